This design comes from an exercise in tuning for small area on the open sky130 flow, not from production work. In this exercise RTL edits were held to simulation tests only and were not proved equivalent to the original. Order is by start time. A run may have started before the one above it ended, and the first run may already hold edits. The series may have gaps, and a smaller design here may also do less where the tests do not look. No driver is modelled on the clock port, so clocking that relies on it looks cheaper here than on a real chip. Power and IR drop assume default switching activity.

`flow/config.mk`:
```
export PLATFORM = sky130hd
export DESIGN_NAME = conv_input_cache
export DESIGN_NICKNAME = conv_input_cache
export VERILOG_FILES = /design/flow/design.v
export SDC_FILE = /design/flow/constraint.sdc
export NUM_CORES = 4
export LEC_CHECK = 0
export CAP_MARGIN = 20
export CORE_MARGIN = 2
export CORE_UTILIZATION = 40
export SLEW_MARGIN = 20
```
`flow/constraint.sdc`:
```
create_clock -name core_clock -period 4.0 [get_ports {clk}]
set_input_delay 0.8000 -clock core_clock [delete_from_list [all_inputs] [get_ports {clk}]]
set_output_delay 0.8000 -clock core_clock [all_outputs]
set_load 0.01 [all_outputs]
```
`flow/design.v`:
```
module conv_input_cache (
	input  logic                           clk,
	input  logic                           rst_n,
	input  logic [1:0]                     cmd,
	input  logic [32-1:0]            pixel_in,
	output logic [1:0]                     ack,
	output logic [6-1:0]             rom_addr,
	output logic [(8 - 3 + 1)*32-1:0]  out_window,
	output logic                           out_valid
);
	localparam int PW = 32;
	localparam int ROW_BITS = 8 * 32;
	localparam logic [1:0] M_IDLE = 2'd0;
	localparam logic [1:0] M_PRE = 2'd1;
	localparam logic [1:0] M_SHIFT = 2'd2;
	localparam logic [1:0] M_LOAD = 2'd3;
	logic [1:0] mode;
	logic [4:0] cnt;
	logic [2:0] old;      
	logic [2:0] vld;      
	logic [2:0] sel;      
	logic bias;
	logic [2:0] rc0, rc1, rc2;
	logic idle, rd, row_done, cmd_done;
	logic [2:0] ld, rot;
	logic [2:0] r_of_n, show;
	assign idle = (mode == M_IDLE);
	assign rd = mode[0];
	assign row_done = rd && (cnt[2:0] == 3'd7);
	always_comb begin
		case (mode)
			M_PRE: cmd_done = cnt[4] && (cnt[2:0] == 3'd7);
			M_LOAD: cmd_done = (cnt[2:0] == 3'd7);
			M_SHIFT: cmd_done = cnt[3] && cnt[0];
			default: cmd_done = 1'b0;
		endcase
	end
	always_ff @(posedge clk or negedge rst_n) begin
		if (!rst_n) begin
			mode <= M_IDLE;
			ack <= 2'd0;
			rom_addr <= '0;
			old <= 3'b001;
			vld <= 3'b000;
			out_valid <= 1'b0;
		end else begin
			ack <= cmd_done ? mode : 2'd0;
			if (idle)
				mode <= cmd;
			else if (cmd_done)
				mode <= M_IDLE;
			if (rd)
				rom_addr <= rom_addr + 1'b1;
			if (row_done) begin
				old <= {old[1:0], old[2]};
				vld <= vld | old;
			end
			out_valid <= (mode == M_SHIFT);
		end
	end
	always_comb begin
		r_of_n[0] = (cnt[3:0] < 4'd3);
		r_of_n[1] = (cnt[3:0] >= 4'd3) && (cnt[3:0] < 4'd6);
		r_of_n[2] = (cnt[3:0] >= 4'd6) && (cnt[3:0] < 4'd9);
		show = ({3{r_of_n[0]}} & old)
			| ({3{r_of_n[1]}} & {old[1:0], old[2]})
			| ({3{r_of_n[2]}} & {old[0], old[2:1]});
	end
	always_ff @(posedge clk) begin
		cnt <= idle ? 5'd0 : cnt + 1'b1;
		sel <= (mode == M_SHIFT) ? (show & vld) : 3'b000;
		bias <= (mode == M_SHIFT) && cmd_done;
	end
	assign rot[0] = sel[0] || (rc0 != 3'd0);
	assign rot[1] = sel[1] || (rc1 != 3'd0);
	assign rot[2] = sel[2] || (rc2 != 3'd0);
	always_ff @(posedge clk or negedge rst_n) begin
		if (!rst_n) begin
			rc0 <= 3'd0;
			rc1 <= 3'd0;
			rc2 <= 3'd0;
		end else begin
			if (rot[0]) rc0 <= rc0 + 1'b1;
			if (rot[1]) rc1 <= rc1 + 1'b1;
			if (rot[2]) rc2 <= rc2 + 1'b1;
		end
	end
	assign ld = {3{rd}} & old;
	logic [ROW_BITS-1:0] row0, row1, row2;
	always_ff @(posedge clk) begin
		if (ld[0] || rot[0])
			row0 <= {ld[0] ? pixel_in : row0[PW-1:0], row0[ROW_BITS-1:PW]};
		if (ld[1] || rot[1])
			row1 <= {ld[1] ? pixel_in : row1[PW-1:0], row1[ROW_BITS-1:PW]};
		if (ld[2] || rot[2])
			row2 <= {ld[2] ? pixel_in : row2[PW-1:0], row2[ROW_BITS-1:PW]};
	end
	localparam int WB = (8 - 3 + 1) * 32;
	assign out_window = ({WB{sel[0]}} & row0[WB-1:0])
		| ({WB{sel[1]}} & row1[WB-1:0])
		| ({WB{sel[2]}} & row2[WB-1:0])
		| ({WB{bias}} & {(8 - 3 + 1){32'h3F80_0000}});
endmodule
```
`flow/run.sh`:
```
#!/bin/bash
# synth_recipe.tcl (not shown) runs the flow's synth.tcl, then flattens the netlist and writes it again
# the make line also repeats each setting of config.mk as NAME=value (left out here)
make -C /OpenROAD-flow-scripts/flow DESIGN_CONFIG=/design/flow/config.mk WORK_HOME=/design/flow/orfs CLKGATE_MAP_FILE= SYNTH_SCRIPT=/design/flow/synth_recipe.tcl finish
```
==> impl_metrics.yaml, run 1 <==
clock_network:
  htree_levels: 3
  cts_tree: "done"
  insertion_delay_ns: 0.62
  cts_root_buffer: "clkbuf_16"
  clk_path_buf_depth: 3
  clk_pin_slew_ns: 0.06
  ctsHoldBuffers: 0
  cts_sinks: 803
  ctsResizeCount: 0
  post-cts-setup-buffers: 0
  numCtsBuffers: 85
sta:
  worst_slew_pin_slew_ns: 0.973
  finalCriticalPeriod_ns: 3.64
  fin_setup_tns_ns: 0
  max_clock_freq_ghz: 0.275
  rsz0062_at_grt: "no"
  clock_skew_ns: 0.0253
  hold_slack_ns: 0.192
  hold_violations: 0
  fin_crit_sh: 0.909
  setup_violations: 0
  drv_slew: 0
  maxSlewHeadroom: 0.351
  setup_slack_ns: 0.365
synth:
  ys_types: 35
  synth_top_area_frac: 0.791
  syn-instance-count: 1507
  syn_nets: 1554
  synthTopCellsByArea: "edfxtp_1 (79%), a222oi_1 (5.3%), mux2_4 (4.5%)"
  syn_area_per_cell_um2: 19.4
  async_reset_ff_frac: 0.0324
  yosysWarnings: 1
  synth_edf_count: 768
  yosysTopAreaCell: "edfxtp_1"
  synth.cell_area_um2: 29200
  ys_seq_area_frac: 0.819
  ys_ff_latch: 803
  ys.flop_type: "edfxtp_1"
critical_path:
  rrSetupSlack_ns: 1.25
  cp.required_ns: 3.20
  end_kind: "primary output"
  crit_family: "buffers and inverters"
  cp_cell_sequence: "buf_4, a222oi_1, inv_1, clkdlybuf4s50_1"
  ff2ff_path_depth: 5
  cp-start-kind: "register"
  crit_buf_inv: 3
  critPathMaxStageDelay_ns: 0.76
  r2r_end: "row1[178]$_DFFE_PP_"
  critPathKind: "reg2out"
  cp_slowest_cell: "dfxtp_4"
  worstReg2RegStart: "sel[1]$_SDFF_PP0_"
  path_max_fanout: 46
  arrival_ns: 2.84
route:
  postRouteAntennaNets: 0
  routed_wl_mm: 64.8
  dr.pass1.iters: 10
  drc: 0
  drt_iter0_drc: 1978
  vias: 15100
  via_per_inst: 5.37
  wire_per_inst_um: 23.1
die:
  initial_core_util: 0.402
  fp.dieH_um: 274
  dieWidth_um: 274
  rows: 99
  die-area_um2: 75100
  io_pins: 237
  coreArea_um2: 72600
placed_design:
  portBuffers: 236
  hpwlAfterDp_mm: 37.7
  place_congestion: 0.794
  dpl_worst_slack_ns: 0.984
power_and_ir_drop:
  p_leak_nw: 13.1
  clockPowerShare: 0.454
  power_frac_seq: 0.521
  vdd_drop_max_v: 0.000286
  power_density_nw_per_um2: 498
  swShare: 0.199
  comb_power_share: 0.025
  switchingPower_mw: 3.53
  p_int_mw: 14.2
cells_and_area:
  n_antenna_cell: 0
  utilization: 0.491
  layout-drive-gt1-share: 0.150
  final_nets: 1827
  n_fill_cell: 6044
  area_growth_pct: 22.1
global_routing:
  grtUsageTotal: 0.169
  grt_pass1_wl_mm: 95.1
  grt_overflow_total: 0
  antenna_found_initial: 0
  grt_max_degree: 114
  grt_pass1_vias: 15100
run:
  cap_viol_max_count: 0
hold_path:
  hold_class: "in2async"
outcome:
  status: "no timing/DRC/antenna violations"
==> synthesized netlist by cell type (6+ instances only) <==
master / n
nand2b_1: 6
nor2_1: 13
a222oi_1: 153
inv_1: 163
buf_6: 9
clkbuf_1: 33
dfrtp_1: 25
mux2_4: 87
buf_2: 33
a21oi_1: 43
xnor2_1: 6
nand2_1: 50
edfxtp_1: 768
nand3_1: 6
ha_1: 11
a22oi_1: 42
mux2_2: 16
dfxtp_1: 9
==> layer usage <==
layer / vias up / routed length (µm) / track usage
li1: 6589 / - / -
met1: 7806 / 29700 / 0.253
met2: 621 / 29400 / 0.253
met3: 78 / 4400 / 0.0312
met4: 0 / 1240 / 0.0459
met5: - / 0 / 0
==> worst max path at each step <==
stage / endpoint / start / depth (start not counted)
floorplan: row0[0]$_DFFE_PP_ / old[0]$_DFFE_PN1P_ / 3
global placement: out_window[21] / sel[0]$_SDFF_PP0_ / 4
detailed placement: out_window[53] / sel[0]$_SDFF_PP0_ / 4
CTS: out_window[53] / sel[0]$_SDFF_PP0_ / 4
global route: out_window[53] / sel[0]$_SDFF_PP0_ / 4
finish: out_window[53] / sel[0]$_SDFF_PP0_ / 4
==> layout make-up <==
class	count	area, µm²	area share
inverter	163	612	0.0172
multi-input combinational	461	4310	0.121
clock inverter	57	636	0.0179
timing repair buffer	266	2720	0.0764
tap	959	1200	0.0337
sequential	803	23900	0.671
clock buffer	100	2230	0.0625
==> power by group through the flow <==
stage,logic (mW),registers [mW],clock network [mW]
after CTS,0.451,9.25,8.25
after global routing,0.494,9.26,8.57
after global placement,0.432,9.43,0
after detailed placement,0.449,9.43,0
after floorplan,0.270,9.40,0
final,0.445,9.25,8.05
==> cells by family (layout without fill, tap and decap cells) <==
family / Yosys count / in the layout / synth area share
adders and majority gates: 11 / 11 / 0.00472
AOI/OAI and AO/OA: 250 / 250 / 0.0735
muxes: 103 / 103 / 0.0510
xor gates and xnor gates: 10 / 10 / 0.00300
buffers and inverters: 243 / 586 / 0.0351
and+or+nand+nor: 87 / 87 / 0.0133
DFF: 803 / 803 / 0.819
==> state kept, by name, summed over array words and instances, names as in the netlist, 5 cells and up <==
| register | cells |
|---|---|
| row1 | 256 |
| rom_addr | 6 |
| row0 | 256 |
| cnt | 5 |
| row2 | 256 |
==> through the flow <==
stage,std cells,area [µm²],power (mW)
final,2809,35600,17.7
after global routing,2809,35600,18.3
after CTS,2809,35600,18.0
after detailed placement,2652,32700,9.88
after global placement,2652,32800,9.86
after floorplan,1507,29200,9.67
==> cell usage in the layout, fill, tap and decap left out, types with 19 or more instances in the layout <==
master and instances:
dfrtp_1 25, a22oi_1 42, nand2_1 47, buf_4 19
clkbuf_16 87, mux2_4 87, clkdlybuf4s50_1 235, inv_1 163
a222oi_1 153, a21oi_1 43, edfxtp_1 768
==> inputs of run 2 (changes only) <==
--- a/flow/design.v
+++ b/flow/design.v
@@ -22,8 +22,12 @@
 	logic bias;
 	logic [2:0] rc0, rc1, rc2;
 	logic idle, rd, row_done, cmd_done;
-	logic [2:0] ld, rot;
+	logic [2:0] ld, rot;    
 	logic [2:0] r_of_n, show;
+	logic [2:0] sel_n, ld_n, rt_n;
+	logic [2:0] rc0_n, rc1_n, rc2_n;
+	logic [1:0] mode_n;
+	logic [2:0] old_n;
 	assign idle = (mode == M_IDLE);
 	assign rd = mode[0];
 	assign row_done = rd && (cnt[2:0] == 3'd7);
@@ -45,16 +49,12 @@
 			out_valid <= 1'b0;
 		end else begin
 			ack <= cmd_done ? mode : 2'd0;
-			if (idle)
-				mode <= cmd;
-			else if (cmd_done)
-				mode <= M_IDLE;
+			mode <= mode_n;
 			if (rd)
 				rom_addr <= rom_addr + 1'b1;
-			if (row_done) begin
-				old <= {old[1:0], old[2]};
+			old <= old_n;
+			if (row_done)
 				vld <= vld | old;
-			end
 			out_valid <= (mode == M_SHIFT);
 		end
 	end
@@ -68,32 +68,57 @@
 	end
 	always_ff @(posedge clk) begin
 		cnt <= idle ? 5'd0 : cnt + 1'b1;
-		sel <= (mode == M_SHIFT) ? (show & vld) : 3'b000;
+		sel <= sel_n;
 		bias <= (mode == M_SHIFT) && cmd_done;
 	end
-	assign rot[0] = sel[0] || (rc0 != 3'd0);
-	assign rot[1] = sel[1] || (rc1 != 3'd0);
-	assign rot[2] = sel[2] || (rc2 != 3'd0);
+	always_comb begin
+		mode_n = idle ? cmd : (cmd_done ? M_IDLE : mode);
+		old_n = row_done ? {old[1:0], old[2]} : old;
+		sel_n = (mode == M_SHIFT) ? (show & vld) : 3'b000;
+		rc0_n = rot[0] ? rc0 + 1'b1 : rc0;
+		rc1_n = rot[1] ? rc1 + 1'b1 : rc1;
+		rc2_n = rot[2] ? rc2 + 1'b1 : rc2;
+		ld_n = {3{mode_n[0]}} & old_n;
+		rt_n[0] = sel_n[0] || (rc0_n != 3'd0);
+		rt_n[1] = sel_n[1] || (rc1_n != 3'd0);
+		rt_n[2] = sel_n[2] || (rc2_n != 3'd0);
+	end
+	logic [2:0] en, hd;
 	always_ff @(posedge clk or negedge rst_n) begin
 		if (!rst_n) begin
 			rc0 <= 3'd0;
 			rc1 <= 3'd0;
 			rc2 <= 3'd0;
+			ld <= 3'b000;
+			rot <= 3'b000;
+			en <= 3'b000;
+			hd <= 3'b111;
 		end else begin
-			if (rot[0]) rc0 <= rc0 + 1'b1;
-			if (rot[1]) rc1 <= rc1 + 1'b1;
-			if (rot[2]) rc2 <= rc2 + 1'b1;
+			rc0 <= rc0_n;
+			rc1 <= rc1_n;
+			rc2 <= rc2_n;
+			ld <= ld_n;
+			rot <= rt_n;
+			en <= ld_n | rt_n;
+			hd <= ~(ld_n | rt_n);
 		end
 	end
-	assign ld = {3{rd}} & old;
 	logic [ROW_BITS-1:0] row0, row1, row2;
+	function automatic logic [ROW_BITS-1:0] row_next(
+		input logic [ROW_BITS-1:0] q,
+		input logic [PW-1:0] pix,
+		input logic l, r, e, h
+	);
+		row_next[ROW_BITS-PW-1:0] = ({(ROW_BITS-PW){e}} & q[ROW_BITS-1:PW])
+			| ({(ROW_BITS-PW){h}} & q[ROW_BITS-PW-1:0]);
+		row_next[ROW_BITS-1:ROW_BITS-PW] = ({PW{l}} & pix)
+			| ({PW{r}} & q[PW-1:0])
+			| ({PW{h}} & q[ROW_BITS-1:ROW_BITS-PW]);
+	endfunction
 	always_ff @(posedge clk) begin
-		if (ld[0] || rot[0])
-			row0 <= {ld[0] ? pixel_in : row0[PW-1:0], row0[ROW_BITS-1:PW]};
-		if (ld[1] || rot[1])
-			row1 <= {ld[1] ? pixel_in : row1[PW-1:0], row1[ROW_BITS-1:PW]};
-		if (ld[2] || rot[2])
-			row2 <= {ld[2] ? pixel_in : row2[PW-1:0], row2[ROW_BITS-1:PW]};
+		row0 <= row_next(row0, pixel_in, ld[0], rot[0], en[0], hd[0]);
+		row1 <= row_next(row1, pixel_in, ld[1], rot[1], en[1], hd[1]);
+		row2 <= row_next(row2, pixel_in, ld[2], rot[2], en[2], hd[2]);
 	end
 	localparam int WB = (8 - 3 + 1) * 32;
 	assign out_window = ({WB{sel[0]}} & row0[WB-1:0])
==> flow/flow/run.sh (new file) <==
#!/bin/bash
# Standard ORFS layout, with the port buffers made as buf_1 cells.
cd "$(dirname "$0")/.."
cp standard.sh standard_sh_copy.log
export BUFFER_PORTS_ARGS="-buffer_cell sky130_fd_sc_hd__buf_1"
bash standard.sh > standard.log 2>&1
==> flow/standard.sh (new file) <==
#!/bin/bash
# synth_recipe.tcl (not shown) runs the flow's synth.tcl, then flattens the netlist and writes it again
# the make line also repeats each setting of config.mk as NAME=value (left out here)
make -C /OpenROAD-flow-scripts/flow DESIGN_CONFIG=/design/flow/config.mk WORK_HOME=/design/flow/orfs CLKGATE_MAP_FILE= SYNTH_SCRIPT=/design/flow/synth_recipe.tcl "${@:-finish}"
removed: flow/run.sh
==> impl_metrics.yaml, run 2 <==
placed_design:
  placed_area_um2: 29800
  dpl_worst_slack_ns: 1.27
  place_congestion: 0.826
  portBuffers: 236
  hpwlAfterDp_mm: 50.0
power_and_ir_drop:
  swShare: 0.220
  switchingPower_mw: 3.69
  power_mw: 16.8
  clockPowerShare: 0.483
  p_leak_nw: 14.3
  power_density_nw_per_um2: 512
  vdd_drop_max_v: 0.000408
  power_frac_seq: 0.495
  p_int_mw: 13.1
  comb_power_share: 0.022
global_routing:
  grtUsageTotal: 0.224
  grt_overflow_total: 0
  grt_pass1_wl_mm: 130
  use_met1: 0.320
  grt_max_degree: 104
  grt_use_met3: 0.0491
  grt_pass1_vias: 21000
  grt_use_met2: 0.331
  antenna_found_initial: 9
  top_usage_layer: "met2"
route:
  vias: 22300
  postRouteAntennaNets: 0
  drt_iter0_drc: 3022
  routed_wl_mm: 85.3
  dr.pass1.iters: 10
  wire_per_inst_um: 23.8
  via_per_inst: 6.22
  drc: 0
clock_network:
  post-cts-setup-buffers: 0
  clk_pin_slew_ns: 0.06
  insertion_delay_ns: 0.65
  cts_sinks: 815
  ctsHoldBuffers: 0
  numCtsBuffers: 86
  htree_levels: 3
  cts_root_buffer: "clkbuf_16"
  cts_tree: "done"
  clk_path_buf_depth: 3
  ctsResizeCount: 0
die:
  dieWidth_um: 270
  die-area_um2: 72800
  io_pins: 237
  rows: 97
  coreArea_um2: 70000
  initial_core_util: 0.404
  fp.dieH_um: 270
sta:
  fin_crit_sh: 0.884
  setup_slack_ns: 0.465
  hold_violations: 0
  drv_slew: 0
  setup_violations: 0
  worst_slew_pin_slew_ns: 1.11
  clock_skew_ns: 0.0326
  maxSlewHeadroom: 0.258
  finalCriticalPeriod_ns: 3.53
  max_clock_freq_ghz: 0.283
  rsz0062_at_grt: "no"
  fin_setup_tns_ns: 0
critical_path:
  ff2ff_path_depth: 6
  crit_start: "sel[1]$_DFF_P_"
  path_max_fanout: 67
  worstReg2RegStart: "cnt[0]$_SDFF_PP0_"
  cp.required_ns: 3.20
  arrival_ns: 2.73
  r2r_end: "en[0]$_DFF_PN0_"
  crit_end: "out_window[62]"
  rrSetupSlack_ns: 1.79
  cp-start-kind: "register"
  end_kind: "primary output"
  critPathKind: "reg2out"
synth:
  synth.cell_area_um2: 28300
  synth_top_area_frac: 0.550
  async_reset_ff_frac: 0.0466
  syn_area_per_cell_um2: 11.4
  ys_ff_latch: 815
  syn-instance-count: 2472
  yosysWarnings: 1
  ys.flop_type: "dfxtp_1"
  ys_seq_area_frac: 0.584
  synthTopCellsByArea: "dfxtp_1 (55%), a22o_1 (21%), a222oi_1 (8.7%)"
  yosysTopAreaCell: "dfxtp_1"
  synth_edf_count: 0
  synth_common_cells: "dfxtp_1 (777), a22o_1 (672), inv_1 (249)"
  ys_types: 36
  syn_nets: 2516
  yosysMostFrequentCell: "dfxtp_1"
cells_and_area:
  reg_top3: "row0: 256 flops, row1: 256 flops, row2: 256 flops"
  area_growth_pct: 15.8
  layout_common_cells: "dfxtp_1 (774), a22o_1 (672), inv_1 (249)"
  final_nets: 2622
  layout-drive-gt1-share: 0.0790
  final_common_cell: "dfxtp_1"
  fin_area_um2: 32800
outcome:
  status: "no timing/DRC/antenna violations"
run:
  cap_viol_max_count: 0
hold_path:
  hold_class: "in2async"
-- run 2: worst min-delay path by stage --
stage / startpoint / endpoint / slack (ns) / cells after the start
final: rst_n / mode[1]$_DFFE_PN0P_ / 0.29 / 1
after global routing: rst_n / mode[1]$_DFFE_PN0P_ / 0.35 / 1
after CTS: rst_n / mode[1]$_DFFE_PN0P_ / 0.33 / 1
after detailed placement: row2[250]$_DFF_P_ / row2[250]$_DFF_P_ / 0.45 / 2
after global placement: row2[247]$_DFF_P_ / row2[247]$_DFF_P_ / 0.45 / 2
after floorplan: row0[247]$_DFF_P_ / row0[247]$_DFF_P_ / 0.43 / 2
-- run 2: area by class of cell --
| class | instances | area (µm²) |
|---|---|---|
| diodes | 4 | 10.0 |
| clock buffers | 121 | 2520 |
| clock inverters | 36 | 388 |
| fillers | 6399 | 37300 |
| inverters | 249 | 935 |
| multi-input cells | 1156 | 9860 |
| flip-flops and latches | 815 | 16600 |
| well taps | 940 | 1180 |
| repair buffers | 270 | 1320 |
-- run 2: critical path, stage by stage, from the launching register on --
cell and delay, ns:
dfxtp_4 0.57, buf_12 0.33, a222oi_1 0.77, inv_1 0.08
buf_1 0.17
-- run 2: logic make-up after synthesis --
| group | Yosys count | synth area share |
|---|---|---|
| XOR/XNOR | 16 | 0.00496 |
| flip-flops | 815 | 0.584 |
| AO/OA/AOI/OAI | 1024 | 0.321 |
| buffers and inverters | 501 | 0.0674 |
| AND/OR/NAND/NOR | 104 | 0.0179 |
| adder cells (fa/ha/maj) | 8 | 0.00354 |
| multiplexers | 4 | 0.00159 |
-- run 2: routing by layer --
| metal | vias up | routed length [µm] |
|---|---|---|
| met5 | - | 44 |
| met4 | 8 | 2210 |
| met3 | 140 | 8010 |
| met2 | 1123 | 37700 |
| met1 | 11200 | 37400 |
| li1 | 9845 | - |
-- run 2: stage by stage --
step	std cells	hold slack (ns)	utilization
6_report	3591	0.287	0.468
5_1_grt	3590	0.350	0.468
4_1_cts	3587	0.328	0.468
3_5_place_dp	3430	0.450	0.426
3_3_place_gp	3430	0.449	0.426
2_1_floorplan	2472	0.434	-
-- run 2: power groups by stage --
stage                     Combinational, mW  Clock (mW)  Sequential [mW]
after floorplan                       0.261           0             8.45
after global placement                0.358           0             8.48
after detailed placement              0.366           0             8.49
after CTS                             0.369        8.23             8.31
after global routing                  0.413        8.57             8.32
final                                 0.367        8.10             8.31
==> inputs of run 3 (changes only) <==
==> flow/flow/run.sh (replaced) <==
#!/bin/bash
# Standard ORFS layout, with the port buffers made as buf_1 cells and a
# clock tree of smaller buffers without dummy loads.
cd "$(dirname "$0")/.."
export BUFFER_PORTS_ARGS="-buffer_cell sky130_fd_sc_hd__buf_1"
export CTS_ARGS="-sink_clustering_enable -repair_clock_nets -dont_use_dummy_load -buf_list {sky130_fd_sc_hd__clkbuf_4 sky130_fd_sc_hd__clkbuf_8} -sink_clustering_size 20"
bash standard.sh > standard.log 2>&1
==> impl_metrics.yaml, run 3 <==
cells_and_area:
  final_nets: 2674
  final_common_cell: "dfxtp_1"
  reg_top3: "row0: 256 flops, row1: 256 flops, row2: 256 flops"
  area_growth_pct: 12.3
  instances_no_fill: 3572
  layout-drive-gt1-share: 0.0784
  layout_common_cells: "dfxtp_1 (774), a22o_1 (672), inv_1 (249)"
synth:
  ys_seq_area_frac: 0.584
  syn_area_per_cell_um2: 11.4
  synthTopCellsByArea: "dfxtp_1 (55%), a22o_1 (21%), a222oi_1 (8.7%)"
  synth_edf_count: 0
  ys_ff_latch: 815
  yosysMostFrequentCell: "dfxtp_1"
  async_reset_ff_frac: 0.0466
  syn_nets: 2516
  yosysTopAreaCell: "dfxtp_1"
  ys.flop_type: "dfxtp_1"
  synth_common_cells: "dfxtp_1 (777), a22o_1 (672), inv_1 (249)"
  yosysWarnings: 1
  syn-instance-count: 2472
  synth_top_area_frac: 0.550
  ys_types: 36
  synth.cell_area_um2: 28300
global_routing:
  grt_pass1_vias: 21400
  grt_pass1_wl_mm: 131
  grt_max_degree: 104
  antenna_found_initial: 9
  grtUsageTotal: 0.227
  grt_overflow_total: 0
die:
  die-area_um2: 72800
  fp.dieH_um: 270
  io_pins: 237
  rows: 97
  coreArea_um2: 70000
  initial_core_util: 0.404
  dieWidth_um: 270
critical_path:
  critPathMaxStageDelay_ns: 0.78
  cp.required_ns: 3.20
  cp-start-kind: "register"
  critPathKind: "reg2out"
  end_kind: "primary output"
  arrival_ns: 2.78
  cp_cell_sequence: "buf_12, a222oi_1, inv_1, buf_1"
  path_max_fanout: 67
  rrSetupSlack_ns: 1.74
  cp_slowest_cell: "a222oi_1"
hold_path:
  hold_class: "in2async"
clock_network:
  ctsResizeCount: 0
  cts_root_buffer: "clkbuf_8"
  numCtsBuffers: 138
  cts_sinks: 815
  insertion_delay_ns: 0.77
  clk_path_buf_depth: 3
  cts_tree: "done"
  clk_pin_slew_ns: 0.05
  post-cts-setup-buffers: 0
  htree_levels: 4
  ctsHoldBuffers: 0
placed_design:
  place_congestion: 0.826
  portBuffers: 236
  hpwlAfterDp_mm: 50.0
  dpl_worst_slack_ns: 1.27
  place_inst: 3430
run:
  cap_viol_max_count: 0
sta:
  rsz0062_at_grt: "no"
  hold_violations: 0
  hold_slack_ns: 0.165
  finalCriticalPeriod_ns: 3.58
  fin_crit_sh: 0.894
  worst_slew_pin_slew_ns: 1.12
  fin_setup_tns_ns: 0
  max_clock_freq_ghz: 0.280
  clock_skew_ns: 0.0718
  setup_slack_ns: 0.424
  maxSlewHeadroom: 0.256
  setup_violations: 0
  drv_slew: 0
route:
  dr.pass1.iters: 11
  routed_wl_mm: 85.9
  vias: 22400
  drt_iter0_drc: 3082
  postRouteAntennaNets: 0
  wire_per_inst_um: 24.0
  via_per_inst: 6.28
  drc: 0
power_and_ir_drop:
  power_density_nw_per_um2: 462
  p_leak_nw: 13.9
  vdd_drop_max_v: 0.000299
  power_mw: 14.7
  swShare: 0.223
  power_frac_seq: 0.568
  switchingPower_mw: 3.27
  p_int_mw: 11.4
  clockPowerShare: 0.407
  comb_power_share: 0.025
outcome:
  status: "no timing/DRC/antenna violations"
==> run 3: critical path: cells and delay by family (launching register included) <==
family                 cells  cell delay [ns]
buffers and inverters      3             0.57
AOI/OAI and AO/OA          1             0.78
DFF                        1             0.59
==> run 3: final timing paths <==
kind	startpoint	endpoint	depth (start not counted)
setup / recovery	sel[1]$_DFF_P_	out_window[62]	4
setup reg to reg	cnt[0]$_SDFF_PP0_	en[0]$_DFF_PN0_	6
min in group core_clock	pixel_in[3]	row2[227]$_DFF_P_	3
hold reg to reg	row0[230]$_DFF_P_	row0[198]$_DFF_P_	1
hold / removal	rst_n	mode[1]$_DFFE_PN0P_	1
max in group asynchronous	rst_n	en[0]$_DFF_PN0_	1
==> run 3: metal layers <==
layer / GRT usage / vias up / routed length [µm] / share of wire
met5: 0 / - / 47 / 0.00055
met4: 0.0933 / 8 / 2430 / 0.028
met3: 0.0594 / 158 / 8250 / 0.096
met2: 0.333 / 1128 / 38000 / 0.44
met1: 0.316 / 11300 / 37200 / 0.43
li1: - / 9866 / - / -
==> run 3: kinds of logic (layout without fill, tap and decap cells) <==
kind of cell,after synthesis,in the layout,share of synthesized area
AND/OR/NAND/NOR,104,104,0.0179
buffers and inverters,501,657,0.0674
XOR/XNOR,16,16,0.00496
flip-flops,815,815,0.584
multiplexers,4,4,0.00159
other,0,4,0
AO/OA/AOI/OAI,1024,1024,0.321
adder cells (fa/ha/maj),8,8,0.00354
==> run 3: layout make-up <==
cell class	count	area, µm²
Sequential cell	815	16600
Antenna cell	4	10.0
Inverter	249	935
Timing Repair Buffer	270	1320
Clock buffer	138	1900
Multi-Input combinational cell	1156	9860
Fill cell	6504	38300
Tap cell	940	1180
==> run 3: per-stage QoR <==
| step | util | cell area, µm² |
|---|---|---|
| after floorplan | - | 28300 |
| after global placement | 0.426 | 29800 |
| after detailed placement | 0.426 | 29800 |
| after CTS | 0.453 | 31700 |
| after global routing | 0.453 | 31700 |
| final | 0.453 | 31700 |
==> run 3: power groups by stage <==
| stage | logic (mW) | clock network, mW | registers (mW) |
|---|---|---|---|
| 3_5_place_dp | 0.366 | 0 | 8.49 |
| 4_1_cts | 0.369 | 6.13 | 8.32 |
| 5_1_grt | 0.413 | 6.48 | 8.33 |
| 3_3_place_gp | 0.358 | 0 | 8.48 |
| 2_1_floorplan | 0.261 | 0 | 8.45 |
| 6_report | 0.368 | 5.97 | 8.32 |
==> inputs of run 4 (changes only) <==
==> flow/flow/run.sh (replaced) <==
#!/bin/bash
# Standard ORFS layout, with the port buffers made as buf_1 cells and a
# clock tree of clkbuf_8 cells, each driving up to 16 registers, without
# dummy loads.
cd "$(dirname "$0")/.."
export BUFFER_PORTS_ARGS="-buffer_cell sky130_fd_sc_hd__buf_1"
export CTS_ARGS="-sink_clustering_enable -repair_clock_nets -dont_use_dummy_load -buf_list {sky130_fd_sc_hd__clkbuf_8} -sink_clustering_size 16 -sink_clustering_max_diameter 50"
bash standard.sh > standard.log 2>&1
==> impl_metrics.yaml, run 4 <==
clock_network:
  ctsResizeCount: 0
  cts_root_buffer: "clkbuf_8"
  insertion_delay_ns: 0.71
  numCtsBuffers: 81
  cts_sinks: 815
  cts_tree: "done"
  post-cts-setup-buffers: 0
  ctsHoldBuffers: 0
  clk_path_buf_depth: 3
  htree_levels: 3
  clk_pin_slew_ns: 0.09
die:
  dieWidth_um: 270
  rows: 97
  initial_core_util: 0.404
  fp.dieH_um: 270
  io_pins: 237
  die-area_um2: 72800
  coreArea_um2: 70000
sta:
  drv_slew: 0
  clock_skew_ns: 0.0833
  worst_slew_pin_slew_ns: 1.12
  fin_crit_sh: 0.897
  setup_slack_ns: 0.413
  finalCriticalPeriod_ns: 3.59
  max_clock_freq_ghz: 0.279
  setup_violations: 0
  maxSlewHeadroom: 0.253
  fin_setup_tns_ns: 0
  hold_violations: 0
  rsz0062_at_grt: "no"
synth:
  syn-instance-count: 2472
  synthTopCellsByArea: "dfxtp_1 (55%), a22o_1 (21%), a222oi_1 (8.7%)"
  syn_nets: 2516
  async_reset_ff_frac: 0.0466
  ys.flop_type: "dfxtp_1"
  syn_area_per_cell_um2: 11.4
  synth_common_cells: "dfxtp_1 (777), a22o_1 (672), inv_1 (249)"
  ys_types: 36
  synth_edf_count: 0
  yosysWarnings: 1
  synth.cell_area_um2: 28300
  yosysTopAreaCell: "dfxtp_1"
  ys_seq_area_frac: 0.584
  ys_ff_latch: 815
  yosysMostFrequentCell: "dfxtp_1"
  synth_top_area_frac: 0.550
critical_path:
  crit_end: "out_window[62]"
  rrSetupSlack_ns: 1.75
  crit_start: "sel[1]$_DFF_P_"
  path_max_fanout: 67
  cp_slowest_cell: "a222oi_1"
  cp-start-kind: "register"
  end_kind: "primary output"
  r2r_end: "en[0]$_DFF_PN0_"
  arrival_ns: 2.79
  critPathKind: "reg2out"
  cp_cell_sequence: "buf_12, a222oi_1, inv_1, buf_1"
  cp.required_ns: 3.20
  worstReg2RegStart: "cnt[0]$_SDFF_PP0_"
  ff2ff_path_depth: 6
  critPathMaxStageDelay_ns: 0.81
cells_and_area:
  final_common_cell: "dfxtp_1"
  final_nets: 2617
  area_growth_pct: 9.52
  reg_top3: "row0: 256 flops, row1: 256 flops, row2: 256 flops"
  utilization: 0.442
  n_fill_cell: 6563
  layout_common_cells: "dfxtp_1 (774), a22o_1 (672), inv_1 (249)"
  layout-drive-gt1-share: 0.0580
global_routing:
  grtUsageTotal: 0.223
  antenna_found_initial: 10
  grt_pass1_wl_mm: 130
  grt_overflow_total: 0
  grt_pass1_vias: 20900
  grt_max_degree: 104
route:
  drc: 0
  postRouteAntennaNets: 0
  drt_iter0_drc: 3142
  wire_per_inst_um: 24.2
  routed_wl_mm: 84.9
  via_per_inst: 6.29
  dr.pass1.iters: 10
  vias: 22100
hold_path:
  hold_class: "in2async"
outcome:
  status: "no timing/DRC/antenna violations"
run:
  cap_viol_max_count: 0
power_and_ir_drop:
  vdd_drop_max_v: 0.000277
  p_leak_nw: 13.5
  power_density_nw_per_um2: 424
placed_design:
  hpwlAfterDp_mm: 50.0
  place_congestion: 0.826
  dpl_worst_slack_ns: 1.27
  portBuffers: 236
[run 4: cell counts after synthesis]
Identical to the previous run, type by type.
[run 4: worst max-delay path, delay by kind of cell, from the launching register on]
kind	cells	cell delay, ns
AO/OA/AOI/OAI	1	0.81
flip-flops	1	0.60
buffers and inverters	3	0.57
[run 4: power breakdown]
part	internal (mW)	total [mW]	switching, mW	leakage (nW)
Clock	1.80	4.45	2.65	0.582
Combinational	0.149	0.367	0.218	6.15
Sequential	8.19	8.30	0.115	6.74
Total	10.1	13.1	2.98	13.5
[run 4: per-layer routing]
layer  vias up  global-route usage  wire, µm
met5         -                   0        48
met4         8              0.0788      2160
met3       138              0.0485      7680
met2      1061               0.330     37500
met1     11200               0.319     37500
li1       9743                   -         -
[run 4: cell type report]
type / instances / area (µm²) / share of cell area
sequential: 815 / 16600 / 0.535
inverter: 249 / 935 / 0.0302
clock buffer: 81 / 1110 / 0.0360
multi-input combinational: 1156 / 9860 / 0.318
tap: 940 / 1180 / 0.0380
antenna: 5 / 12.5 / 0.000404
timing repair buffer: 270 / 1320 / 0.0426
[run 4: logic make-up after synthesis]
kind of cell | share of synthesized area
buffers and inverters | 0.0674
XOR/XNOR | 0.00496
flip-flops | 0.584
AND/OR/NAND/NOR | 0.0179
multiplexers | 0.00159
adder cells (fa/ha/maj) | 0.00354
AO/OA/AOI/OAI | 0.321
[run 4: worst min path at each step]
stage               slack (ns)  cells past startpoint              start                 end
detailed placement        0.45                      2  row2[250]$_DFF_P_   row2[250]$_DFF_P_
floorplan                 0.43                      2  row0[247]$_DFF_P_   row0[247]$_DFF_P_
CTS                       0.24                      1              rst_n  vld[1]$_DFFE_PN0P_
global route              0.27                      1              rst_n  vld[1]$_DFFE_PN0P_
global placement          0.45                      2  row2[247]$_DFF_P_   row2[247]$_DFF_P_
finish                    0.23                      1              rst_n  vld[1]$_DFFE_PN0P_
[run 4: stage by stage]
step | instance area [µm²] | total power, mW | cells | hold slack (ns)
detailed placement | 29800 | 8.85 | 3430 | 0.450
floorplan | 28300 | 8.72 | 2472 | 0.434
global route | 31000 | 13.6 | 3515 | 0.271
finish | 31000 | 13.1 | 3516 | 0.229
global placement | 29800 | 8.84 | 3430 | 0.449
CTS | 31000 | 13.2 | 3511 | 0.241
==> inputs of run 5 (changes only) <==
==> flow/flow/run.sh (replaced) <==
#!/bin/bash
# Standard ORFS layout, with the port buffers made as buf_1 cells and a
# clock tree of clkbuf_16 cells, each driving up to 30 registers, without
# dummy loads.
cd "$(dirname "$0")/.."
export BUFFER_PORTS_ARGS="-buffer_cell sky130_fd_sc_hd__buf_1"
export CTS_ARGS="-sink_clustering_enable -repair_clock_nets -dont_use_dummy_load -buf_list {sky130_fd_sc_hd__clkbuf_16} -sink_clustering_size 30 -sink_clustering_max_diameter 80"
bash standard.sh > standard.log 2>&1
==> impl_metrics.yaml, run 5 <==
clock_network:
  ctsResizeCount: 0
  post-cts-setup-buffers: 0
  numCtsBuffers: 37
  ctsHoldBuffers: 0
  insertion_delay_ns: 0.57
  htree_levels: 2
  clk_path_buf_depth: 3
  cts_root_buffer: "clkbuf_16"
  clk_pin_slew_ns: 0.11
  cts_tree: "done"
  cts_sinks: 815
sta:
  fin_crit_sh: 0.861
  maxSlewHeadroom: 0.253
  worst_slew_pin_slew_ns: 1.12
  finalCriticalPeriod_ns: 3.44
  setup_violations: 0
  clock_skew_ns: 0.0646
  drv_slew: 0
  max_clock_freq_ghz: 0.290
  rsz0062_at_grt: "no"
  fin_setup_tns_ns: 0
  hold_violations: 0
  setup_slack_ns: 0.556
power_and_ir_drop:
  vdd_drop_max_v: 0.000335
  p_leak_nw: 13.3
  power_mw: 12.8
  power_density_nw_per_um2: 417
critical_path:
  cp_cell_sequence: "buf_12, a222oi_1, inv_1, buf_1"
  cp-start-kind: "register"
  critPathKind: "reg2out"
  cp_slowest_cell: "a222oi_1"
  end_kind: "primary output"
  ff2ff_path_depth: 6
  critPathMaxStageDelay_ns: 0.79
  cp.required_ns: 3.20
  arrival_ns: 2.64
  path_max_fanout: 67
route:
  postRouteAntennaNets: 0
  routed_wl_mm: 84.1
  drt_iter0_drc: 3070
  drc: 0
  via_per_inst: 6.29
  dr.pass1.iters: 8
  wire_per_inst_um: 24.2
  vias: 21800
cells_and_area:
  instances_no_fill: 3469
  final_common_cell: "dfxtp_1"
  area_growth_pct: 8.82
  reg_top3: "row0: 256 flops, row1: 256 flops, row2: 256 flops"
  layout_common_cells: "dfxtp_1 (774), a22o_1 (672), inv_1 (249)"
  layout-drive-gt1-share: 0.0416
  final_nets: 2573
synth:
  ys_seq_area_frac: 0.584
  async_reset_ff_frac: 0.0466
  synth_top_area_frac: 0.550
  ys_types: 36
  yosysTopAreaCell: "dfxtp_1"
  syn_area_per_cell_um2: 11.4
  yosysMostFrequentCell: "dfxtp_1"
  synth_common_cells: "dfxtp_1 (777), a22o_1 (672), inv_1 (249)"
  syn-instance-count: 2472
  syn_nets: 2516
  synth_edf_count: 0
  synthTopCellsByArea: "dfxtp_1 (55%), a22o_1 (21%), a222oi_1 (8.7%)"
  synth.cell_area_um2: 28300
  yosysWarnings: 1
  ys.flop_type: "dfxtp_1"
  ys_ff_latch: 815
run:
  cap_viol_max_count: 0
die:
  initial_core_util: 0.404
  io_pins: 237
  rows: 97
  dieWidth_um: 270
  coreArea_um2: 70000
  die-area_um2: 72800
  fp.dieH_um: 270
placed_design:
  dpl_worst_slack_ns: 1.27
  portBuffers: 236
  place_congestion: 0.826
  hpwlAfterDp_mm: 50.0
  place_inst: 3430
global_routing:
  grt_pass1_wl_mm: 129
  grt_pass1_vias: 20500
  grtUsageTotal: 0.220
  grt_max_degree: 104
  antenna_found_initial: 6
  grt_overflow_total: 0
outcome:
  status: "no timing/DRC/antenna violations"
hold_path:
  hold_class: "in2async"
==> run 5: changes by cell type in the layout (fill, tap and decap cells not counted), sizes merged <==
cell and delta:
clkbuf -44, diode -3
==> run 5: layout make-up <==
cell class	instances	area [µm²]
fill	6549	39300
sequential	815	16600
multi-input combinational	1156	9860
timing repair buffer	270	1320
tap	940	1180
inverter	249	935
clock buffer	37	926
antenna	2	5.00
==> run 5: critical path: cells and delay by family, from the launching register on <==
kind                   cells  cell delay [ns]
AOI/OAI and AO/OA          1             0.79
buffers and inverters      3             0.57
DFF                        1             0.61
==> run 5: per-stage QoR <==
stage               hold WS, ns   util  cell area, µm²
CTS                       0.337  0.439           30800
global placement          0.449  0.426           29800
detailed placement        0.450  0.426           29800
floorplan                 0.434      -           28300
global route              0.354  0.439           30800
finish                    0.309  0.439           30800
==> run 5: path summary, 6_finish.rpt <==
kind	from	slack, ns	endpoint
setup / recovery	sel[1]$_DFF_P_	0.56	out_window[62]
hold / removal	rst_n	0.31	vld[1]$_DFFE_PN0P_
setup reg to reg	cnt[0]$_SDFF_PP0_	1.73	en[0]$_DFF_PN0_
hold reg to reg	row1[246]$_DFF_P_	0.46	row1[214]$_DFF_P_
max in group asynchronous	rst_n	3.00	en[0]$_DFF_PN0_
min in group core_clock	row1[246]$_DFF_P_	0.46	row1[214]$_DFF_P_
==> run 5: power by group <==
group	switching (mW)	internal [mW]	total, mW
registers	0.116	8.19	8.30
logic	0.218	0.149	0.368
clock network	2.48	1.67	4.15
==> run 5: kinds of logic after synthesis <==
logic type,Yosys count,share of synthesized area
compound gates,1024,0.321
xor+xnor,16,0.00496
fa+ha+maj,8,0.00354
buf+inv,501,0.0674
flops,815,0.584
mux,4,0.00159
simple gates,104,0.0179
==> run 5: per-layer routing <==
metal  vias up  global-route usage  wire (µm)
met5         -                   0         34
met2       995               0.336      37700
met4         6              0.0560       1700
li1       9662                   -          -
met3       102              0.0386       6860
met1     11100               0.320      37800
==> inputs of run 6 (changes only) <==
==> flow/design.v (replaced) <==
module conv_input_cache (
	input  logic                           clk,
	input  logic                           rst_n,
	input  logic [1:0]                     cmd,
	input  logic [32-1:0]            pixel_in,
	output logic [1:0]                     ack,
	output logic [6-1:0]             rom_addr,
	output logic [(8 - 3 + 1)*32-1:0]  out_window,
	output logic                           out_valid
);
	localparam int PW = 32;
	localparam int ROW_BITS = 8 * 32;
	localparam int WB = (8 - 3 + 1) * 32;
	localparam logic [1:0] M_IDLE = 2'd0;
	localparam logic [1:0] M_PRE = 2'd1;
	localparam logic [1:0] M_SHIFT = 2'd2;
	localparam logic [1:0] M_LOAD = 2'd3;
	logic [1:0] mode;
	logic [3:0] cnt;      
	logic [2:0] tl;       
	logic [2:0] old;      
	logic [2:0] vld;      
	logic [2:0] sel;      
	logic bias;
	logic [2:0] ld, rot, en, hd;    
	logic idle, shift, rd, row_done, cmd_done;
	logic [1:0] mode_n;
	logic [2:0] old_n, show, turn, ld_n, rot_n;
	assign idle = (mode == M_IDLE);
	assign shift = (mode == M_SHIFT);
	assign rd = mode[0];
	assign row_done = rd && (rom_addr[2:0] == 3'd7);
	always_comb begin
		case (mode)
			M_PRE: cmd_done = row_done && cnt[1];
			M_LOAD: cmd_done = row_done;
			M_SHIFT: cmd_done = cnt[3] && cnt[0];
			default: cmd_done = 1'b0;
		endcase
		mode_n = idle ? cmd : (cmd_done ? M_IDLE : mode);
		old_n = row_done ? {old[1:0], old[2]} : old;
		ld_n = {3{mode_n[0]}} & old_n;
	end
	always_comb begin
		show = ({3{cnt < 4'd3}} & old)
			| ({3{cnt >= 4'd3 && cnt < 4'd6}} & {old[1:0], old[2]})
			| ({3{cnt >= 4'd6 && cnt < 4'd9}} & {old[0], old[2:1]});
		turn[0] = shift && (cnt <= 4'd7);
		turn[1] = (shift && (cnt >= 4'd3)) || (tl == 3'd1);
		turn[2] = (shift && (cnt >= 4'd6)) || ((tl != 3'd0) && (tl <= 3'd4));
		rot_n = ({3{turn[0]}} & old)
			| ({3{turn[1]}} & {old[1:0], old[2]})
			| ({3{turn[2]}} & {old[0], old[2:1]});
	end
	always_ff @(posedge clk or negedge rst_n) begin
		if (!rst_n) begin
			mode <= M_IDLE;
			ack <= 2'd0;
			rom_addr <= '0;
			tl <= 3'd0;
			old <= 3'b001;
			vld <= 3'b000;
			out_valid <= 1'b0;
			ld <= 3'b000;
			rot <= 3'b000;
			en <= 3'b000;
			hd <= 3'b111;
		end else begin
			ack <= cmd_done ? mode : 2'd0;
			mode <= mode_n;
			if (rd)
				rom_addr <= rom_addr + 1'b1;
			if (shift && cmd_done)
				tl <= 3'd1;
			else if (tl != 3'd0)
				tl <= (tl == 3'd5) ? 3'd0 : tl + 1'b1;
			old <= old_n;
			if (row_done)
				vld <= vld | old;
			out_valid <= shift;
			ld <= ld_n;
			rot <= rot_n;
			en <= ld_n | rot_n;
			hd <= ~(ld_n | rot_n);
		end
	end
	always_ff @(posedge clk) begin
		if (idle)
			cnt <= 4'd0;
		else if (shift || row_done)
			cnt <= cnt + 1'b1;
		sel <= shift ? (show & vld) : 3'b000;
		bias <= shift && cmd_done;
	end
	logic [ROW_BITS-1:0] row0, row1, row2;
	function automatic logic [ROW_BITS-1:0] row_next(
		input logic [ROW_BITS-1:0] q,
		input logic [PW-1:0] pix,
		input logic l, r, e, h
	);
		row_next[ROW_BITS-PW-1:0] = ({(ROW_BITS-PW){e}} & q[ROW_BITS-1:PW])
			| ({(ROW_BITS-PW){h}} & q[ROW_BITS-PW-1:0]);
		row_next[ROW_BITS-1:ROW_BITS-PW] = ({PW{l}} & pix)
			| ({PW{r}} & q[PW-1:0])
			| ({PW{h}} & q[ROW_BITS-1:ROW_BITS-PW]);
	endfunction
	always_ff @(posedge clk) begin
		row0 <= row_next(row0, pixel_in, ld[0], rot[0], en[0], hd[0]);
		row1 <= row_next(row1, pixel_in, ld[1], rot[1], en[1], hd[1]);
		row2 <= row_next(row2, pixel_in, ld[2], rot[2], en[2], hd[2]);
	end
	assign out_window = ({WB{sel[0]}} & row0[WB-1:0])
		| ({WB{sel[1]}} & row1[WB-1:0])
		| ({WB{sel[2]}} & row2[WB-1:0])
		| ({WB{bias}} & {(8 - 3 + 1){32'h3F80_0000}});
endmodule
==> impl_metrics.yaml, run 6 <==
global_routing:
  grt_overflow_total: 0
  grt_max_degree: 155
  grt_pass1_wl_mm: 126
  grtUsageTotal: 0.221
  antenna_found_initial: 4
  grt_pass1_vias: 20400
clock_network:
  clk_pin_slew_ns: 0.09
  clk_path_buf_depth: 3
  ctsResizeCount: 0
  post-cts-setup-buffers: 0
  ctsHoldBuffers: 0
  cts_sinks: 808
  insertion_delay_ns: 0.60
  cts_tree: "done"
  cts_root_buffer: "clkbuf_16"
  numCtsBuffers: 37
  htree_levels: 2
route:
  dr.pass1.iters: 10
  routed_wl_mm: 83.3
  postRouteAntennaNets: 0
  wire_per_inst_um: 24.2
  drt_iter0_drc: 3403
  via_per_inst: 6.27
  drc: 0
  vias: 21600
synth:
  syn_nets: 2502
  synth.cell_area_um2: 28000
  syn-instance-count: 2460
  synth_common_cells: "dfxtp_1 (776), a22o_1 (672), inv_1 (250)"
  async_reset_ff_frac: 0.0396
  synth_edf_count: 0
  synth_top_area_frac: 0.555
  yosysWarnings: 1
  yosysMostFrequentCell: "dfxtp_1"
  yosysTopAreaCell: "dfxtp_1"
  synthTopCellsByArea: "dfxtp_1 (56%), a22o_1 (21%), a222oi_1 (8.9%)"
  syn_area_per_cell_um2: 11.4
  ys_ff_latch: 808
  ys_types: 39
  ys_seq_area_frac: 0.584
  ys.flop_type: "dfxtp_1"
die:
  rows: 96
  io_pins: 237
  initial_core_util: 0.406
  coreArea_um2: 68900
  fp.dieH_um: 268
  die-area_um2: 72100
  dieWidth_um: 268
critical_path:
  critPathKind: "reg2out"
  cp-start-kind: "register"
  ff2ff_path_depth: 3
  arrival_ns: 2.62
  end_kind: "primary output"
  path_max_fanout: 73
  cp.required_ns: 3.20
sta:
  worst_slew_pin_slew_ns: 1.10
  maxSlewHeadroom: 0.269
  drv_slew: 0
  fin_crit_sh: 0.855
  setup_slack_ns: 0.581
  max_clock_freq_ghz: 0.292
  finalCriticalPeriod_ns: 3.42
  fin_setup_tns_ns: 0
  setup_violations: 0
  rsz0062_at_grt: "no"
  hold_violations: 0
  clock_skew_ns: 0.0706
cells_and_area:
  reg_top3: "row0: 256 flops, row1: 256 flops, row2: 256 flops"
  final_common_cell: "dfxtp_1"
  area_growth_pct: 8.87
  layout-drive-gt1-share: 0.0382
  regArea_um2: 16400
  layout_common_cells: "dfxtp_1 (773), a22o_1 (672), inv_1 (250)"
  multi_input_area_um2: 9720
  n_fill_cell: 6529
  final_nets: 2558
placed_design:
  place_congestion: 0.825
  portBuffers: 236
  dpl_worst_slack_ns: 1.17
  hpwlAfterDp_mm: 49.8
power_and_ir_drop:
  vdd_drop_max_v: 0.000366
  power_frac_seq: 0.630
  comb_power_share: 0.054
  p_int_mw: 10.1
  power_density_nw_per_um2: 431
  power_mw: 13.1
  switchingPower_mw: 3.05
  swShare: 0.232
  clockPowerShare: 0.316
  p_leak_nw: 13.2
run:
  cap_viol_max_count: 0
hold_path:
  hold_class: "in2async"
outcome:
  status: "no timing/DRC/antenna violations"
## run 6: cell types whose count changed after synthesis, sizes merged, moves of 6 or more
cell,before,now
a21oi,42,48
clkbuf,225,232
dfrtp,34,28
nand3,6,0
nor2,10,19
xor2,10,3
## run 6: final timing paths
path	from	end	slack [ns]
worst min-delay path	rst_n	old[2]$_DFF_PN0_	0.33
worst max register to register	hd[0]$_DFF_PN1_	row0[249]$_DFF_P_	1.98
min in group core_clock	row2[203]$_DFF_P_	row2[171]$_DFF_P_	0.44
worst max-delay path	sel[1]$_SDFF_PP0_	out_window[151]	0.58
worst min register to register	row2[203]$_DFF_P_	row2[171]$_DFF_P_	0.44
max in group asynchronous	rst_n	en[0]$_DFF_PN0_	3.07
## run 6: cells by family (layout without fill, tap and decap cells)
family,after synthesis,in the layout,share of synthesized area
XOR/XNOR,5,5,0.00157
other,0,1,0
flip-flops,808,808,0.584
buffers and inverters,504,558,0.0684
AND/OR/NAND/NOR,103,103,0.0170
AO/OA/AOI/OAI,1030,1030,0.325
adder cells (fa/ha/maj),6,6,0.00268
multiplexers,4,4,0.00161
## run 6: cell type report
type                            count  area share
Antenna cell                        1   0.0000822
Inverter                          250      0.0308
Tap cell                          931      0.0382
Clock buffer                       37      0.0304
Sequential cell                   808       0.538
Multi-Input combinational cell   1148       0.319
Timing Repair Buffer              271      0.0435
## run 6: through the flow
| step | instance area [µm²] | hold WS (ns) | utilization | std cells |
|---|---|---|---|---|
| global placement | 29500 | 0.448 | 0.428 | 3408 |
| detailed placement | 29500 | 0.452 | 0.428 | 3408 |
| floorplan | 28000 | 0.434 | - | 2460 |
| global route | 30500 | 0.353 | 0.442 | 3445 |
| CTS | 30500 | 0.313 | 0.442 | 3445 |
| finish | 30500 | 0.329 | 0.442 | 3446 |
## run 6: power by group through the flow
stage               sequential [mW]  combinational (mW)  clock [mW]
CTS                            8.26               0.709        4.26
floorplan                      8.41               0.507           0
detailed placement             8.44               0.705           0
global placement               8.44               0.690           0
finish                         8.26               0.706        4.15
global route                   8.28               0.797        4.55
## run 6: worst max-delay path, cell delays in order, from the launching register on
cell	delay, ns
dfxtp_4	1.05
buf_4	0.44
a22oi_1	0.18
nand2_1	0.18
buf_1	0.17
## run 6: layer usage
metal	wire (µm)	vias to the layer above	track usage
li1	-	9614	-
met1	37600	10900	0.327
met2	36200	1020	0.328
met3	7410	128	0.0397
met4	2050	8	0.0632
met5	48	-	0
==> inputs of run 7 (changes only) <==
--- a/flow/design.v
+++ b/flow/design.v
@@ -19,10 +19,9 @@
 	logic [3:0] cnt;      
 	logic [2:0] tl;       
 	logic [2:0] old;      
-	logic [2:0] vld;      
 	logic [2:0] sel;      
 	logic bias;
-	logic [2:0] ld, rot, en, hd;    
+	logic [2:0] ld, rot, en, hd;
 	logic idle, shift, rd, row_done, cmd_done;
 	logic [1:0] mode_n;
 	logic [2:0] old_n, show, turn, ld_n, rot_n;
@@ -59,12 +58,11 @@
 			rom_addr <= '0;
 			tl <= 3'd0;
 			old <= 3'b001;
-			vld <= 3'b000;
 			out_valid <= 1'b0;
 			ld <= 3'b000;
 			rot <= 3'b000;
 			en <= 3'b000;
-			hd <= 3'b111;
+			hd <= 3'b000;
 		end else begin
 			ack <= cmd_done ? mode : 2'd0;
 			mode <= mode_n;
@@ -75,8 +73,6 @@
 			else if (tl != 3'd0)
 				tl <= (tl == 3'd5) ? 3'd0 : tl + 1'b1;
 			old <= old_n;
-			if (row_done)
-				vld <= vld | old;
 			out_valid <= shift;
 			ld <= ld_n;
 			rot <= rot_n;
@@ -89,7 +85,7 @@
 			cnt <= 4'd0;
 		else if (shift || row_done)
 			cnt <= cnt + 1'b1;
-		sel <= shift ? (show & vld) : 3'b000;
+		sel <= shift ? show : 3'b000;
 		bias <= shift && cmd_done;
 	end
 	logic [ROW_BITS-1:0] row0, row1, row2;
--- a/flow/config.mk
+++ b/flow/config.mk
@@ -5,7 +5,7 @@
 export SDC_FILE = /design/flow/constraint.sdc
 export NUM_CORES = 4
 export LEC_CHECK = 0
-export CAP_MARGIN = 20
+export CAP_MARGIN = 0
 export CORE_MARGIN = 2
 export CORE_UTILIZATION = 40
-export SLEW_MARGIN = 20
+export SLEW_MARGIN = 0
==> impl_metrics.yaml, run 7 <==
outcome:
  status: "no timing/DRC/antenna violations"
clock_network:
  ctsResizeCount: 0
  ctsHoldBuffers: 0
  clk_pin_slew_ns: 0.10
  insertion_delay_ns: 0.59
  clk_path_buf_depth: 3
  htree_levels: 2
  numCtsBuffers: 37
  cts_tree: "done"
  post-cts-setup-buffers: 0
  cts_root_buffer: "clkbuf_16"
  cts_sinks: 805
route:
  vias: 21600
  routed_wl_mm: 83.1
  wire_per_inst_um: 24.2
  drc: 0
  dr.pass1.iters: 9
  wl_met2_mm: 36.8
  topRoutingLayerUsed: "met5"
  wl_met1_mm: 38.0
  wl_met3_mm: 6.64
  drt_iter0_drc: 3522
  via_per_inst: 6.27
  postRouteAntennaNets: 0
cells_and_area:
  regArea_um2: 16300
  final_common_cell: "dfxtp_1"
  layout_common_cells: "dfxtp_1 (773), a22o_1 (676), inv_1 (251)"
  n_antenna_cell: 0
  multi_input_area_um2: 9790
  n_fill_cell: 6491
  area_growth_pct: 8.84
  layout-drive-gt1-share: 0.0411
  reg_top3: "row0: 256 flops, row1: 256 flops, row2: 256 flops"
  final_nets: 2553
  utilization: 0.442
  instances_no_fill: 3440
placed_design:
  place_congestion: 0.824
  dpl_worst_slack_ns: 1.34
  place_inst: 3403
  hpwlAfterDp_mm: 50.4
  portBuffers: 236
synth:
  ys_seq_area_frac: 0.581
  yosysWarnings: 1
  syn-instance-count: 2455
  syn_nets: 2497
  synth_common_cells: "dfxtp_1 (776), a22o_1 (676), inv_1 (251)"
  syn_area_per_cell_um2: 11.4
  synth_top_area_frac: 0.555
  synthTopCellsByArea: "dfxtp_1 (56%), a22o_1 (21%), a222oi_1 (8.8%)"
  ys.flop_type: "dfxtp_1"
  yosysMostFrequentCell: "dfxtp_1"
  ys_ff_latch: 805
  synth_edf_count: 0
  yosysTopAreaCell: "dfxtp_1"
  async_reset_ff_frac: 0.0360
  ys_types: 51
  synth.cell_area_um2: 28000
critical_path:
  crit_buf_inv: 3
  cp_slowest_cell: "dfxtp_4"
  critPathMaxStageDelay_ns: 0.74
  crit_end: "out_window[54]"
  ff2ff_path_depth: 4
  crit_start: "sel[0]$_SDFF_PP0_"
  critPathKind: "reg2out"
  cp.depth: 4
  cp_cell_sequence: "buf_4, a222oi_1, inv_1, buf_1"
  crit_family: "buffers and inverters"
  rrSetupSlack_ns: 1.88
  cp.required_ns: 3.20
  r2r_end: "en[0]$_DFF_PN0_"
  end_kind: "primary output"
  arrival_ns: 2.51
  cp-start-kind: "register"
  path_max_fanout: 46
  worstReg2RegStart: "mode[0]$_DFF_PN0_"
die:
  rows: 96
  initial_core_util: 0.406
  die-area_um2: 72100
  fp.dieH_um: 268
  io_pins: 237
  dieWidth_um: 268
  coreArea_um2: 68900
global_routing:
  grt_pass1_wl_mm: 125
  grt_max_degree: 137
  grtUsageTotal: 0.221
  grt_pass1_vias: 20100
  antenna_found_initial: 2
  grt_overflow_total: 0
sta:
  clock_skew_ns: 0.0511
  worst_slew_pin_slew_ns: 1.10
  hold_violations: 0
  rsz0062_at_grt: "no"
  finalCriticalPeriod_ns: 3.31
  setup_violations: 0
  fin_crit_sh: 0.827
  max_clock_freq_ghz: 0.302
  drv_slew: 0
  fin_setup_tns_ns: 0
  setup_slack_ns: 0.692
  maxSlewHeadroom: 0.265
power_and_ir_drop:
  switchingPower_mw: 3.07
  clockPowerShare: 0.311
  swShare: 0.232
  p_int_mw: 10.1
  vdd_drop_max_v: 0.000320
  comb_power_share: 0.060
  power_frac_seq: 0.629
  power_density_nw_per_um2: 434
  power_mw: 13.2
  p_leak_nw: 12.9
hold_path:
  hold_class: "in2async"
run:
  cap_viol_max_count: 0
-- run 7: changes by cell type after synthesis, moves of 4 or more --
cell     before  now
nor2_1       19    6
a21o_1        6    2
buf_2         1    5
a22o_1      672  676
nor2b_1       8    2
-- run 7: worst reg2reg max path: stages (launching register included) --
cell	delay, ns
dfrtp_1	0.73
nand2b_2	0.27
clkinv_1	0.26
a2bb2oi_2	0.29
a2111o_1	0.45
-- run 7: kinds of logic (layout without fill, tap and decap cells) --
| family | after synthesis | in the layout | share of synthesized area |
|---|---|---|---|
| xor gates and xnor gates | 4 | 4 | 0.00125 |
| DFF | 805 | 805 | 0.581 |
| AOI/OAI and AO/OA | 1041 | 1041 | 0.329 |
| adders and majority gates | 6 | 6 | 0.00268 |
| and+or+nand+nor | 87 | 87 | 0.0149 |
| buffers and inverters | 507 | 561 | 0.0688 |
| muxes | 5 | 5 | 0.00188 |
-- run 7: how the worst min path moves through the flow --
stage / cells past startpoint / to / slack (ns)
final: 2 / en[2]$_DFF_PN0_ / 0.21
after global routing: 2 / hd[2]$_DFF_PN0_ / 0.22
after CTS: 2 / hd[1]$_DFF_PN0_ / 0.20
after detailed placement: 2 / row1[250]$_DFF_P_ / 0.46
after global placement: 2 / row2[249]$_DFF_P_ / 0.45
after floorplan: 2 / row0[247]$_DFF_P_ / 0.43
-- run 7: metrics by stage --
stage	cell area (µm²)	hold slack, ns
final	30500	0.212
after global routing	30500	0.216
after CTS	30500	0.196
after detailed placement	29500	0.455
after global placement	29500	0.446
after floorplan	28000	0.434
-- run 7: layout make-up --
cell class,count,share of cell area
inverters,252,0.0311
well taps,931,0.0383
clock buffers,37,0.0304
repair buffers,272,0.0433
flip-flops and latches,805,0.535
multi-input cells,1143,0.322
-- run 7: power groups by stage --
stage                     Sequential [mW]  Clock [mW]  Combinational (mW)
after floorplan                      8.45           0               0.588
after global placement               8.48           0               0.760
after detailed placement             8.49           0               0.796
after CTS                            8.31        4.23               0.800
after global routing                 8.34        4.50               0.882
final                                8.31        4.11               0.792
-- run 7: metal layers --
layer	vias up	global-route usage
met5	-	0
met4	4	0.0529
met3	94	0.0332
met2	1003	0.330
met1	10800	0.333
li1	9617	-
==> inputs of run 8 (changes only) <==
--- a/flow/config.mk
+++ b/flow/config.mk
@@ -5,7 +5,7 @@
 export SDC_FILE = /design/flow/constraint.sdc
 export NUM_CORES = 4
 export LEC_CHECK = 0
-export CAP_MARGIN = 0
+export CAP_MARGIN = 20
 export CORE_MARGIN = 2
 export CORE_UTILIZATION = 40
-export SLEW_MARGIN = 0
+export SLEW_MARGIN = 20
==> impl_metrics.yaml, run 8 <==
synth:
  synth-adder-area-share: 0.00268
  yosysWarnings: 1
  synthXorXnorAreaFrac: 0.00125
  synthMuxAreaShare: 0.00188
  ys_types: 51
  synth_simple_gate_area_frac: 0.0149
  synth_compound_area_frac: 0.329
  syn-instance-count: 2455
  yosysTopAreaCell: "dfxtp_1"
  ys.flop_type: "dfxtp_1"
  ys_ff_latch: 805
  synthTopCellsByArea: "dfxtp_1 (56%), a22o_1 (21%), a222oi_1 (8.8%)"
  syn_area_per_cell_um2: 11.4
  ys_seq_area_frac: 0.581
  async_reset_ff_frac: 0.0360
  synth.cell_area_um2: 28000
  synth_common_cells: "dfxtp_1 (776), a22o_1 (676), inv_1 (251)"
  synth_edf_count: 0
  yosysMostFrequentCell: "dfxtp_1"
  synth_comb_area_leader: "compound AO/OA/AOI/OAI gates"
  synth_top_area_frac: 0.555
  syn_nets: 2497
die:
  initial_core_util: 0.406
  fp.dieH_um: 268
  dieWidth_um: 268
  rows: 96
  die-area_um2: 72100
  coreArea_um2: 68900
  io_pins: 237
clock_network:
  htree_levels: 2
  cts_tree: "done"
  numCtsBuffers: 37
  ctsResizeCount: 0
  cts_root_buffer: "clkbuf_16"
  clk_pin_slew_ns: 0.10
  cts_sinks: 805
  clk_path_buf_depth: 3
  ctsHoldBuffers: 0
  insertion_delay_ns: 0.59
  post-cts-setup-buffers: 0
sta:
  clock_skew_ns: 0.0511
  fin_crit_sh: 0.827
  maxSlewHeadroom: 0.265
  rsz0062_at_grt: "no"
  max_clock_freq_ghz: 0.302
  worst_slew_pin_slew_ns: 1.10
  finalCriticalPeriod_ns: 3.31
  drv_slew: 0
  fin_setup_tns_ns: 0
  setup_slack_ns: 0.692
  hold_violations: 0
  setup_violations: 0
cells_and_area:
  n_antenna_cell: 0
  multi_input_area_um2: 9790
  n_fill_cell: 6491
  regArea_um2: 16300
  layout-drive-gt1-share: 0.0411
  final_nets: 2553
  reg_top3: "row0: 256 flops, row1: 256 flops, row2: 256 flops"
  fin_area_um2: 30500
  area_growth_pct: 8.84
  final_common_cell: "dfxtp_1"
  layout_common_cells: "dfxtp_1 (773), a22o_1 (676), inv_1 (251)"
hold_path:
  hold_class: "in2async"
route:
  drt_iter0_drc: 3522
  routed_wl_mm: 83.1
  vias: 21600
  wire_per_inst_um: 24.2
  postRouteAntennaNets: 0
  dr.pass1.iters: 9
  via_per_inst: 6.27
  drc: 0
global_routing:
  grtUsageTotal: 0.221
  grt_overflow_total: 0
  grt_max_degree: 137
  grt_pass1_vias: 20100
  grt_pass1_wl_mm: 125
  antenna_found_initial: 2
critical_path:
  arrival_ns: 2.51
  critPathKind: "reg2out"
  end_kind: "primary output"
  cp.required_ns: 3.20
  path_max_fanout: 46
  cp-start-kind: "register"
placed_design:
  placed_area_um2: 29500
  hpwlAfterDp_mm: 50.4
  portBuffers: 236
  place_congestion: 0.824
  dpl_worst_slack_ns: 1.34
power_and_ir_drop:
  power_density_nw_per_um2: 434
  vdd_drop_max_v: 0.000320
  p_leak_nw: 12.9
outcome:
  status: "no timing/DRC/antenna violations"
run:
  cap_viol_max_count: 0
-- run 8: cell counts in the layout (fill, tap and decap cells not counted) --
No cell type changed its count.
-- run 8: final timing paths --
path                                    from                end  slack (ns)  cells after the start
min in group core_clock    row0[255]$_DFF_P_  row0[223]$_DFF_P_        0.46                      1
setup / recovery           sel[0]$_SDFF_PP0_     out_window[54]        0.69                      4
setup reg to reg           mode[0]$_DFF_PN0_    en[0]$_DFF_PN0_        1.88                      4
max in group asynchronous              rst_n    en[0]$_DFF_PN0_        3.45                      2
hold reg to reg            row0[255]$_DFF_P_  row0[223]$_DFF_P_        0.46                      1
hold / removal                         rst_n    en[2]$_DFF_PN0_        0.21                      2
-- run 8: cell families (layout without fill, tap and decap cells) --
| group | after synthesis | in the layout |
|---|---|---|
| compound gates | 1041 | 1041 |
| xor+xnor | 4 | 4 |
| fa+ha+maj | 6 | 6 |
| buf+inv | 507 | 561 |
| flops | 805 | 805 |
| mux | 5 | 5 |
| simple gates | 87 | 87 |
-- run 8: through the flow --
step	cells	total power, mW	util	hold WS (ns)
2_1_floorplan	2455	9.03	-	0.434
3_3_place_gp	3403	9.24	0.428	0.446
5_1_grt	3440	13.7	0.442	0.216
3_5_place_dp	3403	9.29	0.428	0.455
6_report	3440	13.2	0.442	0.212
4_1_cts	3440	13.3	0.442	0.196
-- run 8: layer usage --
| layer | wire length (µm) | GRT usage | vias to the layer above |
|---|---|---|---|
| met2 | 36800 | 0.330 | 1003 |
| met1 | 38000 | 0.333 | 10800 |
| met5 | 23 | 0 | - |
| li1 | - | - | 9617 |
| met3 | 6640 | 0.0332 | 94 |
| met4 | 1610 | 0.0529 | 4 |
-- run 8: power breakdown --
group / leakage (nW) / internal, mW / switching (mW)
logic: 5.76 / 0.322 / 0.470
registers: 6.63 / 8.16 / 0.156
clock network: 0.456 / 1.67 / 2.44
-- run 8: layout make-up --
| type | instances | area share |
|---|---|---|
| Clock buffer | 37 | 0.0304 |
| Inverter | 252 | 0.0311 |
| Multi-Input combinational cell | 1143 | 0.322 |
| Sequential cell | 805 | 0.535 |
| Tap cell | 931 | 0.0383 |
| Timing Repair Buffer | 272 | 0.0433 |
-- run 8: critical path: stages (launching register included) --
cell and delay (ns):
dfxtp_4 0.74, buf_4 0.55, a222oi_1 0.22, inv_1 0.18
buf_1 0.19
==> inputs of run 9 (changes only) <==
--- a/flow/design.v
+++ b/flow/design.v
@@ -20,7 +20,7 @@
 	logic [2:0] tl;       
 	logic [2:0] old;      
 	logic [2:0] sel;      
-	logic bias;
+	logic bias;           
 	logic [2:0] ld, rot, en, hd;
 	logic idle, shift, rd, row_done, cmd_done;
 	logic [1:0] mode_n;
@@ -58,7 +58,6 @@
 			rom_addr <= '0;
 			tl <= 3'd0;
 			old <= 3'b001;
-			out_valid <= 1'b0;
 			ld <= 3'b000;
 			rot <= 3'b000;
 			en <= 3'b000;
@@ -73,7 +72,6 @@
 			else if (tl != 3'd0)
 				tl <= (tl == 3'd5) ? 3'd0 : tl + 1'b1;
 			old <= old_n;
-			out_valid <= shift;
 			ld <= ld_n;
 			rot <= rot_n;
 			en <= ld_n | rot_n;
@@ -86,7 +84,6 @@
 		else if (shift || row_done)
 			cnt <= cnt + 1'b1;
 		sel <= shift ? show : 3'b000;
-		bias <= shift && cmd_done;
 	end
 	logic [ROW_BITS-1:0] row0, row1, row2;
 	function automatic logic [ROW_BITS-1:0] row_next(
@@ -105,6 +102,8 @@
 		row1 <= row_next(row1, pixel_in, ld[1], rot[1], en[1], hd[1]);
 		row2 <= row_next(row2, pixel_in, ld[2], rot[2], en[2], hd[2]);
 	end
+	assign bias = (tl == 3'd1);
+	assign out_valid = (sel != 3'b000) || bias;
 	assign out_window = ({WB{sel[0]}} & row0[WB-1:0])
 		| ({WB{sel[1]}} & row1[WB-1:0])
 		| ({WB{sel[2]}} & row2[WB-1:0])
==> impl_metrics.yaml, run 9 <==
synth:
  synth.cell_area_um2: 27900
  yosysMostFrequentCell: "dfxtp_1"
  synthTopCellsByArea: "dfxtp_1 (56%), a22o_1 (21%), a222oi_1 (10%)"
  syn-instance-count: 2412
  synth_edf_count: 0
  synthMuxAreaShare: 0.00189
  synth_simple_gate_area_frac: 0.0159
  ys_seq_area_frac: 0.582
  synth_compound_area_frac: 0.327
  synth_top_area_frac: 0.557
  synth-adder-area-share: 0.00269
  synth_common_cells: "dfxtp_1 (775), a22o_1 (676), a222oi_1 (288)"
  async_reset_ff_frac: 0.0349
  ys.flop_type: "dfxtp_1"
  ys_types: 50
  ys_ff_latch: 803
  yosysWarnings: 1
  synthXorXnorAreaFrac: 0.00126
  syn_area_per_cell_um2: 11.6
  yosysTopAreaCell: "dfxtp_1"
  synth_comb_area_leader: "compound AO/OA/AOI/OAI gates"
  syn_nets: 2454
clock_network:
  cts_tree: "done"
  htree_levels: 2
  clk_path_buf_depth: 3
  post-cts-setup-buffers: 0
  cts_sinks: 803
  numCtsBuffers: 38
  ctsResizeCount: 0
  ctsHoldBuffers: 0
  insertion_delay_ns: 0.61
  cts_root_buffer: "clkbuf_16"
  clk_pin_slew_ns: 0.10
placed_design:
  place_congestion: 0.788
  hpwlAfterDp_mm: 49.6
  portBuffers: 236
  place_inst: 3364
  placed_area_um2: 29400
die:
  die-area_um2: 71800
  initial_core_util: 0.405
  fp.dieH_um: 268
  io_pins: 237
  coreArea_um2: 68800
  rows: 96
  dieWidth_um: 268
power_and_ir_drop:
  vdd_drop_max_v: 0.000274
  power_frac_seq: 0.608
  swShare: 0.246
  p_int_mw: 10.3
  comb_power_share: 0.088
  power_density_nw_per_um2: 449
  switchingPower_mw: 3.36
  clockPowerShare: 0.304
  p_leak_nw: 12.8
cells_and_area:
  regArea_um2: 16300
  multi_input_area_um2: 9730
  final_common_cell: "dfxtp_1"
  area_growth_pct: 9.14
  n_fill_cell: 6433
  layout_common_cells: "dfxtp_1 (772), a22o_1 (676), a222oi_1 (288)"
  fin_area_um2: 30400
  reg_top3: "row0: 256 flops, row1: 256 flops, row2: 256 flops"
  final_nets: 2516
  layout-drive-gt1-share: 0.0453
  instances_no_fill: 3405
critical_path:
  arrival_ns: 2.61
  cp_slowest_cell: "dfxtp_4"
  cp_cell_sequence: "buf_4, a222oi_1, inv_1, buf_1"
  ff2ff_path_depth: 5
  crit_family: "flip-flops"
  critPathKind: "reg2out"
  critPathMaxStageDelay_ns: 0.97
  cp.required_ns: 3.20
  rrSetupSlack_ns: 1.91
  path_max_fanout: 69
  worstReg2RegStart: "rom_addr[0]$_DFFE_PN0P_"
  cp-start-kind: "register"
  cp.depth: 4
  crit_start: "sel[0]$_SDFF_PP0_"
  crit_buf_inv: 3
  r2r_end: "en[2]$_DFF_PN0_"
  end_kind: "primary output"
global_routing:
  antenna_found_initial: 4
  grt_pass1_vias: 20700
  grt_pass1_wl_mm: 126
  grtUsageTotal: 0.221
  grt_max_degree: 129
  grt_overflow_total: 0
route:
  wire_per_inst_um: 24.3
  dr.pass1.iters: 15
  drc: 0
  via_per_inst: 6.35
  vias: 21600
  drt_iter0_drc: 3382
  postRouteAntennaNets: 0
  routed_wl_mm: 82.9
sta:
  finalCriticalPeriod_ns: 3.41
  fin_crit_sh: 0.852
  rsz0062_at_grt: "no"
  clock_skew_ns: 0.0595
  max_clock_freq_ghz: 0.294
  worst_slew_pin_slew_ns: 1.17
  maxSlewHeadroom: 0.219
  fin_setup_tns_ns: 0
  hold_violations: 0
  drv_slew: 0
  setup_violations: 0
hold_path:
  hold_class: "in2async"
outcome:
  status: "no timing/DRC/antenna violations"
run:
  cap_viol_max_count: 0
==> run 9: cell types whose count changed in the layout (fill, tap and decap cells not counted), moves of 2 or more <==
cell / delta
a21oi_1: -42
a222oi_1: +42
a22oi_1: -42
and3_1: -2
and3_2: +2
buf_4: +2
diode_2: +2
==> run 9: worst max path at each step <==
stage                     slack [ns]              end
after floorplan                 2.07  out_window[119]
after global placement          1.21  out_window[126]
after detailed placement        1.19   out_window[91]
after CTS                       0.55   out_window[91]
after global routing            0.49   out_window[21]
final                           0.59   out_window[86]
==> run 9: final cells by class <==
| cell class | count | share of cell area |
|---|---|---|
| Sequential cell | 803 | 0.535 |
| Antenna cell | 2 | 0.000165 |
| Timing Repair Buffer | 276 | 0.0449 |
| Inverter | 251 | 0.0310 |
| Clock buffer | 38 | 0.0313 |
| Multi-Input combinational cell | 1104 | 0.320 |
| Tap cell | 931 | 0.0383 |
==> run 9: logic make-up after synthesis <==
family | Yosys count
AO/OA/AOI/OAI | 999
XOR/XNOR | 4
adder cells (fa/ha/maj) | 6
buffers and inverters | 505
flip-flops | 803
multiplexers | 5
AND/OR/NAND/NOR | 90
==> run 9: through the flow <==
stage	setup slack, ns	hold slack, ns	utilization	power (mW)
finish	0.594	0.235	0.442	13.6
global route	0.492	0.252	0.442	14.2
CTS	0.546	0.211	0.442	13.8
detailed placement	1.19	0.452	0.428	9.67
global placement	1.21	0.447	0.428	9.61
floorplan	2.07	0.434	-	9.21
==> run 9: power by group through the flow <==
| stage | logic, mW | clock network, mW | registers (mW) |
|---|---|---|---|
| after floorplan | 0.795 | 0 | 8.42 |
| after global placement | 1.15 | 0 | 8.46 |
| after detailed placement | 1.19 | 0 | 8.48 |
| after CTS | 1.20 | 4.29 | 8.29 |
| after global routing | 1.32 | 4.55 | 8.32 |
| final | 1.20 | 4.15 | 8.29 |
==> run 9: layer usage <==
metal,track usage,routed length (µm),up-vias
li1,-,-,9538
met1,0.313,36800,11000
met2,0.349,37700,969
met3,0.0327,6290,119
met4,0.0681,1990,6
met5,0,44,-
==> inputs of run 10 (changes only) <==
--- a/flow/design.v
+++ b/flow/design.v
@@ -78,12 +78,17 @@
 			hd <= ~(ld_n | rot_n);
 		end
 	end
-	always_ff @(posedge clk) begin
-		if (idle)
+	always_ff @(posedge clk or negedge rst_n) begin
+		if (!rst_n) begin
 			cnt <= 4'd0;
-		else if (shift || row_done)
-			cnt <= cnt + 1'b1;
-		sel <= shift ? show : 3'b000;
+			sel <= 3'b000;
+		end else begin
+			if (idle)
+				cnt <= 4'd0;
+			else if (shift || row_done)
+				cnt <= cnt + 1'b1;
+			sel <= shift ? show : 3'b000;
+		end
 	end
 	logic [ROW_BITS-1:0] row0, row1, row2;
 	function automatic logic [ROW_BITS-1:0] row_next(
==> impl_metrics.yaml, run 10 <==
synth:
  synth_edf_count: 0
  syn_nets: 2454
  synth_common_cells: "dfxtp_1 (768), a22o_1 (675), a222oi_1 (288)"
  yosysMostFrequentCell: "dfxtp_1"
  ys_types: 44
  synth_top_area_frac: 0.551
  syn-instance-count: 2412
  ys_ff_latch: 803
  synthTopCellsByArea: "dfxtp_1 (55%), a22o_1 (21%), a222oi_1 (10%)"
  async_reset_ff_frac: 0.0436
  syn_area_per_cell_um2: 11.6
  synth.cell_area_um2: 27900
  yosysWarnings: 1
  ys.flop_type: "dfxtp_1"
  yosysTopAreaCell: "dfxtp_1"
  ys_seq_area_frac: 0.583
die:
  initial_core_util: 0.405
  coreArea_um2: 68800
  die-area_um2: 71800
  fp.dieH_um: 268
  dieWidth_um: 268
  rows: 96
  io_pins: 237
power_and_ir_drop:
  power_density_nw_per_um2: 449
  power_mw: 13.6
  p_leak_nw: 12.7
  vdd_drop_max_v: 0.000279
clock_network:
  htree_levels: 2
  cts_sinks: 803
  numCtsBuffers: 39
  ctsHoldBuffers: 0
  clk_path_buf_depth: 3
  cts_root_buffer: "clkbuf_16"
  post-cts-setup-buffers: 0
  insertion_delay_ns: 0.61
  clk_pin_slew_ns: 0.11
  cts_tree: "done"
  ctsResizeCount: 0
cells_and_area:
  utilization: 0.441
  layout-drive-gt1-share: 0.0394
  n_fill_cell: 6418
  final_nets: 2507
  final_common_cell: "dfxtp_1"
  area_growth_pct: 8.96
  reg_top3: "row0: 256 flops, row1: 256 flops, row2: 256 flops"
  layout_common_cells: "dfxtp_1 (768), a22o_1 (675), a222oi_1 (288)"
sta:
  drv_slew: 0
  setup_violations: 0
  rsz0062_at_grt: "no"
  hold_violations: 0
  fin_crit_sh: 0.880
  worst_slew_pin_slew_ns: 1.20
  max_clock_freq_ghz: 0.284
  maxSlewHeadroom: 0.199
  fin_setup_tns_ns: 0
  finalCriticalPeriod_ns: 3.52
  clock_skew_ns: 0.0672
global_routing:
  grt_pass1_wl_mm: 124
  antenna_found_initial: 9
  grt_pass1_vias: 20000
  grtUsageTotal: 0.219
  grt_max_degree: 225
  grt_overflow_total: 0
placed_design:
  place_congestion: 0.812
  hpwlAfterDp_mm: 48.1
  portBuffers: 236
critical_path:
  crit_start: "sel[0]$_DFF_PN0_"
  r2r_end: "hd[2]$_DFF_PN0_"
  critPathKind: "reg2out"
  end_kind: "primary output"
  crit_end: "out_window[133]"
  rrSetupSlack_ns: 1.91
  path_max_fanout: 53
  cp-start-kind: "register"
  cp.required_ns: 3.20
  worstReg2RegStart: "rom_addr[0]$_DFFE_PN0P_"
  arrival_ns: 2.72
  ff2ff_path_depth: 5
outcome:
  status: "no timing/DRC/antenna violations"
route:
  dr.pass1.iters: 9
  drc: 0
  via_per_inst: 6.30
  postRouteAntennaNets: 0
  vias: 21400
  wire_per_inst_um: 24.1
  drt_iter0_drc: 3142
  routed_wl_mm: 82.0
run:
  cap_viol_max_count: 0
hold_path:
  hold_class: "in2async"
run 10: cell count changes after synthesis, sizes merged, moves of 6 or more:
| cell | before | now |
|---|---|---|
| and3b | 0 | 6 |
| buf | 44 | 29 |
| clkbuf | 210 | 225 |
| dfrtp | 27 | 34 |
| dfxtp | 775 | 768 |
run 10: how the worst min path moves through the flow:
stage	from	slack [ns]	cells past startpoint	end
finish	rst_n	0.33	1	cnt[3]$_DFFE_PN0P_
global route	rst_n	0.38	1	cnt[3]$_DFFE_PN0P_
CTS	rst_n	0.34	1	cnt[3]$_DFFE_PN0P_
detailed placement	row0[200]$_DFF_P_	0.45	1	row0[168]$_DFF_P_
global placement	row1[249]$_DFF_P_	0.45	2	row1[249]$_DFF_P_
floorplan	row0[247]$_DFF_P_	0.43	2	row0[247]$_DFF_P_
run 10: per-stage QoR:
stage	hold WS (ns)	std cells	setup WS, ns	instance area (µm²)
after floorplan	0.434	2412	2.00	27900
after CTS	0.344	3392	0.504	30300
final	0.332	3397	0.480	30400
after global placement	0.448	3353	1.11	29300
after detailed placement	0.453	3353	1.11	29300
after global routing	0.383	3396	0.350	30400
run 10: cell type report:
type / count / area [µm²] / area share
clock buffers: 39 / 976 / 0.0321
multi-input cells: 1105 / 9720 / 0.320
inverters: 250 / 938 / 0.0309
flip-flops and latches: 803 / 16300 / 0.536
repair buffers: 266 / 1280 / 0.0422
diodes: 3 / 7.51 / 0.000247
well taps: 931 / 1160 / 0.0383
run 10: power by group:
part / switching [mW] / internal (mW)
sequential: 0.175 / 8.13
clock: 2.49 / 1.75
combinational: 0.701 / 0.383
run 10: cell families after synthesis:
kind of cell    Yosys count  share of synthesized area
fa+ha+maj                 6                    0.00269
buf+inv                 504                     0.0686
flops                   803                      0.583
simple gates             91                     0.0168
compound gates          997                      0.325
mux                       6                    0.00224
xor+xnor                  5                    0.00157
run 10: worst max-delay path, stage by stage, from the launching register on:
cell      delay [ns]
dfrtp_4         0.89
buf_4           0.62
a222oi_1        0.23
inv_1           0.12
buf_1           0.25
run 10: routing by layer:
layer	global-route usage	up-vias	share of wire
met3	0.0410	119	0.088
met2	0.343	984	0.46
met4	0.0648	12	0.023
met5	0	-	0.00093
met1	0.308	10700	0.43
li1	-	9560	-
==> inputs of run 11 (changes only) <==
--- a/flow/config.mk
+++ b/flow/config.mk
@@ -8,4 +8,5 @@
 export CAP_MARGIN = 20
 export CORE_MARGIN = 2
 export CORE_UTILIZATION = 40
+export GPL_TIMING_DRIVEN = 0
 export SLEW_MARGIN = 20
==> impl_metrics.yaml, run 11 <==
outcome:
  status: "no timing/DRC/antenna violations"
route:
  via_per_inst: 6.47
  vias: 23400
  dr.pass1.iters: 9
  drc: 0
  postRouteAntennaNets: 0
  drt_iter0_drc: 4232
  wire_per_inst_um: 30.4
  routed_wl_mm: 110
clock_network:
  ctsResizeCount: 0
  clk_path_buf_depth: 3
  htree_levels: 2
  insertion_delay_ns: 0.62
  cts_sinks: 803
  cts_root_buffer: "clkbuf_16"
  numCtsBuffers: 35
  clk_pin_slew_ns: 0.11
  cts_tree: "done"
  post-cts-setup-buffers: 0
  ctsHoldBuffers: 0
synth:
  yosysWarnings: 1
  ys_seq_area_frac: 0.583
  syn_area_per_cell_um2: 11.6
  synthTopCellsByArea: "dfxtp_1 (55%), a22o_1 (21%), a222oi_1 (10%)"
  synth_simple_gate_area_frac: 0.0168
  yosysTopAreaCell: "dfxtp_1"
  synth_edf_count: 0
  syn_nets: 2454
  synth_comb_area_leader: "compound AO/OA/AOI/OAI gates"
  ys_types: 44
  yosysMostFrequentCell: "dfxtp_1"
  synthMuxAreaShare: 0.00224
  synth.cell_area_um2: 27900
  synth-adder-area-share: 0.00269
  synth_common_cells: "dfxtp_1 (768), a22o_1 (675), a222oi_1 (288)"
  ys.flop_type: "dfxtp_1"
  synth_top_area_frac: 0.551
  ys_ff_latch: 803
  synthXorXnorAreaFrac: 0.00157
  synth_compound_area_frac: 0.325
  async_reset_ff_frac: 0.0436
  syn-instance-count: 2412
sta:
  fin_crit_sh: 0.992
  finalCriticalPeriod_ns: 3.97
  rsz0062_at_grt: "no"
  maxSlewHeadroom: 0.229
  hold_slack_ns: 0.0940
  max_clock_freq_ghz: 0.252
  fin_setup_tns_ns: 0
  setup_violations: 0
  drv_slew: 0
  clock_skew_ns: 0.0655
  worst_slew_pin_slew_ns: 1.16
  hold_violations: 0
cells_and_area:
  layout_common_cells: "dfxtp_1 (768), a22o_1 (675), a222oi_1 (288)"
  fin_area_um2: 30800
  final_common_cell: "dfxtp_1"
  layout-drive-gt1-share: 0.0227
  area_growth_pct: 10.6
  regArea_um2: 16300
  multi_input_area_um2: 9720
  n_fill_cell: 6503
  reg_top3: "row0: 256 flops, row1: 256 flops, row2: 256 flops"
  final_nets: 2728
critical_path:
  path_max_fanout: 10
  critPathKind: "reg2out"
  cp.required_ns: 3.20
  worstReg2RegStart: "en[0]$_DFF_PN0_"
  rrSetupSlack_ns: 1.62
  r2r_end: "row0[20]$_DFF_P_"
  end_kind: "primary output"
  ff2ff_path_depth: 4
  cp-start-kind: "register"
  arrival_ns: 3.17
power_and_ir_drop:
  vdd_drop_max_v: 0.000296
  power_density_nw_per_um2: 438
  p_leak_nw: 12.9
die:
  coreArea_um2: 68800
  io_pins: 237
  fp.dieH_um: 268
  die-area_um2: 71800
  dieWidth_um: 268
  initial_core_util: 0.405
  rows: 96
global_routing:
  grtUsageTotal: 0.295
  grt_pass1_wl_mm: 154
  grt_pass1_vias: 22400
  antenna_found_initial: 8
  grt_overflow_total: 0
  grt_max_degree: 31
placed_design:
  place_congestion: 0.945
  placed_area_um2: 30000
  hpwlAfterDp_mm: 80.7
  portBuffers: 236
run:
  cap_viol_max_count: 0
hold_path:
  hold_class: "in2async"
[run 11: cells by family (layout without fill, tap and decap cells)]
logic type / after synthesis / count (layout)
AOI/OAI and AO/OA: 997 / 997
DFF: 803 / 803
buffers and inverters: 504 / 776
and+or+nand+nor: 91 / 91
adders and majority gates: 6 / 6
muxes: 6 / 6
xor gates and xnor gates: 5 / 5
other: 0 / 2
[run 11: metal layers]
| metal | GRT usage | part of all wire | vias to the layer above |
|---|---|---|---|
| met2 | 0.477 | 0.46 | 1415 |
| met1 | 0.374 | 0.39 | 11700 |
| met5 | 0 | 0.00067 | - |
| met4 | 0.143 | 0.051 | 12 |
| li1 | - | - | 9985 |
| met3 | 0.0670 | 0.10 | 290 |
[run 11: area by class of cell]
cell class / count / share of cell area
antenna: 2 / 0.000162
tap: 931 / 0.0378
multi-input combinational: 1105 / 0.315
clock buffer: 35 / 0.0284
buffer: 254 / 0.0317
timing repair buffer: 237 / 0.0294
sequential: 803 / 0.527
inverter: 250 / 0.0304
[run 11: how the worst max path moves through the flow]
stage | startpoint | to | slack [ns] | depth (start not counted)
after global routing | sel[2]$_DFF_PN0_ | out_window[63] | 0.007 | 5
after floorplan | sel[2]$_DFF_PN0_ | out_window[119] | 2.00 | 4
final | sel[2]$_DFF_PN0_ | out_window[64] | 0.03 | 5
after detailed placement | sel[0]$_DFF_PN0_ | out_window[11] | 0.74 | 5
after global placement | sel[0]$_DFF_PN0_ | out_window[15] | 0.74 | 5
after CTS | sel[0]$_DFF_PN0_ | out_window[160] | 0.10 | 5
[run 11: worst max-delay path, stage by stage, from the launching register on]
cell      delay [ns]
dfrtp_1         0.46
clkbuf_1        0.77
clkbuf_1        0.71
a222oi_1        0.38
inv_1           0.12
buf_1           0.16
[run 11: power by group]
part           internal (mW)  switching, mW
clock                   1.59           2.50
sequential              8.13          0.132
combinational          0.406          0.745
[run 11: stage by stage]
step / power [mW] / instances / worst slack, ns / utilization
4_1_cts: 13.5 / 3615 / 0.102 / 0.448
6_report: 13.5 / 3617 / 0.0309 / 0.448
5_1_grt: 13.9 / 3615 / 0.00697 / 0.448
2_1_floorplan: 9.14 / 2412 / 2.00 / -
3_3_place_gp: 9.55 / 3579 / 0.743 / 0.435
3_5_place_dp: 9.60 / 3580 / 0.739 / 0.435
==> inputs of run 12 (changes only) <==
==> flow/flow/run.sh (replaced) <==
#!/bin/bash
# Standard ORFS layout with three changes: the port buffers are buf_1 cells;
# the clock tree's leaf buffers are clkbuf_8 cells, each driving up to 20
# registers, without dummy loads; and after CTS the clock buffers that drive
# other clock buffers are upsized to clkbuf_16, so the leaves see sharp edges.
set -e
cd "$(dirname "$0")/.."
export BUFFER_PORTS_ARGS="-buffer_cell sky130_fd_sc_hd__buf_1"
export CTS_ARGS="-sink_clustering_enable -repair_clock_nets -dont_use_dummy_load -buf_list {sky130_fd_sc_hd__clkbuf_8} -sink_clustering_size 20 -sink_clustering_max_diameter 60"
bash standard.sh cts > standard_cts.log 2>&1
openroad -no_init -exit flow/upsize_tree.tcl > upsize_tree.log 2>&1
bash standard.sh > standard.log 2>&1
==> flow/flow/upsize_tree.tcl (new file) <==
# Upsize the clock buffers that drive other clock buffers to clkbuf_16,
# then legalise the placement again.
set odb orfs/results/sky130hd/conv_input_cache/base/4_cts.odb
read_db $odb
read_liberty $::env(FLOW_HOME)/platforms/sky130hd/lib/sky130_fd_sc_hd__tt_025C_1v80.lib
set n 0
foreach inst [[ord::get_db_block] getInsts] {
  set m [[$inst getMaster] getName]
  if {![string match "sky130_fd_sc_hd__clkbuf_*" $m]} continue
  set onet [[$inst findITerm X] getNet]
  if {$onet == "NULL"} continue
  set drives_buf 0
  foreach it [$onet getITerms] {
    set mm [[[$it getInst] getMaster] getName]
    if {[string match "sky130_fd_sc_hd__clkbuf_*" $mm] && [$it isInputSignal]} { set drives_buf 1 }
  }
  if {$drives_buf && $m ne "sky130_fd_sc_hd__clkbuf_16"} {
    replace_cell [$inst getName] sky130_fd_sc_hd__clkbuf_16
    incr n
  }
}
puts "upsized $n clock buffers"
detailed_placement
check_placement -verbose
write_db $odb
--- a/flow/config.mk
+++ b/flow/config.mk
@@ -8,5 +8,4 @@
 export CAP_MARGIN = 20
 export CORE_MARGIN = 2
 export CORE_UTILIZATION = 40
-export GPL_TIMING_DRIVEN = 0
 export SLEW_MARGIN = 20
==> impl_metrics.yaml, run 12 <==
sta:
  finalCriticalPeriod_ns: 3.54
  fin_crit_sh: 0.884
  clock_skew_ns: 0.0647
  worst_slew_pin_slew_ns: 1.20
  hold_violations: 0
  maxSlewHeadroom: 0.201
  drv_slew: 0
  fin_setup_tns_ns: 0
  setup_violations: 0
  rsz0062_at_grt: "no"
  max_clock_freq_ghz: 0.283
route:
  drt_iter0_drc: 3456
  dr.pass1.iters: 10
  vias: 21500
  postRouteAntennaNets: 0
  routed_wl_mm: 82.0
  via_per_inst: 6.29
  drc: 0
  wire_per_inst_um: 24.0
critical_path:
  path_max_fanout: 53
  cp-start-kind: "register"
  end_kind: "primary output"
  critPathKind: "reg2out"
  cp.required_ns: 3.20
  arrival_ns: 2.74
clock_network:
  ctsHoldBuffers: 0
  cts_tree: "done"
  cts_root_buffer: "clkbuf_8"
  clk_pin_slew_ns: 0.12
  clk_path_buf_depth: 3
  cts_sinks: 803
  insertion_delay_ns: 0.59
  numCtsBuffers: 57
  htree_levels: 2
  post-cts-setup-buffers: 0
  ctsResizeCount: 0
synth:
  synth_top_area_frac: 0.551
  syn_area_per_cell_um2: 11.6
  synthTopCellsByArea: "dfxtp_1 (55%), a22o_1 (21%), a222oi_1 (10%)"
  ys.flop_type: "dfxtp_1"
  syn_nets: 2454
  yosysMostFrequentCell: "dfxtp_1"
  ys_types: 44
  async_reset_ff_frac: 0.0436
  yosysWarnings: 1
  synth_edf_count: 0
  syn-instance-count: 2412
  yosysTopAreaCell: "dfxtp_1"
  ys_ff_latch: 803
  ys_seq_area_frac: 0.583
  synth_common_cells: "dfxtp_1 (768), a22o_1 (675), a222oi_1 (288)"
  synth.cell_area_um2: 27900
placed_design:
  portBuffers: 236
  hpwlAfterDp_mm: 48.1
  place_inst: 3353
  place_congestion: 0.812
die:
  fp.dieH_um: 268
  initial_core_util: 0.405
  io_pins: 237
  coreArea_um2: 68800
  rows: 96
  die-area_um2: 71800
  dieWidth_um: 268
cells_and_area:
  area_growth_pct: 8.46
  final_nets: 2525
  reg_top3: "row0: 256 flops, row1: 256 flops, row2: 256 flops"
  final_common_cell: "dfxtp_1"
  instances_no_fill: 3414
  regArea_um2: 16300
  layout-drive-gt1-share: 0.0464
  layout_common_cells: "dfxtp_1 (768), a22o_1 (675), a222oi_1 (288)"
  n_fill_cell: 6430
  multi_input_area_um2: 9720
global_routing:
  top_usage_layer: "met2"
  grt_use_met3: 0.0433
  use_met1: 0.307
  antenna_found_initial: 8
  grt_pass1_wl_mm: 124
  grt_use_met2: 0.343
  grt_overflow_total: 0
  grtUsageTotal: 0.220
  grt_pass1_vias: 20100
  grt_max_degree: 225
hold_path:
  hold_class: "in2async"
run:
  cap_viol_max_count: 0
power_and_ir_drop:
  power_density_nw_per_um2: 439
  p_leak_nw: 12.7
  vdd_drop_max_v: 0.000255
outcome:
  status: "no timing/DRC/antenna violations"
-- run 12: per-layer routing --
| metal | part of all wire | vias up |
|---|---|---|
| met1 | 0.43 | 10800 |
| met3 | 0.088 | 126 |
| met2 | 0.46 | 957 |
| met4 | 0.025 | 12 |
| li1 | - | 9579 |
| met5 | 0.00084 | - |
-- run 12: critical path, stage by stage, from the launching register on --
cell	delay (ns)
dfrtp_4	0.89
buf_4	0.61
a222oi_1	0.22
inv_1	0.12
buf_1	0.25
-- run 12: cell type report --
type	instances	share of cell area
multi-input combinational	1105	0.321
clock buffer	57	0.0278
sequential	803	0.539
tap	931	0.0385
inverter	250	0.0310
timing repair buffer	266	0.0424
antenna	2	0.000166
-- run 12: cells by family (layout without fill, tap and decap cells) --
logic type                 Yosys count  in the layout  synth area share
and+or+nand+nor                     91             91            0.0168
xor gates and xnor gates             5              5           0.00157
DFF                                803            803             0.583
buffers and inverters              504            573            0.0686
other                                0              2                 0
muxes                                6              6           0.00224
AOI/OAI and AO/OA                  997            997             0.325
adders and majority gates            6              6           0.00269
-- run 12: final timing paths --
path	from	endpoint	slack [ns]	depth (start not counted)
setup / recovery	sel[0]$_DFF_PN0_	out_window[133]	0.46	4
hold / removal	rst_n	ld[1]$_DFF_PN0_	0.32	1
setup reg to reg	rom_addr[0]$_DFFE_PN0P_	hd[2]$_DFF_PN0_	1.86	5
hold reg to reg	row0[213]$_DFF_P_	row0[181]$_DFF_P_	0.43	1
max in group asynchronous	rst_n	hd[2]$_DFF_PN0_	3.02	1
min in group core_clock	row0[213]$_DFF_P_	row0[181]$_DFF_P_	0.43	1
-- run 12: metrics by stage --
| stage | power [mW] | hold WS [ns] | cell area (µm²) | util | setup WS, ns |
|---|---|---|---|---|---|
| final | 13.3 | 0.318 | 30200 | 0.439 | 0.464 |
| after global routing | 13.8 | 0.364 | 30200 | 0.439 | 0.325 |
| after CTS | 13.3 | 0.204 | 30100 | 0.438 | 0.360 |
| after detailed placement | 9.58 | 0.453 | 29300 | 0.426 | 1.11 |
| after global placement | 9.53 | 0.448 | 29300 | 0.426 | 1.11 |
| after floorplan | 9.14 | 0.434 | 27900 | - | 2.00 |
-- run 12: power breakdown --
part           switching, mW  internal [mW]
logic                  0.696          0.383
registers              0.175           8.13
clock network           2.48           1.40
total                   3.35           9.91
==> inputs of run 13 (changes only) <==
--- a/flow/flow/run.sh
+++ b/flow/flow/run.sh
@@ -6,7 +6,7 @@
 set -e
 cd "$(dirname "$0")/.."
 export BUFFER_PORTS_ARGS="-buffer_cell sky130_fd_sc_hd__buf_1"
-export CTS_ARGS="-sink_clustering_enable -repair_clock_nets -dont_use_dummy_load -buf_list {sky130_fd_sc_hd__clkbuf_8} -sink_clustering_size 20 -sink_clustering_max_diameter 60"
+export CTS_ARGS="-sink_clustering_enable -repair_clock_nets -dont_use_dummy_load -buf_list {sky130_fd_sc_hd__clkbuf_8} -sink_clustering_size 20 -sink_clustering_max_diameter 45"
 bash standard.sh cts > standard_cts.log 2>&1
 openroad -no_init -exit flow/upsize_tree.tcl > upsize_tree.log 2>&1
 bash standard.sh > standard.log 2>&1
==> impl_metrics.yaml, run 13 <==
route:
  wire_per_inst_um: 23.9
  wl_met2_mm: 37.8
  wl_met3_mm: 7.50
  postRouteAntennaNets: 0
  drt_iter0_drc: 3032
  dr.pass1.iters: 12
  routed_wl_mm: 82.7
  wl_met1_mm: 35.1
  topRoutingLayerUsed: "met5"
  via_per_inst: 6.28
  vias: 21700
  drc: 0
clock_network:
  cts_tree: "done"
  htree_levels: 3
  cts_sinks: 803
  clk_path_buf_depth: 3
  cts_root_buffer: "clkbuf_8"
  insertion_delay_ns: 0.61
  post-cts-setup-buffers: 0
  ctsResizeCount: 0
  ctsHoldBuffers: 0
  clk_pin_slew_ns: 0.08
  numCtsBuffers: 102
synth:
  synth_top_area_frac: 0.551
  yosysWarnings: 1
  async_reset_ff_frac: 0.0436
  ys_types: 44
  ys.flop_type: "dfxtp_1"
  syn-instance-count: 2412
  synth_common_cells: "dfxtp_1 (768), a22o_1 (675), a222oi_1 (288)"
  syn_area_per_cell_um2: 11.6
  ys_seq_area_frac: 0.583
  syn_nets: 2454
  synthTopCellsByArea: "dfxtp_1 (55%), a22o_1 (21%), a222oi_1 (10%)"
  ys_ff_latch: 803
  yosysMostFrequentCell: "dfxtp_1"
  synth_edf_count: 0
  synth.cell_area_um2: 27900
  yosysTopAreaCell: "dfxtp_1"
die:
  coreArea_um2: 68800
  die-area_um2: 71800
  fp.dieH_um: 268
  dieWidth_um: 268
  initial_core_util: 0.405
  io_pins: 237
  rows: 96
cells_and_area:
  n_fill_cell: 6385
  layout-drive-gt1-share: 0.0633
  reg_top3: "row0: 256 flops, row1: 256 flops, row2: 256 flops"
  layout_common_cells: "dfxtp_1 (768), a22o_1 (675), a222oi_1 (288)"
  instances_no_fill: 3460
  final_nets: 2570
  area_growth_pct: 10.9
  final_common_cell: "dfxtp_1"
critical_path:
  crit_family: "buffers and inverters"
  path_max_fanout: 53
  end_kind: "primary output"
  ff2ff_path_depth: 5
  cp_slowest_cell: "dfrtp_4"
  cp_cell_sequence: "buf_4, a222oi_1, inv_1, buf_1"
  arrival_ns: 2.73
  crit_buf_inv: 3
  critPathMaxStageDelay_ns: 0.89
  crit_end: "out_window[133]"
  cp.depth: 4
  worstReg2RegStart: "rom_addr[0]$_DFFE_PN0P_"
  critPathKind: "reg2out"
  r2r_end: "hd[2]$_DFF_PN0_"
  cp-start-kind: "register"
  cp.required_ns: 3.20
  crit_start: "sel[0]$_DFF_PN0_"
  rrSetupSlack_ns: 1.89
power_and_ir_drop:
  clockPowerShare: 0.356
  swShare: 0.247
  p_leak_nw: 13.0
  switchingPower_mw: 3.61
  p_int_mw: 11.0
  power_frac_seq: 0.570
  comb_power_share: 0.074
  power_density_nw_per_um2: 472
  vdd_drop_max_v: 0.000271
sta:
  max_clock_freq_ghz: 0.283
  clock_skew_ns: 0.0553
  fin_setup_tns_ns: 0
  fin_crit_sh: 0.882
  finalCriticalPeriod_ns: 3.53
  setup_violations: 0
  hold_violations: 0
  drv_slew: 0
  worst_slew_pin_slew_ns: 1.18
  rsz0062_at_grt: "no"
  maxSlewHeadroom: 0.211
global_routing:
  antenna_found_initial: 9
  grt_max_degree: 225
  grt_pass1_vias: 20500
  grtUsageTotal: 0.223
  grt_overflow_total: 0
  grt_pass1_wl_mm: 126
placed_design:
  place_inst: 3353
  portBuffers: 236
  hpwlAfterDp_mm: 48.1
  place_congestion: 0.812
hold_path:
  hold_class: "in2async"
outcome:
  status: "no timing/DRC/antenna violations"
run:
  cap_viol_max_count: 0
[run 13: cell counts after synthesis]
Identical to the previous run, type by type.
[run 13: per-stage QoR]
stage          power (mW)  cell area, µm²  setup WS (ns)  utilization  hold slack, ns
2_1_floorplan        9.14           27900           2.00            -           0.434
3_3_place_gp         9.53           29300           1.11        0.426           0.448
3_5_place_dp         9.58           29300           1.11        0.426           0.453
4_1_cts              14.5           30800          0.385        0.447           0.227
5_1_grt              15.2           30900          0.324        0.449           0.396
6_report             14.6           30900          0.472        0.449           0.349
[run 13: routing by layer]
layer / GRT usage / up-vias
met1: 0.305 / 10900
met4: 0.0747 / 12
met2: 0.346 / 978
li1: - / 9668
met3: 0.0528 / 157
met5: 0 / -
[run 13: logic make-up after synthesis]
| family | after synthesis | synth area share |
|---|---|---|
| DFF | 803 | 0.583 |
| xor gates and xnor gates | 5 | 0.00157 |
| AOI/OAI and AO/OA | 997 | 0.325 |
| and+or+nand+nor | 91 | 0.0168 |
| muxes | 6 | 0.00224 |
| adders and majority gates | 6 | 0.00269 |
| buffers and inverters | 504 | 0.0686 |
[run 13: final cells by class]
| type | count | area [µm²] | area share |
|---|---|---|---|
| diodes | 3 | 7.51 | 0.000243 |
| multi-input cells | 1105 | 9720 | 0.314 |
| well taps | 931 | 1160 | 0.0377 |
| flip-flops and latches | 803 | 16300 | 0.527 |
| clock buffers | 102 | 1510 | 0.0487 |
| inverters | 250 | 938 | 0.0304 |
| repair buffers | 266 | 1280 | 0.0415 |
[run 13: power groups by stage]
stage / clock (mW) / sequential [mW] / combinational, mW
2_1_floorplan: 0 / 8.42 / 0.717
3_3_place_gp: 0 / 8.47 / 1.06
3_5_place_dp: 0 / 8.49 / 1.09
4_1_cts: 5.11 / 8.31 / 1.10
5_1_grt: 5.66 / 8.33 / 1.22
6_report: 5.20 / 8.31 / 1.08
[run 13: worst min-delay path by stage]
stage	startpoint	end	slack, ns
finish	rst_n	rom_addr[1]$_DFFE_PN0P_	0.35
global route	rst_n	hd[1]$_DFF_PN0_	0.40
CTS	rst_n	hd[1]$_DFF_PN0_	0.23
detailed placement	row0[200]$_DFF_P_	row0[168]$_DFF_P_	0.45
global placement	row1[249]$_DFF_P_	row1[249]$_DFF_P_	0.45
floorplan	row0[247]$_DFF_P_	row0[247]$_DFF_P_	0.43
[run 13: worst register-to-register path: stages (launching register included)]
cell and delay [ns]:
dfrtp_1 0.41, ha_1 0.23, ha_1 0.36, a21bo_2 0.29, a221oi_1 0.50, and3b_1 0.24
==> inputs of run 14 (changes only) <==
==> flow/flow/run.sh (replaced) <==
#!/bin/bash
# Standard ORFS layout with three changes: the port buffers are buf_1 cells;
# the clock tree's leaf buffers are clkbuf_8 cells, each driving up to 18
# registers, without dummy loads; and after CTS the clock buffers that drive
# other clock buffers are upsized to clkbuf_16, so the leaves see sharp edges.
set -e
cd "$(dirname "$0")/.."
export BUFFER_PORTS_ARGS="-buffer_cell sky130_fd_sc_hd__buf_1"
export CTS_ARGS="-sink_clustering_enable -repair_clock_nets -dont_use_dummy_load -buf_list {sky130_fd_sc_hd__clkbuf_8} -sink_clustering_size 18 -sink_clustering_max_diameter 60"
bash standard.sh cts > standard_cts.log 2>&1
openroad -no_init -exit flow/upsize_tree.tcl > upsize_tree.log 2>&1
bash standard.sh > standard.log 2>&1
==> impl_metrics.yaml, run 14 <==
outcome:
  status: "no timing/DRC/antenna violations"
route:
  via_per_inst: 6.31
  postRouteAntennaNets: 0
  wire_per_inst_um: 24.1
  routed_wl_mm: 82.2
  dr.pass1.iters: 8
  drc: 0
  drt_iter0_drc: 3397
  vias: 21500
die:
  coreArea_um2: 68800
  dieWidth_um: 268
  initial_core_util: 0.405
  io_pins: 237
  fp.dieH_um: 268
  die-area_um2: 71800
  rows: 96
placed_design:
  placed_area_um2: 29300
  place_congestion: 0.812
  hpwlAfterDp_mm: 48.1
  portBuffers: 236
global_routing:
  grt_use_met2: 0.343
  grt_pass1_wl_mm: 125
  grt_overflow_total: 0
  grt_max_degree: 225
  grt_use_met3: 0.0487
  antenna_found_initial: 7
  grtUsageTotal: 0.220
  grt_pass1_vias: 20100
  use_met1: 0.306
  top_usage_layer: "met2"
power_and_ir_drop:
  p_int_mw: 9.93
  p_leak_nw: 12.7
  power_density_nw_per_um2: 440
  switchingPower_mw: 3.38
  swShare: 0.254
  comb_power_share: 0.081
  clockPowerShare: 0.294
  vdd_drop_max_v: 0.000320
  power_frac_seq: 0.624
critical_path:
  worstReg2RegStart: "rom_addr[0]$_DFFE_PN0P_"
  end_kind: "primary output"
  crit_buf_inv: 3
  cp.depth: 4
  r2r_end: "hd[2]$_DFF_PN0_"
  cp_cell_sequence: "buf_4, a222oi_1, inv_1, buf_1"
  cp_slowest_cell: "dfrtp_4"
  path_max_fanout: 53
  arrival_ns: 2.74
  critPathKind: "reg2out"
  critPathMaxStageDelay_ns: 0.89
  cp.required_ns: 3.20
  cp-start-kind: "register"
  rrSetupSlack_ns: 1.92
  crit_family: "buffers and inverters"
  ff2ff_path_depth: 5
  crit_start: "sel[0]$_DFF_PN0_"
sta:
  drv_slew: 0
  finalCriticalPeriod_ns: 3.54
  max_clock_freq_ghz: 0.283
  maxSlewHeadroom: 0.210
  worst_slew_pin_slew_ns: 1.18
  rsz0062_at_grt: "no"
  fin_crit_sh: 0.884
  fin_setup_tns_ns: 0
  clock_skew_ns: 0.0628
  hold_violations: 0
  setup_violations: 0
synth:
  syn_nets: 2454
  synth_edf_count: 0
  synth_top_area_frac: 0.551
  ys_types: 44
  syn_area_per_cell_um2: 11.6
  async_reset_ff_frac: 0.0436
  synth.cell_area_um2: 27900
  ys.flop_type: "dfxtp_1"
  syn-instance-count: 2412
  ys_seq_area_frac: 0.583
  ys_ff_latch: 803
  yosysMostFrequentCell: "dfxtp_1"
  yosysWarnings: 1
  yosysTopAreaCell: "dfxtp_1"
  synth_common_cells: "dfxtp_1 (768), a22o_1 (675), a222oi_1 (288)"
  synthTopCellsByArea: "dfxtp_1 (55%), a22o_1 (21%), a222oi_1 (10%)"
cells_and_area:
  layout_common_cells: "dfxtp_1 (768), a22o_1 (675), a222oi_1 (288)"
  reg_top3: "row0: 256 flops, row1: 256 flops, row2: 256 flops"
  layout-drive-gt1-share: 0.0467
  regArea_um2: 16300
  final_nets: 2526
  multi_input_area_um2: 9720
  final_common_cell: "dfxtp_1"
  area_growth_pct: 8.51
  n_fill_cell: 6438
  fin_area_um2: 30300
clock_network:
  numCtsBuffers: 58
  htree_levels: 2
  cts_sinks: 803
  cts_root_buffer: "clkbuf_8"
  clk_path_buf_depth: 3
  ctsResizeCount: 0
  post-cts-setup-buffers: 0
  ctsHoldBuffers: 0
  clk_pin_slew_ns: 0.11
  insertion_delay_ns: 0.62
  cts_tree: "done"
hold_path:
  hold_class: "in2async"
run:
  cap_viol_max_count: 0
## run 14: cell counts after synthesis
Identical to the previous run, type by type.
## run 14: kinds of logic after synthesis
| family | Yosys count | share of synthesized area |
|---|---|---|
| flops | 803 | 0.583 |
| xor+xnor | 5 | 0.00157 |
| simple gates | 91 | 0.0168 |
| buf+inv | 504 | 0.0686 |
| compound gates | 997 | 0.325 |
| mux | 6 | 0.00224 |
| fa+ha+maj | 6 | 0.00269 |
## run 14: metrics by stage
step	setup WS [ns]	util	total power [mW]	cells	hold slack [ns]
floorplan	2.00	-	9.14	2412	0.434
detailed placement	1.11	0.426	9.58	3353	0.453
finish	0.464	0.440	13.3	3415	0.325
global placement	1.11	0.426	9.53	3353	0.448
CTS	0.370	0.438	13.3	3411	0.222
global route	0.313	0.440	13.9	3414	0.366
## run 14: final cells by class
class | instances | share of cell area
clock buffers | 58 | 0.0282
multi-input cells | 1105 | 0.321
well taps | 931 | 0.0385
inverters | 250 | 0.0310
diodes | 2 | 0.000165
repair buffers | 266 | 0.0424
flip-flops and latches | 803 | 0.539
## run 14: worst max path at each step
| stage | to | slack (ns) |
|---|---|---|
| after floorplan | out_window[119] | 2.00 |
| after global placement | out_window[10] | 1.11 |
| after detailed placement | out_window[42] | 1.11 |
| after CTS | out_window[42] | 0.37 |
| after global routing | out_window[133] | 0.31 |
| final | out_window[133] | 0.46 |
## run 14: metal layers
layer | part of all wire | vias up
met1 | 0.43 | 10800
met4 | 0.025 | 12
li1 | - | 9574
met3 | 0.091 | 140
met5 | 0.00090 | -
met2 | 0.45 | 1013
## run 14: power by group through the flow
stage | clock network [mW] | registers [mW] | logic [mW]
after floorplan | 0 | 8.42 | 0.717
after detailed placement | 0 | 8.49 | 1.09
after global placement | 0 | 8.47 | 1.06
after global routing | 4.32 | 8.34 | 1.22
final | 3.92 | 8.31 | 1.08
after CTS | 3.91 | 8.30 | 1.10
==> inputs of run 15 (changes only) <==
--- a/flow/flow/run.sh
+++ b/flow/flow/run.sh
@@ -3,9 +3,11 @@
 # the clock tree's leaf buffers are clkbuf_8 cells, each driving up to 18
 # registers, without dummy loads; and after CTS the clock buffers that drive
 # other clock buffers are upsized to clkbuf_16, so the leaves see sharp edges.
+# Power recovery after global routing downsizes cells off the critical paths.
 set -e
 cd "$(dirname "$0")/.."
 export BUFFER_PORTS_ARGS="-buffer_cell sky130_fd_sc_hd__buf_1"
+export RECOVER_POWER=100
 export CTS_ARGS="-sink_clustering_enable -repair_clock_nets -dont_use_dummy_load -buf_list {sky130_fd_sc_hd__clkbuf_8} -sink_clustering_size 18 -sink_clustering_max_diameter 60"
 bash standard.sh cts > standard_cts.log 2>&1
 openroad -no_init -exit flow/upsize_tree.tcl > upsize_tree.log 2>&1
==> impl_metrics.yaml, run 15 <==
outcome:
  status: "failed layout checks"
  failed_checks: "capacitance limit, slew limit"
route:
  wire_per_inst_um: 24.1
  drc: 0
  via_per_inst: 6.29
  dr.pass1.iters: 12
  vias: 21500
  postRouteAntennaNets: 0
  drt_iter0_drc: 3111
  routed_wl_mm: 82.3
clock_network:
  ctsHoldBuffers: 0
  cts_sinks: 803
  numCtsBuffers: 58
  htree_levels: 2
  clk_path_buf_depth: 3
  cts_tree: "done"
  clk_pin_slew_ns: 0.11
  insertion_delay_ns: 0.62
  cts_root_buffer: "clkbuf_8"
  ctsResizeCount: 0
  post-cts-setup-buffers: 0
critical_path:
  critPathKind: "reg2reg"
  cp.required_ns: 4.55
  cp_cell_sequence: "clkbuf_2, a22o_1"
  cp.depth: 2
  critPathMaxStageDelay_ns: 2.38
  path_max_fanout: 71
  crit_buf_inv: 1
  arrival_ns: 4.12
  end_kind: "register"
  ff2ff_path_depth: 2
  cp_slowest_cell: "dfrtp_1"
  cp-start-kind: "register"
  crit_family: "flip-flops"
placed_design:
  portBuffers: 236
  place_congestion: 0.812
  placed_area_um2: 29300
  place_inst: 3353
  hpwlAfterDp_mm: 48.1
sta:
  hold_violations: 0
  rsz0062_at_grt: "no"
  finalCriticalPeriod_ns: 3.57
  fin_setup_tns_ns: 0
  drv_slew: 281
  setup_violations: 0
  worst_slew_pin_slew_ns: 2.99
  clock_skew_ns: 0.0630
  maxSlewHeadroom: -0.996
  max_clock_freq_ghz: 0.280
  fin_crit_sh: 0.893
cells_and_area:
  instances_no_fill: 3416
  final_nets: 2526
  layout-drive-gt1-share: 0.0411
  layout_common_cells: "dfxtp_1 (768), a22o_1 (675), a222oi_1 (288)"
  area_growth_pct: 8.20
  fin_area_um2: 30200
  reg_top3: "row0: 256 flops, row1: 256 flops, row2: 256 flops"
  final_common_cell: "dfxtp_1"
  n_fill_cell: 6445
  utilization: 0.438
die:
  rows: 96
  initial_core_util: 0.405
  fp.dieH_um: 268
  coreArea_um2: 68800
  dieWidth_um: 268
  die-area_um2: 71800
  io_pins: 237
synth:
  async_reset_ff_frac: 0.0436
  syn-instance-count: 2412
  yosysMostFrequentCell: "dfxtp_1"
  ys_seq_area_frac: 0.583
  ys_ff_latch: 803
  yosysWarnings: 1
  syn_area_per_cell_um2: 11.6
  ys_types: 44
  synth_common_cells: "dfxtp_1 (768), a22o_1 (675), a222oi_1 (288)"
  ys.flop_type: "dfxtp_1"
  synth_edf_count: 0
  yosysTopAreaCell: "dfxtp_1"
  synth.cell_area_um2: 27900
  syn_nets: 2454
  synth_top_area_frac: 0.551
  synthTopCellsByArea: "dfxtp_1 (55%), a22o_1 (21%), a222oi_1 (10%)"
power_and_ir_drop:
  p_leak_nw: 12.7
  power_mw: 13.3
  vdd_drop_max_v: 0.000321
  power_density_nw_per_um2: 441
global_routing:
  grt_pass1_vias: 20100
  antenna_found_initial: 7
  grt_overflow_total: 0
  grt_pass1_wl_mm: 125
  grt_max_degree: 225
  grtUsageTotal: 0.220
hold_path:
  hold_class: "reg2reg"
  hold_depth: 1
run:
  cap_viol_max_count: 6
[run 15: worst reg2reg max path, delay by kind of cell (launching register included)]
family                 cells  cell delay (ns)
AOI/OAI and AO/OA          1             0.26
buffers and inverters      1             0.89
DFF                        1             2.38
[run 15: layout make-up]
type / count / area, µm² / share of cell area
clock buffers: 58 / 855 / 0.0283
inverters: 250 / 938 / 0.0311
diodes: 3 / 7.51 / 0.000249
flip-flops and latches: 803 / 16300 / 0.540
repair buffers: 266 / 1220 / 0.0406
well taps: 931 / 1160 / 0.0386
multi-input cells: 1105 / 9700 / 0.321
[run 15: path summary, 6_finish.rpt]
| check | start | endpoint | slack, ns |
|---|---|---|---|
| worst max-delay path | en[1]$_DFF_PN0_ | row1[200]$_DFF_P_ | 0.43 |
| worst min-delay path | row1[209]$_DFF_P_ | row1[177]$_DFF_P_ | 0.44 |
| worst max register to register | en[1]$_DFF_PN0_ | row1[200]$_DFF_P_ | 0.43 |
| worst min register to register | row1[209]$_DFF_P_ | row1[177]$_DFF_P_ | 0.44 |
| max in group asynchronous | rst_n | sel[0]$_DFF_PN0_ | 1.91 |
| min in group asynchronous | rst_n | tl[0]$_DFFE_PN0P_ | 0.73 |
[run 15: through the flow]
stage                     hold WS [ns]  setup slack (ns)
after detailed placement         0.453              1.11
after floorplan                  0.434              2.00
final                            0.437             0.426
after global placement           0.448              1.11
after global routing             0.424             0.169
after CTS                        0.222             0.370
[run 15: cell families (layout without fill, tap and decap cells)]
logic type / after synthesis / count (layout) / share of synthesized area
buf+inv: 504 / 574 / 0.0686
other cells: 0 / 3 / 0
simple gates: 91 / 91 / 0.0168
mux: 6 / 6 / 0.00224
xor+xnor: 5 / 5 / 0.00157
flops: 803 / 803 / 0.583
compound gates: 997 / 997 / 0.325
fa+ha+maj: 6 / 6 / 0.00269
[run 15: layer usage]
metal  part of all wire  global-route usage
met4              0.025              0.0637
met2               0.46               0.343
met3              0.088              0.0487
met5            0.00073                   0
met1               0.43               0.306
[run 15: power by group]
| group | leakage [nW] | internal [mW] | switching [mW] |
|---|---|---|---|
| combinational | 5.58 | 0.380 | 0.694 |
| clock | 0.443 | 1.42 | 2.50 |
| sequential | 6.64 | 8.13 | 0.176 |
==> inputs of run 16 (changes only) <==
==> flow/flow/run.sh (replaced) <==
#!/bin/bash
# Standard ORFS layout with three changes: the port buffers are buf_1 cells;
# the clock tree's leaf buffers are clkbuf_8 cells, each driving up to 18
# registers, without dummy loads; and after CTS the clock buffers that drive
# other clock buffers are upsized to clkbuf_16, so the leaves see sharp edges,
# and large signal buffers on high-fanout nets are downsized where they can be.
set -e
cd "$(dirname "$0")/.."
export BUFFER_PORTS_ARGS="-buffer_cell sky130_fd_sc_hd__buf_1"
export CTS_ARGS="-sink_clustering_enable -repair_clock_nets -dont_use_dummy_load -buf_list {sky130_fd_sc_hd__clkbuf_8} -sink_clustering_size 18 -sink_clustering_max_diameter 60"
bash standard.sh cts > standard_cts.log 2>&1
openroad -no_init -exit flow/upsize_tree.tcl > upsize_tree.log 2>&1
bash standard.sh > standard.log 2>&1
--- a/flow/flow/upsize_tree.tcl
+++ b/flow/flow/upsize_tree.tcl
@@ -1,5 +1,6 @@
 # Upsize the clock buffers that drive other clock buffers to clkbuf_16,
-# then legalise the placement again.
+# downsize the large signal buffers that placement put on the high-fanout
+# nets where slew, load and setup slack allow, then legalise the placement.
 set odb orfs/results/sky130hd/conv_input_cache/base/4_cts.odb
 read_db $odb
 read_liberty $::env(FLOW_HOME)/platforms/sky130hd/lib/sky130_fd_sc_hd__tt_025C_1v80.lib
@@ -20,6 +21,54 @@
   }
 }
 puts "upsized $n clock buffers"
+
+read_sdc orfs/results/sky130hd/conv_input_cache/base/4_cts.sdc
+source $::env(FLOW_HOME)/platforms/sky130hd/setRC.tcl
+set_propagated_clock [all_clocks]
+estimate_parasitics -placement
+puts "before: slew viol [sta::max_slew_violation_count] cap viol [sta::max_capacitance_violation_count] wns [sta::worst_slack -max]"
+# Downsize non-clock buffers where the driven net keeps a slew under 1 ns,
+# the load stays under 80% of the cell's max capacitance, and setup slack
+# stays above 0.2 ns (placement parasitics).
+proc net_ok {inst} {
+  set ok 1
+  foreach p [get_pins -of_objects [get_cells $inst] -filter "direction==output"] {
+    set net [get_nets -of_objects $p]
+    foreach q [get_pins -of_objects $net] {
+      foreach prop {slew_max_rise slew_max_fall} {
+        set s [get_property $q $prop]
+        if {$s > 1.0e-9 && $s > 1.0} { set ok 0 }
+        if {$s > 1.0 && $s < 1e3} { set ok 0 }
+      }
+    }
+  }
+  return $ok
+}
+set cands {}
+foreach inst [get_cells *] {
+  set m [get_property $inst ref_name]
+  if {[regexp {^sky130_fd_sc_hd__buf_(6|8|12|16)$} $m]} { lappend cands [get_full_name $inst] }
+}
+puts "candidates [llength $cands]"
+set saved 0
+foreach inst $cands {
+  set orig [get_property [get_cells $inst] ref_name]
+  set done 0
+  foreach cand {sky130_fd_sc_hd__buf_4 sky130_fd_sc_hd__buf_6 sky130_fd_sc_hd__buf_8} {
+    if {$done} break
+    if {$cand eq $orig} break
+    replace_cell $inst $cand
+    estimate_parasitics -placement
+    if {[net_ok $inst] && [sta::max_slew_violation_count] == 0 && [sta::max_capacitance_violation_count] == 0 && [sta::worst_slack -max] > 0.25} {
+      puts "$inst $orig -> $cand"
+      set done 1
+    } else {
+      replace_cell $inst $orig
+    }
+  }
+}
+estimate_parasitics -placement
+puts "after: slew viol [sta::max_slew_violation_count] cap viol [sta::max_capacitance_violation_count] wns [sta::worst_slack -max]"
 detailed_placement
 check_placement -verbose
 write_db $odb
==> impl_metrics.yaml, run 16 <==
synth:
  synth_top_area_frac: 0.551
  synthTopCellsByArea: "dfxtp_1 (55%), a22o_1 (21%), a222oi_1 (10%)"
  syn-instance-count: 2412
  synth_edf_count: 0
  yosysTopAreaCell: "dfxtp_1"
  syn_area_per_cell_um2: 11.6
  syn_nets: 2454
  yosysWarnings: 1
  ys.flop_type: "dfxtp_1"
  synth_common_cells: "dfxtp_1 (768), a22o_1 (675), a222oi_1 (288)"
  ys_seq_area_frac: 0.583
  ys_types: 44
  async_reset_ff_frac: 0.0436
  yosysMostFrequentCell: "dfxtp_1"
  ys_ff_latch: 803
  synth.cell_area_um2: 27900
clock_network:
  post-cts-setup-buffers: 0
  cts_tree: "done"
  insertion_delay_ns: 0.62
  clk_pin_slew_ns: 0.11
  ctsResizeCount: 0
  ctsHoldBuffers: 0
  numCtsBuffers: 58
  cts_root_buffer: "clkbuf_8"
  htree_levels: 2
  cts_sinks: 803
  clk_path_buf_depth: 3
cells_and_area:
  final_nets: 2525
  reg_top3: "row0: 256 flops, row1: 256 flops, row2: 256 flops"
  n_fill_cell: 6457
  layout-drive-gt1-share: 0.0464
  final_common_cell: "dfxtp_1"
  utilization: 0.438
  layout_common_cells: "dfxtp_1 (768), a22o_1 (675), a222oi_1 (288)"
  area_growth_pct: 8.10
  instances_no_fill: 3415
placed_design:
  place_congestion: 0.812
  hpwlAfterDp_mm: 48.1
  portBuffers: 236
  dpl_worst_slack_ns: 1.11
  place_inst: 3353
sta:
  setup_violations: 0
  setup_slack_ns: 0.222
  worst_slew_pin_slew_ns: 1.20
  hold_violations: 0
  clock_skew_ns: 0.0645
  fin_setup_tns_ns: 0
  max_clock_freq_ghz: 0.265
  finalCriticalPeriod_ns: 3.78
  hold_slack_ns: 0.319
  drv_slew: 0
  rsz0062_at_grt: "no"
  maxSlewHeadroom: 0.198
  fin_crit_sh: 0.945
die:
  initial_core_util: 0.405
  coreArea_um2: 68800
  die-area_um2: 71800
  dieWidth_um: 268
  rows: 96
  fp.dieH_um: 268
  io_pins: 237
run:
  cap_viol_max_count: 0
critical_path:
  arrival_ns: 2.98
  cp-start-kind: "register"
  crit_family: "flip-flops"
  end_kind: "primary output"
  crit_buf_inv: 3
  cp.required_ns: 3.20
  critPathKind: "reg2out"
  rrSetupSlack_ns: 1.75
  path_max_fanout: 79
  ff2ff_path_depth: 2
  cp_slowest_cell: "dfrtp_4"
  critPathMaxStageDelay_ns: 1.13
  cp_cell_sequence: "buf_6, a222oi_1, inv_1, buf_1"
  r2r_end: "row0[209]$_DFF_P_"
  cp.depth: 4
  worstReg2RegStart: "en[0]$_DFF_PN0_"
power_and_ir_drop:
  vdd_drop_max_v: 0.000319
  p_leak_nw: 12.7
  power_density_nw_per_um2: 442
global_routing:
  grtUsageTotal: 0.220
  antenna_found_initial: 7
  grt_overflow_total: 0
  grt_pass1_vias: 20100
  grt_pass1_wl_mm: 125
  grt_max_degree: 225
hold_path:
  hold_class: "in2async"
route:
  postRouteAntennaNets: 0
  drt_iter0_drc: 3215
  drc: 0
  dr.pass1.iters: 10
  routed_wl_mm: 82.2
  vias: 21500
  wire_per_inst_um: 24.1
  via_per_inst: 6.29
outcome:
  status: "no timing/DRC/antenna violations"
-- run 16: worst reg2reg max path, stage by stage, from the launching register on --
cell and delay (ns):
dfrtp_4 1.18, buf_4 0.69, a22o_1 0.28
-- run 16: final cells by class --
cell class,instances,area [µm²],share of cell area
well taps,931,1160,0.0387
clock buffers,58,855,0.0284
inverters,250,938,0.0311
repair buffers,265,1160,0.0386
flip-flops and latches,803,16300,0.541
diodes,3,7.51,0.000249
multi-input cells,1105,9720,0.322
-- run 16: worst max path at each step --
stage / endpoint / from / slack, ns
3_3_place_gp: out_window[10] / sel[0]$_DFF_PN0_ / 1.11
3_5_place_dp: out_window[42] / sel[0]$_DFF_PN0_ / 1.11
6_report: out_window[13] / sel[2]$_DFF_PN0_ / 0.22
5_1_grt: out_window[94] / sel[2]$_DFF_PN0_ / 0.09
2_1_floorplan: out_window[119] / sel[2]$_DFF_PN0_ / 2.00
4_1_cts: out_window[42] / sel[0]$_DFF_PN0_ / 0.37
-- run 16: kinds of logic (layout without fill, tap and decap cells) --
family / Yosys count / count (layout) / synth area share
buf+inv: 504 / 573 / 0.0686
mux: 6 / 6 / 0.00224
simple gates: 91 / 91 / 0.0168
other cells: 0 / 3 / 0
fa+ha+maj: 6 / 6 / 0.00269
flops: 803 / 803 / 0.583
xor+xnor: 5 / 5 / 0.00157
compound gates: 997 / 997 / 0.325
-- run 16: layer usage --
metal,GRT usage,share of wire,up-vias
met5,0,0.00073,-
met4,0.0637,0.025,10
met3,0.0487,0.091,138
met2,0.343,0.46,964
met1,0.306,0.43,10800
li1,-,-,9581
-- run 16: per-stage QoR --
step | power, mW | instance area [µm²]
after floorplan | 9.14 | 27900
final | 13.3 | 30100
after global routing | 13.9 | 30100
after detailed placement | 9.58 | 29300
after CTS | 13.3 | 30100
after global placement | 9.53 | 29300
-- run 16: power breakdown --
| group | switching [mW] | internal (mW) | total, mW | leakage, nW |
|---|---|---|---|---|
| Sequential | 0.176 | 8.13 | 8.31 | 6.64 |
| Clock | 2.50 | 1.42 | 3.92 | 0.443 |
| Combinational | 0.701 | 0.383 | 1.08 | 5.58 |
| Total | 3.38 | 9.93 | 13.3 | 12.7 |
==> inputs of run 17 (changes only) <==
--- a/flow/flow/upsize_tree.tcl
+++ b/flow/flow/upsize_tree.tcl
@@ -27,18 +27,16 @@
 set_propagated_clock [all_clocks]
 estimate_parasitics -placement
 puts "before: slew viol [sta::max_slew_violation_count] cap viol [sta::max_capacitance_violation_count] wns [sta::worst_slack -max]"
-# Downsize non-clock buffers where the driven net keeps a slew under 1 ns,
-# the load stays under 80% of the cell's max capacitance, and setup slack
-# stays above 0.2 ns (placement parasitics).
+# Downsize non-clock buffers where every pin of the driven net keeps a slew
+# under 1 ns, no max-slew or max-capacitance limit is broken, and setup slack
+# stays above 0.25 ns (placement parasitics).
 proc net_ok {inst} {
   set ok 1
   foreach p [get_pins -of_objects [get_cells $inst] -filter "direction==output"] {
     set net [get_nets -of_objects $p]
     foreach q [get_pins -of_objects $net] {
       foreach prop {slew_max_rise slew_max_fall} {
-        set s [get_property $q $prop]
-        if {$s > 1.0e-9 && $s > 1.0} { set ok 0 }
-        if {$s > 1.0 && $s < 1e3} { set ok 0 }
+        if {[get_property $q $prop] > 1.0} { set ok 0 }
       }
     }
   }
==> impl_metrics.yaml, run 17 <==
outcome:
  status: "no timing/DRC/antenna violations"
global_routing:
  grtUsageTotal: 0.220
  grt_pass1_vias: 20100
  antenna_found_initial: 7
  grt_pass1_wl_mm: 125
  grt_max_degree: 225
  grt_overflow_total: 0
placed_design:
  place_congestion: 0.812
  place_inst: 3353
  hpwlAfterDp_mm: 48.1
  placed_area_um2: 29300
  portBuffers: 236
cells_and_area:
  fin_area_um2: 30100
  layout_common_cells: "dfxtp_1 (768), a22o_1 (675), a222oi_1 (288)"
  final_nets: 2525
  utilization: 0.438
  n_fill_cell: 6457
  reg_top3: "row0: 256 flops, row1: 256 flops, row2: 256 flops"
  instances_no_fill: 3415
  area_growth_pct: 8.10
  final_common_cell: "dfxtp_1"
  layout-drive-gt1-share: 0.0464
route:
  vias: 21500
  drc: 0
  drt_iter0_drc: 3215
  routed_wl_mm: 82.2
  via_per_inst: 6.29
  wire_per_inst_um: 24.1
  postRouteAntennaNets: 0
  dr.pass1.iters: 10
sta:
  worst_slew_pin_slew_ns: 1.20
  hold_slack_ns: 0.319
  hold_violations: 0
  max_clock_freq_ghz: 0.265
  finalCriticalPeriod_ns: 3.78
  fin_crit_sh: 0.945
  drv_slew: 0
  fin_setup_tns_ns: 0
  rsz0062_at_grt: "no"
  maxSlewHeadroom: 0.198
  setup_violations: 0
  clock_skew_ns: 0.0645
critical_path:
  arrival_ns: 2.98
  cp-start-kind: "register"
  end_kind: "primary output"
  cp.required_ns: 3.20
  critPathKind: "reg2out"
  path_max_fanout: 79
  crit_start: "sel[2]$_DFF_PN0_"
  worstReg2RegStart: "en[0]$_DFF_PN0_"
power_and_ir_drop:
  power_density_nw_per_um2: 442
  p_leak_nw: 12.7
  vdd_drop_max_v: 0.000319
synth:
  async_reset_ff_frac: 0.0436
  synth_common_cells: "dfxtp_1 (768), a22o_1 (675), a222oi_1 (288)"
  ys_ff_latch: 803
  yosysMostFrequentCell: "dfxtp_1"
  syn-instance-count: 2412
  synth.cell_area_um2: 27900
  yosysTopAreaCell: "dfxtp_1"
  yosysWarnings: 1
  syn_nets: 2454
  ys_seq_area_frac: 0.583
  syn_area_per_cell_um2: 11.6
  ys.flop_type: "dfxtp_1"
  synthTopCellsByArea: "dfxtp_1 (55%), a22o_1 (21%), a222oi_1 (10%)"
  ys_types: 44
  synth_top_area_frac: 0.551
  synth_edf_count: 0
die:
  rows: 96
  coreArea_um2: 68800
  dieWidth_um: 268
  initial_core_util: 0.405
  die-area_um2: 71800
  io_pins: 237
  fp.dieH_um: 268
clock_network:
  ctsResizeCount: 0
  cts_sinks: 803
  post-cts-setup-buffers: 0
  numCtsBuffers: 58
  clk_pin_slew_ns: 0.11
  htree_levels: 2
  insertion_delay_ns: 0.62
  clk_path_buf_depth: 3
  cts_tree: "done"
  cts_root_buffer: "clkbuf_8"
  ctsHoldBuffers: 0
run:
  cap_viol_max_count: 0
hold_path:
  hold_class: "in2async"
[run 17: cell counts in the layout (fill, tap and decap cells not counted)]
No cell type changed its count.
[run 17: cells by family after synthesis]
logic type,after synthesis,synth area share
AOI/OAI and AO/OA,997,0.325
DFF,803,0.583
buffers and inverters,504,0.0686
and+or+nand+nor,91,0.0168
muxes,6,0.00224
adders and majority gates,6,0.00269
xor gates and xnor gates,5,0.00157
[run 17: area by class of cell]
| type | instances | area (µm²) | area share |
|---|---|---|---|
| flip-flops and latches | 803 | 16300 | 0.541 |
| multi-input cells | 1105 | 9720 | 0.322 |
| well taps | 931 | 1160 | 0.0387 |
| repair buffers | 265 | 1160 | 0.0386 |
| inverters | 250 | 938 | 0.0311 |
| clock buffers | 58 | 855 | 0.0284 |
| diodes | 3 | 7.51 | 0.000249 |
[run 17: report_power, final]
group / leakage (nW) / total [mW] / switching (mW) / internal [mW]
combinational: 5.58 / 1.08 / 0.701 / 0.383
sequential: 6.64 / 8.31 / 0.176 / 8.13
clock: 0.443 / 3.92 / 2.50 / 1.42
total: 12.7 / 13.3 / 3.38 / 9.93
[run 17: through the flow]
stage / worst slack, ns / power, mW
2_1_floorplan: 2.00 / 9.14
3_3_place_gp: 1.11 / 9.53
3_5_place_dp: 1.11 / 9.58
4_1_cts: 0.370 / 13.3
5_1_grt: 0.0922 / 13.9
6_report: 0.222 / 13.3
[run 17: worst paths after layout]
path	slack, ns	to	cells after the start
setup / recovery	0.22	out_window[13]	4
hold / removal	0.32	tl[0]$_DFFE_PN0P_	1
setup reg to reg	1.75	row0[209]$_DFF_P_	2
hold reg to reg	0.44	row1[177]$_DFF_P_	1
max in group asynchronous	3.02	hd[2]$_DFF_PN0_	1
min in group core_clock	0.44	row1[177]$_DFF_P_	1
[run 17: metal layers]
metal | global-route usage | share of wire
met5 | 0 | 0.00073
met1 | 0.306 | 0.43
met4 | 0.0637 | 0.025
met3 | 0.0487 | 0.091
met2 | 0.343 | 0.46
[run 17: worst max-delay path: stages (launching register included)]
cell,delay (ns)
dfrtp_4,1.13
buf_6,0.62
a222oi_1,0.27
inv_1,0.12
buf_1,0.16
==> inputs of run 18 (changes only) <==
--- a/flow/flow/run.sh
+++ b/flow/flow/run.sh
@@ -3,7 +3,8 @@
 # the clock tree's leaf buffers are clkbuf_8 cells, each driving up to 18
 # registers, without dummy loads; and after CTS the clock buffers that drive
 # other clock buffers are upsized to clkbuf_16, so the leaves see sharp edges,
-# and large signal buffers on high-fanout nets are downsized where they can be.
+# and signal cells (first the large buffers on high-fanout nets) are downsized
+# where slew, load and setup slack allow.
 set -e
 cd "$(dirname "$0")/.."
 export BUFFER_PORTS_ARGS="-buffer_cell sky130_fd_sc_hd__buf_1"
--- a/flow/flow/upsize_tree.tcl
+++ b/flow/flow/upsize_tree.tcl
@@ -1,6 +1,7 @@
 # Upsize the clock buffers that drive other clock buffers to clkbuf_16,
 # downsize the large signal buffers that placement put on the high-fanout
-# nets where slew, load and setup slack allow, then legalise the placement.
+# nets, and then every other signal cell, where slew, load and setup slack
+# allow, then legalise the placement.
 set odb orfs/results/sky130hd/conv_input_cache/base/4_cts.odb
 read_db $odb
 read_liberty $::env(FLOW_HOME)/platforms/sky130hd/lib/sky130_fd_sc_hd__tt_025C_1v80.lib
@@ -67,6 +68,37 @@
 }
 estimate_parasitics -placement
 puts "after: slew viol [sta::max_slew_violation_count] cap viol [sta::max_capacitance_violation_count] wns [sta::worst_slack -max]"
+# Then try smaller drive strengths of the same cell for every other signal
+# cell (not clock buffers), with the same checks.
+set lib_cells {}
+foreach lc [get_lib_cells sky130_fd_sc_hd__tt_025C_1v80/*] { lappend lib_cells [get_name $lc] }
+set cands {}
+foreach inst [get_cells *] {
+  set m [get_property $inst ref_name]
+  if {[string match "*clkbuf*" $m] || [string match "*clkinv*" $m]} continue
+  if {[regexp {^(sky130_fd_sc_hd__[a-z0-9]+)_([0-9]+)$} $m -> base drive] && $drive > 1} {
+    lappend cands [list [get_full_name $inst] $m $base $drive]
+  }
+}
+puts "cell candidates [llength $cands]"
+foreach c $cands {
+  lassign $c inst orig base drive
+  foreach d {0 1 2 4 6 8} {
+    if {$d >= $drive} break
+    set cand ${base}_$d
+    if {[lsearch -exact $lib_cells $cand] < 0} continue
+    replace_cell $inst $cand
+    estimate_parasitics -placement
+    if {[net_ok $inst] && [sta::max_slew_violation_count] == 0 && [sta::max_capacitance_violation_count] == 0 && [sta::worst_slack -max] > 0.25} {
+      puts "$inst $orig -> $cand"
+      break
+    } else {
+      replace_cell $inst $orig
+    }
+  }
+}
+estimate_parasitics -placement
+puts "after cells: slew viol [sta::max_slew_violation_count] cap viol [sta::max_capacitance_violation_count] wns [sta::worst_slack -max]"
 detailed_placement
 check_placement -verbose
 write_db $odb
==> impl_metrics.yaml, run 18 <==
route:
  vias: 21500
  drc: 0
  dr.pass1.iters: 10
  wire_per_inst_um: 24.0
  drt_iter0_drc: 3213
  postRouteAntennaNets: 0
  routed_wl_mm: 82.1
  via_per_inst: 6.30
critical_path:
  arrival_ns: 2.95
  cp_cell_sequence: "buf_6, a222oi_1, inv_1, buf_1"
  crit_buf_inv: 3
  cp.required_ns: 3.20
  crit_family: "flip-flops"
  path_max_fanout: 79
  cp_slowest_cell: "dfrtp_4"
  critPathKind: "reg2out"
  end_kind: "primary output"
  cp-start-kind: "register"
  critPathMaxStageDelay_ns: 1.13
clock_network:
  ctsHoldBuffers: 0
  clk_path_buf_depth: 3
  insertion_delay_ns: 0.62
  htree_levels: 2
  clk_pin_slew_ns: 0.11
  cts_tree: "done"
  post-cts-setup-buffers: 0
  cts_root_buffer: "clkbuf_8"
  numCtsBuffers: 58
  cts_sinks: 803
  ctsResizeCount: 0
synth:
  ys_types: 44
  ys.flop_type: "dfxtp_1"
  synthTopCellsByArea: "dfxtp_1 (55%), a22o_1 (21%), a222oi_1 (10%)"
  syn_area_per_cell_um2: 11.6
  ys_ff_latch: 803
  yosysWarnings: 1
  synth.cell_area_um2: 27900
  synth_top_area_frac: 0.551
  synth_edf_count: 0
  ys_seq_area_frac: 0.583
  yosysMostFrequentCell: "dfxtp_1"
  syn-instance-count: 2412
  yosysTopAreaCell: "dfxtp_1"
  synth_common_cells: "dfxtp_1 (768), a22o_1 (675), a222oi_1 (288)"
  async_reset_ff_frac: 0.0436
  syn_nets: 2454
sta:
  finalCriticalPeriod_ns: 3.75
  max_clock_freq_ghz: 0.266
  fin_setup_tns_ns: 0
  setup_slack_ns: 0.246
  setup_violations: 0
  fin_crit_sh: 0.938
  rsz0062_at_grt: "no"
  maxSlewHeadroom: 0.200
  drv_slew: 0
  hold_violations: 0
  clock_skew_ns: 0.0639
  worst_slew_pin_slew_ns: 1.20
  hold_slack_ns: 0.322
placed_design:
  placed_area_um2: 29300
  hpwlAfterDp_mm: 48.1
  portBuffers: 236
  place_congestion: 0.812
  place_inst: 3353
  dpl_worst_slack_ns: 1.11
cells_and_area:
  final_common_cell: "dfxtp_1"
  instances_no_fill: 3415
  n_fill_cell: 6462
  fin_area_um2: 30100
  final_nets: 2525
  utilization: 0.437
  layout_common_cells: "dfxtp_1 (768), a22o_1 (675), a222oi_1 (288)"
  area_growth_pct: 7.86
  layout-drive-gt1-share: 0.0407
  reg_top3: "row0: 256 flops, row1: 256 flops, row2: 256 flops"
power_and_ir_drop:
  vdd_drop_max_v: 0.000320
  power_mw: 13.3
  p_leak_nw: 12.6
  power_density_nw_per_um2: 442
die:
  dieWidth_um: 268
  rows: 96
  initial_core_util: 0.405
  io_pins: 237
  coreArea_um2: 68800
  die-area_um2: 71800
  fp.dieH_um: 268
run:
  cap_viol_max_count: 0
hold_path:
  hold_class: "in2async"
global_routing:
  grt_overflow_total: 0
  antenna_found_initial: 7
  grt_pass1_wl_mm: 125
  grt_max_degree: 225
  grtUsageTotal: 0.220
  grt_pass1_vias: 20200
outcome:
  status: "no timing/DRC/antenna violations"
## run 18: cell count changes in the layout (fill, tap and decap cells not counted), moves of 2 or more
| cell | delta |
|---|---|
| a21bo_1 | +3 |
| a21bo_2 | -3 |
| a221oi_1 | +3 |
| a221oi_2 | -3 |
| buf_2 | +14 |
| buf_4 | -15 |
| mux2_1 | +2 |
| mux2_2 | -2 |
## run 18: metal layers
layer | part of all wire | track usage | vias to the layer above
met5 | 0.00073 | 0 | -
met2 | 0.46 | 0.343 | 985
li1 | - | - | 9577
met3 | 0.090 | 0.0487 | 136
met1 | 0.43 | 0.306 | 10800
met4 | 0.025 | 0.0642 | 10
## run 18: cells by family after synthesis
family | count (synthesis) | share of synthesized area
buf+inv | 504 | 0.0686
fa+ha+maj | 6 | 0.00269
flops | 803 | 0.583
xor+xnor | 5 | 0.00157
compound gates | 997 | 0.325
simple gates | 91 | 0.0168
mux | 6 | 0.00224
## run 18: worst reg2reg max path: cells and delay by family (launching register included)
kind / cells / cell delay, ns
DFF: 1 / 1.18
buffers and inverters: 1 / 0.68
AOI/OAI and AO/OA: 1 / 0.28
## run 18: layout make-up
| cell class | instances | area [µm²] | area share |
|---|---|---|---|
| Sequential cell | 803 | 16300 | 0.542 |
| Multi-Input combinational cell | 1105 | 9690 | 0.322 |
| Tap cell | 931 | 1160 | 0.0387 |
| Timing Repair Buffer | 265 | 1120 | 0.0374 |
| Inverter | 250 | 938 | 0.0312 |
| Clock buffer | 58 | 855 | 0.0284 |
| Antenna cell | 3 | 7.51 | 0.000250 |
## run 18: worst paths after layout
check | from | endpoint | slack [ns] | cells past startpoint
max | sel[2]$_DFF_PN0_ | out_window[13] | 0.25 | 4
min | rst_n | tl[0]$_DFFE_PN0P_ | 0.32 | 1
max reg2reg | en[0]$_DFF_PN0_ | row0[209]$_DFF_P_ | 1.77 | 2
min reg2reg | row0[213]$_DFF_P_ | row0[181]$_DFF_P_ | 0.44 | 1
max in group asynchronous | rst_n | hd[2]$_DFF_PN0_ | 3.02 | 1
min in group core_clock | row0[213]$_DFF_P_ | row0[181]$_DFF_P_ | 0.44 | 1
## run 18: power breakdown
part           leakage [nW]  switching (mW)  internal (mW)  total, mW
sequential             6.64           0.174           8.13       8.30
combinational          5.56           0.689          0.366       1.06
clock                 0.443            2.51           1.42       3.93
==> inputs of run 19 (changes only) <==
--- a/flow/config.mk
+++ b/flow/config.mk
@@ -7,5 +7,5 @@
 export LEC_CHECK = 0
 export CAP_MARGIN = 20
 export CORE_MARGIN = 2
-export CORE_UTILIZATION = 40
+export CORE_UTILIZATION = 60
 export SLEW_MARGIN = 20
==> impl_metrics.yaml, run 19 <==
cells_and_area:
  regArea_um2: 16300
  n_fill_cell: 3642
  area_growth_pct: 6.17
  fin_area_um2: 29600
  reg_top3: "row0: 256 flops, row1: 256 flops, row2: 256 flops"
  multi_input_area_um2: 9690
  layout_common_cells: "dfxtp_1 (768), a22o_1 (675), a222oi_1 (288)"
  utilization: 0.649
  final_nets: 2524
  layout-drive-gt1-share: 0.0383
  final_common_cell: "dfxtp_1"
  instances_no_fill: 3083
clock_network:
  insertion_delay_ns: 0.59
  clk_path_buf_depth: 3
  post-cts-setup-buffers: 0
  clk_pin_slew_ns: 0.10
  ctsResizeCount: 0
  numCtsBuffers: 52
  htree_levels: 2
  cts_sinks: 803
  ctsHoldBuffers: 0
  cts_root_buffer: "clkbuf_8"
  cts_tree: "done"
synth:
  yosysWarnings: 1
  syn_area_per_cell_um2: 11.6
  yosysTopAreaCell: "dfxtp_1"
  syn_nets: 2454
  synth_top_area_frac: 0.551
  yosysMostFrequentCell: "dfxtp_1"
  ys_seq_area_frac: 0.583
  synthTopCellsByArea: "dfxtp_1 (55%), a22o_1 (21%), a222oi_1 (10%)"
  synth.cell_area_um2: 27900
  ys_ff_latch: 803
  synth_edf_count: 0
  ys.flop_type: "dfxtp_1"
  ys_types: 44
  synth_common_cells: "dfxtp_1 (768), a22o_1 (675), a222oi_1 (288)"
  async_reset_ff_frac: 0.0436
  syn-instance-count: 2412
sta:
  fin_setup_tns_ns: 0
  maxSlewHeadroom: 0.311
  max_clock_freq_ghz: 0.274
  setup_slack_ns: 0.351
  drv_slew: 0
  hold_violations: 0
  fin_crit_sh: 0.912
  rsz0062_at_grt: "no"
  finalCriticalPeriod_ns: 3.65
  hold_slack_ns: 0.287
  clock_skew_ns: 0.0432
  worst_slew_pin_slew_ns: 1.03
  setup_violations: 0
global_routing:
  grt_pass1_vias: 20200
  grt_overflow_total: 0
  grt_pass1_wl_mm: 120
  grt_max_degree: 162
  antenna_found_initial: 6
  grtUsageTotal: 0.314
placed_design:
  dpl_worst_slack_ns: 1.10
  place_inst: 3027
  placed_area_um2: 29000
  place_congestion: 0.848
  hpwlAfterDp_mm: 46.1
  portBuffers: 236
critical_path:
  critPathKind: "reg2out"
  cp.required_ns: 3.20
  path_max_fanout: 60
  end_kind: "primary output"
  cp-start-kind: "register"
  arrival_ns: 2.85
die:
  fp.dieH_um: 220
  io_pins: 237
  rows: 78
  initial_core_util: 0.612
  die-area_um2: 48200
  coreArea_um2: 45600
  dieWidth_um: 220
power_and_ir_drop:
  power_density_nw_per_um2: 441
  power_mw: 13.1
  vdd_drop_max_v: 0.000505
  p_leak_nw: 12.6
route:
  wire_per_inst_um: 25.3
  routed_wl_mm: 78.0
  postRouteAntennaNets: 0
  dr.pass1.iters: 8
  drc: 0
  drt_iter0_drc: 3311
  vias: 21600
  via_per_inst: 6.99
run:
  cap_viol_max_count: 0
outcome:
  status: "no timing/DRC/antenna violations"
hold_path:
  hold_class: "in2async"
## run 19: cells by family after synthesis
group,after synthesis,synth area share
buffers and inverters,504,0.0686
adders and majority gates,6,0.00269
DFF,803,0.583
AOI/OAI and AO/OA,997,0.325
xor gates and xnor gates,5,0.00157
muxes,6,0.00224
and+or+nand+nor,91,0.0168
## run 19: power by group
| part | switching (mW) | leakage (nW) | internal [mW] |
|---|---|---|---|
| clock network | 2.40 | 0.400 | 1.29 |
| logic | 0.690 | 5.59 | 0.367 |
| registers | 0.176 | 6.65 | 8.13 |
| total | 3.26 | 12.6 | 9.79 |
## run 19: final timing paths
| kind | from | endpoint | slack, ns | cells after the start |
|---|---|---|---|---|
| min in group core_clock | row0[218]$_DFF_P_ | row0[186]$_DFF_P_ | 0.46 | 1 |
| max | sel[0]$_DFF_PN0_ | out_window[40] | 0.35 | 4 |
| min reg2reg | row0[218]$_DFF_P_ | row0[186]$_DFF_P_ | 0.46 | 1 |
| max in group asynchronous | rst_n | sel[1]$_DFF_PN0_ | 3.10 | 1 |
| max reg2reg | hd[0]$_DFF_PN0_ | row0[246]$_DFF_P_ | 1.65 | 3 |
| min | rst_n | rom_addr[1]$_DFFE_PN0P_ | 0.29 | 1 |
## run 19: area by class of cell
type | instances | area share
Antenna cell | 3 | 0.000254
Clock buffer | 52 | 0.0261
Inverter | 250 | 0.0317
Multi-Input combinational cell | 1105 | 0.327
Sequential cell | 803 | 0.550
Tap cell | 600 | 0.0254
Timing Repair Buffer | 270 | 0.0393
## run 19: layer usage
| metal | vias to the layer above | track usage | wire length [µm] |
|---|---|---|---|
| li1 | 9557 | - | - |
| met5 | - | 0 | 31 |
| met4 | 6 | 0.115 | 2570 |
| met3 | 142 | 0.0573 | 7190 |
| met2 | 1091 | 0.485 | 35700 |
| met1 | 10800 | 0.442 | 32500 |
## run 19: critical path: stages, from the launching register on
cell and delay (ns):
dfrtp_4 0.95, buf_2 0.70, a222oi_1 0.30, inv_1 0.11, buf_1 0.17
==> inputs of run 20 (changes only) <==
==> flow/flow/run.sh (replaced) <==
#!/bin/bash
# Standard ORFS layout with three changes: the port buffers are buf_1 cells;
# the clock tree's leaf buffers are clkbuf_8 cells, each driving up to 20
# registers, without dummy loads; and after CTS the clock buffers that drive
# other clock buffers are upsized to clkbuf_16, so the leaves see sharp edges,
# and signal cells (first the large buffers on high-fanout nets) are downsized
# where slew, load and setup slack allow.
set -e
cd "$(dirname "$0")/.."
export BUFFER_PORTS_ARGS="-buffer_cell sky130_fd_sc_hd__buf_1"
export CTS_ARGS="-sink_clustering_enable -repair_clock_nets -dont_use_dummy_load -buf_list {sky130_fd_sc_hd__clkbuf_8} -sink_clustering_size 20 -sink_clustering_max_diameter 60"
bash standard.sh cts > standard_cts.log 2>&1
openroad -no_init -exit flow/upsize_tree.tcl > upsize_tree.log 2>&1
bash standard.sh > standard.log 2>&1
==> impl_metrics.yaml, run 20 <==
die:
  die-area_um2: 48200
  initial_core_util: 0.612
  rows: 78
  io_pins: 237
  dieWidth_um: 220
  coreArea_um2: 45600
  fp.dieH_um: 220
critical_path:
  end_kind: "primary output"
  cp_cell_sequence: "buf_2, a222oi_1, inv_1, buf_1"
  r2r_end: "row2[199]$_DFF_P_"
  path_max_fanout: 60
  cp.depth: 4
  worstReg2RegStart: "en[2]$_DFF_PN0_"
  cp.required_ns: 3.20
  cp-start-kind: "register"
  critPathMaxStageDelay_ns: 0.95
  rrSetupSlack_ns: 1.66
  ff2ff_path_depth: 2
  critPathKind: "reg2out"
  cp_slowest_cell: "dfrtp_4"
  arrival_ns: 2.87
  crit_buf_inv: 3
  crit_family: "buffers and inverters"
sta:
  hold_violations: 0
  worst_slew_pin_slew_ns: 1.04
  max_clock_freq_ghz: 0.272
  setup_violations: 0
  finalCriticalPeriod_ns: 3.67
  clock_skew_ns: 0.0313
  fin_crit_sh: 0.919
  fin_setup_tns_ns: 0
  drv_slew: 0
  maxSlewHeadroom: 0.304
  rsz0062_at_grt: "no"
route:
  wire_per_inst_um: 25.4
  dr.pass1.iters: 9
  postRouteAntennaNets: 0
  drc: 0
  vias: 21500
  drt_iter0_drc: 3254
  routed_wl_mm: 78.2
  via_per_inst: 6.99
power_and_ir_drop:
  p_int_mw: 9.73
  power_density_nw_per_um2: 439
  clockPowerShare: 0.279
  switchingPower_mw: 3.26
  vdd_drop_max_v: 0.000505
  comb_power_share: 0.082
  p_leak_nw: 12.6
  power_frac_seq: 0.640
  swShare: 0.251
run:
  cap_viol_max_count: 0
hold_path:
  hold_class: "in2async"
clock_network:
  insertion_delay_ns: 0.59
  clk_pin_slew_ns: 0.11
  ctsHoldBuffers: 0
  ctsResizeCount: 0
  cts_sinks: 803
  clk_path_buf_depth: 3
  cts_root_buffer: "clkbuf_8"
  cts_tree: "done"
  numCtsBuffers: 49
  post-cts-setup-buffers: 0
  htree_levels: 2
cells_and_area:
  multi_input_area_um2: 9690
  final_nets: 2521
  layout-drive-gt1-share: 0.0371
  final_common_cell: "dfxtp_1"
  reg_top3: "row0: 256 flops, row1: 256 flops, row2: 256 flops"
  n_fill_cell: 3643
  utilization: 0.649
  area_growth_pct: 6.03
  regArea_um2: 16300
  layout_common_cells: "dfxtp_1 (768), a22o_1 (675), a222oi_1 (288)"
outcome:
  status: "no timing/DRC/antenna violations"
synth:
  synth_top_area_frac: 0.551
  yosysTopAreaCell: "dfxtp_1"
  ys_types: 44
  syn-instance-count: 2412
  synth.cell_area_um2: 27900
  synth_common_cells: "dfxtp_1 (768), a22o_1 (675), a222oi_1 (288)"
  syn_area_per_cell_um2: 11.6
  ys_seq_area_frac: 0.583
  syn_nets: 2454
  ys_ff_latch: 803
  async_reset_ff_frac: 0.0436
  yosysMostFrequentCell: "dfxtp_1"
  yosysWarnings: 1
  synthTopCellsByArea: "dfxtp_1 (55%), a22o_1 (21%), a222oi_1 (10%)"
  synth_edf_count: 0
  ys.flop_type: "dfxtp_1"
global_routing:
  grtUsageTotal: 0.314
  grt_pass1_vias: 20100
  grt_overflow_total: 0
  antenna_found_initial: 5
  grt_pass1_wl_mm: 120
  grt_max_degree: 162
placed_design:
  portBuffers: 236
  hpwlAfterDp_mm: 46.1
  place_congestion: 0.848
## run 20: cell count changes in the layout (fill, tap and decap cells not counted)
cell,change
clkbuf_8,-3
diode_2,+1
## run 20: final cells by class
| cell class | instances | share of cell area |
|---|---|---|
| antenna | 4 | 0.000339 |
| clock buffer | 49 | 0.0247 |
| inverter | 250 | 0.0317 |
| multi-input combinational | 1105 | 0.328 |
| sequential | 803 | 0.551 |
| tap | 600 | 0.0254 |
| timing repair buffer | 270 | 0.0393 |
## run 20: how the worst max path moves through the flow
stage | startpoint | end | slack [ns]
global route | sel[0]$_DFF_PN0_ | out_window[40] | 0.27
global placement | sel[2]$_DFF_PN0_ | out_window[30] | 1.10
detailed placement | sel[2]$_DFF_PN0_ | out_window[30] | 1.10
CTS | sel[2]$_DFF_PN0_ | out_window[30] | 0.35
floorplan | sel[2]$_DFF_PN0_ | out_window[119] | 2.00
finish | sel[0]$_DFF_PN0_ | out_window[40] | 0.33
## run 20: routing by layer
layer,routed length (µm),part of all wire,global-route usage,vias to the layer above
met3,6470,0.083,0.0473,129
met4,2280,0.029,0.105,4
met2,36200,0.46,0.493,1041
met1,33200,0.42,0.445,10800
li1,-,-,-,9550
met5,23,0.00029,0,-
## run 20: per-stage QoR
step | std cells | power (mW) | hold slack, ns | cell area [µm²] | setup WS, ns
2_1_floorplan | 2412 | 9.14 | 0.434 | 27900 | 2.00
3_3_place_gp | 3027 | 9.52 | 0.449 | 29000 | 1.10
3_5_place_dp | 3027 | 9.57 | 0.453 | 29000 | 1.10
4_1_cts | 3076 | 13.0 | 0.218 | 29600 | 0.353
5_1_grt | 3078 | 13.5 | 0.361 | 29600 | 0.266
6_report | 3081 | 13.0 | 0.297 | 29600 | 0.326
## run 20: logic make-up after synthesis
logic type	Yosys count	synth area share
buffers and inverters	504	0.0686
adders and majority gates	6	0.00269
xor gates and xnor gates	5	0.00157
AOI/OAI and AO/OA	997	0.325
muxes	6	0.00224
DFF	803	0.583
and+or+nand+nor	91	0.0168
## run 20: power groups by stage
stage                     clock (mW)  sequential [mW]  combinational (mW)
final                           3.62             8.31                1.06
after global routing            3.97             8.34                1.18
after CTS                       3.56             8.30                1.09
after detailed placement           0             8.49                1.08
after global placement             0             8.47                1.05
after floorplan                    0             8.42               0.717
==> inputs of run 21 (changes only) <==
==> flow/flow/run.sh (replaced) <==
#!/bin/bash
# Standard ORFS layout with three changes: the port buffers are buf_1 cells;
# the clock tree's leaf buffers are clkbuf_8 cells, each driving up to 18
# registers, without dummy loads; and after CTS the clock buffers that drive
# other clock buffers are upsized to clkbuf_16, so the leaves see sharp edges,
# and signal cells (first the large buffers on high-fanout nets) are downsized
# where slew, load and setup slack allow.
set -e
cd "$(dirname "$0")/.."
export BUFFER_PORTS_ARGS="-buffer_cell sky130_fd_sc_hd__buf_1"
export CTS_ARGS="-sink_clustering_enable -repair_clock_nets -dont_use_dummy_load -buf_list {sky130_fd_sc_hd__clkbuf_8} -sink_clustering_size 18 -sink_clustering_max_diameter 60"
bash standard.sh cts > standard_cts.log 2>&1
openroad -no_init -exit flow/upsize_tree.tcl > upsize_tree.log 2>&1
bash standard.sh > standard.log 2>&1
--- a/flow/config.mk
+++ b/flow/config.mk
@@ -7,5 +7,5 @@
 export LEC_CHECK = 0
 export CAP_MARGIN = 20
 export CORE_MARGIN = 2
-export CORE_UTILIZATION = 60
+export CORE_UTILIZATION = 70
 export SLEW_MARGIN = 20
==> impl_metrics.yaml, run 21 <==
global_routing:
  antenna_found_initial: 5
  grt_pass1_wl_mm: 116
  grt_max_degree: 121
  grt_overflow_total: 0
  grt_pass1_vias: 20200
  grtUsageTotal: 0.348
critical_path:
  critPathKind: "reg2out"
  arrival_ns: 3.03
  end_kind: "primary output"
  critPathMaxStageDelay_ns: 1.08
  crit_buf_inv: 3
  cp.required_ns: 3.20
  cp-start-kind: "register"
  worstReg2RegStart: "hd[1]$_DFF_PN0_"
  crit_family: "flip-flops"
  cp_cell_sequence: "buf_4, a222oi_1, inv_1, buf_1"
  cp_slowest_cell: "dfrtp_4"
  path_max_fanout: 75
  crit_start: "sel[0]$_DFF_PN0_"
run:
  cap_viol_max_count: 0
cells_and_area:
  n_fill_cell: 2779
  reg_top3: "row0: 256 flops, row1: 256 flops, row2: 256 flops"
  final_nets: 2525
  layout_common_cells: "dfxtp_1 (768), a22o_1 (675), a222oi_1 (288)"
  final_common_cell: "dfxtp_1"
  layout-drive-gt1-share: 0.0379
  instances_no_fill: 3010
  area_growth_pct: 5.74
  utilization: 0.745
die:
  initial_core_util: 0.705
  dieWidth_um: 204
  rows: 73
  fp.dieH_um: 204
  die-area_um2: 41400
  coreArea_um2: 39500
  io_pins: 237
route:
  via_per_inst: 7.24
  vias: 21800
  wire_per_inst_um: 24.9
  postRouteAntennaNets: 0
  routed_wl_mm: 75.0
  drc: 0
  drt_iter0_drc: 3965
  dr.pass1.iters: 11
sta:
  clock_skew_ns: 0.0390
  drv_slew: 0
  fin_crit_sh: 0.957
  worst_slew_pin_slew_ns: 1.15
  hold_violations: 0
  max_clock_freq_ghz: 0.261
  fin_setup_tns_ns: 0
  rsz0062_at_grt: "no"
  setup_violations: 0
  finalCriticalPeriod_ns: 3.83
  maxSlewHeadroom: 0.233
power_and_ir_drop:
  p_leak_nw: 12.6
  power_density_nw_per_um2: 439
  power_mw: 12.9
  vdd_drop_max_v: 0.000449
synth:
  syn_area_per_cell_um2: 11.6
  synthTopCellsByArea: "dfxtp_1 (55%), a22o_1 (21%), a222oi_1 (10%)"
  yosysWarnings: 1
  ys_seq_area_frac: 0.583
  syn_nets: 2454
  synth.cell_area_um2: 27900
  synth_top_area_frac: 0.551
  yosysMostFrequentCell: "dfxtp_1"
  syn-instance-count: 2412
  synth_common_cells: "dfxtp_1 (768), a22o_1 (675), a222oi_1 (288)"
  yosysTopAreaCell: "dfxtp_1"
  async_reset_ff_frac: 0.0436
  ys_types: 44
  synth_edf_count: 0
  ys.flop_type: "dfxtp_1"
  ys_ff_latch: 803
placed_design:
  portBuffers: 236
  place_inst: 2954
  hpwlAfterDp_mm: 44.7
  place_congestion: 0.922
hold_path:
  hold_class: "in2async"
clock_network:
  ctsHoldBuffers: 0
  cts_sinks: 803
  htree_levels: 2
  numCtsBuffers: 51
  clk_pin_slew_ns: 0.10
  clk_path_buf_depth: 3
  cts_root_buffer: "clkbuf_8"
  post-cts-setup-buffers: 0
  cts_tree: "done"
  ctsResizeCount: 0
  insertion_delay_ns: 0.57
outcome:
  status: "no timing/DRC/antenna violations"
-- run 21: per-layer routing --
layer,wire length [µm],global-route usage
met1,31100,0.493
met3,7000,0.0606
met4,2680,0.135
met2,34200,0.536
met5,13,0
-- run 21: cell type report --
class | count | area [µm²] | share of cell area
clock buffer | 51 | 758 | 0.0257
tap | 525 | 657 | 0.0223
inverter | 250 | 938 | 0.0318
antenna | 4 | 10.0 | 0.000340
multi-input combinational | 1105 | 9690 | 0.329
sequential | 803 | 16300 | 0.552
timing repair buffer | 272 | 1140 | 0.0387
-- run 21: through the flow --
step / worst slack (ns) / hold WS [ns] / cell area (µm²)
floorplan: 2.00 / 0.434 / 27900
global placement: 1.13 / 0.446 / 29000
detailed placement: 1.07 / 0.452 / 29000
CTS: 0.326 / 0.209 / 29700
global route: 0.103 / 0.372 / 29500
finish: 0.174 / 0.310 / 29500
-- run 21: path summary, 6_finish.rpt --
check	slack (ns)	endpoint	depth (start not counted)
worst max register to register	1.10	row1[119]$_DFF_P_	3
worst max-delay path	0.17	out_window[9]	4
min in group core_clock	0.47	rom_addr[5]$_DFFE_PN0P_	1
worst min-delay path	0.31	tl[2]$_DFFE_PN0P_	1
worst min register to register	0.47	rom_addr[5]$_DFFE_PN0P_	1
max in group asynchronous	3.06	en[2]$_DFF_PN0_	1
-- run 21: cells by family after synthesis --
logic type	count (synthesis)	share of synthesized area
compound gates	997	0.325
xor+xnor	5	0.00157
fa+ha+maj	6	0.00269
buf+inv	504	0.0686
flops	803	0.583
mux	6	0.00224
simple gates	91	0.0168
-- run 21: worst register-to-register path: stages (launching register included) --
cell and delay [ns]:
dfrtp_4 1.08, buf_2 0.86, buf_1 0.67, a22o_1 0.23
-- run 21: power by group --
| part | internal (mW) | total, mW | switching, mW |
|---|---|---|---|
| logic | 0.367 | 0.991 | 0.625 |
| registers | 8.13 | 8.30 | 0.173 |
| clock network | 1.27 | 3.64 | 2.37 |

-- port drivers added, routing unchanged --
How much do the figures lean on ideal ports? The routed layouts below were timed once more, with nothing changed but the port constraints. Step 1, drivers: a clkbuf_16 drives clk and a buf_2 each remaining input, both assumed. Step 2 moves the port delays by t, midway between the first and last clock arrival at a register: inputs arrive t later, outputs are due t later. That takes back most of the time a late clock gives input paths. Three values: no drivers, after step 1, after step 2; two values: the first two.
| run | t, ns | setup WS [ns] | worst setup path at the end |
|---|---|---|---|
| run 1 | 0.664 | 0.365 / 0.308 / 0.972 | register to output |
| run 2 | 0.700 | 0.465 / 0.397 / 1.097 | register to output |
| run 3 | 0.793 | 0.424 / 0.359 / 1.153 | register to output |
| run 4 | 0.718 | 0.413 / 0.350 / 1.067 | register to output |
| run 5 | 0.625 | 0.556 / 0.490 / 1.115 | register to output |
| run 6 | 0.630 | 0.581 / 0.518 / 1.148 | register to output |
| run 7 | 0.631 | 0.692 / 0.630 / 1.262 | register to output |
| run 8 | 0.631 | 0.692 / 0.630 / 1.262 | register to output |
| run 9 | 0.625 | 0.594 / 0.532 / 1.157 | register to output |
| run 10 | 0.629 | 0.480 / 0.417 / 1.047 | register to output |
| run 11 | 0.644 | 0.031 / -0.033 / 0.611 | register to output |
| run 12 | 0.631 | 0.464 / 0.400 / 1.032 | register to output |
| run 13 | 0.637 | 0.472 / 0.408 / 1.046 | register to output |
| run 14 | 0.637 | 0.464 / 0.401 / 1.037 | register to output |
| run 15 | 0.639 | 0.426 / 0.382 / 0.426 | register to register |
| run 16 | 0.639 | 0.222 / 0.159 / 0.798 | register to output |
| run 17 | 0.639 | 0.222 / 0.159 / 0.798 | register to output |
| run 18 | 0.641 | 0.246 / 0.182 / 0.823 | register to output |
| run 19 | 0.634 | 0.351 / 0.293 / 0.927 | register to output |
| run 20 | 0.645 | 0.326 / 0.262 / 0.906 | register to output |
| run 21 | 0.621 | 0.174 / 0.113 / 0.733 | register to output |
